Background: an optimization exercise with open tools, aiming at small area and a short achievable clock period. Do not read the settings as production practice.
In this exercise RTL edits were held to simulation tests only and were not proved equivalent to the original.
Order is by start time. A run may have started before the one above it ended, and the first run may already hold edits.
Not every run is shown, and edits may drop behaviour that the tests do not exercise.
No activity file was given, so power comes from the tool's default toggle rates.

==> design/flow/design.v <==
package rename_pkg;
    localparam int BUNDLE_WIDTH = 4;
    localparam int ARCH_REGS = 8;
    localparam int PHYS_REGS = 32;
    localparam int ARCH_W = $clog2(ARCH_REGS);
    localparam int PREG_W = $clog2(PHYS_REGS);
    localparam int OPCODE_W = 4;
    typedef logic [ARCH_W-1:0] arch_reg_t;
    typedef logic [PREG_W-1:0] preg_t;
    typedef logic [OPCODE_W-1:0] opcode_t;
    typedef logic [PHYS_REGS-1:0] preg_mask_t;
    typedef logic [ARCH_REGS*PREG_W-1:0] rat_t;
    typedef logic [BUNDLE_WIDTH-1:0] slot_mask_t;
    localparam rat_t RESET_RAT = {5'd7, 5'd6, 5'd5, 5'd4, 5'd3, 5'd2, 5'd1, 5'd0};
    localparam preg_mask_t RESET_FREE = {{(PHYS_REGS-ARCH_REGS){1'b1}}, {ARCH_REGS{1'b0}}};
    localparam preg_mask_t RESET_READY = {PHYS_REGS{1'b1}};
endpackage
module rename_bundle_latch (
    input  logic                  clk,
    input  logic                  rst,
    input  logic                  in_valid,
    input  logic [rename_pkg::BUNDLE_WIDTH*rename_pkg::OPCODE_W-1:0] in_opcode,
    input  logic [rename_pkg::BUNDLE_WIDTH*rename_pkg::ARCH_W-1:0]   in_dst,
    input  logic [rename_pkg::BUNDLE_WIDTH*rename_pkg::ARCH_W-1:0]   in_src1,
    input  logic [rename_pkg::BUNDLE_WIDTH*rename_pkg::ARCH_W-1:0]   in_src2,
    input  rename_pkg::slot_mask_t out_fire,
    output logic                  in_ready,
    output logic                  bundle_live,
    output logic                  bundle_done,
    output rename_pkg::slot_mask_t slots_pending,
    output logic [rename_pkg::BUNDLE_WIDTH*rename_pkg::OPCODE_W-1:0] lat_opcode,
    output logic [rename_pkg::BUNDLE_WIDTH*rename_pkg::ARCH_W-1:0]   lat_dst,
    output logic [rename_pkg::BUNDLE_WIDTH*rename_pkg::ARCH_W-1:0]   lat_src1,
    output logic [rename_pkg::BUNDLE_WIDTH*rename_pkg::ARCH_W-1:0]   lat_src2
);
    rename_pkg::slot_mask_t pending_next;
    logic accept;
    assign pending_next = slots_pending & ~out_fire;
    assign bundle_live = (slots_pending != '0);
    assign in_ready = (pending_next == '0);
    assign bundle_done = bundle_live && (pending_next == '0);
    assign accept = in_valid && in_ready;
    always_ff @(posedge clk) begin
        if (rst) begin
            slots_pending <= '0;
        end else if (accept) begin
            slots_pending <= '1;
        end else begin
            slots_pending <= pending_next;
        end
    end
    always_ff @(posedge clk) begin
        if (accept) begin
            lat_opcode <= in_opcode;
            lat_dst <= in_dst;
            lat_src1 <= in_src1;
            lat_src2 <= in_src2;
        end
    end
endmodule
module rename_cell (
    input  rename_pkg::opcode_t    opcode,
    input  rename_pkg::arch_reg_t  dst,
    input  rename_pkg::arch_reg_t  src1,
    input  rename_pkg::arch_reg_t  src2,
    input  rename_pkg::rat_t       rat_in,
    input  rename_pkg::preg_mask_t free_in,
    input  rename_pkg::preg_mask_t ready_in,
    output rename_pkg::rat_t       rat_out,
    output rename_pkg::preg_mask_t free_out,
    output rename_pkg::preg_mask_t ready_out,
    output logic                   alloc_ok,
    output logic                   writes,
    output rename_pkg::opcode_t    opcode_out,
    output rename_pkg::preg_t      dst_preg,
    output rename_pkg::preg_t      old_preg,
    output rename_pkg::preg_t      src1_preg,
    output rename_pkg::preg_t      src2_preg,
    output logic                   src1_rdy,
    output logic                   src2_rdy
);
    rename_pkg::preg_t pick;
    logic found;
    logic do_alloc;
    always_comb begin : lowest_free
        found = 1'b0;
        pick = '0;
        for (int i = rename_pkg::PHYS_REGS - 1; i >= 0; i--) begin
            if (free_in[i]) begin
                found = 1'b1;
                pick = i[rename_pkg::PREG_W-1:0];
            end
        end
    end
    assign writes = (dst != '0);
    assign do_alloc = writes && found;
    assign alloc_ok = !writes || found;
    assign opcode_out = opcode;
    assign src1_preg = (src1 == '0) ? '0 : rat_in[src1*rename_pkg::PREG_W +: rename_pkg::PREG_W];
    assign src2_preg = (src2 == '0) ? '0 : rat_in[src2*rename_pkg::PREG_W +: rename_pkg::PREG_W];
    assign src1_rdy = (src1 == '0) || ready_in[src1_preg];
    assign src2_rdy = (src2 == '0) || ready_in[src2_preg];
    assign dst_preg = do_alloc ? pick : '0;
    assign old_preg = rat_in[dst*rename_pkg::PREG_W +: rename_pkg::PREG_W];
    always_comb begin : view_update
        rat_out = rat_in;
        free_out = free_in;
        ready_out = ready_in;
        if (do_alloc) begin
            rat_out[dst*rename_pkg::PREG_W +: rename_pkg::PREG_W] = pick;
            free_out[pick] = 1'b0;
            ready_out[pick] = 1'b0;
        end
    end
endmodule
module rename_state (
    input  logic                   clk,
    input  logic                   rst,
    input  logic                   bundle_live,
    input  logic                   bundle_done,
    input  rename_pkg::slot_mask_t slots_pending,
    input  logic                   free_valid,
    input  rename_pkg::preg_t      free_preg,
    input  logic                   done_valid,
    input  rename_pkg::preg_t      done_preg,
    input  rename_pkg::rat_t       end_rat,
    input  rename_pkg::preg_mask_t end_free,
    input  rename_pkg::preg_mask_t end_ready,
    output rename_pkg::rat_t       cur_rat,
    output rename_pkg::preg_mask_t cur_free,
    output rename_pkg::preg_mask_t cur_ready
);
    rename_pkg::preg_mask_t pend_free;
    rename_pkg::preg_mask_t free_mask;
    rename_pkg::preg_mask_t done_mask;
    logic merge_ok;
    always_comb begin
        free_mask = '0;
        if (free_valid && (free_preg != '0)) begin
            free_mask[free_preg] = 1'b1;
        end
    end
    always_comb begin
        done_mask = '0;
        if (done_valid) begin
            done_mask[done_preg] = 1'b1;
        end
    end
    assign merge_ok = !bundle_live || (slots_pending == '1);
    always_ff @(posedge clk) begin
        if (rst) begin
            cur_rat <= rename_pkg::RESET_RAT;
            cur_free <= rename_pkg::RESET_FREE;
            cur_ready <= rename_pkg::RESET_READY;
            pend_free <= '0;
        end else if (bundle_done) begin
            cur_rat <= end_rat;
            cur_free <= end_free | pend_free | free_mask;
            cur_ready <= end_ready | done_mask;
            pend_free <= '0;
        end else begin
            cur_ready <= cur_ready | done_mask;
            if (merge_ok) begin
                cur_free <= cur_free | pend_free | free_mask;
                pend_free <= '0;
            end else begin
                pend_free <= pend_free | free_mask;
            end
        end
    end
endmodule
module rename_top (
    input  logic                   clk,
    input  logic                   rst,
    input  logic                   in_valid,
    output logic                   in_ready,
    input  logic [rename_pkg::BUNDLE_WIDTH*rename_pkg::OPCODE_W-1:0] in_opcode,
    input  logic [rename_pkg::BUNDLE_WIDTH*rename_pkg::ARCH_W-1:0]   in_dst,
    input  logic [rename_pkg::BUNDLE_WIDTH*rename_pkg::ARCH_W-1:0]   in_src1,
    input  logic [rename_pkg::BUNDLE_WIDTH*rename_pkg::ARCH_W-1:0]   in_src2,
    output rename_pkg::slot_mask_t out_valid,
    input  rename_pkg::slot_mask_t out_ready,
    output logic [rename_pkg::BUNDLE_WIDTH*rename_pkg::OPCODE_W-1:0] out_opcode,
    output logic [rename_pkg::BUNDLE_WIDTH*rename_pkg::PREG_W-1:0]   out_dst_preg,
    output logic [rename_pkg::BUNDLE_WIDTH*rename_pkg::PREG_W-1:0]   out_old_preg,
    output logic [rename_pkg::BUNDLE_WIDTH*rename_pkg::PREG_W-1:0]   out_src1_preg,
    output logic [rename_pkg::BUNDLE_WIDTH*rename_pkg::PREG_W-1:0]   out_src2_preg,
    output rename_pkg::slot_mask_t out_src1_rdy,
    output rename_pkg::slot_mask_t out_src2_rdy,
    output rename_pkg::slot_mask_t out_writes,
    input  logic                   free_valid,
    input  rename_pkg::preg_t      free_preg,
    input  logic                   done_valid,
    input  rename_pkg::preg_t      done_preg
);
    logic [rename_pkg::BUNDLE_WIDTH*rename_pkg::OPCODE_W-1:0] lat_opcode;
    logic [rename_pkg::BUNDLE_WIDTH*rename_pkg::ARCH_W-1:0] lat_dst;
    logic [rename_pkg::BUNDLE_WIDTH*rename_pkg::ARCH_W-1:0] lat_src1;
    logic [rename_pkg::BUNDLE_WIDTH*rename_pkg::ARCH_W-1:0] lat_src2;
    rename_pkg::slot_mask_t slots_pending;
    rename_pkg::slot_mask_t slots_held;
    rename_pkg::slot_mask_t out_fire;
    rename_pkg::slot_mask_t alloc_ok;
    logic bundle_live;
    logic bundle_done;
    logic all_ok;
    rename_pkg::rat_t chain_rat [rename_pkg::BUNDLE_WIDTH+1];
    rename_pkg::preg_mask_t chain_free [rename_pkg::BUNDLE_WIDTH+1];
    rename_pkg::preg_mask_t chain_ready [rename_pkg::BUNDLE_WIDTH+1];
    assign all_ok = &alloc_ok;
    assign out_valid = {rename_pkg::BUNDLE_WIDTH{bundle_live && all_ok}} & slots_pending;
    assign out_fire = out_valid & out_ready;
    assign slots_held = slots_pending & ~out_valid;
    rename_bundle_latch latch_i (
        .clk           (clk),
        .rst           (rst),
        .in_valid      (in_valid),
        .in_opcode     (in_opcode),
        .in_dst        (in_dst),
        .in_src1       (in_src1),
        .in_src2       (in_src2),
        .out_fire      (out_fire),
        .in_ready      (in_ready),
        .bundle_live   (bundle_live),
        .bundle_done   (bundle_done),
        .slots_pending (slots_pending),
        .lat_opcode    (lat_opcode),
        .lat_dst       (lat_dst),
        .lat_src1      (lat_src1),
        .lat_src2      (lat_src2)
    );
    rename_state state_i (
        .clk           (clk),
        .rst           (rst),
        .bundle_live   (bundle_live),
        .bundle_done   (bundle_done),
        .slots_pending (slots_held),
        .free_valid    (free_valid),
        .free_preg     (free_preg),
        .done_valid    (done_valid),
        .done_preg     (done_preg),
        .end_rat       (chain_rat[rename_pkg::BUNDLE_WIDTH]),
        .end_free      (chain_free[rename_pkg::BUNDLE_WIDTH]),
        .end_ready     (chain_ready[rename_pkg::BUNDLE_WIDTH]),
        .cur_rat       (chain_rat[0]),
        .cur_free      (chain_free[0]),
        .cur_ready     (chain_ready[0])
    );
    for (genvar k = 0; k < rename_pkg::BUNDLE_WIDTH; k++) begin : g_slot
        rename_cell cell_i (
            .opcode     (lat_opcode[k*rename_pkg::OPCODE_W +: rename_pkg::OPCODE_W]),
            .dst        (lat_dst[k*rename_pkg::ARCH_W +: rename_pkg::ARCH_W]),
            .src1       (lat_src1[k*rename_pkg::ARCH_W +: rename_pkg::ARCH_W]),
            .src2       (lat_src2[k*rename_pkg::ARCH_W +: rename_pkg::ARCH_W]),
            .rat_in     (chain_rat[k]),
            .free_in    (chain_free[k]),
            .ready_in   (chain_ready[k]),
            .rat_out    (chain_rat[k+1]),
            .free_out   (chain_free[k+1]),
            .ready_out  (chain_ready[k+1]),
            .alloc_ok   (alloc_ok[k]),
            .writes     (out_writes[k]),
            .opcode_out (out_opcode[k*rename_pkg::OPCODE_W +: rename_pkg::OPCODE_W]),
            .dst_preg   (out_dst_preg[k*rename_pkg::PREG_W +: rename_pkg::PREG_W]),
            .old_preg   (out_old_preg[k*rename_pkg::PREG_W +: rename_pkg::PREG_W]),
            .src1_preg  (out_src1_preg[k*rename_pkg::PREG_W +: rename_pkg::PREG_W]),
            .src2_preg  (out_src2_preg[k*rename_pkg::PREG_W +: rename_pkg::PREG_W]),
            .src1_rdy   (out_src1_rdy[k]),
            .src2_rdy   (out_src2_rdy[k])
        );
    end
endmodule
==> design/flow/run.sh <==
#!/bin/bash
# synth_recipe.tcl (not shown) runs the flow's synth.tcl, then flattens the netlist and writes it again
# the make line also repeats each setting of config.mk as NAME=value (left out here)
make -C /OpenROAD-flow-scripts/flow DESIGN_CONFIG=/design/flow/config.mk WORK_HOME=/design/flow/orfs CLKGATE_MAP_FILE= SYNTH_SCRIPT=/design/flow/synth_recipe.tcl finish
==> design/flow/config.mk <==
export PLATFORM = sky130hd
export DESIGN_NAME = rename_top
export DESIGN_NICKNAME = rename_top
export VERILOG_FILES = /design/flow/design.v
export SDC_FILE = /design/flow/constraint.sdc
export NUM_CORES = 4
export LEC_CHECK = 0
export CAP_MARGIN = 20
export CORE_MARGIN = 2
export CORE_UTILIZATION = 40
export SETUP_SLACK_MARGIN = 0.3
export SLEW_MARGIN = 20
==> design/flow/constraint.sdc <==
create_clock -name core_clock -period 14.5 [get_ports {clk}]
set_input_delay 2.9000 -clock core_clock [delete_from_list [all_inputs] [get_ports {clk}]]
set_output_delay 2.9000 -clock core_clock [all_outputs]
set_load 0.01 [all_outputs]
==> notes.md, run 1 <==
status complete, no violations; # IOs 184; Critical Path Source Type flip-flop; dpl cells 3498; crit-path max FO 9; Syn Nets 2792; clock root cell clkbuf_16; crit-path max cell delay 0.84 ns; Post-Route WL 127000 um; Reg2Reg Depth 39; RSZ-0062 raised after global routing false; P&R area growth vs syn 16.1%; Hold Path Depth 2; Core Footprint 0.0549 mm2; initial antenna violation count 13; clock sinks 192; site row count 86; CP Depth 34; die area 0.0571 mm2; Worst Setup End Kind output port; Clk Latency, worst-skew pair 0.50 ns; routed vias 26035; Chip Height 239 um; first-pass GRT wire length 177000 um; drt initial violations 4357; Fin. Hold Viols 0; RePlAce Congestion 1.09; final setup vio count 0; IO buf count 183; Worst Hold Class reg -> reg; Initial Util 0.403; Inserted Clock Buffers 17; Finished Layout Cells 3541; die width 239 um; Slew Viols, Final 0; Hold Buf Count CTS 0; vias in the first global route 23626; Final nets 2924; leakage power 0.00931 uW; peak supply drop 281 uV; DR WL/cell 35.8 um; min Tclk post-route 13.89 ns; FMAX 72.0 MHz; Data arrival, critical path 10.99 ns; slowest stage cell, crit path nor2_1; clk buf depth 2; CTS clk-pin slew, worst paths 0.09 ns; post-route clock period utilization 0.958; most frequent CP cell nand3_1; Least-Margin Pin Slew 1.20 ns; Layout Skew 0.0261 ns; sequential share of the synthesized area 0.198; pwr dens 239 mW/mm2; CTS tree done; top_reg_cell synth dfxtp_1; Buf/Inv on CP 4; Detailed Routing Iterations Pass 1 7; Post-Syn Area 0.0221 mm2; Post-synth EDFFs 52; Max Cap Violations 0; crit path kind reg -> out; Yosys reg bits 192; post-synthesis cell count 2686; delay-heaviest family, CP simple AND/OR/NAND/NOR gates; relative slew slack 0.193; largest net degree at the start of global routing 92; Yosys warnings 7; CP required 11.60 ns; via/cell ratio 7.35; Distinct cells, synth 128; GRT Overall Usage 0.433; Post-route DRC 0; H-tree depth 4; Post-DRT Antenna Nets 0; grt ovf 0; Fin Setup TNS 0 ns; asr flop ratio synth 0; mean post-synth cell area 8.22 um2; share of cells above drive strength 1 0.167; post-DP HPWL 103000 um
[final cells by class]
class	instances	area, um2
antenna	6	15.0
fill	5407	29200
timing repair buffer	315	2830
multi-input combinational	2209	16600
inverter	83	322
sequential	192	4370
clock inverter	14	163
tap	704	881
clock buffer	18	430
[synthesized netlist by cell type, drive strengths merged, types with 44 or more instances]
cell type    n  area share
nor2       248       0.044
o211ai      66       0.024
nand2      240       0.041
inv         80       0.014
a31oi       58       0.020
nand3       78       0.018
dfxtp      140        0.13
mux2i      124       0.056
edfxtp      52       0.071
buf         88       0.025
o21ai      162       0.038
a21oi      195       0.046
nor3        89       0.023
a211oi      74       0.027
nor2b       46       0.013
mux4        99        0.10
mux2        44       0.022
clkbuf     114       0.019
[sequential cells by signal, summed over array words and instances, names as in the netlist]
register and flops:
latch_i.lat_opcode 16, state_i.cur_free 32, state_i.cur_rat 40, state_i.pend_free 32
latch_i.slots_pending 4, latch_i.lat_src2 12, state_i.cur_ready 32, latch_i.lat_dst 12
latch_i.lat_src1 12
[final timing paths]
| kind | end | slack, ns | startpoint |
|---|---|---|---|
| worst min register to register | state_i.pend_free[9] | 0.53 | state_i.pend_free[9] |
| worst max-delay path | in_ready | 0.61 | state_i.cur_free[1] |
| worst min-delay path | state_i.pend_free[9] | 0.53 | state_i.pend_free[9] |
| worst max register to register | state_i.cur_free[8] | 2.40 | state_i.cur_free[1] |
[cells by family (layout without fill, tap and decap cells)]
family	count (synthesis)	in the layout	share of synthesized area
buffers and inverters	285	430	0.0585
adders and majority gates	35	35	0.0198
other	0	6	0
xor gates and xnor gates	7	7	0.00312
DFF	192	192	0.198
AOI/OAI and AO/OA	986	986	0.333
muxes	267	267	0.180
and+or+nand+nor	914	914	0.208
[per-stage QoR]
step / util / total power [uW] / instance area (um2) / hold slack (ns) / setup slack, ns
after CTS: 0.464 / 5840 / 25500 / 0.527 / 0.377
final: 0.467 / 6120 / 25700 / 0.529 / 0.612
after floorplan: - / 3480 / 22100 / 0.460 / 1.81
after detailed placement: 0.453 / 5320 / 24900 / 0.511 / 0.779
after global routing: 0.467 / 6260 / 25600 / 0.550 / 0.316
after global placement: 0.453 / 5340 / 24900 / 0.490 / 0.688
[cell usage in the layout, fill, tap and decap left out, types with 15 or more instances in the layout]
cell,n
nor2_1,242
nand2_1,236
a21oi_1,189
clkdlybuf4s50_1,182
dfxtp_1,136
buf_4,131
mux2i_1,124
o21ai_0,123
mux4_2,99
nor3_1,81
nand3_1,74
inv_1,71
o211ai_1,62
a211oi_1,61
edfxtp_1,52
a31oi_1,50
nor2b_1,45
mux2_2,44
a22oi_1,42
and2_1,40
ha_1,35
o31ai_1,34
a2bb2oi_1,33
o21ai_1,31
nand2b_1,30
a21o_1,24
a211o_1,23
a22o_1,22
o22ai_1,22
nand4_1,19
a221oi_1,19
and3_1,17
clkbuf_16,17
nor4_1,16
or3_1,15
[layer usage]
layer	share of wire	vias to the layer above	GRT usage
met1	0.41	12735	0.607
met2	0.40	2157	0.596
met4	0.055	2	0.205
met3	0.14	381	0.138
li1	-	10760	-
met5	0.00010	-	0
[what timing repair did]
item                                    CTS  global route
hold endpoints to repair                  0             0
resized for setup                         2            27
pin swaps                                 0             2
setup buffers                             0             4
endpoints found under the setup margin    2            12
[power breakdown]
group | switching [uW] | leakage, uW | internal (uW) | total [uW]
clock | 276 | 0.000291 | 234 | 510
sequential | 224 | 0.00164 | 636 | 859
combinational | 3190 | 0.00738 | 1560 | 4750
[worst min-delay path, stage by stage, from the launching register on]
cell and delay, ns:
dfxtp_1 0.31, a21oi_1 0.05, nor3_1 0.12
==> run 2, diff against run 1 <==
==> design/flow/design.v (replaced) <==
package rename_pkg;
    localparam int BUNDLE_WIDTH = 4;
    localparam int ARCH_REGS = 8;
    localparam int PHYS_REGS = 32;
    localparam int ARCH_W = 3;
    localparam int PREG_W = 5;
    localparam int OPCODE_W = 4;
endpackage
module rename_top (
    input  logic        clk,
    input  logic        rst,
    input  logic        in_valid,
    output logic        in_ready,
    input  logic [15:0] in_opcode,
    input  logic [11:0] in_dst,
    input  logic [11:0] in_src1,
    input  logic [11:0] in_src2,
    output logic [3:0]  out_valid,
    input  logic [3:0]  out_ready,
    output logic [15:0] out_opcode,
    output logic [19:0] out_dst_preg,
    output logic [19:0] out_old_preg,
    output logic [19:0] out_src1_preg,
    output logic [19:0] out_src2_preg,
    output logic [3:0]  out_src1_rdy,
    output logic [3:0]  out_src2_rdy,
    output logic [3:0]  out_writes,
    input  logic        free_valid,
    input  logic [4:0]  free_preg,
    input  logic        done_valid,
    input  logic [4:0]  done_preg
);
    logic [3:0]  pend;
    logic [15:0] l_op;
    logic [11:0] l_dst, l_s1, l_s2;
    logic [4:0]  rat [1:7];
    logic [31:1] fr;    
    logic [31:1] rd;    
    logic [31:1] pk;    
    logic [31:0] f0, f1, f2, f3, f4;
    logic [31:0] p0, p1, p2, p3;    
    logic [4:0]  a [4];             
    logic [3:0]  found;
    assign f0 = {fr, 1'b0};
    always_comb begin
        p0[0] = 1'b0; p1[0] = 1'b0; p2[0] = 1'b0; p3[0] = 1'b0;
        for (int i = 1; i < 32; i++) begin
            p0[i] = p0[i-1] | f0[i-1];
        end
        f1 = f0 & p0;
        for (int i = 1; i < 32; i++) begin
            p1[i] = p1[i-1] | f1[i-1];
        end
        f2 = f1 & p1;
        for (int i = 1; i < 32; i++) begin
            p2[i] = p2[i-1] | f2[i-1];
        end
        f3 = f2 & p2;
        for (int i = 1; i < 32; i++) begin
            p3[i] = p3[i-1] | f3[i-1];
        end
        f4 = f3 & p3;
    end
    function automatic logic [4:0] enc(input logic [31:0] oh);
        logic [4:0] r;
        r = '0;
        for (int i = 0; i < 32; i++) begin
            if (oh[i]) r = r | i[4:0];
        end
        enc = r;
    endfunction
    assign a[0] = enc(f0 & ~p0);
    assign a[1] = enc(f1 & ~p1);
    assign a[2] = enc(f2 & ~p2);
    assign a[3] = enc(f3 & ~p3);
    assign found = {|f3, |f2, |f1, |f0};
    logic [2:0] dst [4];
    logic [2:0] s1 [4];
    logic [2:0] s2 [4];
    logic [3:0] w;
    logic [4:0] alloc [4];
    logic all_ok;
    always_comb begin
        for (int k = 0; k < 4; k++) begin
            dst[k] = l_dst[k*3 +: 3];
            s1[k] = l_s1[k*3 +: 3];
            s2[k] = l_s2[k*3 +: 3];
            w[k] = (dst[k] != 3'd0);
        end
    end
    logic [1:0] c1, c2;
    logic [1:0] c3;
    assign c1 = {1'b0, w[0]};
    assign c2 = {1'b0, w[0]} + {1'b0, w[1]};
    assign c3 = {1'b0, w[0]} + {1'b0, w[1]} + {1'b0, w[2]};
    assign alloc[0] = a[0];
    assign alloc[1] = w[0] ? a[1] : a[0];
    assign alloc[2] = a[c2];
    assign alloc[3] = a[c3];
    logic [2:0] nw;
    assign nw = {2'b0, w[0]} + {2'b0, w[1]} + {2'b0, w[2]} + {2'b0, w[3]};
    assign all_ok = (nw == 3'd0) || found[nw-3'd1];
    logic [39:0] ratv;
    always_comb begin
        ratv[4:0] = 5'd0;
        for (int r = 1; r < 8; r++) ratv[r*5 +: 5] = rat[r];
    end
    logic [4:0] s1p [4], s2p [4], oldp [4];
    logic [3:0] s1r, s2r;
    logic hit1, hit2;
    logic [4:0] p1v, p2v;
    logic [1:0] ck;
    always_comb begin
        for (int k = 0; k < 4; k++) begin
            hit1 = 1'b0; hit2 = 1'b0;
            s1p[k] = ratv[s1[k]*5 +: 5];
            s2p[k] = ratv[s2[k]*5 +: 5];
            oldp[k] = ratv[dst[k]*5 +: 5];
            p1v = s1p[k];
            p2v = s2p[k];
            for (int j = 0; j < k; j++) begin
                if (w[j] && dst[j] == s1[k]) begin s1p[k] = alloc[j]; hit1 = 1'b1; end
                if (w[j] && dst[j] == s2[k]) begin s2p[k] = alloc[j]; hit2 = 1'b1; end
                if (w[j] && dst[j] == dst[k]) begin oldp[k] = alloc[j]; end
            end
            ck = (k == 0) ? 2'd0 : (k == 1) ? c1 : (k == 2) ? c2 : c3;
            s1r[k] = (s1[k] == 3'd0) || (!hit1 && rd[p1v]
                     && !(ck >= 2'd1 && p1v == a[0]) && !(ck >= 2'd2 && p1v == a[1])
                     && !(ck == 2'd3 && p1v == a[2]));
            s2r[k] = (s2[k] == 3'd0) || (!hit2 && rd[p2v]
                     && !(ck >= 2'd1 && p2v == a[0]) && !(ck >= 2'd2 && p2v == a[1])
                     && !(ck == 2'd3 && p2v == a[2]));
        end
    end
    always_comb begin
        for (int k = 0; k < 4; k++) begin
            out_opcode[k*4 +: 4] = l_op[k*4 +: 4];
            out_writes[k] = w[k];
            out_dst_preg[k*5 +: 5] = w[k] ? alloc[k] : 5'd0;
            out_old_preg[k*5 +: 5] = oldp[k];
            out_src1_preg[k*5 +: 5] = s1p[k];
            out_src2_preg[k*5 +: 5] = s2p[k];
        end
    end
    assign out_src1_rdy = s1r;
    assign out_src2_rdy = s2r;
    logic [3:0] pn;
    logic live, done, accept, merge_ok;
    assign out_valid = all_ok ? pend : 4'd0;
    assign pn = pend & ~(out_valid & out_ready);
    assign live = (pend != 4'd0);
    assign in_ready = (pn == 4'd0);
    assign done = live && in_ready;
    assign accept = in_valid && in_ready;
    assign merge_ok = !live || (pend == 4'hf && !all_ok);
    logic [31:0] f_end;
    logic [4:0]  rat_end [1:7];
    always_comb begin
        case (nw)
            3'd0: f_end = f0;
            3'd1: f_end = f1;
            3'd2: f_end = f2;
            3'd3: f_end = f3;
            default: f_end = f4;
        endcase
        for (int r = 1; r < 8; r++) begin
            rat_end[r] = rat[r];
            for (int k = 0; k < 4; k++) begin
                if (w[k] && dst[k] == r[2:0]) rat_end[r] = alloc[k];
            end
        end
    end
    logic [31:1] fm, dm;
    always_comb begin
        fm = '0;
        dm = '0;
        for (int i = 1; i < 32; i++) begin
            if (free_valid && free_preg == i[4:0]) fm[i] = 1'b1;
            if (done_valid && done_preg == i[4:0]) dm[i] = 1'b1;
        end
    end
    always_ff @(posedge clk) begin
        if (rst) begin
            pend <= 4'd0;
        end else if (accept) begin
            pend <= 4'hf;
        end else begin
            pend <= pn;
        end
    end
    always_ff @(posedge clk) begin
        if (accept) begin
            l_op <= in_opcode;
            l_dst <= in_dst;
            l_s1 <= in_src1;
            l_s2 <= in_src2;
        end
    end
    always_ff @(posedge clk) begin
        if (rst) begin
            for (int r = 1; r < 8; r++) rat[r] <= r[4:0];
            fr <= {{24{1'b1}}, 7'd0};
            rd <= '1;
            pk <= '0;
        end else if (done) begin
            for (int r = 1; r < 8; r++) rat[r] <= rat_end[r];
            fr <= f_end[31:1] | pk | fm;
            rd <= (rd & (~fr | f_end[31:1])) | dm;
            pk <= '0;
        end else begin
            rd <= rd | dm;
            if (merge_ok) begin
                fr <= fr | fm;
            end else begin
                pk <= pk | fm;
            end
        end
    end
endmodule
==> notes.md, run 2 <==
max reg flops 35; largest net degree at the start of global routing 86; site row count 87; Critical Path Source Type flip-flop; top_reg_cell synth dfxtp_1; WHS 0.470 ns; slowest stage cell, crit path nor3_1; complex-gate fraction of the synthesized area 0.297; leading post-synthesis cells by cell area mux4_2 12%, dfxtp_1 12%, edfxtp_1 6.9%; CP required 11.60 ns; P&R area growth vs syn 12.4%; mux share of post-synthesis cell area 0.177; Synth area leader mux4_2; share of cells above drive strength 1 0.130; most frequent cells in the layout 275 x nor2_1, 241 x a21oi_1, 235 x nand2_1, 228 x o21ai_0, 182 x clkdlybuf4s50_1; post-cts sizing count 0; post-route cell area 0.0256 mm2; DR WL/cell 29.1 um; status complete, no violations; Core Footprint 0.0563 mm2; Worst Setup End Kind output port; post-DP HPWL 78100 um; Chip Height 243 um; Final nets 3020; most common cell in the netlist nor2_1; die area 0.0588 mm2; sequential share of the synthesized area 0.185; final setup vio count 0; post-route clock period utilization 0.747; xor and xnor area share after synthesis 0.0519; first-pass GRT wire length 159000 um; IO buf count 183; final worst slack 3.67 ns; Initial Util 0.405; min Tclk post-route 10.83 ns; Post-Syn Area 0.0228 mm2; CTS clk-pin slew, worst paths 0.09 ns; GRT Overall Usage 0.354; vias in the first global route 23983; commonest non-fill, non-tap cell in the layout nor2_1; Layout Skew 0.0290 ns; Buf/Inv on CP 2; Clk Latency, worst-skew pair 0.51 ns; FMAX 92.3 MHz; Fin Setup TNS 0 ns; Largest Register rat; Distinct cells, synth 101; routed vias 25988; # IOs 184; Yosys reg bits 184; combinational family with the most area after synthesis compound AO/OA/AOI/OAI gates; crit-path max cell delay 0.82 ns; Least-Margin Pin Slew 1.28 ns; relative slew slack 0.143; Simple-Gate Fraction of Synth Area 0.204; Hold Buf Count CTS 0; clock sinks 184; Place WS 4.60 ns; most frequent cells after synthesis 275 x nor2_1, 242 x a21oi_1, 237 x clkbuf_1; Cell Chain, Critical Path or4_1, o21ai_0, a21oi_1, o31ai_1, buf_4, and4_1, nand2_1, nor3_1, nand2_1, o211ai_1, a211oi_2, a311o_1, a21oi_1, and2_1, clkdlybuf4s50_1; area share of fa/ha/maj cells after synthesis 0.0160; Post-synth EDFFs 52; Max Cap Violations 0; Data arrival, critical path 7.93 ns; RSZ-0062 raised after global routing false; CTS tree done; placed cell area 0.0250 mm2; Inserted Clock Buffers 17; post-synth top area share 0.122; clk buf depth 2; H-tree depth 4; drt initial violations 3757; post-synthesis cell count 2948; Fin. Hold Viols 0; mean post-synth cell area 7.72 um2; Slew Viols, Final 0; Post-route DRC 0; Post-Route WL 108000 um; clock root cell clkbuf_16; via/cell ratio 7.02; delay-heaviest family, CP simple AND/OR/NAND/NOR gates; die width 243 um; initial antenna violation count 5; Yosys warnings 11; asr flop ratio synth 0; setup bufs post-CTS 0; crit-path max FO 31; RePlAce Congestion 1.04; Post-DRT Antenna Nets 0; Detailed Routing Iterations Pass 1 7; Worst Hold Class reg -> reg; Syn Nets 3038; grt ovf 0; crit path kind reg -> out
[run 2: worst paths after layout]
path	slack, ns	endpoint	depth (start not counted)	from
setup / recovery	3.67	out_dst_preg[15]	15	fr[5]
hold / removal	0.47	pk[22]	1	pk[22]
setup reg to reg	6.48	rd[31]	16	fr[5]
hold reg to reg	0.47	pk[22]	1	pk[22]
[run 2: routing by layer]
layer	GRT usage	up-vias	share of wire
met5	0	-	0.00030
met4	0.189	4	0.058
met3	0.126	392	0.14
met2	0.493	1992	0.40
met1	0.475	12368	0.40
li1	-	11232	-
[run 2: per-stage QoR]
stage               std cells  utilization
global route             3699        0.454
detailed placement       3666        0.443
CTS                      3698        0.454
finish                   3702        0.455
global placement         3666        0.443
floorplan                2948            -
[run 2: worst reg2reg max path, stage by stage (launching register included)]
cell     delay, ns
dfxtp_1       0.67
or4_1         0.79
o21ai_0       0.48
a21oi_1       0.22
o31ai_1       0.24
buf_4         0.22
and4_1        0.57
nand2_1       0.51
or3_1         0.66
maj3_2        0.40
or3_1         0.46
or4_1         0.71
a21oi_4       0.64
buf_4         0.58
nor2_1        0.28
nand4_1       0.31
a221o_1       0.20
[run 2: final cells by class]
type,instances,area [um2]
tap,756,946
timing repair buffer,258,2390
clock buffer,18,439
inverter,107,402
fill,5665,30700
sequential,184,4200
clock inverter,14,173
antenna,3,7.51
multi-input combinational,2362,17000
[run 2: cell families after synthesis]
group                      count (synthesis)
adders and majority gates                 30
xor gates and xnor gates                 135
DFF                                      184
AOI/OAI and AO/OA                        994
buffers and inverters                    402
muxes                                    238
and+or+nand+nor                          965
Power of run 2 is not shown: the default activity estimate is doubtful for this run.
==> run 3, diff against run 2 <==
==> design/flow/design.v (replaced) <==
package rename_pkg;
    localparam int BUNDLE_WIDTH = 4;
    localparam int ARCH_REGS = 8;
    localparam int PHYS_REGS = 32;
    localparam int ARCH_W = 3;
    localparam int PREG_W = 5;
    localparam int OPCODE_W = 4;
endpackage
module rename_cell (
    input  logic [31:0] fv,
    output logic [4:0]  a0,
    output logic [4:0]  a1,
    output logic [4:0]  a2,
    output logic [4:0]  a3,
    output logic [3:0]  found
);
    wire t1_0_c1 = fv[1] | fv[0];
    wire t1_0_c2 = (fv[0] & fv[1]);
    wire t1_0_c3 = 1'b0;
    wire t1_0_c4 = 1'b0;
    wire t1_0_e0_0 = (~fv[0]);
    wire t1_0_e1_0 = (~fv[0]) | (fv[0]);
    wire t1_0_e2_0 = (~fv[0]) | (fv[0]);
    wire t1_0_e3_0 = (~fv[0]) | (fv[0]);
    wire t1_1_c1 = fv[3] | fv[2];
    wire t1_1_c2 = (fv[2] & fv[3]);
    wire t1_1_c3 = 1'b0;
    wire t1_1_c4 = 1'b0;
    wire t1_1_e0_0 = (~fv[2]);
    wire t1_1_e1_0 = (~fv[2]) | (fv[2]);
    wire t1_1_e2_0 = (~fv[2]) | (fv[2]);
    wire t1_1_e3_0 = (~fv[2]) | (fv[2]);
    wire t1_2_c1 = fv[5] | fv[4];
    wire t1_2_c2 = (fv[4] & fv[5]);
    wire t1_2_c3 = 1'b0;
    wire t1_2_c4 = 1'b0;
    wire t1_2_e0_0 = (~fv[4]);
    wire t1_2_e1_0 = (~fv[4]) | (fv[4]);
    wire t1_2_e2_0 = (~fv[4]) | (fv[4]);
    wire t1_2_e3_0 = (~fv[4]) | (fv[4]);
    wire t1_3_c1 = fv[7] | fv[6];
    wire t1_3_c2 = (fv[6] & fv[7]);
    wire t1_3_c3 = 1'b0;
    wire t1_3_c4 = 1'b0;
    wire t1_3_e0_0 = (~fv[6]);
    wire t1_3_e1_0 = (~fv[6]) | (fv[6]);
    wire t1_3_e2_0 = (~fv[6]) | (fv[6]);
    wire t1_3_e3_0 = (~fv[6]) | (fv[6]);
    wire t1_4_c1 = fv[9] | fv[8];
    wire t1_4_c2 = (fv[8] & fv[9]);
    wire t1_4_c3 = 1'b0;
    wire t1_4_c4 = 1'b0;
    wire t1_4_e0_0 = (~fv[8]);
    wire t1_4_e1_0 = (~fv[8]) | (fv[8]);
    wire t1_4_e2_0 = (~fv[8]) | (fv[8]);
    wire t1_4_e3_0 = (~fv[8]) | (fv[8]);
    wire t1_5_c1 = fv[11] | fv[10];
    wire t1_5_c2 = (fv[10] & fv[11]);
    wire t1_5_c3 = 1'b0;
    wire t1_5_c4 = 1'b0;
    wire t1_5_e0_0 = (~fv[10]);
    wire t1_5_e1_0 = (~fv[10]) | (fv[10]);
    wire t1_5_e2_0 = (~fv[10]) | (fv[10]);
    wire t1_5_e3_0 = (~fv[10]) | (fv[10]);
    wire t1_6_c1 = fv[13] | fv[12];
    wire t1_6_c2 = (fv[12] & fv[13]);
    wire t1_6_c3 = 1'b0;
    wire t1_6_c4 = 1'b0;
    wire t1_6_e0_0 = (~fv[12]);
    wire t1_6_e1_0 = (~fv[12]) | (fv[12]);
    wire t1_6_e2_0 = (~fv[12]) | (fv[12]);
    wire t1_6_e3_0 = (~fv[12]) | (fv[12]);
    wire t1_7_c1 = fv[15] | fv[14];
    wire t1_7_c2 = (fv[14] & fv[15]);
    wire t1_7_c3 = 1'b0;
    wire t1_7_c4 = 1'b0;
    wire t1_7_e0_0 = (~fv[14]);
    wire t1_7_e1_0 = (~fv[14]) | (fv[14]);
    wire t1_7_e2_0 = (~fv[14]) | (fv[14]);
    wire t1_7_e3_0 = (~fv[14]) | (fv[14]);
    wire t1_8_c1 = fv[17] | fv[16];
    wire t1_8_c2 = (fv[16] & fv[17]);
    wire t1_8_c3 = 1'b0;
    wire t1_8_c4 = 1'b0;
    wire t1_8_e0_0 = (~fv[16]);
    wire t1_8_e1_0 = (~fv[16]) | (fv[16]);
    wire t1_8_e2_0 = (~fv[16]) | (fv[16]);
    wire t1_8_e3_0 = (~fv[16]) | (fv[16]);
    wire t1_9_c1 = fv[19] | fv[18];
    wire t1_9_c2 = (fv[18] & fv[19]);
    wire t1_9_c3 = 1'b0;
    wire t1_9_c4 = 1'b0;
    wire t1_9_e0_0 = (~fv[18]);
    wire t1_9_e1_0 = (~fv[18]) | (fv[18]);
    wire t1_9_e2_0 = (~fv[18]) | (fv[18]);
    wire t1_9_e3_0 = (~fv[18]) | (fv[18]);
    wire t1_10_c1 = fv[21] | fv[20];
    wire t1_10_c2 = (fv[20] & fv[21]);
    wire t1_10_c3 = 1'b0;
    wire t1_10_c4 = 1'b0;
    wire t1_10_e0_0 = (~fv[20]);
    wire t1_10_e1_0 = (~fv[20]) | (fv[20]);
    wire t1_10_e2_0 = (~fv[20]) | (fv[20]);
    wire t1_10_e3_0 = (~fv[20]) | (fv[20]);
    wire t1_11_c1 = fv[23] | fv[22];
    wire t1_11_c2 = (fv[22] & fv[23]);
    wire t1_11_c3 = 1'b0;
    wire t1_11_c4 = 1'b0;
    wire t1_11_e0_0 = (~fv[22]);
    wire t1_11_e1_0 = (~fv[22]) | (fv[22]);
    wire t1_11_e2_0 = (~fv[22]) | (fv[22]);
    wire t1_11_e3_0 = (~fv[22]) | (fv[22]);
    wire t1_12_c1 = fv[25] | fv[24];
    wire t1_12_c2 = (fv[24] & fv[25]);
    wire t1_12_c3 = 1'b0;
    wire t1_12_c4 = 1'b0;
    wire t1_12_e0_0 = (~fv[24]);
    wire t1_12_e1_0 = (~fv[24]) | (fv[24]);
    wire t1_12_e2_0 = (~fv[24]) | (fv[24]);
    wire t1_12_e3_0 = (~fv[24]) | (fv[24]);
    wire t1_13_c1 = fv[27] | fv[26];
    wire t1_13_c2 = (fv[26] & fv[27]);
    wire t1_13_c3 = 1'b0;
    wire t1_13_c4 = 1'b0;
    wire t1_13_e0_0 = (~fv[26]);
    wire t1_13_e1_0 = (~fv[26]) | (fv[26]);
    wire t1_13_e2_0 = (~fv[26]) | (fv[26]);
    wire t1_13_e3_0 = (~fv[26]) | (fv[26]);
    wire t1_14_c1 = fv[29] | fv[28];
    wire t1_14_c2 = (fv[28] & fv[29]);
    wire t1_14_c3 = 1'b0;
    wire t1_14_c4 = 1'b0;
    wire t1_14_e0_0 = (~fv[28]);
    wire t1_14_e1_0 = (~fv[28]) | (fv[28]);
    wire t1_14_e2_0 = (~fv[28]) | (fv[28]);
    wire t1_14_e3_0 = (~fv[28]) | (fv[28]);
    wire t1_15_c1 = fv[31] | fv[30];
    wire t1_15_c2 = (fv[30] & fv[31]);
    wire t1_15_c3 = 1'b0;
    wire t1_15_c4 = 1'b0;
    wire t1_15_e0_0 = (~fv[30]);
    wire t1_15_e1_0 = (~fv[30]) | (fv[30]);
    wire t1_15_e2_0 = (~fv[30]) | (fv[30]);
    wire t1_15_e3_0 = (~fv[30]) | (fv[30]);
    wire t2_0_c1 = t1_1_c1 | t1_0_c1;
    wire t2_0_c2 = t1_1_c2 | (t1_0_c1 & t1_1_c1) | t1_0_c2;
    wire t2_0_c3 = t1_1_c3 | (t1_0_c1 & t1_1_c2) | (t1_0_c2 & t1_1_c1) | t1_0_c3;
    wire t2_0_c4 = t1_1_c4 | (t1_0_c1 & t1_1_c3) | (t1_0_c2 & t1_1_c2) | (t1_0_c3 & t1_1_c1) | t1_0_c4;
    wire t2_0_e0_0 = (t1_0_c1 & t1_0_e0_0) | (~t1_0_c1 & t1_1_e0_0);
    wire t2_0_e0_1 = (~t1_0_c1);
    wire t2_0_e1_0 = (t1_0_c2 & t1_0_e1_0) | (~t1_0_c1 & t1_1_e1_0) | (t1_0_c1 & ~t1_0_c2 & t1_1_e0_0);
    wire t2_0_e1_1 = (~t1_0_c1) | (t1_0_c1 & ~t1_0_c2);
    wire t2_0_e2_0 = (t1_0_c3 & t1_0_e2_0) | (~t1_0_c1 & t1_1_e2_0) | (t1_0_c1 & ~t1_0_c2 & t1_1_e1_0) | (t1_0_c2 & ~t1_0_c3 & t1_1_e0_0);
    wire t2_0_e2_1 = (~t1_0_c1) | (t1_0_c1 & ~t1_0_c2) | (t1_0_c2 & ~t1_0_c3);
    wire t2_0_e3_0 = (t1_0_c4 & t1_0_e3_0) | (~t1_0_c1 & t1_1_e3_0) | (t1_0_c1 & ~t1_0_c2 & t1_1_e2_0) | (t1_0_c2 & ~t1_0_c3 & t1_1_e1_0) | (t1_0_c3 & ~t1_0_c4 & t1_1_e0_0);
    wire t2_0_e3_1 = (~t1_0_c1) | (t1_0_c1 & ~t1_0_c2) | (t1_0_c2 & ~t1_0_c3) | (t1_0_c3 & ~t1_0_c4);
    wire t2_1_c1 = t1_3_c1 | t1_2_c1;
    wire t2_1_c2 = t1_3_c2 | (t1_2_c1 & t1_3_c1) | t1_2_c2;
    wire t2_1_c3 = t1_3_c3 | (t1_2_c1 & t1_3_c2) | (t1_2_c2 & t1_3_c1) | t1_2_c3;
    wire t2_1_c4 = t1_3_c4 | (t1_2_c1 & t1_3_c3) | (t1_2_c2 & t1_3_c2) | (t1_2_c3 & t1_3_c1) | t1_2_c4;
    wire t2_1_e0_0 = (t1_2_c1 & t1_2_e0_0) | (~t1_2_c1 & t1_3_e0_0);
    wire t2_1_e0_1 = (~t1_2_c1);
    wire t2_1_e1_0 = (t1_2_c2 & t1_2_e1_0) | (~t1_2_c1 & t1_3_e1_0) | (t1_2_c1 & ~t1_2_c2 & t1_3_e0_0);
    wire t2_1_e1_1 = (~t1_2_c1) | (t1_2_c1 & ~t1_2_c2);
    wire t2_1_e2_0 = (t1_2_c3 & t1_2_e2_0) | (~t1_2_c1 & t1_3_e2_0) | (t1_2_c1 & ~t1_2_c2 & t1_3_e1_0) | (t1_2_c2 & ~t1_2_c3 & t1_3_e0_0);
    wire t2_1_e2_1 = (~t1_2_c1) | (t1_2_c1 & ~t1_2_c2) | (t1_2_c2 & ~t1_2_c3);
    wire t2_1_e3_0 = (t1_2_c4 & t1_2_e3_0) | (~t1_2_c1 & t1_3_e3_0) | (t1_2_c1 & ~t1_2_c2 & t1_3_e2_0) | (t1_2_c2 & ~t1_2_c3 & t1_3_e1_0) | (t1_2_c3 & ~t1_2_c4 & t1_3_e0_0);
    wire t2_1_e3_1 = (~t1_2_c1) | (t1_2_c1 & ~t1_2_c2) | (t1_2_c2 & ~t1_2_c3) | (t1_2_c3 & ~t1_2_c4);
    wire t2_2_c1 = t1_5_c1 | t1_4_c1;
    wire t2_2_c2 = t1_5_c2 | (t1_4_c1 & t1_5_c1) | t1_4_c2;
    wire t2_2_c3 = t1_5_c3 | (t1_4_c1 & t1_5_c2) | (t1_4_c2 & t1_5_c1) | t1_4_c3;
    wire t2_2_c4 = t1_5_c4 | (t1_4_c1 & t1_5_c3) | (t1_4_c2 & t1_5_c2) | (t1_4_c3 & t1_5_c1) | t1_4_c4;
    wire t2_2_e0_0 = (t1_4_c1 & t1_4_e0_0) | (~t1_4_c1 & t1_5_e0_0);
    wire t2_2_e0_1 = (~t1_4_c1);
    wire t2_2_e1_0 = (t1_4_c2 & t1_4_e1_0) | (~t1_4_c1 & t1_5_e1_0) | (t1_4_c1 & ~t1_4_c2 & t1_5_e0_0);
    wire t2_2_e1_1 = (~t1_4_c1) | (t1_4_c1 & ~t1_4_c2);
    wire t2_2_e2_0 = (t1_4_c3 & t1_4_e2_0) | (~t1_4_c1 & t1_5_e2_0) | (t1_4_c1 & ~t1_4_c2 & t1_5_e1_0) | (t1_4_c2 & ~t1_4_c3 & t1_5_e0_0);
    wire t2_2_e2_1 = (~t1_4_c1) | (t1_4_c1 & ~t1_4_c2) | (t1_4_c2 & ~t1_4_c3);
    wire t2_2_e3_0 = (t1_4_c4 & t1_4_e3_0) | (~t1_4_c1 & t1_5_e3_0) | (t1_4_c1 & ~t1_4_c2 & t1_5_e2_0) | (t1_4_c2 & ~t1_4_c3 & t1_5_e1_0) | (t1_4_c3 & ~t1_4_c4 & t1_5_e0_0);
    wire t2_2_e3_1 = (~t1_4_c1) | (t1_4_c1 & ~t1_4_c2) | (t1_4_c2 & ~t1_4_c3) | (t1_4_c3 & ~t1_4_c4);
    wire t2_3_c1 = t1_7_c1 | t1_6_c1;
    wire t2_3_c2 = t1_7_c2 | (t1_6_c1 & t1_7_c1) | t1_6_c2;
    wire t2_3_c3 = t1_7_c3 | (t1_6_c1 & t1_7_c2) | (t1_6_c2 & t1_7_c1) | t1_6_c3;
    wire t2_3_c4 = t1_7_c4 | (t1_6_c1 & t1_7_c3) | (t1_6_c2 & t1_7_c2) | (t1_6_c3 & t1_7_c1) | t1_6_c4;
    wire t2_3_e0_0 = (t1_6_c1 & t1_6_e0_0) | (~t1_6_c1 & t1_7_e0_0);
    wire t2_3_e0_1 = (~t1_6_c1);
    wire t2_3_e1_0 = (t1_6_c2 & t1_6_e1_0) | (~t1_6_c1 & t1_7_e1_0) | (t1_6_c1 & ~t1_6_c2 & t1_7_e0_0);
    wire t2_3_e1_1 = (~t1_6_c1) | (t1_6_c1 & ~t1_6_c2);
    wire t2_3_e2_0 = (t1_6_c3 & t1_6_e2_0) | (~t1_6_c1 & t1_7_e2_0) | (t1_6_c1 & ~t1_6_c2 & t1_7_e1_0) | (t1_6_c2 & ~t1_6_c3 & t1_7_e0_0);
    wire t2_3_e2_1 = (~t1_6_c1) | (t1_6_c1 & ~t1_6_c2) | (t1_6_c2 & ~t1_6_c3);
    wire t2_3_e3_0 = (t1_6_c4 & t1_6_e3_0) | (~t1_6_c1 & t1_7_e3_0) | (t1_6_c1 & ~t1_6_c2 & t1_7_e2_0) | (t1_6_c2 & ~t1_6_c3 & t1_7_e1_0) | (t1_6_c3 & ~t1_6_c4 & t1_7_e0_0);
    wire t2_3_e3_1 = (~t1_6_c1) | (t1_6_c1 & ~t1_6_c2) | (t1_6_c2 & ~t1_6_c3) | (t1_6_c3 & ~t1_6_c4);
    wire t2_4_c1 = t1_9_c1 | t1_8_c1;
    wire t2_4_c2 = t1_9_c2 | (t1_8_c1 & t1_9_c1) | t1_8_c2;
    wire t2_4_c3 = t1_9_c3 | (t1_8_c1 & t1_9_c2) | (t1_8_c2 & t1_9_c1) | t1_8_c3;
    wire t2_4_c4 = t1_9_c4 | (t1_8_c1 & t1_9_c3) | (t1_8_c2 & t1_9_c2) | (t1_8_c3 & t1_9_c1) | t1_8_c4;
    wire t2_4_e0_0 = (t1_8_c1 & t1_8_e0_0) | (~t1_8_c1 & t1_9_e0_0);
    wire t2_4_e0_1 = (~t1_8_c1);
    wire t2_4_e1_0 = (t1_8_c2 & t1_8_e1_0) | (~t1_8_c1 & t1_9_e1_0) | (t1_8_c1 & ~t1_8_c2 & t1_9_e0_0);
    wire t2_4_e1_1 = (~t1_8_c1) | (t1_8_c1 & ~t1_8_c2);
    wire t2_4_e2_0 = (t1_8_c3 & t1_8_e2_0) | (~t1_8_c1 & t1_9_e2_0) | (t1_8_c1 & ~t1_8_c2 & t1_9_e1_0) | (t1_8_c2 & ~t1_8_c3 & t1_9_e0_0);
    wire t2_4_e2_1 = (~t1_8_c1) | (t1_8_c1 & ~t1_8_c2) | (t1_8_c2 & ~t1_8_c3);
    wire t2_4_e3_0 = (t1_8_c4 & t1_8_e3_0) | (~t1_8_c1 & t1_9_e3_0) | (t1_8_c1 & ~t1_8_c2 & t1_9_e2_0) | (t1_8_c2 & ~t1_8_c3 & t1_9_e1_0) | (t1_8_c3 & ~t1_8_c4 & t1_9_e0_0);
    wire t2_4_e3_1 = (~t1_8_c1) | (t1_8_c1 & ~t1_8_c2) | (t1_8_c2 & ~t1_8_c3) | (t1_8_c3 & ~t1_8_c4);
    wire t2_5_c1 = t1_11_c1 | t1_10_c1;
    wire t2_5_c2 = t1_11_c2 | (t1_10_c1 & t1_11_c1) | t1_10_c2;
    wire t2_5_c3 = t1_11_c3 | (t1_10_c1 & t1_11_c2) | (t1_10_c2 & t1_11_c1) | t1_10_c3;
    wire t2_5_c4 = t1_11_c4 | (t1_10_c1 & t1_11_c3) | (t1_10_c2 & t1_11_c2) | (t1_10_c3 & t1_11_c1) | t1_10_c4;
    wire t2_5_e0_0 = (t1_10_c1 & t1_10_e0_0) | (~t1_10_c1 & t1_11_e0_0);
    wire t2_5_e0_1 = (~t1_10_c1);
    wire t2_5_e1_0 = (t1_10_c2 & t1_10_e1_0) | (~t1_10_c1 & t1_11_e1_0) | (t1_10_c1 & ~t1_10_c2 & t1_11_e0_0);
    wire t2_5_e1_1 = (~t1_10_c1) | (t1_10_c1 & ~t1_10_c2);
    wire t2_5_e2_0 = (t1_10_c3 & t1_10_e2_0) | (~t1_10_c1 & t1_11_e2_0) | (t1_10_c1 & ~t1_10_c2 & t1_11_e1_0) | (t1_10_c2 & ~t1_10_c3 & t1_11_e0_0);
    wire t2_5_e2_1 = (~t1_10_c1) | (t1_10_c1 & ~t1_10_c2) | (t1_10_c2 & ~t1_10_c3);
    wire t2_5_e3_0 = (t1_10_c4 & t1_10_e3_0) | (~t1_10_c1 & t1_11_e3_0) | (t1_10_c1 & ~t1_10_c2 & t1_11_e2_0) | (t1_10_c2 & ~t1_10_c3 & t1_11_e1_0) | (t1_10_c3 & ~t1_10_c4 & t1_11_e0_0);
    wire t2_5_e3_1 = (~t1_10_c1) | (t1_10_c1 & ~t1_10_c2) | (t1_10_c2 & ~t1_10_c3) | (t1_10_c3 & ~t1_10_c4);
    wire t2_6_c1 = t1_13_c1 | t1_12_c1;
    wire t2_6_c2 = t1_13_c2 | (t1_12_c1 & t1_13_c1) | t1_12_c2;
    wire t2_6_c3 = t1_13_c3 | (t1_12_c1 & t1_13_c2) | (t1_12_c2 & t1_13_c1) | t1_12_c3;
    wire t2_6_c4 = t1_13_c4 | (t1_12_c1 & t1_13_c3) | (t1_12_c2 & t1_13_c2) | (t1_12_c3 & t1_13_c1) | t1_12_c4;
    wire t2_6_e0_0 = (t1_12_c1 & t1_12_e0_0) | (~t1_12_c1 & t1_13_e0_0);
    wire t2_6_e0_1 = (~t1_12_c1);
    wire t2_6_e1_0 = (t1_12_c2 & t1_12_e1_0) | (~t1_12_c1 & t1_13_e1_0) | (t1_12_c1 & ~t1_12_c2 & t1_13_e0_0);
    wire t2_6_e1_1 = (~t1_12_c1) | (t1_12_c1 & ~t1_12_c2);
    wire t2_6_e2_0 = (t1_12_c3 & t1_12_e2_0) | (~t1_12_c1 & t1_13_e2_0) | (t1_12_c1 & ~t1_12_c2 & t1_13_e1_0) | (t1_12_c2 & ~t1_12_c3 & t1_13_e0_0);
    wire t2_6_e2_1 = (~t1_12_c1) | (t1_12_c1 & ~t1_12_c2) | (t1_12_c2 & ~t1_12_c3);
    wire t2_6_e3_0 = (t1_12_c4 & t1_12_e3_0) | (~t1_12_c1 & t1_13_e3_0) | (t1_12_c1 & ~t1_12_c2 & t1_13_e2_0) | (t1_12_c2 & ~t1_12_c3 & t1_13_e1_0) | (t1_12_c3 & ~t1_12_c4 & t1_13_e0_0);
    wire t2_6_e3_1 = (~t1_12_c1) | (t1_12_c1 & ~t1_12_c2) | (t1_12_c2 & ~t1_12_c3) | (t1_12_c3 & ~t1_12_c4);
    wire t2_7_c1 = t1_15_c1 | t1_14_c1;
    wire t2_7_c2 = t1_15_c2 | (t1_14_c1 & t1_15_c1) | t1_14_c2;
    wire t2_7_c3 = t1_15_c3 | (t1_14_c1 & t1_15_c2) | (t1_14_c2 & t1_15_c1) | t1_14_c3;
    wire t2_7_c4 = t1_15_c4 | (t1_14_c1 & t1_15_c3) | (t1_14_c2 & t1_15_c2) | (t1_14_c3 & t1_15_c1) | t1_14_c4;
    wire t2_7_e0_0 = (t1_14_c1 & t1_14_e0_0) | (~t1_14_c1 & t1_15_e0_0);
    wire t2_7_e0_1 = (~t1_14_c1);
    wire t2_7_e1_0 = (t1_14_c2 & t1_14_e1_0) | (~t1_14_c1 & t1_15_e1_0) | (t1_14_c1 & ~t1_14_c2 & t1_15_e0_0);
    wire t2_7_e1_1 = (~t1_14_c1) | (t1_14_c1 & ~t1_14_c2);
    wire t2_7_e2_0 = (t1_14_c3 & t1_14_e2_0) | (~t1_14_c1 & t1_15_e2_0) | (t1_14_c1 & ~t1_14_c2 & t1_15_e1_0) | (t1_14_c2 & ~t1_14_c3 & t1_15_e0_0);
    wire t2_7_e2_1 = (~t1_14_c1) | (t1_14_c1 & ~t1_14_c2) | (t1_14_c2 & ~t1_14_c3);
    wire t2_7_e3_0 = (t1_14_c4 & t1_14_e3_0) | (~t1_14_c1 & t1_15_e3_0) | (t1_14_c1 & ~t1_14_c2 & t1_15_e2_0) | (t1_14_c2 & ~t1_14_c3 & t1_15_e1_0) | (t1_14_c3 & ~t1_14_c4 & t1_15_e0_0);
    wire t2_7_e3_1 = (~t1_14_c1) | (t1_14_c1 & ~t1_14_c2) | (t1_14_c2 & ~t1_14_c3) | (t1_14_c3 & ~t1_14_c4);
    wire t3_0_c1 = t2_1_c1 | t2_0_c1;
    wire t3_0_c2 = t2_1_c2 | (t2_0_c1 & t2_1_c1) | t2_0_c2;
    wire t3_0_c3 = t2_1_c3 | (t2_0_c1 & t2_1_c2) | (t2_0_c2 & t2_1_c1) | t2_0_c3;
    wire t3_0_c4 = t2_1_c4 | (t2_0_c1 & t2_1_c3) | (t2_0_c2 & t2_1_c2) | (t2_0_c3 & t2_1_c1) | t2_0_c4;
    wire t3_0_e0_0 = (t2_0_c1 & t2_0_e0_0) | (~t2_0_c1 & t2_1_e0_0);
    wire t3_0_e0_1 = (t2_0_c1 & t2_0_e0_1) | (~t2_0_c1 & t2_1_e0_1);
    wire t3_0_e0_2 = (~t2_0_c1);
    wire t3_0_e1_0 = (t2_0_c2 & t2_0_e1_0) | (~t2_0_c1 & t2_1_e1_0) | (t2_0_c1 & ~t2_0_c2 & t2_1_e0_0);
    wire t3_0_e1_1 = (t2_0_c2 & t2_0_e1_1) | (~t2_0_c1 & t2_1_e1_1) | (t2_0_c1 & ~t2_0_c2 & t2_1_e0_1);
    wire t3_0_e1_2 = (~t2_0_c1) | (t2_0_c1 & ~t2_0_c2);
    wire t3_0_e2_0 = (t2_0_c3 & t2_0_e2_0) | (~t2_0_c1 & t2_1_e2_0) | (t2_0_c1 & ~t2_0_c2 & t2_1_e1_0) | (t2_0_c2 & ~t2_0_c3 & t2_1_e0_0);
    wire t3_0_e2_1 = (t2_0_c3 & t2_0_e2_1) | (~t2_0_c1 & t2_1_e2_1) | (t2_0_c1 & ~t2_0_c2 & t2_1_e1_1) | (t2_0_c2 & ~t2_0_c3 & t2_1_e0_1);
    wire t3_0_e2_2 = (~t2_0_c1) | (t2_0_c1 & ~t2_0_c2) | (t2_0_c2 & ~t2_0_c3);
    wire t3_0_e3_0 = (t2_0_c4 & t2_0_e3_0) | (~t2_0_c1 & t2_1_e3_0) | (t2_0_c1 & ~t2_0_c2 & t2_1_e2_0) | (t2_0_c2 & ~t2_0_c3 & t2_1_e1_0) | (t2_0_c3 & ~t2_0_c4 & t2_1_e0_0);
    wire t3_0_e3_1 = (t2_0_c4 & t2_0_e3_1) | (~t2_0_c1 & t2_1_e3_1) | (t2_0_c1 & ~t2_0_c2 & t2_1_e2_1) | (t2_0_c2 & ~t2_0_c3 & t2_1_e1_1) | (t2_0_c3 & ~t2_0_c4 & t2_1_e0_1);
    wire t3_0_e3_2 = (~t2_0_c1) | (t2_0_c1 & ~t2_0_c2) | (t2_0_c2 & ~t2_0_c3) | (t2_0_c3 & ~t2_0_c4);
    wire t3_1_c1 = t2_3_c1 | t2_2_c1;
    wire t3_1_c2 = t2_3_c2 | (t2_2_c1 & t2_3_c1) | t2_2_c2;
    wire t3_1_c3 = t2_3_c3 | (t2_2_c1 & t2_3_c2) | (t2_2_c2 & t2_3_c1) | t2_2_c3;
    wire t3_1_c4 = t2_3_c4 | (t2_2_c1 & t2_3_c3) | (t2_2_c2 & t2_3_c2) | (t2_2_c3 & t2_3_c1) | t2_2_c4;
    wire t3_1_e0_0 = (t2_2_c1 & t2_2_e0_0) | (~t2_2_c1 & t2_3_e0_0);
    wire t3_1_e0_1 = (t2_2_c1 & t2_2_e0_1) | (~t2_2_c1 & t2_3_e0_1);
    wire t3_1_e0_2 = (~t2_2_c1);
    wire t3_1_e1_0 = (t2_2_c2 & t2_2_e1_0) | (~t2_2_c1 & t2_3_e1_0) | (t2_2_c1 & ~t2_2_c2 & t2_3_e0_0);
    wire t3_1_e1_1 = (t2_2_c2 & t2_2_e1_1) | (~t2_2_c1 & t2_3_e1_1) | (t2_2_c1 & ~t2_2_c2 & t2_3_e0_1);
    wire t3_1_e1_2 = (~t2_2_c1) | (t2_2_c1 & ~t2_2_c2);
    wire t3_1_e2_0 = (t2_2_c3 & t2_2_e2_0) | (~t2_2_c1 & t2_3_e2_0) | (t2_2_c1 & ~t2_2_c2 & t2_3_e1_0) | (t2_2_c2 & ~t2_2_c3 & t2_3_e0_0);
    wire t3_1_e2_1 = (t2_2_c3 & t2_2_e2_1) | (~t2_2_c1 & t2_3_e2_1) | (t2_2_c1 & ~t2_2_c2 & t2_3_e1_1) | (t2_2_c2 & ~t2_2_c3 & t2_3_e0_1);
    wire t3_1_e2_2 = (~t2_2_c1) | (t2_2_c1 & ~t2_2_c2) | (t2_2_c2 & ~t2_2_c3);
    wire t3_1_e3_0 = (t2_2_c4 & t2_2_e3_0) | (~t2_2_c1 & t2_3_e3_0) | (t2_2_c1 & ~t2_2_c2 & t2_3_e2_0) | (t2_2_c2 & ~t2_2_c3 & t2_3_e1_0) | (t2_2_c3 & ~t2_2_c4 & t2_3_e0_0);
    wire t3_1_e3_1 = (t2_2_c4 & t2_2_e3_1) | (~t2_2_c1 & t2_3_e3_1) | (t2_2_c1 & ~t2_2_c2 & t2_3_e2_1) | (t2_2_c2 & ~t2_2_c3 & t2_3_e1_1) | (t2_2_c3 & ~t2_2_c4 & t2_3_e0_1);
    wire t3_1_e3_2 = (~t2_2_c1) | (t2_2_c1 & ~t2_2_c2) | (t2_2_c2 & ~t2_2_c3) | (t2_2_c3 & ~t2_2_c4);
    wire t3_2_c1 = t2_5_c1 | t2_4_c1;
    wire t3_2_c2 = t2_5_c2 | (t2_4_c1 & t2_5_c1) | t2_4_c2;
    wire t3_2_c3 = t2_5_c3 | (t2_4_c1 & t2_5_c2) | (t2_4_c2 & t2_5_c1) | t2_4_c3;
    wire t3_2_c4 = t2_5_c4 | (t2_4_c1 & t2_5_c3) | (t2_4_c2 & t2_5_c2) | (t2_4_c3 & t2_5_c1) | t2_4_c4;
    wire t3_2_e0_0 = (t2_4_c1 & t2_4_e0_0) | (~t2_4_c1 & t2_5_e0_0);
    wire t3_2_e0_1 = (t2_4_c1 & t2_4_e0_1) | (~t2_4_c1 & t2_5_e0_1);
    wire t3_2_e0_2 = (~t2_4_c1);
    wire t3_2_e1_0 = (t2_4_c2 & t2_4_e1_0) | (~t2_4_c1 & t2_5_e1_0) | (t2_4_c1 & ~t2_4_c2 & t2_5_e0_0);
    wire t3_2_e1_1 = (t2_4_c2 & t2_4_e1_1) | (~t2_4_c1 & t2_5_e1_1) | (t2_4_c1 & ~t2_4_c2 & t2_5_e0_1);
    wire t3_2_e1_2 = (~t2_4_c1) | (t2_4_c1 & ~t2_4_c2);
    wire t3_2_e2_0 = (t2_4_c3 & t2_4_e2_0) | (~t2_4_c1 & t2_5_e2_0) | (t2_4_c1 & ~t2_4_c2 & t2_5_e1_0) | (t2_4_c2 & ~t2_4_c3 & t2_5_e0_0);
    wire t3_2_e2_1 = (t2_4_c3 & t2_4_e2_1) | (~t2_4_c1 & t2_5_e2_1) | (t2_4_c1 & ~t2_4_c2 & t2_5_e1_1) | (t2_4_c2 & ~t2_4_c3 & t2_5_e0_1);
    wire t3_2_e2_2 = (~t2_4_c1) | (t2_4_c1 & ~t2_4_c2) | (t2_4_c2 & ~t2_4_c3);
    wire t3_2_e3_0 = (t2_4_c4 & t2_4_e3_0) | (~t2_4_c1 & t2_5_e3_0) | (t2_4_c1 & ~t2_4_c2 & t2_5_e2_0) | (t2_4_c2 & ~t2_4_c3 & t2_5_e1_0) | (t2_4_c3 & ~t2_4_c4 & t2_5_e0_0);
    wire t3_2_e3_1 = (t2_4_c4 & t2_4_e3_1) | (~t2_4_c1 & t2_5_e3_1) | (t2_4_c1 & ~t2_4_c2 & t2_5_e2_1) | (t2_4_c2 & ~t2_4_c3 & t2_5_e1_1) | (t2_4_c3 & ~t2_4_c4 & t2_5_e0_1);
    wire t3_2_e3_2 = (~t2_4_c1) | (t2_4_c1 & ~t2_4_c2) | (t2_4_c2 & ~t2_4_c3) | (t2_4_c3 & ~t2_4_c4);
    wire t3_3_c1 = t2_7_c1 | t2_6_c1;
    wire t3_3_c2 = t2_7_c2 | (t2_6_c1 & t2_7_c1) | t2_6_c2;
    wire t3_3_c3 = t2_7_c3 | (t2_6_c1 & t2_7_c2) | (t2_6_c2 & t2_7_c1) | t2_6_c3;
    wire t3_3_c4 = t2_7_c4 | (t2_6_c1 & t2_7_c3) | (t2_6_c2 & t2_7_c2) | (t2_6_c3 & t2_7_c1) | t2_6_c4;
    wire t3_3_e0_0 = (t2_6_c1 & t2_6_e0_0) | (~t2_6_c1 & t2_7_e0_0);
    wire t3_3_e0_1 = (t2_6_c1 & t2_6_e0_1) | (~t2_6_c1 & t2_7_e0_1);
    wire t3_3_e0_2 = (~t2_6_c1);
    wire t3_3_e1_0 = (t2_6_c2 & t2_6_e1_0) | (~t2_6_c1 & t2_7_e1_0) | (t2_6_c1 & ~t2_6_c2 & t2_7_e0_0);
    wire t3_3_e1_1 = (t2_6_c2 & t2_6_e1_1) | (~t2_6_c1 & t2_7_e1_1) | (t2_6_c1 & ~t2_6_c2 & t2_7_e0_1);
    wire t3_3_e1_2 = (~t2_6_c1) | (t2_6_c1 & ~t2_6_c2);
    wire t3_3_e2_0 = (t2_6_c3 & t2_6_e2_0) | (~t2_6_c1 & t2_7_e2_0) | (t2_6_c1 & ~t2_6_c2 & t2_7_e1_0) | (t2_6_c2 & ~t2_6_c3 & t2_7_e0_0);
    wire t3_3_e2_1 = (t2_6_c3 & t2_6_e2_1) | (~t2_6_c1 & t2_7_e2_1) | (t2_6_c1 & ~t2_6_c2 & t2_7_e1_1) | (t2_6_c2 & ~t2_6_c3 & t2_7_e0_1);
    wire t3_3_e2_2 = (~t2_6_c1) | (t2_6_c1 & ~t2_6_c2) | (t2_6_c2 & ~t2_6_c3);
    wire t3_3_e3_0 = (t2_6_c4 & t2_6_e3_0) | (~t2_6_c1 & t2_7_e3_0) | (t2_6_c1 & ~t2_6_c2 & t2_7_e2_0) | (t2_6_c2 & ~t2_6_c3 & t2_7_e1_0) | (t2_6_c3 & ~t2_6_c4 & t2_7_e0_0);
    wire t3_3_e3_1 = (t2_6_c4 & t2_6_e3_1) | (~t2_6_c1 & t2_7_e3_1) | (t2_6_c1 & ~t2_6_c2 & t2_7_e2_1) | (t2_6_c2 & ~t2_6_c3 & t2_7_e1_1) | (t2_6_c3 & ~t2_6_c4 & t2_7_e0_1);
    wire t3_3_e3_2 = (~t2_6_c1) | (t2_6_c1 & ~t2_6_c2) | (t2_6_c2 & ~t2_6_c3) | (t2_6_c3 & ~t2_6_c4);
    wire t4_0_c1 = t3_1_c1 | t3_0_c1;
    wire t4_0_c2 = t3_1_c2 | (t3_0_c1 & t3_1_c1) | t3_0_c2;
    wire t4_0_c3 = t3_1_c3 | (t3_0_c1 & t3_1_c2) | (t3_0_c2 & t3_1_c1) | t3_0_c3;
    wire t4_0_c4 = t3_1_c4 | (t3_0_c1 & t3_1_c3) | (t3_0_c2 & t3_1_c2) | (t3_0_c3 & t3_1_c1) | t3_0_c4;
    wire t4_0_e0_0 = (t3_0_c1 & t3_0_e0_0) | (~t3_0_c1 & t3_1_e0_0);
    wire t4_0_e0_1 = (t3_0_c1 & t3_0_e0_1) | (~t3_0_c1 & t3_1_e0_1);
    wire t4_0_e0_2 = (t3_0_c1 & t3_0_e0_2) | (~t3_0_c1 & t3_1_e0_2);
    wire t4_0_e0_3 = (~t3_0_c1);
    wire t4_0_e1_0 = (t3_0_c2 & t3_0_e1_0) | (~t3_0_c1 & t3_1_e1_0) | (t3_0_c1 & ~t3_0_c2 & t3_1_e0_0);
    wire t4_0_e1_1 = (t3_0_c2 & t3_0_e1_1) | (~t3_0_c1 & t3_1_e1_1) | (t3_0_c1 & ~t3_0_c2 & t3_1_e0_1);
    wire t4_0_e1_2 = (t3_0_c2 & t3_0_e1_2) | (~t3_0_c1 & t3_1_e1_2) | (t3_0_c1 & ~t3_0_c2 & t3_1_e0_2);
    wire t4_0_e1_3 = (~t3_0_c1) | (t3_0_c1 & ~t3_0_c2);
    wire t4_0_e2_0 = (t3_0_c3 & t3_0_e2_0) | (~t3_0_c1 & t3_1_e2_0) | (t3_0_c1 & ~t3_0_c2 & t3_1_e1_0) | (t3_0_c2 & ~t3_0_c3 & t3_1_e0_0);
    wire t4_0_e2_1 = (t3_0_c3 & t3_0_e2_1) | (~t3_0_c1 & t3_1_e2_1) | (t3_0_c1 & ~t3_0_c2 & t3_1_e1_1) | (t3_0_c2 & ~t3_0_c3 & t3_1_e0_1);
    wire t4_0_e2_2 = (t3_0_c3 & t3_0_e2_2) | (~t3_0_c1 & t3_1_e2_2) | (t3_0_c1 & ~t3_0_c2 & t3_1_e1_2) | (t3_0_c2 & ~t3_0_c3 & t3_1_e0_2);
    wire t4_0_e2_3 = (~t3_0_c1) | (t3_0_c1 & ~t3_0_c2) | (t3_0_c2 & ~t3_0_c3);
    wire t4_0_e3_0 = (t3_0_c4 & t3_0_e3_0) | (~t3_0_c1 & t3_1_e3_0) | (t3_0_c1 & ~t3_0_c2 & t3_1_e2_0) | (t3_0_c2 & ~t3_0_c3 & t3_1_e1_0) | (t3_0_c3 & ~t3_0_c4 & t3_1_e0_0);
    wire t4_0_e3_1 = (t3_0_c4 & t3_0_e3_1) | (~t3_0_c1 & t3_1_e3_1) | (t3_0_c1 & ~t3_0_c2 & t3_1_e2_1) | (t3_0_c2 & ~t3_0_c3 & t3_1_e1_1) | (t3_0_c3 & ~t3_0_c4 & t3_1_e0_1);
    wire t4_0_e3_2 = (t3_0_c4 & t3_0_e3_2) | (~t3_0_c1 & t3_1_e3_2) | (t3_0_c1 & ~t3_0_c2 & t3_1_e2_2) | (t3_0_c2 & ~t3_0_c3 & t3_1_e1_2) | (t3_0_c3 & ~t3_0_c4 & t3_1_e0_2);
    wire t4_0_e3_3 = (~t3_0_c1) | (t3_0_c1 & ~t3_0_c2) | (t3_0_c2 & ~t3_0_c3) | (t3_0_c3 & ~t3_0_c4);
    wire t4_1_c1 = t3_3_c1 | t3_2_c1;
    wire t4_1_c2 = t3_3_c2 | (t3_2_c1 & t3_3_c1) | t3_2_c2;
    wire t4_1_c3 = t3_3_c3 | (t3_2_c1 & t3_3_c2) | (t3_2_c2 & t3_3_c1) | t3_2_c3;
    wire t4_1_c4 = t3_3_c4 | (t3_2_c1 & t3_3_c3) | (t3_2_c2 & t3_3_c2) | (t3_2_c3 & t3_3_c1) | t3_2_c4;
    wire t4_1_e0_0 = (t3_2_c1 & t3_2_e0_0) | (~t3_2_c1 & t3_3_e0_0);
    wire t4_1_e0_1 = (t3_2_c1 & t3_2_e0_1) | (~t3_2_c1 & t3_3_e0_1);
    wire t4_1_e0_2 = (t3_2_c1 & t3_2_e0_2) | (~t3_2_c1 & t3_3_e0_2);
    wire t4_1_e0_3 = (~t3_2_c1);
    wire t4_1_e1_0 = (t3_2_c2 & t3_2_e1_0) | (~t3_2_c1 & t3_3_e1_0) | (t3_2_c1 & ~t3_2_c2 & t3_3_e0_0);
    wire t4_1_e1_1 = (t3_2_c2 & t3_2_e1_1) | (~t3_2_c1 & t3_3_e1_1) | (t3_2_c1 & ~t3_2_c2 & t3_3_e0_1);
    wire t4_1_e1_2 = (t3_2_c2 & t3_2_e1_2) | (~t3_2_c1 & t3_3_e1_2) | (t3_2_c1 & ~t3_2_c2 & t3_3_e0_2);
    wire t4_1_e1_3 = (~t3_2_c1) | (t3_2_c1 & ~t3_2_c2);
    wire t4_1_e2_0 = (t3_2_c3 & t3_2_e2_0) | (~t3_2_c1 & t3_3_e2_0) | (t3_2_c1 & ~t3_2_c2 & t3_3_e1_0) | (t3_2_c2 & ~t3_2_c3 & t3_3_e0_0);
    wire t4_1_e2_1 = (t3_2_c3 & t3_2_e2_1) | (~t3_2_c1 & t3_3_e2_1) | (t3_2_c1 & ~t3_2_c2 & t3_3_e1_1) | (t3_2_c2 & ~t3_2_c3 & t3_3_e0_1);
    wire t4_1_e2_2 = (t3_2_c3 & t3_2_e2_2) | (~t3_2_c1 & t3_3_e2_2) | (t3_2_c1 & ~t3_2_c2 & t3_3_e1_2) | (t3_2_c2 & ~t3_2_c3 & t3_3_e0_2);
    wire t4_1_e2_3 = (~t3_2_c1) | (t3_2_c1 & ~t3_2_c2) | (t3_2_c2 & ~t3_2_c3);
    wire t4_1_e3_0 = (t3_2_c4 & t3_2_e3_0) | (~t3_2_c1 & t3_3_e3_0) | (t3_2_c1 & ~t3_2_c2 & t3_3_e2_0) | (t3_2_c2 & ~t3_2_c3 & t3_3_e1_0) | (t3_2_c3 & ~t3_2_c4 & t3_3_e0_0);
    wire t4_1_e3_1 = (t3_2_c4 & t3_2_e3_1) | (~t3_2_c1 & t3_3_e3_1) | (t3_2_c1 & ~t3_2_c2 & t3_3_e2_1) | (t3_2_c2 & ~t3_2_c3 & t3_3_e1_1) | (t3_2_c3 & ~t3_2_c4 & t3_3_e0_1);
    wire t4_1_e3_2 = (t3_2_c4 & t3_2_e3_2) | (~t3_2_c1 & t3_3_e3_2) | (t3_2_c1 & ~t3_2_c2 & t3_3_e2_2) | (t3_2_c2 & ~t3_2_c3 & t3_3_e1_2) | (t3_2_c3 & ~t3_2_c4 & t3_3_e0_2);
    wire t4_1_e3_3 = (~t3_2_c1) | (t3_2_c1 & ~t3_2_c2) | (t3_2_c2 & ~t3_2_c3) | (t3_2_c3 & ~t3_2_c4);
    wire t5_0_c1 = t4_1_c1 | t4_0_c1;
    wire t5_0_c2 = t4_1_c2 | (t4_0_c1 & t4_1_c1) | t4_0_c2;
    wire t5_0_c3 = t4_1_c3 | (t4_0_c1 & t4_1_c2) | (t4_0_c2 & t4_1_c1) | t4_0_c3;
    wire t5_0_c4 = t4_1_c4 | (t4_0_c1 & t4_1_c3) | (t4_0_c2 & t4_1_c2) | (t4_0_c3 & t4_1_c1) | t4_0_c4;
    wire t5_0_e0_0 = (t4_0_c1 & t4_0_e0_0) | (~t4_0_c1 & t4_1_e0_0);
    wire t5_0_e0_1 = (t4_0_c1 & t4_0_e0_1) | (~t4_0_c1 & t4_1_e0_1);
    wire t5_0_e0_2 = (t4_0_c1 & t4_0_e0_2) | (~t4_0_c1 & t4_1_e0_2);
    wire t5_0_e0_3 = (t4_0_c1 & t4_0_e0_3) | (~t4_0_c1 & t4_1_e0_3);
    wire t5_0_e0_4 = (~t4_0_c1);
    wire t5_0_e1_0 = (t4_0_c2 & t4_0_e1_0) | (~t4_0_c1 & t4_1_e1_0) | (t4_0_c1 & ~t4_0_c2 & t4_1_e0_0);
    wire t5_0_e1_1 = (t4_0_c2 & t4_0_e1_1) | (~t4_0_c1 & t4_1_e1_1) | (t4_0_c1 & ~t4_0_c2 & t4_1_e0_1);
    wire t5_0_e1_2 = (t4_0_c2 & t4_0_e1_2) | (~t4_0_c1 & t4_1_e1_2) | (t4_0_c1 & ~t4_0_c2 & t4_1_e0_2);
    wire t5_0_e1_3 = (t4_0_c2 & t4_0_e1_3) | (~t4_0_c1 & t4_1_e1_3) | (t4_0_c1 & ~t4_0_c2 & t4_1_e0_3);
    wire t5_0_e1_4 = (~t4_0_c1) | (t4_0_c1 & ~t4_0_c2);
    wire t5_0_e2_0 = (t4_0_c3 & t4_0_e2_0) | (~t4_0_c1 & t4_1_e2_0) | (t4_0_c1 & ~t4_0_c2 & t4_1_e1_0) | (t4_0_c2 & ~t4_0_c3 & t4_1_e0_0);
    wire t5_0_e2_1 = (t4_0_c3 & t4_0_e2_1) | (~t4_0_c1 & t4_1_e2_1) | (t4_0_c1 & ~t4_0_c2 & t4_1_e1_1) | (t4_0_c2 & ~t4_0_c3 & t4_1_e0_1);
    wire t5_0_e2_2 = (t4_0_c3 & t4_0_e2_2) | (~t4_0_c1 & t4_1_e2_2) | (t4_0_c1 & ~t4_0_c2 & t4_1_e1_2) | (t4_0_c2 & ~t4_0_c3 & t4_1_e0_2);
    wire t5_0_e2_3 = (t4_0_c3 & t4_0_e2_3) | (~t4_0_c1 & t4_1_e2_3) | (t4_0_c1 & ~t4_0_c2 & t4_1_e1_3) | (t4_0_c2 & ~t4_0_c3 & t4_1_e0_3);
    wire t5_0_e2_4 = (~t4_0_c1) | (t4_0_c1 & ~t4_0_c2) | (t4_0_c2 & ~t4_0_c3);
    wire t5_0_e3_0 = (t4_0_c4 & t4_0_e3_0) | (~t4_0_c1 & t4_1_e3_0) | (t4_0_c1 & ~t4_0_c2 & t4_1_e2_0) | (t4_0_c2 & ~t4_0_c3 & t4_1_e1_0) | (t4_0_c3 & ~t4_0_c4 & t4_1_e0_0);
    wire t5_0_e3_1 = (t4_0_c4 & t4_0_e3_1) | (~t4_0_c1 & t4_1_e3_1) | (t4_0_c1 & ~t4_0_c2 & t4_1_e2_1) | (t4_0_c2 & ~t4_0_c3 & t4_1_e1_1) | (t4_0_c3 & ~t4_0_c4 & t4_1_e0_1);
    wire t5_0_e3_2 = (t4_0_c4 & t4_0_e3_2) | (~t4_0_c1 & t4_1_e3_2) | (t4_0_c1 & ~t4_0_c2 & t4_1_e2_2) | (t4_0_c2 & ~t4_0_c3 & t4_1_e1_2) | (t4_0_c3 & ~t4_0_c4 & t4_1_e0_2);
    wire t5_0_e3_3 = (t4_0_c4 & t4_0_e3_3) | (~t4_0_c1 & t4_1_e3_3) | (t4_0_c1 & ~t4_0_c2 & t4_1_e2_3) | (t4_0_c2 & ~t4_0_c3 & t4_1_e1_3) | (t4_0_c3 & ~t4_0_c4 & t4_1_e0_3);
    wire t5_0_e3_4 = (~t4_0_c1) | (t4_0_c1 & ~t4_0_c2) | (t4_0_c2 & ~t4_0_c3) | (t4_0_c3 & ~t4_0_c4);
    assign a0 = {t5_0_e0_4, t5_0_e0_3, t5_0_e0_2, t5_0_e0_1, t5_0_e0_0};
    assign a1 = {t5_0_e1_4, t5_0_e1_3, t5_0_e1_2, t5_0_e1_1, t5_0_e1_0};
    assign a2 = {t5_0_e2_4, t5_0_e2_3, t5_0_e2_2, t5_0_e2_1, t5_0_e2_0};
    assign a3 = {t5_0_e3_4, t5_0_e3_3, t5_0_e3_2, t5_0_e3_1, t5_0_e3_0};
    assign found = {t5_0_c4, t5_0_c3, t5_0_c2, t5_0_c1};
endmodule
module rename_top (
    input  logic        clk,
    input  logic        rst,
    input  logic        in_valid,
    output logic        in_ready,
    input  logic [15:0] in_opcode,
    input  logic [11:0] in_dst,
    input  logic [11:0] in_src1,
    input  logic [11:0] in_src2,
    output logic [3:0]  out_valid,
    input  logic [3:0]  out_ready,
    output logic [15:0] out_opcode,
    output logic [19:0] out_dst_preg,
    output logic [19:0] out_old_preg,
    output logic [19:0] out_src1_preg,
    output logic [19:0] out_src2_preg,
    output logic [3:0]  out_src1_rdy,
    output logic [3:0]  out_src2_rdy,
    output logic [3:0]  out_writes,
    input  logic        free_valid,
    input  logic [4:0]  free_preg,
    input  logic        done_valid,
    input  logic [4:0]  done_preg
);
    logic [3:0]  pend;
    logic [15:0] l_op;
    logic [11:0] l_dst, l_s1, l_s2;
    logic [4:0]  rat [1:7];
    logic [7:1]  rr;      
    logic [31:1] fr;      
    logic [31:1] pk;      
    logic [4:0]  ar [4];  
    logic [3:0]  fnd;     
    logic [2:0] dst [4];
    logic [2:0] s1 [4];
    logic [2:0] s2 [4];
    logic [3:0] w;
    logic [4:0] alloc [4];
    logic [3:1] ct [4];   
    logic [4:1] nt;       
    logic all_ok;
    always_comb begin
        for (int k = 0; k < 4; k++) begin
            dst[k] = l_dst[k*3 +: 3];
            s1[k] = l_s1[k*3 +: 3];
            s2[k] = l_s2[k*3 +: 3];
            w[k] = (dst[k] != 3'd0);
        end
    end
    assign ct[0] = 3'b000;
    assign ct[1] = {2'b00, w[0]};
    assign ct[2] = {1'b0, w[0] & w[1], w[0] | w[1]};
    assign ct[3] = {w[0] & w[1] & w[2], (w[0] & w[1]) | (w[0] & w[2]) | (w[1] & w[2]), w[0] | w[1] | w[2]};
    assign nt = {ct[3][3] & w[3], ct[3][3] | (ct[3][2] & w[3]), ct[3][2] | (ct[3][1] & w[3]), ct[3][1] | w[3]};
    assign alloc[0] = ar[0];
    assign alloc[1] = w[0] ? ar[1] : ar[0];
    assign alloc[2] = ct[2][2] ? ar[2] : ct[2][1] ? ar[1] : ar[0];
    assign alloc[3] = ct[3][3] ? ar[3] : ct[3][2] ? ar[2] : ct[3][1] ? ar[1] : ar[0];
    assign all_ok = (!nt[1] || fnd[0]) && (!nt[2] || fnd[1]) && (!nt[3] || fnd[2]) && (!nt[4] || fnd[3]);
    logic [39:0] ratv;
    always_comb begin
        ratv[4:0] = 5'd0;
        for (int r = 1; r < 8; r++) ratv[r*5 +: 5] = rat[r];
    end
    logic [4:0] s1p [4], s2p [4], oldp [4];
    logic [3:0] s1r, s2r;
    logic hit1, hit2;
    logic [4:0] p1v, p2v;
    always_comb begin
        for (int k = 0; k < 4; k++) begin
            hit1 = 1'b0; hit2 = 1'b0;
            p1v = ratv[s1[k]*5 +: 5];
            p2v = ratv[s2[k]*5 +: 5];
            s1p[k] = p1v;
            s2p[k] = p2v;
            oldp[k] = ratv[dst[k]*5 +: 5];
            for (int j = 0; j < k; j++) begin
                if (w[j] && dst[j] == s1[k]) begin s1p[k] = alloc[j]; hit1 = 1'b1; end
                if (w[j] && dst[j] == s2[k]) begin s2p[k] = alloc[j]; hit2 = 1'b1; end
                if (w[j] && dst[j] == dst[k]) oldp[k] = alloc[j];
            end
            s1r[k] = (s1[k] == 3'd0) || (!hit1 && rr[s1[k]]
                     && !(ct[k][1] && p1v == ar[0]) && !(ct[k][2] && p1v == ar[1])
                     && !(ct[k][3] && p1v == ar[2]));
            s2r[k] = (s2[k] == 3'd0) || (!hit2 && rr[s2[k]]
                     && !(ct[k][1] && p2v == ar[0]) && !(ct[k][2] && p2v == ar[1])
                     && !(ct[k][3] && p2v == ar[2]));
        end
    end
    always_comb begin
        for (int k = 0; k < 4; k++) begin
            out_opcode[k*4 +: 4] = l_op[k*4 +: 4];
            out_writes[k] = w[k];
            out_dst_preg[k*5 +: 5] = w[k] ? alloc[k] : 5'd0;
            out_old_preg[k*5 +: 5] = oldp[k];
            out_src1_preg[k*5 +: 5] = s1p[k];
            out_src2_preg[k*5 +: 5] = s2p[k];
        end
    end
    assign out_src1_rdy = s1r;
    assign out_src2_rdy = s2r;
    logic [3:0] pn;
    logic live, done, accept, merge_ok;
    assign out_valid = all_ok ? pend : 4'd0;
    assign pn = pend & ~(out_valid & out_ready);
    assign live = (pend != 4'd0);
    assign in_ready = (pn == 4'd0);
    assign done = live && in_ready;
    assign accept = in_valid && in_ready;
    assign merge_ok = !live || (pend == 4'hf && !all_ok);
    logic [4:0]  last;
    logic [31:1] f_end;
    logic [4:0]  rat_end [1:7];
    logic [7:1]  rr_end;
    always_comb begin
        last = nt[4] ? ar[3] : nt[3] ? ar[2] : nt[2] ? ar[1] : ar[0];
        for (int i = 1; i < 32; i++) begin
            f_end[i] = fr[i] && (!nt[1] || i[4:0] > last);
        end
        for (int r = 1; r < 8; r++) begin
            rat_end[r] = rat[r];
            rr_end[r] = rr[r] && !(nt[1] && rat[r] == ar[0]) && !(nt[2] && rat[r] == ar[1])
                        && !(nt[3] && rat[r] == ar[2]) && !(nt[4] && rat[r] == ar[3]);
            for (int k = 0; k < 4; k++) begin
                if (w[k] && dst[k] == r[2:0]) begin
                    rat_end[r] = alloc[k];
                    rr_end[r] = 1'b0;
                end
            end
        end
    end
    logic [4:0] rat_nx [1:7];
    logic [7:1] rr_nx;
    always_comb begin
        for (int r = 1; r < 8; r++) begin
            rat_nx[r] = done ? rat_end[r] : rat[r];
            rr_nx[r] = (done ? rr_end[r] : rr[r]) || (done_valid && done_preg == rat_nx[r]);
        end
    end
    logic [31:1] fm;
    logic fv;
    assign fv = free_valid && (free_preg != 5'd0);
    always_comb begin
        fm = '0;
        for (int i = 1; i < 32; i++) begin
            if (fv && free_preg == i[4:0]) fm[i] = 1'b1;
        end
    end
    logic [31:1] base;
    logic [4:0]  ca [4];
    logic [3:0]  cf;
    assign base = f_end | pk;
    rename_cell search_i (
        .fv    ({base, 1'b0}),
        .a0    (ca[0]),
        .a1    (ca[1]),
        .a2    (ca[2]),
        .a3    (ca[3]),
        .found (cf)
    );
    logic [4:0] ba [4];
    logic [3:0] bf;
    logic [4:0] na [4];
    logic [3:0] nf;
    logic [3:0] lt;    
    logic ins;
    always_comb begin
        for (int j = 0; j < 4; j++) begin
            ba[j] = done ? ca[j] : ar[j];
        end
        bf = done ? cf : fnd;
        ins = fv && (done || merge_ok);
        for (int j = 0; j < 4; j++) begin
            lt[j] = bf[j] && (ba[j] < free_preg);
        end
        if (ins && !((bf[0] && ba[0] == free_preg) || (bf[1] && ba[1] == free_preg)
                     || (bf[2] && ba[2] == free_preg) || (bf[3] && ba[3] == free_preg))) begin
            nf = {bf[2:0], 1'b1};
            na[0] = lt[0] ? ba[0] : free_preg;
            for (int j = 1; j < 4; j++) begin
                na[j] = lt[j] ? ba[j] : lt[j-1] ? free_preg : ba[j-1];
            end
        end else begin
            nf = bf;
            for (int j = 0; j < 4; j++) na[j] = ba[j];
        end
    end
    always_ff @(posedge clk) begin
        if (rst) begin
            pend <= 4'd0;
        end else if (accept) begin
            pend <= 4'hf;
        end else begin
            pend <= pn;
        end
    end
    always_ff @(posedge clk) begin
        if (accept) begin
            l_op <= in_opcode;
            l_dst <= in_dst;
            l_s1 <= in_src1;
            l_s2 <= in_src2;
        end
    end
    always_ff @(posedge clk) begin
        if (rst) begin
            rr <= '1;
            for (int r = 1; r < 8; r++) rat[r] <= r[4:0];
        end else begin
            rr <= rr_nx;
            for (int r = 1; r < 8; r++) rat[r] <= rat_nx[r];
        end
    end
    always_ff @(posedge clk) begin
        if (rst) begin
            fr <= {{24{1'b1}}, 7'd0};
            pk <= '0;
            ar[0] <= 5'd8;
            ar[1] <= 5'd9;
            ar[2] <= 5'd10;
            ar[3] <= 5'd11;
            fnd <= 4'hf;
        end else begin
            for (int j = 0; j < 4; j++) ar[j] <= na[j];
            fnd <= nf;
            if (done) begin
                fr <= base | fm;
                pk <= '0;
            end else if (merge_ok) begin
                fr <= fr | fm;
            end else begin
                pk <= pk | fm;
            end
        end
    end
endmodule
--- a/design/flow/config.mk
+++ b/design/flow/config.mk
@@ -9,4 +9,4 @@
 export CORE_MARGIN = 2
 export CORE_UTILIZATION = 40
-export SETUP_SLACK_MARGIN = 0.3
+export SETUP_SLACK_MARGIN = 5
 export SLEW_MARGIN = 20
==> notes.md, run 3 <==
status complete, no violations; die width 245 um; first-pass GRT wire length 164000 um; clock root cell clkbuf_16; met2 Resource Use GR 0.536; Fin. Hold Viols 0; Hold Path Depth 2; crit-path max FO 18; DR WL/cell 28.7 um; CTS clk-pin slew, worst paths 0.08 ns; Initial Util 0.403; top_reg_cell synth dfxtp_1; Largest Register rat; Detailed Routing Iterations Pass 1 6; met3 Track Usage GR 0.0914; Place WS 4.63 ns; Syn Nets 3271; pwr dens 193 mW/mm2; Tot Pwr 5080 uW; # IOs 184; Post-Route WL 112000 um; largest net degree at the start of global routing 99; Post-DRT Antenna Nets 0; final worst slack 5.49 ns; register area 0.00420 mm2; Worst Hold Class reg -> reg; CTS tree done; P&R area growth vs syn 13.4%; Layout Skew 0.0189 ns; Critical R2R Capture ar[1][4]; Worst Setup End Kind flip-flop; crit path kind reg -> reg; Slew Viols, Final 0; Yosys reg bits 184; IO buf count 183; mean post-synth cell area 7.37 um2; most frequent cells after synthesis 343 x nor2_1, 282 x nand2_1, 253 x clkbuf_1; Distinct cells, synth 101; sequential share of the synthesized area 0.181; RePlAce Congestion 0.983; Post-route DRC 0; max reg flops 35; post-route cell area 0.0263 mm2; Inserted Clock Buffers 17; drt initial violations 4423; R2R setup slack 5.49 ns; WHS 0.472 ns; post-route clock period utilization 0.621; post-synthesis cell count 3143; share of cells above drive strength 1 0.106; Chip Height 245 um; Crit Reg-Reg Startpoint l_dst[8]; grt peak-use layer met2; Synth area leader dfxtp_1; met1 GRT Util 0.474; asr flop ratio synth 0; clock sinks 184; Yosys warnings 30; vias in the first global route 24646; most common cell in the netlist nor2_1; Critical Path Source Type flip-flop; post-DP HPWL 77600 um; H-tree depth 4; commonest non-fill, non-tap cell in the layout nor2_1; clk buf depth 2; GRT Overall Usage 0.363; Clk Latency, worst-skew pair 0.52 ns; site row count 88; Post-Syn Area 0.0232 mm2; grt ovf 0; routed vias 26764; Final nets 3263; leakage power 0.00967 uW; Data arrival, critical path 9.40 ns; Reg2Reg Depth 27; hold wc startpoint pk[24]; die area 0.0599 mm2; # fillers 5781; multi-input logic area 0.0174 mm2; Hold Path End pk[24]; relative slew slack 0.194; FMAX 111 MHz; post-synth top area share 0.114; Least-Margin Pin Slew 1.20 ns; initial antenna violation count 1; Fin Setup TNS 0 ns; placed cell area 0.0255 mm2; most frequent cells in the layout 341 x nor2_1, 281 x nand2_1, 242 x a21oi_1, 205 x o21ai_0, 182 x clkdlybuf4s50_1; min Tclk post-route 9.01 ns; via/cell ratio 6.84; Core Footprint 0.0575 mm2; biggest regs rat (35), fr (31), pk (31); peak supply drop 131 uV; RSZ-0062 raised after global routing true; final setup vio count 0; Post-synth EDFFs 52; leading post-synthesis cells by cell area dfxtp_1 11%, edfxtp_1 6.7%, mux4_2 6.2%; Max Cap Violations 0; CP required 14.90 ns; Critical Path Start l_dst[8]
==> run 3: cell count changes after synthesis, sizes merged, moves of 56 or more <==
cell	previous run	this run
mux2i	34	101
mux4	123	64
o211ai	27	83
xor2	60	131
xnor2	75	154
nor2	275	344
a221o	63	3
==> run 3: stage by stage <==
stage | util | instances
final | 0.457 | 3915
after floorplan | - | 3143
after global routing | 0.457 | 3913
after CTS | 0.454 | 3904
after global placement | 0.444 | 3870
after detailed placement | 0.444 | 3870
==> run 3: timing repair <==
action                                  CTS  global route
hold buffers                              0             0
setup buffers                             2             8
pin swaps                                 1             2
resized for setup                         2            12
endpoints found under the setup margin   21            24
==> run 3: how the worst max path moves through the flow <==
stage	end	slack [ns]	cells past startpoint
after CTS	ar[1][2]	5.01	24
after global routing	ar[3][0]	4.97	30
after detailed placement	ar[1][2]	4.63	25
after floorplan	ar[1][3]	7.41	32
after global placement	ar[1][4]	4.94	25
final	ar[1][4]	5.49	27
==> run 3: critical path, stage by stage, from the launching register on <==
cell	delay, ns
edfxtp_1	0.65
nor3_4	0.57
inv_2	0.17
nand2_2	0.33
nor2_2	0.20
a22oi_1	0.64
nand2_1	0.53
nand2_1	0.26
a21o_1	0.24
inv_1	0.08
ha_1	0.40
inv_1	0.43
nand2_1	0.15
a2111oi_0	0.36
a211oi_1	0.15
and2_1	0.28
a211oi_1	0.54
nor2_1	0.12
o41ai_1	0.59
inv_1	0.13
ha_1	0.35
nor2b_1	0.15
o21a_1	0.17
o21a_1	0.16
o21ai_0	0.15
and3b_1	0.43
nand2b_2	0.27
mux2_1	0.33
==> run 3: metal layers <==
metal / part of all wire / wire (um) / vias to the layer above
met1: 0.39 / 43300 / 12707
met4: 0.070 / 7850 / 0
met3: 0.12 / 14000 / 489
met5: 0 / 0 / -
li1: - / - / 11485
met2: 0.42 / 47300 / 2083
==> run 3: report_power, final <==
part	leakage, uW	internal, uW	switching [uW]
Clock	0.000283	230	270
Combinational	0.00781	1390	2400
Sequential	0.00158	626	162
Total	0.00967	2250	2830
==> run 3: logic make-up (layout without fill, tap and decap cells) <==
family | count (synthesis) | in the layout | synth area share
buffers and inverters | 437 | 442 | 0.0731
AO/OA/AOI/OAI | 940 | 940 | 0.271
adder cells (fa/ha/maj) | 61 | 61 | 0.0326
XOR/XNOR | 285 | 285 | 0.108
multiplexers | 219 | 219 | 0.132
other | 0 | 2 | 0
AND/OR/NAND/NOR | 1017 | 1017 | 0.202
flip-flops | 184 | 184 | 0.181
==> run 3: cell type report <==
class / count / share of cell area
antenna: 2 / 0.000190
sequential: 184 / 0.160
inverter: 106 / 0.0152
clock buffer: 17 / 0.0162
clock inverter: 15 / 0.00595
tap: 765 / 0.0364
timing repair buffer: 304 / 0.105
multi-input combinational: 2522 / 0.661
==> run 4, diff against run 3 <==
--- a/design/flow/design.v
+++ b/design/flow/design.v
@@ -373,4 +373,33 @@
     assign found = {t5_0_c4, t5_0_c3, t5_0_c2, t5_0_c1};
 endmodule
+module rename_state (
+    input  logic [19:0] list_in,
+    input  logic [3:0]  found_in,
+    input  logic        en,
+    input  logic [4:0]  preg,
+    output logic [19:0] list_out,
+    output logic [3:0]  found_out
+);
+    logic [4:0] b [4];
+    logic [3:0] lt;    
+    logic [3:0] eq;    
+    always_comb begin
+        for (int j = 0; j < 4; j++) begin
+            b[j] = list_in[j*5 +: 5];
+            lt[j] = found_in[j] && (b[j] < preg);
+            eq[j] = found_in[j] && (b[j] == preg);
+        end
+        if (en && eq == 4'd0) begin
+            found_out = {found_in[2:0], 1'b1};
+            list_out[4:0] = lt[0] ? b[0] : preg;
+            for (int j = 1; j < 4; j++) begin
+                list_out[j*5 +: 5] = lt[j] ? b[j] : lt[j-1] ? preg : b[j-1];
+            end
+        end else begin
+            found_out = found_in;
+            list_out = list_in;
+        end
+    end
+endmodule
 module rename_top (
     input  logic        clk,
@@ -400,4 +429,6 @@
     logic [15:0] l_op;
     logic [11:0] l_dst, l_s1, l_s2;
+    logic [3:0]  lw;      
+    logic [4:1]  lnt;     
     logic [4:0]  rat [1:7];
     logic [7:1]  rr;      
@@ -419,12 +450,23 @@
             s1[k] = l_s1[k*3 +: 3];
             s2[k] = l_s2[k*3 +: 3];
-            w[k] = (dst[k] != 3'd0);
         end
     end
+    assign w = lw;
+    assign nt = lnt;
     assign ct[0] = 3'b000;
     assign ct[1] = {2'b00, w[0]};
     assign ct[2] = {1'b0, w[0] & w[1], w[0] | w[1]};
     assign ct[3] = {w[0] & w[1] & w[2], (w[0] & w[1]) | (w[0] & w[2]) | (w[1] & w[2]), w[0] | w[1] | w[2]};
-    assign nt = {ct[3][3] & w[3], ct[3][3] | (ct[3][2] & w[3]), ct[3][2] | (ct[3][1] & w[3]), ct[3][1] | w[3]};
+    logic [3:0] in_w;
+    logic [4:1] in_nt;
+    always_comb begin
+        for (int k = 0; k < 4; k++) in_w[k] = (in_dst[k*3 +: 3] != 3'd0);
+        in_nt[1] = |in_w;
+        in_nt[2] = (in_w[0] & in_w[1]) | (in_w[0] & in_w[2]) | (in_w[0] & in_w[3])
+                 | (in_w[1] & in_w[2]) | (in_w[1] & in_w[3]) | (in_w[2] & in_w[3]);
+        in_nt[3] = (in_w[0] & in_w[1] & in_w[2]) | (in_w[0] & in_w[1] & in_w[3])
+                 | (in_w[0] & in_w[2] & in_w[3]) | (in_w[1] & in_w[2] & in_w[3]);
+        in_nt[4] = &in_w;
+    end
     assign alloc[0] = ar[0];
     assign alloc[1] = w[0] ? ar[1] : ar[0];
@@ -533,30 +575,29 @@
         .found (cf)
     );
-    logic [4:0] ba [4];
-    logic [3:0] bf;
-    logic [4:0] na [4];
-    logic [3:0] nf;
-    logic [3:0] lt;    
-    logic ins;
+    logic [19:0] la_done, la_keep;
+    logic [3:0]  lf_done, lf_keep;
+    logic [4:0]  na [4];
+    logic [3:0]  nf;
+    rename_state ins_done_i (
+        .list_in   ({ca[3], ca[2], ca[1], ca[0]}),
+        .found_in  (cf),
+        .en        (fv),
+        .preg      (free_preg),
+        .list_out  (la_done),
+        .found_out (lf_done)
+    );
+    rename_state ins_keep_i (
+        .list_in   ({ar[3], ar[2], ar[1], ar[0]}),
+        .found_in  (fnd),
+        .en        (fv && merge_ok),
+        .preg      (free_preg),
+        .list_out  (la_keep),
+        .found_out (lf_keep)
+    );
     always_comb begin
         for (int j = 0; j < 4; j++) begin
-            ba[j] = done ? ca[j] : ar[j];
-        end
-        bf = done ? cf : fnd;
-        ins = fv && (done || merge_ok);
-        for (int j = 0; j < 4; j++) begin
-            lt[j] = bf[j] && (ba[j] < free_preg);
-        end
-        if (ins && !((bf[0] && ba[0] == free_preg) || (bf[1] && ba[1] == free_preg)
-                     || (bf[2] && ba[2] == free_preg) || (bf[3] && ba[3] == free_preg))) begin
-            nf = {bf[2:0], 1'b1};
-            na[0] = lt[0] ? ba[0] : free_preg;
-            for (int j = 1; j < 4; j++) begin
-                na[j] = lt[j] ? ba[j] : lt[j-1] ? free_preg : ba[j-1];
-            end
-        end else begin
-            nf = bf;
-            for (int j = 0; j < 4; j++) na[j] = ba[j];
+            na[j] = done ? la_done[j*5 +: 5] : la_keep[j*5 +: 5];
         end
+        nf = done ? lf_done : lf_keep;
     end
     always_ff @(posedge clk) begin
@@ -575,4 +616,6 @@
             l_s1 <= in_src1;
             l_s2 <= in_src2;
+            lw <= in_w;
+            lnt <= in_nt;
         end
     end
==> design/flow/flow/run.sh (new file) <==
#!/bin/bash
set -euo pipefail
cd "$(dirname "$0")/.."
bash standard.sh SETUP_SLACK_MARGIN=7.5 finish > layout.log 2>&1
==> design/flow/standard.sh (new file) <==
#!/bin/bash
# synth_recipe.tcl (not shown) runs the flow's synth.tcl, then flattens the netlist and writes it again
# the make line also repeats each setting of config.mk as NAME=value (left out here)
make -C /OpenROAD-flow-scripts/flow DESIGN_CONFIG=/design/flow/config.mk WORK_HOME=/design/flow/orfs CLKGATE_MAP_FILE= SYNTH_SCRIPT=/design/flow/synth_recipe.tcl "${@:-finish}"
--- a/design/flow/config.mk
+++ b/design/flow/config.mk
@@ -9,4 +9,3 @@
 export CORE_MARGIN = 2
 export CORE_UTILIZATION = 40
-export SETUP_SLACK_MARGIN = 5
 export SLEW_MARGIN = 20
removed: design/flow/run.sh
==> notes.md, run 4 <==
post-synth top area share 0.111; sequential power share 0.143; drt initial violations 4434; GRT Overall Usage 0.349; Slew Viols, Final 0; WHS 0.474 ns; Inserted Clock Buffers 17; post-route clock period utilization 0.481; P&R area growth vs syn 16.4%; mean post-synth cell area 7.55 um2; share of cells above drive strength 1 0.137; Critical Path Source Type flip-flop; final core utilization 0.470; Switch Pwr 3500 uW; status complete, no violations; clk buf depth 2; vias in the first global route 24479; # IOs 184; Yosys reg bits 192; Post-route DRC 0; most frequent cells after synthesis 339 x nor2_1, 293 x a21oi_1, 235 x nand2_1; clock root cell clkbuf_16; final worst slack 7.53 ns; Max Cap Violations 0; Worst Setup End Kind output port; top_reg_cell synth dfxtp_1; die width 248 um; Post-DRT Antenna Nets 0; sequential share of the synthesized area 0.186; pwr dens 228 mW/mm2; most frequent cells in the layout 334 x nor2_1, 282 x a21oi_1, 233 x nand2_1, 181 x clkdlybuf4s50_1, 168 x o21ai_0; H-tree depth 4; register area 0.00445 mm2; relative slew slack 0.247; Hold Buf Count CTS 0; RePlAce Congestion 1.07; clock share of power 0.084; CTS tree done; post-DP HPWL 75600 um; Detailed Routing Iterations Pass 1 6; Place WS 6.10 ns; P_int 2840 uW; largest net degree at the start of global routing 68; asr flop ratio synth 0; crit-path max FO 11; Final nets 3371; switching part of the total 0.552; Post-Syn Area 0.0238 mm2; Data arrival, critical path 4.07 ns; # fillers 5839; Initial Util 0.404; Tot Pwr 6330 uW; die area 0.0616 mm2; Syn Nets 3306; multi-input logic area 0.0181 mm2; Worst Hold Class reg -> reg; DR WL/cell 27.9 um; Fin Setup TNS 0 ns; Distinct cells, synth 100; initial antenna violation count 6; Post-Route WL 112000 um; Yosys warnings 30; Layout Skew 0.0200 ns; biggest regs rat (35), fr (31), pk (31); CP required 11.60 ns; routed vias 27250; peak supply drop 135 uV; RSZ-0062 raised after global routing false; grt ovf 0; ant diodes 0; Chip Height 248 um; clock sinks 192; Least-Margin Pin Slew 1.13 ns; Fin. Hold Viols 0; min Tclk post-route 6.97 ns; commonest non-fill, non-tap cell in the layout nor2_1; post-synthesis cell count 3158; leakage power 0.0103 uW; CTS clk-pin slew, worst paths 0.08 ns; Clk Latency, worst-skew pair 0.52 ns; Logic pwr share 0.773; site row count 89; final setup vio count 0; leading post-synthesis cells by cell area dfxtp_1 11%, edfxtp_1 7.6%, a21oi_1 6.2%; via/cell ratio 6.80; IO buf count 183; Core Footprint 0.0590 mm2; max reg flops 35; first-pass GRT wire length 161000 um; most common cell in the netlist nor2_1; Synth area leader dfxtp_1; Post-synth EDFFs 60; FMAX 144 MHz; Largest Register rat; crit path kind reg -> out
## run 4: cell count changes after synthesis, sizes merged, moves of 23 or more
| cell | delta |
|---|---|
| nand2 | -48 |
| a21oi | +47 |
| o22ai | +40 |
| o21ai | -37 |
| nor3 | -36 |
| nand3 | -26 |
| a221oi | -25 |
| clkbuf | -23 |
## run 4: power by group through the flow
stage               combinational (uW)  sequential, uW  clock (uW)
floorplan                         3080             779           0
global placement                  4500             901           0
detailed placement                4540             907           0
CTS                               4630             890         542
global route                      5170             907         556
finish                            4890             903         535
## run 4: critical path: stages (launching register included)
cell	delay, ns
edfxtp_1	0.69
buf_4	0.30
inv_1	0.08
ha_1	0.32
inv_1	0.10
nor2_1	0.04
o21ai_0	0.14
o311ai_0	0.15
a211o_1	0.36
o41ai_1	0.70
clkdlybuf4s50_1	0.69
## run 4: layout make-up
class	count	area share
clock buffer	19	0.0171
multi-input combinational	2545	0.653
sequential	192	0.160
tap	773	0.0349
clock inverter	13	0.00627
inverter	118	0.0160
timing repair buffer	349	0.112
## run 4: logic make-up after synthesis
logic type / count (synthesis) / share of synthesized area
fa+ha+maj: 84 / 0.0434
buf+inv: 421 / 0.0684
flops: 192 / 0.186
simple gates: 978 / 0.196
compound gates: 972 / 0.270
xor+xnor: 299 / 0.110
mux: 212 / 0.126
## run 4: worst paths after layout
check                           startpoint         endpoint  slack (ns)  cells after the start
worst max register to register      lnt[1]         ar[0][2]        7.84                     19
worst min-delay path                pk[27]           pk[27]        0.47                      2
worst max-delay path              l_s2[10]  out_src2_rdy[3]        7.53                     10
worst min register to register      pk[27]           pk[27]        0.47                      2
## run 4: per-stage QoR
step                      instances  cell area [um2]
final                          4009            27700
after CTS                      3979            27300
after floorplan                3158            23800
after global placement         3930            26400
after global routing           4009            27700
after detailed placement       3930            26400
## run 4: repair_timing
item                       4_1_cts  5_1_grt
setup buffers                   17       29
setup endpoints to repair       26       26
gates cloned                     0        0
resized for setup               30       48
pin swaps                        6        9
## run 4: metal layers
metal / GRT usage / vias up / wire (um)
li1: - / 11784 / -
met1: 0.489 / 13022 / 45300
met2: 0.497 / 2040 / 46100
met3: 0.102 / 394 / 15400
met4: 0.148 / 10 / 5000
met5: 0 / - / 73
==> run 5, diff against run 4 <==
==> design/flow/flow/run.sh (replaced) <==
#!/bin/bash
set -euo pipefail
cd "$(dirname "$0")/.."
bash standard.sh SETUP_SLACK_MARGIN=8 "BUFFER_PORTS_ARGS=-buffer_cell sky130_fd_sc_hd__buf_1" finish > layout.log 2>&1
--- a/design/flow/config.mk
+++ b/design/flow/config.mk
@@ -6,4 +6,5 @@
 export NUM_CORES = 4
 export LEC_CHECK = 0
+export ABC_AREA = 1
 export CAP_MARGIN = 20
 export CORE_MARGIN = 2
==> notes.md, run 5 <==
status complete, no violations; Worst Setup End Kind output port; most frequent CP cell nand3_1; grt ovf 0; switching part of the total 0.635; Critical R2R Capture ar[1][0]; # IOs 184; Final nets 4077; IO buf count 183; FMAX 152 MHz; most frequent cells after synthesis 797 x nand2_1, 472 x o21ai_0, 385 x inv_1; R2R setup slack 8.49 ns; peak supply drop 135 uV; Reg2Reg Depth 36; post-synthesis cell count 3839; Core Footprint 0.0565 mm2; sequential power share 0.150; DR WL/cell 26.2 um; Synth area leader nand2_1; Cell Chain, Critical Path buf_4, clkinvlp_4, o22ai_1, o21ai_2, xor2_1, a211oi_1, nand3_1, nand3_1, o21ai_0, buf_1; CTS clk-pin slew, worst paths 0.09 ns; Least-Margin Pin Slew 1.31 ns; hold wc startpoint pk[20]; CP required 11.60 ns; max reg flops 35; post-route clock period utilization 0.452; Logic pwr share 0.765; Distinct cells, synth 64; RePlAce Congestion 1.09; Post-Route WL 123000 um; P&R area growth vs syn 10.5%; crit-path max cell delay 0.61 ns; clock share of power 0.084; vias in the first global route 26272; Yosys warnings 30; # fillers 6202; Largest Register rat; relative slew slack 0.117; die area 0.0593 mm2; Slew Viols, Final 0; clock root cell clkbuf_16; asr flop ratio synth 0; Post-synth EDFFs 60; Critical Path Source Type flip-flop; min Tclk post-route 6.56 ns; Max Cap Violations 0; Yosys reg bits 192; multi-input logic area 0.0160 mm2; Fin. Hold Viols 0; Clk Latency, worst-skew pair 0.52 ns; H-tree depth 4; mean post-synth cell area 5.97 um2; Crit Reg-Reg Startpoint ar[2][3]; Layout Skew 0.0157 ns; Place WS 7.94 ns; most common cell in the netlist nand2_1; Post-DRT Antenna Nets 0; crit path kind reg -> out; slowest stage cell, crit path clkinvlp_4; final worst slack 7.94 ns; Chip Height 243 um; drt initial violations 4791; Post-route DRC 0; Worst Hold Class reg -> reg; clock sinks 192; Hold Path Depth 2; most frequent cells in the layout 795 x nand2_1, 467 x o21ai_0, 374 x inv_1, 370 x a21oi_1, 353 x nor2_1; leading post-synthesis cells by cell area nand2_1 13%, dfxtp_1 12%, o21ai_0 10%; largest net degree at the start of global routing 64; Data arrival, critical path 3.66 ns; Syn Nets 3987; post-route cell area 0.0253 mm2; commonest non-fill, non-tap cell in the layout nand2_1; Fin Setup TNS 0 ns; sequential share of the synthesized area 0.194; final setup vio count 0; biggest regs rat (35), fr (31), pk (31); clk buf depth 2; Tot Pwr 6320 uW; P_int 2310 uW; GRT Overall Usage 0.396; Initial Util 0.406; Detailed Routing Iterations Pass 1 10; CTS tree done; RSZ-0062 raised after global routing true; Hold Path End pk[20]; via/cell ratio 6.37; Hold Buf Count CTS 0; post-synth top area share 0.130; site row count 87; register area 0.00444 mm2; routed vias 29948; Switch Pwr 4010 uW; leakage power 0.0105 uW; Inserted Clock Buffers 17; initial antenna violation count 5; share of cells above drive strength 1 0.0814; Post-Syn Area 0.0229 mm2; top_reg_cell synth dfxtp_1; first-pass GRT wire length 176000 um; crit-path max FO 13; placed cell area 0.0242 mm2; pwr dens 249 mW/mm2; post-DP HPWL 85500 um; die width 243 um
run 5: power by group through the flow:
stage	clock network (uW)	logic (uW)	registers [uW]
2_1_floorplan	0	3070	798
3_5_place_dp	0	4500	943
4_1_cts	537	4520	930
5_1_grt	557	5160	947
6_report	534	4830	950
3_3_place_gp	0	4510	945
run 5: cell families after synthesis:
group                      Yosys count  share of synthesized area
and+or+nand+nor                   1475                      0.273
AOI/OAI and AO/OA                 1345                      0.349
buffers and inverters              676                      0.114
DFF                                192                      0.194
adders and majority gates           77                     0.0420
xor gates and xnor gates            74                     0.0283
run 5: area by class of cell:
type | count | share of cell area
Timing Repair inverter | 1 | 0.000198
Clock buffer | 17 | 0.0168
Sequential cell | 192 | 0.175
Multi-Input combinational cell | 2971 | 0.630
Timing Repair Buffer | 303 | 0.0637
Tap cell | 756 | 0.0373
Inverter | 443 | 0.0682
Antenna cell | 2 | 0.000198
Clock inverter | 15 | 0.00815
run 5: worst max-delay path: cells and delay by family (launching register included):
| family | cells | cell delay (ns) |
|---|---|---|
| xor+xnor | 1 | 0.21 |
| simple gates | 2 | 0.24 |
| compound gates | 4 | 1.26 |
| buf+inv | 3 | 1.09 |
| flops | 1 | 0.32 |
run 5: repair_timing:
item                                    CTS  global route
resized for setup                        11            30
pin swaps                                 0             4
gates cloned                              0             1
endpoints found under the setup margin    7            32
setup buffers                             3            44
hold endpoints to repair                  0             0
run 5: metal layers:
metal	global-route usage	up-vias	share of wire	routed length [um]
li1	-	13522	-	-
met1	0.506	13567	0.38	47100
met2	0.555	2234	0.39	48600
met3	0.156	617	0.15	18200
met4	0.240	8	0.074	9070
met5	0	-	0.00046	57
run 5: per-stage QoR:
step	util	std cells	hold WS, ns
finish	0.449	4700	0.453
global route	0.448	4698	0.473
CTS	0.440	4653	0.452
detailed placement	0.428	4618	0.439
global placement	0.428	4618	0.434
floorplan	-	3839	0.425
run 5: worst max path at each step:
stage                       startpoint               to  cells after the start
after global routing      out_ready[2]         in_ready                      6
final                        rat[1][0]  out_src2_rdy[3]                     10
after CTS                      l_s1[9]  out_src1_rdy[3]                     10
after floorplan           out_ready[2]         in_ready                      4
after detailed placement  out_ready[2]         in_ready                      6
after global placement    out_ready[2]         in_ready                      6
==> run 6, diff against run 5 <==
--- a/design/flow/design.v
+++ b/design/flow/design.v
@@ -479,15 +479,26 @@
         for (int r = 1; r < 8; r++) ratv[r*5 +: 5] = rat[r];
     end
+    logic [3:0] eqm [1:7];
+    logic [7:0] rrk [4];
+    always_comb begin
+        for (int r = 1; r < 8; r++) begin
+            for (int j = 0; j < 4; j++) eqm[r][j] = (rat[r] == ar[j]);
+        end
+        for (int k = 0; k < 4; k++) begin
+            rrk[k][0] = 1'b1;
+            for (int r = 1; r < 8; r++) begin
+                rrk[k][r] = rr[r] && !(ct[k][1] && eqm[r][0]) && !(ct[k][2] && eqm[r][1])
+                            && !(ct[k][3] && eqm[r][2]);
+            end
+        end
+    end
     logic [4:0] s1p [4], s2p [4], oldp [4];
     logic [3:0] s1r, s2r;
     logic hit1, hit2;
-    logic [4:0] p1v, p2v;
     always_comb begin
         for (int k = 0; k < 4; k++) begin
             hit1 = 1'b0; hit2 = 1'b0;
-            p1v = ratv[s1[k]*5 +: 5];
-            p2v = ratv[s2[k]*5 +: 5];
-            s1p[k] = p1v;
-            s2p[k] = p2v;
+            s1p[k] = ratv[s1[k]*5 +: 5];
+            s2p[k] = ratv[s2[k]*5 +: 5];
             oldp[k] = ratv[dst[k]*5 +: 5];
             for (int j = 0; j < k; j++) begin
@@ -496,10 +507,6 @@
                 if (w[j] && dst[j] == dst[k]) oldp[k] = alloc[j];
             end
-            s1r[k] = (s1[k] == 3'd0) || (!hit1 && rr[s1[k]]
-                     && !(ct[k][1] && p1v == ar[0]) && !(ct[k][2] && p1v == ar[1])
-                     && !(ct[k][3] && p1v == ar[2]));
-            s2r[k] = (s2[k] == 3'd0) || (!hit2 && rr[s2[k]]
-                     && !(ct[k][1] && p2v == ar[0]) && !(ct[k][2] && p2v == ar[1])
-                     && !(ct[k][3] && p2v == ar[2]));
+            s1r[k] = !hit1 && rrk[k][s1[k]];
+            s2r[k] = !hit2 && rrk[k][s2[k]];
         end
     end
@@ -536,6 +543,6 @@
         for (int r = 1; r < 8; r++) begin
             rat_end[r] = rat[r];
-            rr_end[r] = rr[r] && !(nt[1] && rat[r] == ar[0]) && !(nt[2] && rat[r] == ar[1])
-                        && !(nt[3] && rat[r] == ar[2]) && !(nt[4] && rat[r] == ar[3]);
+            rr_end[r] = rr[r] && !(nt[1] && eqm[r][0]) && !(nt[2] && eqm[r][1])
+                        && !(nt[3] && eqm[r][2]) && !(nt[4] && eqm[r][3]);
             for (int k = 0; k < 4; k++) begin
                 if (w[k] && dst[k] == r[2:0]) begin
@@ -630,7 +637,13 @@
     end
     always_ff @(posedge clk) begin
+        if (done || merge_ok) begin
+            pk <= '0;
+        end else begin
+            pk <= pk | fm;
+        end
+    end
+    always_ff @(posedge clk) begin
         if (rst) begin
             fr <= {{24{1'b1}}, 7'd0};
-            pk <= '0;
             ar[0] <= 5'd8;
             ar[1] <= 5'd9;
@@ -643,9 +656,6 @@
             if (done) begin
                 fr <= base | fm;
-                pk <= '0;
             end else if (merge_ok) begin
                 fr <= fr | fm;
-            end else begin
-                pk <= pk | fm;
             end
         end
==> design/flow/flow/run.sh (replaced) <==
#!/bin/bash
set -euo pipefail
cd "$(dirname "$0")/.."
bash standard.sh "SYNTH_SCRIPT=$PWD/flow/synth.tcl" SETUP_SLACK_MARGIN=8.3 \
  "BUFFER_PORTS_ARGS=-buffer_cell sky130_fd_sc_hd__buf_2" finish > layout.log 2>&1
==> design/flow/flow/synth.tcl (new file) <==
# The standard synthesis script (synth_recipe.tcl), except that ABC maps the logic with
# Yosys's own ABC script instead of ORFS's area script, and without a delay target: for
# this design it gives the same registers and less logic area. Timing is left to the
# layout's repair.
proc synth {args} { yosys synth -nofsm -noshare {*}$args }
proc abc {args} {
  set i [lsearch -exact $args -script]
  if {$i >= 0} { set args [lreplace $args $i [expr {$i + 1}]] }
  set i [lsearch -exact $args -D]
  if {$i >= 0} { set args [lreplace $args $i [expr {$i + 1}]] }
  yosys abc {*}$args
}
source $::env(SCRIPTS_DIR)/synth.tcl
# left out here: clear keep_hierarchy, flatten, clean up, hide names made inside functions, write 1_2_yosys.v
--- a/design/flow/config.mk
+++ b/design/flow/config.mk
@@ -9,4 +9,4 @@
 export CAP_MARGIN = 20
 export CORE_MARGIN = 2
-export CORE_UTILIZATION = 40
+export CORE_UTILIZATION = 45
 export SLEW_MARGIN = 20
==> notes.md, run 6 <==
Data arrival, critical path 3.44 ns; biggest regs rat (35), fr (31), pk (31); asr flop ratio synth 0; grt ovf 0; crit-path max FO 2; delay-heaviest family, CP simple AND/OR/NAND/NOR gates; post-synthesis cell count 3039; crit path kind in -> out; Post-synth EDFFs 60; Worst Hold Class reg -> reg; Detailed Routing Iterations Pass 1 12; largest net degree at the start of global routing 63; Critical Path Source Type primary input; first-pass GRT wire length 164000 um; Yosys warnings 34; DR WL/cell 29.9 um; Max Cap Violations 0; met1 GRT Util 0.527; site row count 79; min Tclk post-route 6.34 ns; die area 0.0489 mm2; P&R area growth vs syn 22.8%; crit-path max cell delay 0.23 ns; Worst Setup End Kind output port; Cell Chain, Critical Path buf_6, nand2_2, nand2_2, and4_4, buf_6; dpl cells 3636; top_reg_cell synth dfxtp_1; most common cell in the netlist a21oi_1; Finished Layout Cells 3850; grt peak-use layer met2; Syn Nets 3171; via/cell ratio 7.13; # IOs 184; Inserted Clock Buffers 17; Slew Viols, Final 0; met3 Track Usage GR 0.137; final setup vio count 0; CTS tree done; Post-Route WL 115000 um; most frequent cells after synthesis 456 x a21oi_1, 316 x o21ai_0, 284 x nand2_1; WHS 0.465 ns; mean post-synth cell area 6.98 um2; RSZ-0062 raised after global routing true; Post-DRT Antenna Nets 0; final core utilization 0.559; post-DP HPWL 76400 um; Least-Margin Pin Slew 1.12 ns; Distinct cells, synth 88; Post-Syn Area 0.0212 mm2; Final nets 3361; CP required 11.60 ns; Hold Buf Count CTS 0; most frequent cells in the layout 443 x a21oi_1, 295 x o21ai_0, 265 x nand2_1, 245 x buf_4, 206 x nor2_1; Yosys reg bits 192; clock sinks 192; Buf/Inv on CP 2; GRT Overall Usage 0.442; IO buf count 183; die width 221 um; clk buf depth 2; Clk Latency, worst-skew pair 0.52 ns; Post-route DRC 0; commonest non-fill, non-tap cell in the layout a21oi_1; drt initial violations 4138; Synth area leader dfxtp_1; leading post-synthesis cells by cell area dfxtp_1 12%, a21oi_1 11%, edfxtp_1 8.5%; H-tree depth 4; post-synth top area share 0.125; Core Footprint 0.0466 mm2; slowest stage cell, crit path and4_4; Initial Util 0.456; max reg flops 35; vias in the first global route 25163; relative slew slack 0.249; Largest Register rat; CTS clk-pin slew, worst paths 0.08 ns; clock root cell clkbuf_16; RePlAce Congestion 1.06; sequential share of the synthesized area 0.209; routed vias 27437; Chip Height 221 um; initial antenna violation count 1; FMAX 158 MHz; post-route clock period utilization 0.437; # fillers 4507; Layout Skew 0.0313 ns; met2 Resource Use GR 0.666; share of cells above drive strength 1 0.234; Fin Setup TNS 0 ns; Fin. Hold Viols 0; status complete, no violations
run 6: final timing paths:
check,from,end,slack (ns),cells past startpoint
min,pk[29],pk[29],0.46,1
max,out_ready[2],in_ready,8.16,5
max reg2reg,lnt[3],ar[1][4],8.39,23
min reg2reg,pk[29],pk[29],0.46,1
run 6: cell type report:
class | count | area (um2) | area share
Multi-Input combinational cell | 2448 | 16400 | 0.631
Sequential cell | 192 | 4500 | 0.173
Timing Repair Buffer | 454 | 3230 | 0.124
Tap cell | 607 | 759 | 0.0292
Inverter | 116 | 519 | 0.0199
Clock buffer | 18 | 429 | 0.0165
Clock inverter | 14 | 178 | 0.00682
Antenna cell | 1 | 2.50 | 0.0000961
run 6: kinds of logic after synthesis:
logic type / synth area share
AND/OR/NAND/NOR: 0.184
AO/OA/AOI/OAI: 0.406
adder cells (fa/ha/maj): 0.0369
flip-flops: 0.209
buffers and inverters: 0.0716
XOR/XNOR: 0.0479
multiplexers: 0.0442
run 6: through the flow:
step	setup WS, ns	instance area [um2]
after floorplan	8.28	21300
after global placement	7.10	22600
after detailed placement	6.94	22600
after CTS	8.15	24800
after global routing	8.14	26000
final	8.16	26000
run 6: repair_timing:
action                     CTS  global route
setup endpoints to repair   53            49
gates resized for setup    170           164
gates cloned                 6             3
pin swaps                   40            65
setup buffers              106            66
run 6: layer usage:
metal / vias up / part of all wire
met1: 12834 / 0.36
met3: 668 / 0.13
met5: - / 0.00011
li1: 11859 / -
met2: 2074 / 0.42
met4: 2 / 0.094
Power of run 6 is not shown: the default activity estimate is doubtful for this run.
==> run 7, diff against run 6 <==
--- a/design/flow/design.v
+++ b/design/flow/design.v
@@ -381,4 +381,10 @@
     output logic [3:0]  found_out
 );
+    function automatic logic less5(input logic [4:0] x, input logic [4:0] y);
+        logic r;
+        r = 1'b0;
+        for (int i = 0; i < 5; i++) r = (~x[i] & y[i]) | (~(x[i] ^ y[i]) & r);
+        less5 = r;
+    endfunction
     logic [4:0] b [4];
     logic [3:0] lt;    
@@ -387,5 +393,5 @@
         for (int j = 0; j < 4; j++) begin
             b[j] = list_in[j*5 +: 5];
-            lt[j] = found_in[j] && (b[j] < preg);
+            lt[j] = found_in[j] && less5(b[j], preg);
             eq[j] = found_in[j] && (b[j] == preg);
         end
@@ -532,4 +538,10 @@
     assign accept = in_valid && in_ready;
     assign merge_ok = !live || (pend == 4'hf && !all_ok);
+    function automatic logic above(input logic [4:0] x, input int c);
+        logic r;
+        r = 1'b0;
+        for (int i = 0; i < 5; i++) r = c[i] ? (~x[i] | r) : (~x[i] & r);
+        above = r;
+    endfunction
     logic [4:0]  last;
     logic [31:1] f_end;
@@ -539,5 +551,5 @@
         last = nt[4] ? ar[3] : nt[3] ? ar[2] : nt[2] ? ar[1] : ar[0];
         for (int i = 1; i < 32; i++) begin
-            f_end[i] = fr[i] && (!nt[1] || i[4:0] > last);
+            f_end[i] = fr[i] && (!nt[1] || above(last, i));
         end
         for (int r = 1; r < 8; r++) begin
==> design/flow/flow/run.sh (replaced) <==
#!/bin/bash
set -euo pipefail
cd "$(dirname "$0")/.."
bash standard.sh "SYNTH_SCRIPT=$PWD/flow/synth.tcl" SETUP_SLACK_MARGIN=7.8 \
  "BUFFER_PORTS_ARGS=-buffer_cell sky130_fd_sc_hd__buf_1" finish > layout.log 2>&1
==> design/flow/flow/synth.tcl (replaced) <==
# The standard synthesis script (synth_recipe.tcl) with two changes to how the logic
# between the registers is mapped: no full/half-adder extraction before ABC, and ABC maps
# with Yosys's own script instead of ORFS's area script (its -script and -D are dropped).
# The registers are the standard synthesis's; timing is left to the layout's repair.
proc synth {args} { yosys synth -nofsm -noshare {*}$args }
proc abc {args} {
  set i [lsearch -exact $args -script]
  if {$i >= 0} { set args [lreplace $args $i [expr {$i + 1}]] }
  set i [lsearch -exact $args -D]
  if {$i >= 0} { set args [lreplace $args $i [expr {$i + 1}]] }
  yosys abc {*}$args
}
if {[info exists ::env(ADDER_MAP_FILE)]} { unset ::env(ADDER_MAP_FILE) }
source $::env(SCRIPTS_DIR)/synth.tcl
# left out here: clear keep_hierarchy, flatten, clean up, hide names made inside functions, write 1_2_yosys.v
--- a/design/flow/config.mk
+++ b/design/flow/config.mk
@@ -8,4 +8,5 @@
 export ABC_AREA = 1
 export CAP_MARGIN = 20
+export CELL_PAD_IN_SITES_DETAIL_PLACEMENT = 1
 export CORE_MARGIN = 2
 export CORE_UTILIZATION = 45
==> notes.md, run 7 <==
status complete, no violations; DRT met1 WL 49500 um; Chip Height 220 um; Crit Reg-Reg Startpoint ar[0][4]; clk buf depth 2; # IOs 184; Post-DRT Antenna Nets 0; Distinct cells, synth 99; most frequent cells after synthesis 460 x a21oi_1, 324 x o21ai_0, 276 x nand2_1; Hold Path End fr[7]; crit-path max FO 23; Post-route DRC 0; Finished Layout Cells 3726; top_reg_cell synth dfxtp_1; post-synth top area share 0.126; post-synthesis cell count 3063; H-tree depth 4; commonest non-fill, non-tap cell in the layout a21oi_1; post-DP HPWL 85200 um; Detailed Routing Iterations Pass 1 12; most frequent cells in the layout 455 x a21oi_1, 319 x o21ai_0, 274 x nand2_1, 265 x nor2_1, 182 x buf_1; post-route clock period utilization 0.475; RePlAce Congestion 1.10; RSZ-0062 raised after global routing true; Worst Setup End Kind output port; Final nets 3168; via/cell ratio 7.66; final worst slack 7.62 ns; R2R setup slack 7.89 ns; Clk Latency, worst-skew pair 0.51 ns; Hold Path Depth 2; first-pass GRT wire length 178000 um; Layout Skew 0.0168 ns; asr flop ratio synth 0; Worst Hold Class reg -> reg; Reg2Reg Depth 20; clock root cell clkbuf_16; min Tclk post-route 6.88 ns; max reg flops 35; Largest Register rat; Initial Util 0.453; Yosys reg bits 192; hold wc startpoint fr[7]; clock sinks 192; wire length on met2 48700 um; P&R area growth vs syn 10.8%; relative slew slack 0.207; WHS 0.466 ns; Max Cap Violations 0; Critical R2R Capture ar[1][3]; most common cell in the netlist a21oi_1; Synth area leader dfxtp_1; share of cells above drive strength 1 0.104; vias in the first global route 26657; Fin Setup TNS 0 ns; metal3 WL 20700 um; CTS clk-pin slew, worst paths 0.09 ns; IO buf count 183; Inserted Clock Buffers 17; Yosys warnings 34; Place WS 7.28 ns; Post-synth EDFFs 60; DR WL/cell 33.8 um; mean post-synth cell area 6.86 um2; die area 0.0485 mm2; CP required 11.60 ns; sequential share of the synthesized area 0.211; Fin. Hold Viols 0; grt ovf 0; routed vias 28536; FMAX 145 MHz; Post-Syn Area 0.0210 mm2; Syn Nets 3134; drt initial violations 5042; initial antenna violation count 7; Least-Margin Pin Slew 1.18 ns; Data arrival, critical path 3.98 ns; die width 220 um; CTS tree done; Critical Path Source Type flip-flop; leading post-synthesis cells by cell area dfxtp_1 13%, a21oi_1 11%, edfxtp_1 8.6%; crit path kind reg -> out; largest net degree at the start of global routing 84; dpl cells 3648; Post-Route WL 126000 um; Slew Viols, Final 0; Core Footprint 0.0464 mm2; GRT Overall Usage 0.499; biggest regs rat (35), fr (31), pk (31); Max Used Layer met5; final setup vio count 0; site row count 79
-- run 7: metrics by stage --
stage                     utilization  area (um2)
final                           0.502       23300
after global placement          0.476       22100
after global routing            0.502       23300
after floorplan                     -       21000
after detailed placement        0.476       22100
after CTS                       0.492       22800
-- run 7: timing repair --
action,in CTS,in global routing
gates cloned,0,0
hold buffers,0,0
setup buffers,9,27
gates resized for setup,16,51
pin swaps,2,7
setup endpoints to repair,28,31
-- run 7: cell families after synthesis --
logic type	synth area share
XOR/XNOR	0.0529
multiplexers	0.0404
flip-flops	0.211
AND/OR/NAND/NOR	0.204
adder cells (fa/ha/maj)	0.00351
AO/OA/AOI/OAI	0.417
buffers and inverters	0.0714
-- run 7: layer usage --
layer | GRT usage | vias up
met4 | 0.256 | 16
met1 | 0.654 | 13830
met3 | 0.241 | 664
met5 | 0.0152 | -
met2 | 0.668 | 2423
li1 | - | 11603
-- run 7: worst max-delay path, stage by stage, from the launching register on --
cell and delay, ns:
dfxtp_1 0.33, buf_4 0.41, inv_1 0.09, buf_4 0.27, a221oi_1 0.32, or4b_2 0.71
o2111ai_1 0.69, a21oi_1 0.17, a21oi_1 0.20, nor3_1 0.10, buf_1 0.15
-- run 7: worst max path at each step --
| stage | start | slack, ns | end | cells after the start |
|---|---|---|---|---|
| after floorplan | out_ready[2] | 8.18 | in_ready | 4 |
| after global placement | ar[1][2] | 7.19 | ar[0][3] | 18 |
| after detailed placement | ar[1][2] | 7.28 | ar[0][3] | 18 |
| after CTS | ar[1][1] | 7.82 | ar[1][3] | 18 |
| after global routing | ar[2][4] | 7.73 | ar[0][3] | 19 |
| final | ar[0][4] | 7.62 | out_src1_rdy[3] | 10 |
-- run 7: final cells by class --
| type | instances | area (um2) |
|---|---|---|
| Clock buffer | 17 | 425 |
| Multi-Input combinational cell | 2485 | 15400 |
| Inverter | 81 | 334 |
| Antenna cell | 9 | 22.5 |
| Timing Repair Buffer | 320 | 1730 |
| Clock inverter | 15 | 168 |
| Tap cell | 607 | 759 |
| Sequential cell | 192 | 4450 |
| Fill cell | 6009 | 23100 |
Power of run 7 is not shown: the default activity estimate is doubtful for this run.
==> run 8, diff against run 7 <==
--- a/design/flow/design.v
+++ b/design/flow/design.v
@@ -480,8 +480,20 @@
     assign alloc[3] = ct[3][3] ? ar[3] : ct[3][2] ? ar[2] : ct[3][1] ? ar[1] : ar[0];
     assign all_ok = (!nt[1] || fnd[0]) && (!nt[2] || fnd[1]) && (!nt[3] || fnd[2]) && (!nt[4] || fnd[3]);
-    logic [39:0] ratv;
+    logic [39:0] vw [5];
+    logic [7:0]  rn [5];
     always_comb begin
-        ratv[4:0] = 5'd0;
-        for (int r = 1; r < 8; r++) ratv[r*5 +: 5] = rat[r];
+        vw[0][4:0] = 5'd0;
+        for (int r = 1; r < 8; r++) vw[0][r*5 +: 5] = rat[r];
+        rn[0] = 8'd0;
+        for (int k = 0; k < 4; k++) begin
+            vw[k+1] = vw[k];
+            rn[k+1] = rn[k];
+            for (int r = 1; r < 8; r++) begin
+                if (w[k] && dst[k] == r[2:0]) begin
+                    vw[k+1][r*5 +: 5] = alloc[k];
+                    rn[k+1][r] = 1'b1;
+                end
+            end
+        end
     end
     logic [3:0] eqm [1:7];
@@ -494,6 +506,6 @@
             rrk[k][0] = 1'b1;
             for (int r = 1; r < 8; r++) begin
-                rrk[k][r] = rr[r] && !(ct[k][1] && eqm[r][0]) && !(ct[k][2] && eqm[r][1])
-                            && !(ct[k][3] && eqm[r][2]);
+                rrk[k][r] = rr[r] && !rn[k][r] && !(ct[k][1] && eqm[r][0])
+                            && !(ct[k][2] && eqm[r][1]) && !(ct[k][3] && eqm[r][2]);
             end
         end
@@ -501,18 +513,11 @@
     logic [4:0] s1p [4], s2p [4], oldp [4];
     logic [3:0] s1r, s2r;
-    logic hit1, hit2;
     always_comb begin
         for (int k = 0; k < 4; k++) begin
-            hit1 = 1'b0; hit2 = 1'b0;
-            s1p[k] = ratv[s1[k]*5 +: 5];
-            s2p[k] = ratv[s2[k]*5 +: 5];
-            oldp[k] = ratv[dst[k]*5 +: 5];
-            for (int j = 0; j < k; j++) begin
-                if (w[j] && dst[j] == s1[k]) begin s1p[k] = alloc[j]; hit1 = 1'b1; end
-                if (w[j] && dst[j] == s2[k]) begin s2p[k] = alloc[j]; hit2 = 1'b1; end
-                if (w[j] && dst[j] == dst[k]) oldp[k] = alloc[j];
-            end
-            s1r[k] = !hit1 && rrk[k][s1[k]];
-            s2r[k] = !hit2 && rrk[k][s2[k]];
+            s1p[k] = vw[k][s1[k]*5 +: 5];
+            s2p[k] = vw[k][s2[k]*5 +: 5];
+            oldp[k] = vw[k][dst[k]*5 +: 5];
+            s1r[k] = rrk[k][s1[k]];
+            s2r[k] = rrk[k][s2[k]];
         end
     end
@@ -554,13 +559,7 @@
         end
         for (int r = 1; r < 8; r++) begin
-            rat_end[r] = rat[r];
-            rr_end[r] = rr[r] && !(nt[1] && eqm[r][0]) && !(nt[2] && eqm[r][1])
+            rat_end[r] = vw[4][r*5 +: 5];
+            rr_end[r] = rr[r] && !rn[4][r] && !(nt[1] && eqm[r][0]) && !(nt[2] && eqm[r][1])
                         && !(nt[3] && eqm[r][2]) && !(nt[4] && eqm[r][3]);
-            for (int k = 0; k < 4; k++) begin
-                if (w[k] && dst[k] == r[2:0]) begin
-                    rat_end[r] = alloc[k];
-                    rr_end[r] = 1'b0;
-                end
-            end
         end
     end
==> design/flow/flow/run.sh (replaced) <==
#!/bin/bash
set -euo pipefail
cd "$(dirname "$0")/.."
bash standard.sh "SYNTH_SCRIPT=$PWD/flow/synth.tcl" SETUP_SLACK_MARGIN=8 \
  "BUFFER_PORTS_ARGS=-buffer_cell sky130_fd_sc_hd__buf_1" finish > layout.log 2>&1
--- a/design/flow/config.mk
+++ b/design/flow/config.mk
@@ -8,6 +8,5 @@
 export ABC_AREA = 1
 export CAP_MARGIN = 20
-export CELL_PAD_IN_SITES_DETAIL_PLACEMENT = 1
 export CORE_MARGIN = 2
-export CORE_UTILIZATION = 45
+export CORE_UTILIZATION = 50
 export SLEW_MARGIN = 20
==> notes.md, run 8 <==
status complete, no violations; first-pass GRT wire length 142000 um; post-route clock period utilization 0.454; # fillers 3737; biggest regs rat (35), fr (31), pk (31); CTS clk-pin slew, worst paths 0.08 ns; Place WS 7.12 ns; top_reg_cell synth dfxtp_1; asr flop ratio synth 0; slowest stage cell, crit path dfxtp_1; Chip Height 202 um; via/cell ratio 7.44; post-synthesis cell count 2838; CTS tree done; Yosys warnings 38; P&R area growth vs syn 12.9%; Yosys reg bits 192; IO buf count 183; RePlAce Congestion 1.06; Fin Setup TNS 0 ns; Post-Route WL 97700 um; most common cell in the netlist a21oi_1; CP required 11.60 ns; initial antenna violation count 2; GRT Overall Usage 0.458; Cell Chain, Critical Path inv_1, a222oi_1, o221ai_1, nor3_2, nand2_1, nand4_1, a21oi_1, o21ai_0, o22ai_1, buf_1; Final nets 2977; clock sinks 192; vias in the first global route 22710; Least-Margin Pin Slew 1.17 ns; most frequent cells in the layout 328 x a21oi_1, 299 x nand2_1, 257 x nor2_1, 214 x o21ai_0, 181 x buf_1; die width 202 um; Largest Register rat; leading post-synthesis cells by cell area dfxtp_1 13%, a21oi_1 9.3%, edfxtp_1 9.2%; Synth area leader dfxtp_1; max reg flops 35; crit-path max FO 7; routed vias 25581; # IOs 184; DR WL/cell 28.4 um; min Tclk post-route 6.59 ns; Clk Latency, worst-skew pair 0.52 ns; Syn Nets 2909; Post-route DRC 0; sequential share of the synthesized area 0.226; final setup vio count 0; Max Cap Violations 0; register area 0.00447 mm2; Layout Skew 0.0333 ns; crit path kind reg -> out; Slew Viols, Final 0; Worst Setup End Kind output port; post-synth top area share 0.135; die area 0.0409 mm2; drt initial violations 4448; H-tree depth 4; final core utilization 0.572; final worst slack 7.91 ns; mean post-synth cell area 6.92 um2; Data arrival, critical path 3.69 ns; FMAX 152 MHz; RSZ-0062 raised after global routing true; share of cells above drive strength 1 0.127; Finished Layout Cells 3437; Worst Hold Class reg -> reg; Inserted Clock Buffers 17; largest net degree at the start of global routing 102; relative slew slack 0.220; dpl cells 3348; Critical Path Source Type flip-flop; multi-input logic area 0.0146 mm2; crit-path max cell delay 0.78 ns; Post-synth EDFFs 60; clock root cell clkbuf_16; Post-DRT Antenna Nets 0; site row count 72; Post-Syn Area 0.0196 mm2; ant diodes 0; Detailed Routing Iterations Pass 1 13; most frequent cells after synthesis 364 x a21oi_1, 303 x nand2_1, 268 x nor2_1; clk buf depth 2; commonest non-fill, non-tap cell in the layout a21oi_1; Fin. Hold Viols 0; Core Footprint 0.0387 mm2; post-DP HPWL 70000 um; Initial Util 0.507; grt ovf 0; Distinct cells, synth 98
## run 8: changes by cell type in the layout (fill, tap and decap cells not counted), sizes merged, moves of 13 or more
| cell | before | now |
|---|---|---|
| a22o | 27 | 6 |
| nand2 | 277 | 303 |
| nor3 | 83 | 103 |
| xor2 | 78 | 38 |
| a222oi | 33 | 19 |
| buf | 319 | 278 |
| xnor2 | 49 | 34 |
| o22ai | 58 | 80 |
| mux2i | 41 | 28 |
| o21ai | 349 | 273 |
| o21a | 13 | 38 |
| a31oi | 35 | 57 |
| a21oi | 460 | 365 |
## run 8: cell families (layout without fill, tap and decap cells)
| kind of cell | Yosys count | count (layout) | share of synthesized area |
|---|---|---|---|
| buffers and inverters | 309 | 390 | 0.0622 |
| DFF | 192 | 192 | 0.226 |
| and+or+nand+nor | 971 | 971 | 0.232 |
| xor gates and xnor gates | 72 | 72 | 0.0321 |
| AOI/OAI and AO/OA | 1234 | 1234 | 0.406 |
| muxes | 56 | 56 | 0.0384 |
| adders and majority gates | 4 | 4 | 0.00210 |
## run 8: final cells by class
cell class                      instances  share of cell area
Sequential cell                       192               0.202
Inverter                               77              0.0136
Clock buffer                           18              0.0198
Clock inverter                         14             0.00915
Multi-Input combinational cell       2337               0.661
Tap cell                              518              0.0293
Timing Repair Buffer                  281              0.0653
## run 8: repair_timing
action / in CTS / in global routing
resized for setup: 107 / 109
hold buffers: 0 / 0
setup endpoints to repair: 59 / 48
setup buffers: 20 / 37
pin swaps: 5 / 11
hold endpoints to repair: 0 / 0
## run 8: worst paths after layout
kind,depth (start not counted),slack (ns),to,startpoint
worst max-delay path,10,7.91,out_src2_rdy[3],rat[1][4]
worst min-delay path,1,0.48,pk[31],pk[31]
worst max register to register,18,8.01,ar[3][2],ar[0][3]
worst min register to register,1,0.48,pk[31],pk[31]
## run 8: per-stage QoR
| stage | instance area (um2) | hold WS, ns |
|---|---|---|
| 6_report | 22200 | 0.478 |
| 5_1_grt | 22200 | 0.485 |
| 4_1_cts | 21500 | 0.477 |
| 3_5_place_dp | 20400 | 0.456 |
| 3_3_place_gp | 20400 | 0.447 |
| 2_1_floorplan | 19600 | 0.432 |
## run 8: critical path, delay by kind of cell (launching register included)
kind | cells | cell delay (ns)
compound gates | 5 | 1.05
buf+inv | 2 | 0.50
flops | 1 | 0.78
simple gates | 3 | 0.84
## run 8: metal layers
metal / vias to the layer above / routed length (um) / track usage
met5: - / 11 / 0
met4: 2 / 4500 / 0.184
met3: 428 / 16100 / 0.166
met2: 2198 / 38100 / 0.626
met1: 11984 / 38900 / 0.645
li1: 10969 / - / -
Power of run 8 is not shown: the default activity estimate is doubtful for this run.
==> run 9, diff against run 8 <==
==> design/flow/flow/run.sh (replaced) <==
#!/bin/bash
set -euo pipefail
cd "$(dirname "$0")/.."
bash standard.sh "SYNTH_SCRIPT=$PWD/flow/synth.tcl" SETUP_SLACK_MARGIN=8 \
  "BUFFER_PORTS_ARGS=-buffer_cell sky130_fd_sc_hd__buf_1" \
  "CTS_ARGS=-sink_clustering_enable -repair_clock_nets -dont_use_dummy_load" \
  finish > layout.log 2>&1
==> notes.md, run 9 <==
status complete, no violations; post-synthesis cell count 2838; WHS 0.473 ns; Data arrival, critical path 3.77 ns; via/cell ratio 7.44; Cell Chain, Critical Path inv_1, a222oi_1, o221ai_1, nor3_2, nand2_1, nand4_1, a21oi_1, o21ai_0, o22ai_1, buf_1; clk buf depth 2; Post-route DRC 0; asr flop ratio synth 0; most frequent cells in the layout 330 x a21oi_1, 299 x nand2_1, 260 x nor2_1, 214 x o21ai_0, 181 x buf_1; Inserted Clock Buffers 17; Finished Layout Cells 3426; hold wc startpoint pk[31]; GRT Overall Usage 0.458; max reg flops 35; share of cells above drive strength 1 0.118; # fillers 3771; die width 202 um; dpl cells 3348; relative slew slack 0.231; Chip Height 202 um; drt initial violations 4508; Post-Syn Area 0.0196 mm2; Core Footprint 0.0387 mm2; # IOs 184; RePlAce Congestion 1.06; Critical Path Source Type flip-flop; crit-path max FO 7; DR WL/cell 28.4 um; Slew Viols, Final 0; CTS tree done; Largest Register rat; top_reg_cell synth dfxtp_1; Hold Buf Count CTS 0; commonest non-fill, non-tap cell in the layout a21oi_1; Final nets 2981; Yosys warnings 38; die area 0.0409 mm2; most common cell in the netlist a21oi_1; min Tclk post-route 6.67 ns; Least-Margin Pin Slew 1.15 ns; Max Cap Violations 0; most frequent cells after synthesis 364 x a21oi_1, 303 x nand2_1, 268 x nor2_1; Initial Util 0.507; P&R area growth vs syn 11.6%; post-route clock period utilization 0.460; Critical Path Start rat[1][4]; leading post-synthesis cells by cell area dfxtp_1 13%, a21oi_1 9.3%, edfxtp_1 9.2%; CTS clk-pin slew, worst paths 0.07 ns; grt ovf 0; H-tree depth 4; Yosys reg bits 192; crit path kind reg -> out; Layout Skew 0.0273 ns; Worst Setup End Kind output port; final setup vio count 0; IO buf count 183; Worst Hold Class reg -> reg; Synth area leader dfxtp_1; slowest stage cell, crit path dfxtp_1; first-pass GRT wire length 142000 um; post-DP HPWL 70000 um; mean post-synth cell area 6.92 um2; Post-Route WL 97300 um; Syn Nets 2909; CP required 11.60 ns; Clk Latency, worst-skew pair 0.50 ns; clock root cell clkbuf_16; RSZ-0062 raised after global routing true; FMAX 150 MHz; Post-DRT Antenna Nets 0; routed vias 25476; Detailed Routing Iterations Pass 1 11; ant diodes 0; final core utilization 0.565; site row count 72; clock sinks 192; sequential share of the synthesized area 0.226; Distinct cells, synth 98; biggest regs rat (35), fr (31), pk (31); Crit Reg-Reg Startpoint ar[0][3]; vias in the first global route 22590; largest net degree at the start of global routing 102; Fin. Hold Viols 0; initial antenna violation count 3; Post-synth EDFFs 60; crit-path max cell delay 0.80 ns; post-synth top area share 0.135; Fin Setup TNS 0 ns
-- run 9: cell counts after synthesis --
No cell type changed its count.
-- run 9: what timing repair did --
action / in CTS / in global routing
endpoints found under the setup margin: 59 / 47
pin swaps: 5 / 9
setup buffers: 16 / 45
endpoints found under the hold margin: 0 / 0
resized for setup: 105 / 91
-- run 9: routing by layer --
metal  global-route usage  routed length [um]  vias up
met5                    0                  25        -
met4                0.174                4330        4
met3                0.161               16600      385
met2                0.629               38000     2228
met1                0.651               38300    11887
li1                     -                   -    10972
-- run 9: cells by family (layout without fill, tap and decap cells) --
family                     after synthesis  count (layout)  share of synthesized area
AOI/OAI and AO/OA                     1234            1234                      0.406
and+or+nand+nor                        971             971                      0.232
buffers and inverters                  309             379                     0.0622
DFF                                    192             192                      0.226
xor gates and xnor gates                72              72                     0.0321
muxes                                   56              56                     0.0384
adders and majority gates                4               4                    0.00210
-- run 9: final cells by class --
class / instances / area [um2] / area share
Inverter: 77 / 297 / 0.0135
Multi-Input combinational cell: 2337 / 14600 / 0.666
Timing Repair Buffer: 285 / 1480 / 0.0674
Sequential cell: 192 / 4470 / 0.204
Clock buffer: 17 / 425 / 0.0194
Tap cell: 518 / 648 / 0.0296
-- run 9: per-stage QoR --
step           instance area, um2  worst slack [ns]
2_1_floorplan               19600              8.21
3_3_place_gp                20400              7.36
3_5_place_dp                20400              7.12
4_1_cts                     21200              7.91
5_1_grt                     21900              7.84
6_report                    21900              7.83
-- run 9: worst paths after layout --
path,cells past startpoint,to,slack (ns)
max,10,out_src2_rdy[3],7.83
min,1,pk[31],0.47
max reg2reg,18,ar[3][2],8.09
min reg2reg,1,pk[31],0.47
-- run 9: worst max-delay path: cells and delay by family (launching register included) --
kind                   cells  cell delay [ns]
AOI/OAI and AO/OA          5             1.12
and+or+nand+nor            3             0.84
DFF                        1             0.80
buffers and inverters      2             0.50
Power of run 9 is not shown: the default activity estimate is doubtful for this run.
==> run 10, diff against run 9 <==
==> design/flow/flow/run.sh (replaced) <==
#!/bin/bash
set -euo pipefail
cd "$(dirname "$0")/.."
bash standard.sh "SYNTH_SCRIPT=$PWD/flow/synth.tcl" SETUP_SLACK_MARGIN=8.15 \
  "BUFFER_PORTS_ARGS=-buffer_cell sky130_fd_sc_hd__buf_1" \
  "CTS_ARGS=-sink_clustering_enable -repair_clock_nets -dont_use_dummy_load" \
  finish > layout.log 2>&1
==> notes.md, run 10 <==
status complete, no violations; leading post-synthesis cells by cell area dfxtp_1 13%, a21oi_1 9.3%, edfxtp_1 9.2%; Final nets 2995; most common cell in the netlist a21oi_1; Inserted Clock Buffers 17; final core utilization 0.577; H-tree depth 4; Post-Route WL 97900 um; Core Footprint 0.0387 mm2; P&R area growth vs syn 13.8%; top_reg_cell synth dfxtp_1; Cell Chain, Critical Path inv_1, o221ai_1, or3_1, o211ai_1, nor2_2, nand2_1, o211ai_1, o21ai_0, o22ai_1, buf_1; IO buf count 183; grt ovf 0; crit-path max cell delay 0.85 ns; Slew Viols, Final 0; relative slew slack 0.233; sequential share of the synthesized area 0.226; Critical Path Source Type flip-flop; Post-DRT Antenna Nets 0; Clk Latency, worst-skew pair 0.50 ns; die area 0.0409 mm2; Chip Height 202 um; via/cell ratio 7.42; clk buf depth 2; slowest stage cell, crit path dfxtp_1; initial antenna violation count 2; post-DP HPWL 70000 um; share of cells above drive strength 1 0.137; post-route cell area 0.0223 mm2; most frequent CP cell o211ai_1; DRT met1 WL 38700 um; drt initial violations 4242; final setup vio count 0; # IOs 184; Distinct cells, synth 98; RSZ-0062 raised after global routing true; most frequent cells after synthesis 364 x a21oi_1, 303 x nand2_1, 268 x nor2_1; Yosys reg bits 192; CTS tree done; R2R setup slack 8.29 ns; Syn Nets 2909; post-route clock period utilization 0.442; RePlAce Congestion 1.06; post-synthesis cell count 2838; post-synth top area share 0.135; placed cell area 0.0204 mm2; mean post-synth cell area 6.92 um2; Fin. Hold Viols 0; crit-path max FO 8; clock root cell clkbuf_16; commonest non-fill, non-tap cell in the layout a21oi_1; Max Used Layer met5; FMAX 156 MHz; most frequent cells in the layout 329 x a21oi_1, 295 x nand2_1, 257 x nor2_1, 210 x o21ai_0, 181 x buf_1; asr flop ratio synth 0; vias in the first global route 22647; Initial Util 0.507; wire length on met2 38200 um; min Tclk post-route 6.41 ns; Max Cap Violations 0; DR WL/cell 28.5 um; Post-synth EDFFs 60; Yosys warnings 38; Post-Syn Area 0.0196 mm2; Worst Setup End Kind output port; CP required 11.60 ns; clock sinks 192; Fin Setup TNS 0 ns; crit path kind reg -> out; GRT Overall Usage 0.459; routed vias 25518; site row count 72; Synth area leader dfxtp_1; # fillers 3681; largest net degree at the start of global routing 102; max reg flops 35; Largest Register rat; first-pass GRT wire length 143000 um; Detailed Routing Iterations Pass 1 10; ant diodes 0; Data arrival, critical path 3.51 ns; biggest regs rat (35), fr (31), pk (31); Worst Hold Class reg -> reg; die width 202 um; Least-Margin Pin Slew 1.14 ns; Layout Skew 0.0253 ns; Post-route DRC 0; CTS clk-pin slew, worst paths 0.07 ns; metal3 WL 16400 um
==> run 10: cell counts after synthesis <==
No cell type changed its count.
==> run 10: stage by stage <==
step,cells,hold WS (ns),worst slack [ns]
after global routing,3440,0.481,8.05
after CTS,3397,0.473,8.15
after floorplan,2838,0.432,8.21
after global placement,3348,0.447,7.36
after detailed placement,3348,0.456,7.12
final,3440,0.475,8.09
==> run 10: final timing paths <==
path	from	endpoint	cells past startpoint
worst max-delay path	rat[3][1]	out_src2_rdy[3]	10
worst min-delay path	pk[24]	pk[24]	1
worst max register to register	ar[1][1]	ar[3][2]	16
worst min register to register	pk[24]	pk[24]	1
==> run 10: logic make-up (layout without fill, tap and decap cells) <==
family | after synthesis | count (layout) | share of synthesized area
compound gates | 1234 | 1234 | 0.406
xor+xnor | 72 | 72 | 0.0321
fa+ha+maj | 4 | 4 | 0.00210
buf+inv | 309 | 393 | 0.0622
flops | 192 | 192 | 0.226
mux | 56 | 56 | 0.0384
simple gates | 971 | 971 | 0.232
==> run 10: timing repair <==
action | 4_1_cts | 5_1_grt
endpoints found under the setup margin | 69 | 53
hold buffers | 0 | 0
pin swaps | 10 | 16
setup buffers | 32 | 43
gates resized for setup | 150 | 127
==> run 10: cell type report <==
class / instances / area [um2] / area share
multi-input cells: 2337 / 14900 / 0.666
flip-flops and latches: 192 / 4490 / 0.201
repair buffers: 299 / 1590 / 0.0714
well taps: 518 / 648 / 0.0290
clock buffers: 17 / 425 / 0.0190
inverters: 77 / 308 / 0.0138
==> run 10: routing by layer <==
layer | up-vias | global-route usage
li1 | 10986 | -
met1 | 11886 | 0.649
met2 | 2228 | 0.631
met3 | 414 | 0.165
met4 | 4 | 0.176
met5 | - | 0
==> run 10: critical path: cells and delay by family (launching register included) <==
kind / cells / cell delay [ns]
simple gates: 3 / 0.67
flops: 1 / 0.85
buf+inv: 2 / 0.53
compound gates: 5 / 0.99
Power of run 10 is not shown: the default activity estimate is doubtful for this run.
==> run 11, diff against run 10 <==
==> design/flow/flow/run.sh (replaced) <==
#!/bin/bash
set -euo pipefail
cd "$(dirname "$0")/.."
bash standard.sh "SYNTH_SCRIPT=$PWD/flow/synth.tcl" SETUP_SLACK_MARGIN=8.3 \
  "BUFFER_PORTS_ARGS=-buffer_cell sky130_fd_sc_hd__buf_1" \
  "CTS_ARGS=-sink_clustering_enable -repair_clock_nets -dont_use_dummy_load" \
  finish > layout.log 2>&1
==> notes.md, run 11 <==
site row count 72; post-synthesis cell count 2838; Post-DRT Antenna Nets 0; H-tree depth 4; Data arrival, critical path 3.45 ns; first-pass GRT wire length 144000 um; final core utilization 0.603; initial antenna violation count 1; Distinct cells, synth 98; largest net degree at the start of global routing 102; Post-synth EDFFs 60; IO buf count 183; Core Footprint 0.0387 mm2; Syn Nets 2909; Yosys warnings 38; Chip Height 202 um; Inserted Clock Buffers 17; final setup vio count 0; commonest non-fill, non-tap cell in the layout a21oi_1; biggest regs rat (35), fr (31), pk (31); asr flop ratio synth 0; sequential share of the synthesized area 0.226; CP required 11.60 ns; GRT Overall Usage 0.465; crit path capture out_src1_rdy[3]; Place WS 7.18 ns; Slew Viols, Final 0; CTS clk-pin slew, worst paths 0.08 ns; Fin. Hold Viols 0; Least-Margin Pin Slew 1.25 ns; Critical R2R Capture ar[0][0]; Largest Register rat; most frequent cells in the layout 320 x a21oi_1, 287 x nand2_1, 248 x nor2_1, 204 x o21ai_0, 175 x buf_1; Post-Syn Area 0.0196 mm2; drt initial violations 4951; leading post-synthesis cells by cell area dfxtp_1 13%, a21oi_1 9.3%, edfxtp_1 9.2%; Worst Setup End Kind output port; post-route clock period utilization 0.438; max reg flops 35; grt ovf 0; post-route cell area 0.0234 mm2; P&R area growth vs syn 19.1%; status complete, no violations; DR WL/cell 28.7 um; routed vias 26356; Crit Reg-Reg Startpoint lnt[2]; Synth area leader dfxtp_1; Critical Path Start rat[5][2]; post-DP HPWL 70300 um; FMAX 157 MHz; die width 202 um; share of cells above drive strength 1 0.181; final worst slack 8.15 ns; min Tclk post-route 6.35 ns; CTS tree done; Worst Hold Class reg -> reg; via/cell ratio 7.52; Detailed Routing Iterations Pass 1 13; clock root cell clkbuf_16; Critical Path Source Type flip-flop; Fin Setup TNS 0 ns; clock sinks 192; Yosys reg bits 192; Reg2Reg Depth 19; vias in the first global route 23285; Post-Route WL 101000 um; Post-route DRC 0; die area 0.0409 mm2; Clk Latency, worst-skew pair 0.51 ns; R2R setup slack 8.30 ns; Max Cap Violations 0; crit-path max FO 11; post-synth top area share 0.135; Initial Util 0.507; mean post-synth cell area 6.92 um2; Hold Buf Count CTS 0; relative slew slack 0.161; RePlAce Congestion 1.03; Layout Skew 0.0295 ns; top_reg_cell synth dfxtp_1; most common cell in the netlist a21oi_1; Final nets 3061; crit path kind reg -> out; clk buf depth 2; RSZ-0062 raised after global routing true; most frequent cells after synthesis 364 x a21oi_1, 303 x nand2_1, 268 x nor2_1; # IOs 184; placed cell area 0.0204 mm2
run 11: worst min-delay path by stage:
stage,start,endpoint,slack (ns),cells after the start
after detailed placement,pk[25],pk[25],0.46,1
final,pk[10],pk[10],0.47,1
after CTS,pk[25],pk[25],0.47,1
after global placement,pk[11],pk[11],0.45,1
after global routing,pk[11],pk[11],0.49,1
after floorplan,fr[12],fr[12],0.43,2
run 11: cell families after synthesis:
logic type,Yosys count,share of synthesized area
adder cells (fa/ha/maj),4,0.00210
AND/OR/NAND/NOR,971,0.232
multiplexers,56,0.0384
buffers and inverters,309,0.0622
XOR/XNOR,72,0.0321
AO/OA/AOI/OAI,1234,0.406
flip-flops,192,0.226
run 11: layout make-up:
type                            count  area, um2
Fill cell                        3558      15400
Multi-Input combinational cell   2339      15300
Sequential cell                   192       4510
Timing Repair Buffer              363       2160
Tap cell                          518        648
Clock buffer                       17        425
Inverter                           77        324
Antenna cell                        1       2.50
run 11: what timing repair did:
item	4_1_cts	5_1_grt
cloned	0	3
setup buffers	57	79
setup endpoints to repair	81	48
gates resized for setup	218	167
pin swaps	13	20
run 11: per-layer routing:
metal,share of wire,track usage,up-vias
li1,-,-,11115
met1,0.38,0.639,12198
met2,0.39,0.632,2483
met3,0.19,0.207,556
met4,0.050,0.177,4
met5,0.00091,0.00952,-
run 11: worst max-delay path, cell delays in order, from the launching register on:
cell and delay [ns]:
dfxtp_1 0.88, xor2_1 0.19, nor4_2 0.82, nand2_1 0.26, nand3_1 0.19, o2bb2ai_1 0.08, o21ai_0 0.21, o21ai_0 0.14
buf_1 0.16
run 11: stage by stage:
stage               instances  hold WS [ns]
floorplan                2838         0.432
global placement         3349         0.448
detailed placement       3349         0.455
CTS                      3423         0.469
global route             3506         0.491
finish                   3507         0.473
Power of run 11 is not shown: the default activity estimate is doubtful for this run.

[what the ideal ports hide]
The flow's constraints put no driver on any port. The routed layouts listed below were extracted and timed again, unchanged, in two steps.
Step 1, drivers: a clkbuf_16 drives clk and a buf_2 each remaining input, both assumed.
Step 2 adds t to the input delays and takes it off the output delays; t is the mean of the earliest and latest rising clock arrival at the registers after step 1. Input paths then give back, and output paths get back, about the clock's delay inside the block.
Slacks: no drivers / after step 1 / after step 2; pairs: no drivers / after step 1.
run	t, ns	setup WS [ns]	worst register clock-pin slew, ns
run 1	0.553	0.612 / 0.547 / 1.101	0.10 / 0.10
run 2	0.562	3.668 / 3.605 / 4.167	0.09 / 0.09
run 3	0.572	5.494 / 5.494 / 5.494	0.09 / 0.09
run 4	0.567	7.532 / 7.473 / 7.584	0.10 / 0.10
run 5	0.576	7.940 / 7.877 / 7.982	0.10 / 0.10
run 6	0.574	8.160 / 8.123 / 7.890	0.10 / 0.10
run 7	0.572	7.619 / 7.554 / 7.336	0.09 / 0.09
run 8	0.561	7.915 / 7.855 / 7.781	0.11 / 0.11
run 9	0.550	7.829 / 7.769 / 7.799	0.09 / 0.09
run 10	0.544	8.086 / 8.027 / 7.865	0.08 / 0.08
run 11	0.559	8.150 / 8.091 / 8.072	0.08 / 0.08
After both steps every run listed still meets setup and hold. The setup slack of run 7, which loses most, moves by -0.065 ns with the drivers and by -0.283 ns with both steps.
